What follows belongs to an exercise in optimizing a design on an open flow for small area, a short achievable clock period and few clock cycles per item; a production flow would make more cautious choices.
At most, simulation tests tie the RTL to the original design; equivalence was not proved.
The runs stand in the order in which they began. Some may have run side by side, so a run need not build on the results above it, and the first need not be the original design.
Not every run is shown, and edits may drop behaviour that the tests do not exercise.
For runs 2 to 5, 7, 9, 13, 14, 18, 21, 22, 24 and 25, only the layout was checked, not whether the RTL still works.

==> config.mk <==
export PLATFORM = sky130hd
export DESIGN_NAME = fp_alu_seq
export DESIGN_NICKNAME = fp_alu_seq
export VERILOG_FILES = /design/flow/design.v
export SDC_FILE = /design/flow/constraint.sdc
export NUM_CORES = 4
export LEC_CHECK = 0
export CAP_MARGIN = 20
export CORE_MARGIN = 2
export CORE_UTILIZATION = 40
export SLEW_MARGIN = 20
==> constraint.sdc <==
create_clock -name core_clock -period 11.0 [get_ports {clk}]
set_input_delay 2.2000 -clock core_clock [delete_from_list [all_inputs] [get_ports {clk}]]
set_output_delay 2.2000 -clock core_clock [all_outputs]
set_load 0.01 [all_outputs]
==> design.v <==
module fp_alu_seq #(
   parameter int EXP_W = 8,
   parameter int MAN_W = 23
) (
   input  logic                   clk,
   input  logic                   rst,
   input  logic                   in_valid,
   output logic                   in_ready,
   input  logic [2:0]             op,
   input  logic [EXP_W+MAN_W:0]   a,
   input  logic [EXP_W+MAN_W:0]   b,
   output logic                   out_valid,
   input  logic                   out_ready,
   output logic [EXP_W+MAN_W:0]   result,
   output logic [3:0]             flags
);
   localparam int W  = 1 + EXP_W + MAN_W;
   localparam int SW = MAN_W + 1;    
   localparam int AW = MAN_W + 4;    
   localparam int MW = 2 * SW;       
   localparam int EW = EXP_W + 2;    
   localparam int LW = $clog2(MW);
   localparam int QW = MAN_W + 3;    
   localparam int CW = $clog2(QW);
   localparam logic [2:0] OP_ADD = 3'b000;
   localparam logic [2:0] OP_SUB = 3'b001;
   localparam logic [2:0] OP_MUL = 3'b010;
   localparam logic [2:0] OP_DIV = 3'b011;
   localparam logic [1:0] S_IDLE = 2'd0;
   localparam logic [1:0] S_EXEC = 2'd1;
   localparam logic [1:0] S_NORM = 2'd2;
   localparam logic [1:0] S_DONE = 2'd3;
   localparam logic [EW-1:0]    BIAS  = EW'((1 << (EXP_W - 1)) - 1);
   localparam logic [EW-1:0]    EMAX  = EW'((1 << EXP_W) - 1);
   localparam logic [EXP_W-1:0] SHMAX = EXP_W'(MAN_W + 3);
   localparam logic [W-1:0]     QNAN  = {1'b0, {EXP_W{1'b1}}, 1'b1, {(MAN_W-1){1'b0}}};
   function automatic logic [W-1:0] inf_w(input logic s);
      inf_w = {s, {EXP_W{1'b1}}, {MAN_W{1'b0}}};
   endfunction
   function automatic logic [W-1:0] zero_w(input logic s);
      zero_w = {s, {(W-1){1'b0}}};
   endfunction
   logic [1:0]    state_q, state_d;
   logic [W-1:0]  a_q, a_d, b_q, b_d;
   logic [2:0]    op_q, op_d;
   logic [CW-1:0] cnt_q, cnt_d;
   logic [MW-1:0] m_q, m_d;
   logic [EW-1:0] e_q, e_d;
   logic          s_q, s_d;
   logic [QW-1:0] q_q, q_d;
   logic [SW:0]   r_q, r_d;
   logic [W-1:0]  result_q, result_d;
   logic [3:0]    flags_q, flags_d;
   logic             sa, sb, sb_eff, sx;
   logic [EXP_W-1:0] ea, eb;
   logic             za, zb, ia, ib, na, nb;
   logic [SW-1:0]    siga, sigb;
   assign sa     = a_q[W-1];
   assign sb     = b_q[W-1];
   assign ea     = a_q[W-2 -: EXP_W];
   assign eb     = b_q[W-2 -: EXP_W];
   assign za     = (ea == '0);
   assign zb     = (eb == '0);
   assign ia     = (ea == '1) && (a_q[MAN_W-1:0] == '0);
   assign ib     = (eb == '1) && (b_q[MAN_W-1:0] == '0);
   assign na     = (ea == '1) && (a_q[MAN_W-1:0] != '0);
   assign nb     = (eb == '1) && (b_q[MAN_W-1:0] != '0);
   assign siga   = za ? '0 : {1'b1, a_q[MAN_W-1:0]};
   assign sigb   = zb ? '0 : {1'b1, b_q[MAN_W-1:0]};
   assign sb_eff = sb ^ (op_q == OP_SUB);
   assign sx     = sa ^ sb;
   logic             swap, big_s, sml_s;
   logic [EXP_W-1:0] big_e, sml_e, ediff, shamt;
   logic [SW-1:0]    big_sig, sml_sig;
   logic [2*AW-1:0]  wide;
   logic [AW-1:0]    aligned, big_ext;
   logic [AW:0]      sum;
   logic [MW-1:0]    m_add;
   always_comb begin
      swap    = (eb > ea) || ((eb == ea) && (sigb > siga));
      big_e   = swap ? eb : ea;
      sml_e   = swap ? ea : eb;
      big_sig = swap ? sigb : siga;
      sml_sig = swap ? siga : sigb;
      big_s   = swap ? sb_eff : sa;
      sml_s   = swap ? sa : sb_eff;
      ediff   = big_e - sml_e;
      shamt   = (ediff > SHMAX) ? SHMAX : ediff;
      wide    = {sml_sig, 3'b000, {AW{1'b0}}} >> shamt;
      aligned = {wide[2*AW-1:AW+1], wide[AW] | (|wide[AW-1:0])};
      big_ext = {big_sig, 3'b000};
      sum     = (big_s == sml_s) ? ({1'b0, big_ext} + {1'b0, aligned})
                                 : ({1'b0, big_ext} - {1'b0, aligned});
      m_add   = {sum, {(MW-AW-1){1'b0}}};
   end
   logic [MW-1:0] prod, m_div;
   logic [EW-1:0] e_mul, e_div;
   logic [SW:0]   dvs, r_sub, r_next;
   logic          rge;
   always_comb begin
      prod   = {{SW{1'b0}}, siga} * {{SW{1'b0}}, sigb};
      e_mul  = {2'b00, ea} + {2'b00, eb} - BIAS;
      e_div  = {2'b00, ea} - {2'b00, eb} + BIAS;
      dvs    = {1'b0, sigb};
      rge    = (r_q >= dvs);
      r_sub  = rge ? (r_q - dvs) : r_q;
      r_next = r_sub << 1;
      m_div  = {1'b0, q_q, {(MW-QW-2){1'b0}}, |r_q};
   end
   logic [MW-1:0]    m_n, norm;
   logic [LW-1:0]    lead;
   logic [EW-1:0]    e_n, e_r;
   logic [MAN_W-1:0] frac, frac_r;
   logic             norm_unused;
   always_comb begin
      m_n  = (op_q == OP_DIV) ? m_div : m_q;
      lead = '0;
      for (int i = 0; i < MW; i++) begin
         if (m_n[i]) lead = LW'(i);
      end
      norm = m_n << (LW'(MW - 1) - lead);
      e_n  = e_q + EW'(lead) - EW'(MW - 2);
      frac = norm[MW-2 -: MAN_W];
      frac_r = frac;
      e_r    = e_n;
      norm_unused = ^{norm[MW-1], norm[MW-2-MAN_W:0]};
   end
   logic          spec;
   logic [W-1:0]  spec_res;
   logic [3:0]    spec_fl;
   always_comb begin
      spec     = 1'b1;
      spec_res = QNAN;
      spec_fl  = 4'b0000;
      if (op_q[2]) begin
         spec_fl = 4'b1000;
      end else if (na || nb) begin
         spec_fl = 4'b0000;
      end else begin
         case (op_q[1:0])
            2'b00, 2'b01: begin
               if (ia && ib && (sa != sb_eff)) spec_fl  = 4'b1000;
               else if (ia)                    spec_res = inf_w(sa);
               else if (ib)                    spec_res = inf_w(sb_eff);
               else                            spec     = 1'b0;
            end
            2'b10: begin
               if ((ia && zb) || (za && ib)) spec_fl  = 4'b1000;
               else if (ia || ib)            spec_res = inf_w(sx);
               else if (za || zb)            spec_res = zero_w(sx);
               else                          spec     = 1'b0;
            end
            default: begin
               if ((za && zb) || (ia && ib)) spec_fl = 4'b1000;
               else if (ia)                  spec_res = inf_w(sx);
               else if (zb) begin
                  spec_res = inf_w(sx);
                  spec_fl  = 4'b0100;
               end
               else if (ib || za)            spec_res = zero_w(sx);
               else                          spec     = 1'b0;
            end
         endcase
      end
   end
   logic [W-1:0] res_fin;
   logic [3:0]   fl_fin;
   always_comb begin
      res_fin = {s_q, e_r[EXP_W-1:0], frac_r};
      fl_fin  = 4'b0000;
      if (spec) begin
         res_fin = spec_res;
         fl_fin  = spec_fl;
      end else if (m_n == '0) begin
         res_fin = '0;
      end else if (!e_r[EW-1] && (e_r >= EMAX)) begin
         res_fin = inf_w(s_q);
         fl_fin  = 4'b0010;
      end else if (e_r[EW-1] || (e_r == '0)) begin
         res_fin = zero_w(s_q);
         fl_fin  = 4'b0001;
      end
   end
   always_comb begin
      state_d  = state_q;
      a_d      = a_q;
      b_d      = b_q;
      op_d     = op_q;
      cnt_d    = cnt_q;
      m_d      = m_q;
      e_d      = e_q;
      s_d      = s_q;
      q_d      = q_q;
      r_d      = r_q;
      result_d = result_q;
      flags_d  = flags_q;
      case (state_q)
         S_IDLE: begin
            if (in_valid) begin
               a_d     = a;
               b_d     = b;
               op_d    = op;
               cnt_d   = '0;
               q_d     = '0;
               r_d     = {1'b0, 1'b1, a[MAN_W-1:0]};
               flags_d = 4'b0000;
               state_d = S_EXEC;
            end
         end
         S_EXEC: begin
            m_d = (op_q == OP_MUL) ? prod : m_add;
            e_d = (op_q == OP_MUL) ? e_mul : (op_q == OP_DIV) ? e_div : {2'b00, big_e};
            s_d = ((op_q == OP_MUL) || (op_q == OP_DIV)) ? sx : big_s;
            if (op_q == OP_DIV) begin
               q_d   = {q_q[QW-2:0], rge};
               r_d   = r_next;
               cnt_d = cnt_q + 1'b1;
               if (cnt_q == CW'(QW - 1)) state_d = S_NORM;
            end else begin
               state_d = S_NORM;
            end
         end
         S_NORM: begin
            result_d = res_fin;
            flags_d  = fl_fin;
            state_d  = S_DONE;
         end
         default: begin
            if (out_ready) state_d = S_IDLE;
         end
      endcase
   end
   always_ff @(posedge clk) begin
      if (rst) begin
         state_q  <= S_IDLE;
         a_q      <= '0;
         b_q      <= '0;
         op_q     <= '0;
         cnt_q    <= '0;
         m_q      <= '0;
         e_q      <= '0;
         s_q      <= 1'b0;
         q_q      <= '0;
         r_q      <= '0;
         result_q <= '0;
         flags_q  <= '0;
      end else begin
         state_q  <= state_d;
         a_q      <= a_d;
         b_q      <= b_d;
         op_q     <= op_d;
         cnt_q    <= cnt_d;
         m_q      <= m_d;
         e_q      <= e_d;
         s_q      <= s_d;
         q_q      <= q_d;
         r_q      <= r_d;
         result_q <= result_d;
         flags_q  <= flags_d;
      end
   end
   assign in_ready  = (state_q == S_IDLE);
   assign out_valid = (state_q == S_DONE);
   assign result    = result_q;
   assign flags     = flags_q;
endmodule
==> run.sh <==
#!/bin/bash
# synth_recipe.tcl (not shown) runs the flow's synth.tcl, then flattens the netlist and writes it again
# the make line also repeats each setting of config.mk as NAME=value (left out here)
make -C /OpenROAD-flow-scripts/flow DESIGN_CONFIG=/design/flow/config.mk WORK_HOME=/design/flow/orfs CLKGATE_MAP_FILE= SYNTH_SCRIPT=/design/flow/synth_recipe.tcl finish
==> summary.txt, run 1 <==
Worst hold path
  – Hold Path Sink: result_q[8]$_SDFFE_PP0P_
  – Hold path depth: 2
  – Min-Delay Path Class: reg2reg
  – Hold Path Origin: result_q[8]$_SDFFE_PP0P_

Logic synthesis
  – Post-synth EDFFs: 0
  – Syn Area/Cell: 7.71 um2
  – Top cell type by total area after synthesis: fa_1
  – Top cell type's share of synthesized area: 24.6%
  – Most frequent cells after synthesis: 842 x nand2_1, 704 x inv_1, 487 x fa_1
  – Mapped Area: 39700 um2
  – Synth top area cells: fa_1 25%, dfxtp_1 11%, ha_1 11%
  – Cells after synthesis: 5144
  – Asr flop ratio synth: 0%
  – Syn Nets: 6043
  – Post-synthesis register bit count: 220
  – Post-synthesis sequential area ratio: 11.1%
  – Count leader, synth: nand2_1
  – Top_reg_cell synth: dfxtp_1
  – Cell variety after synth: 100
  – Synth warn: 1

Floorplanning
  – Die area: 102000 um2
  – Boundary Pins: 109
  – Die width: 319 um
  – Core area: 98300 um2
  – Die Y: 319 um
  – Initial core utilization: 40.4%
  – Row count: 115

Clock tree
  – Clock Tree Root: clkbuf_16
  – CTS tree: built
  – Post-CTS Hold Buffers: 0
  – # H-tree levels: 1
  – Clock Path Buffers: 3
  – Clk latency of the worst-skew pair: 0.60 ns
  – Clock buffer count from CTS: 26
  – Clock Sinks: 220
  – Worst-path clk slew: 0.06 ns

Routing
  – Via density: 5.69
  – Routed vias: 37529
  – Post-route ant nets: 0
  – # DRC: 0
  – Initial DRC Count: 3652
  – WL final: 152 mm
  – Drt pass-1 iters: 6
  – DR WL/cell: 23.1 um

Critical path
  – CP Class: reg2reg
  – Crit-path slowest cell: nor4_1
  – Worst Path Required: 11.50 ns
  – R2R setup slack: 0.58 ns
  – Reg2reg start: a_q[27]$_SDFFE_PP0P_
  – Worst setup SP type: register
  – Crit path DAT: 10.91 ns
  – Cells on worst reg2reg path: 51
  – Worst reg2reg path endpoint: m_q[45]$_SDFFE_PP0P_
  – CP peak stage delay: 0.75 ns
  – Endpoint class of the critical path: register
  – Largest fanout on the critical path: 27

Placement
  – Final Wtd Congestion: 0.998
  – PortBufs: 108
  – DP HPWL: 123 mm

Global routing
  – Pin count of the biggest net entering global routing: 101
  – Vias in the first global route: 36750
  – Total gr overflow: 0
  – Global-route wire length before repair: 231 mm
  – GRT Total Usage: 29.6%
  – Initial antenna violation count: 2

Timing
  – Final Skew: 0.0195 ns
  – Worst Tran Pin Value: 1.14 ns
  – Final Hold Viols: 0
  – Final setup vio count: 0
  – Fin crit share: 94.7%
  – Slew headroom: 23.3%
  – Minimum clock period after layout: 10.42 ns
  – Max-slew violation count: 0
  – Max Freq: 96.0 MHz

Flow run
  – Max Cap Violations: 0

Final layout
  – Layout fillers: 10004
  – Final Core Density: 45.5%
  – Syn-to-layout area delta: 12.8%
  – Nets: 6192
  – Share of layout cells above drive strength 1: 8.40%

Outcome
  – Status: complete, no violations
[how the worst max path moves through the flow]
stage | endpoint | start
2_1_floorplan | m_q[45]$_SDFFE_PP0P_ | b_q[27]$_SDFFE_PP0P_
3_3_place_gp | m_q[45]$_SDFFE_PP0P_ | b_q[27]$_SDFFE_PP0P_
3_5_place_dp | m_q[45]$_SDFFE_PP0P_ | b_q[24]$_SDFFE_PP0P_
4_1_cts | m_q[45]$_SDFFE_PP0P_ | b_q[24]$_SDFFE_PP0P_
5_1_grt | m_q[45]$_SDFFE_PP0P_ | b_q[24]$_SDFFE_PP0P_
6_report | m_q[45]$_SDFFE_PP0P_ | a_q[27]$_SDFFE_PP0P_
[layout by cell type (no fill, tap or decap), types with 24 or more instances in the layout]
master             n
a211oi_1          62
a21boi_0          27
a21o_1            34
a21oi_1          297
a22oi_1           52
a31oi_1           27
and2_1           190
buf_4            288
clkbuf_16         26
clkdlybuf4s50_1  107
dfxtp_1          219
fa_1             487
ha_1             340
inv_1            703
mux2i_1          161
nand2_1          839
nand2b_1          29
nand3_1           53
nand4_1           35
nor2_1           389
nor2b_1           24
nor3_1            79
nor4_1            42
o211ai_1          52
o21a_1            27
o21ai_0          200
o21bai_1          30
xnor2_1           58
xor2_1            36
[cell families (layout without fill, tap and decap cells)]
kind of cell             after synthesis  in the layout  synth area share [%]
AND/OR/NAND/NOR                     1801           1801                  20.6
AO/OA/AOI/OAI                       1029           1029                  16.8
buffers and inverters                993           1157                  9.56
adder cells (fa/ha/maj)              828            828                  35.3
flip-flops                           220            220                  11.1
multiplexers                         176            176                  4.49
XOR/XNOR                              97             97                  2.14
other                                  0              1                     0
[routing by layer]
layer | vias up | global-route usage (%) | wire (um) | part of all wire (%)
met1 | 18454 | 42.8 | 68500 | 45
met5 | - | 0 | 13 | 0.0085
li1 | 17296 | - | - | -
met3 | 264 | 4.57 | 12800 | 8.4
met4 | 2 | 10.2 | 6200 | 4.1
met2 | 1513 | 44.8 | 64900 | 43
[critical path, delay by kind of cell, from the launching register on]
kind                     cells  cell delay, ns
AND/OR/NAND/NOR             14            3.19
adder cells (fa/ha/maj)      3            0.92
AO/OA/AOI/OAI               26            4.63
flip-flops                   1            0.30
buffers and inverters        8            1.23
[layout make-up]
| cell class | count | area (um2) | area share, % |
|---|---|---|---|
| sequential | 220 | 4410 | 9.85 |
| multi-input combinational | 3931 | 31800 | 71.1 |
| inverter | 709 | 2660 | 5.95 |
| tap | 1287 | 1610 | 3.60 |
| clock buffer | 33 | 727 | 1.63 |
| antenna | 1 | 2.50 | 0.00560 |
| timing repair buffer | 405 | 3410 | 7.62 |
| clock inverter | 10 | 118 | 0.263 |
[what timing repair did]
item | CTS | global route
setup buffers | 0 | 4
hold endpoints to repair | 0 | 0
setup endpoints to repair | 0 | 8
resized for setup | 0 | 42
[per-stage QoR]
step | hold slack, ns | setup TNS, ns | instance area [um2] | setup WS (ns) | cells
after floorplan | 0.432 | 0 | 39700 | 0.826 | 5144
after global placement | 0.430 | 0 | 43600 | 0.241 | 6546
after detailed placement | 0.438 | 0 | 43600 | 0.156 | 6546
after CTS | 0.446 | 0 | 44400 | 0.0656 | 6589
after global routing | 0.475 | -0.0364 | 44700 | -0.0364 | 6595
final | 0.437 | 0 | 44700 | 0.584 | 6596
[registers in the layout, summed over array words and instances, names as in the netlist]
name	count
s_q	1
q_q	26
result_q	32
state_q	2
op_q	3
m_q	48
r_q	25
a_q	32
flags_q	4
cnt_q	5
e_q	10
b_q	32
Testbench counts, summed over its fixed seeds: cycles 26,625, items 3,000.
Power of run 1 is not shown: the default activity estimate is doubtful for this run.
## Run 2: large edit since run 1, in outline
design.v: 266 -> 1981 lines; modules unchanged: 0
  fp_alu_seq: edited, 266 -> 316 lines
  fp_div_step: new, 44 lines
  fp_mul_cs: new, 1621 lines, shown in part
==> module fp_alu_seq as of run 2 <==
module fp_alu_seq #(
   parameter int EXP_W = 8,
   parameter int MAN_W = 23
) (
   input  logic                   clk,
   input  logic                   rst,
   input  logic                   in_valid,
   output logic                   in_ready,
   input  logic [2:0]             op,
   input  logic [EXP_W+MAN_W:0]   a,
   input  logic [EXP_W+MAN_W:0]   b,
   output logic                   out_valid,
   input  logic                   out_ready,
   output logic [EXP_W+MAN_W:0]   result,
   output logic [3:0]             flags
);
   localparam logic [2:0] OP_SUB = 3'b001;
   localparam logic [2:0] OP_MUL = 3'b010;
   localparam logic [2:0] OP_DIV = 3'b011;
   logic        v0, st0;
   logic [2:0]  op0;
   logic [31:0] a0, b0;
   logic        v1, add1, mul1, div1, sub1, s1;
   logic [9:0]  e1;
   logic [50:0] x1;
   logic        sp1, spn1, spi1, sps1, nv1, dz1;
   logic        v2, div2, s2, z2;
   logic [9:0]  e2;
   logic [22:0] f2;
   logic        sp2, spn2, spi2, sps2, nv2, dz2;
   logic        v3, v3b;
   logic [31:0] res3, res3b;
   logic [3:0]  fl3, fl3b;
   logic        dbusy;
   logic [2:0]  dcnt;
   logic [26:0] dws, dwc;
   logic [24:0] dq, dqm;
   logic [23:0] dd;
   logic adv, adv0, accept, consume, dfree, start_in, start_r0, div0;
   assign div0     = (op0 == OP_DIV);
   assign adv      = !v3b && !(v2 && div2 && (dcnt != 3'd0));
   assign consume  = v2 && div2 && adv;
   assign dfree    = !dbusy || consume;
   assign start_r0 = v0 && div0 && !st0 && dfree;
   assign adv0     = adv && (!div0 || (st0 && (dcnt <= 3'd2)));
   assign in_ready = !v0 || adv0;
   assign accept   = in_valid && in_ready;
   assign start_in = accept && (op == OP_DIV) && dfree;
   logic       sa, sb, sb_eff, sx;
   logic [7:0] ea, eb;
   logic       za, zb, ia, ib, na, nb;
   logic [23:0] siga, sigb;
   logic       is_add, is_mul, is_div;
   assign sa     = a0[31];
   assign sb     = b0[31];
   assign ea     = a0[30:23];
   assign eb     = b0[30:23];
   assign za     = (ea == 8'd0);
   assign zb     = (eb == 8'd0);
   assign ia     = (ea == 8'hFF) && (a0[22:0] == 23'd0);
   assign ib     = (eb == 8'hFF) && (b0[22:0] == 23'd0);
   assign na     = (ea == 8'hFF) && (a0[22:0] != 23'd0);
   assign nb     = (eb == 8'hFF) && (b0[22:0] != 23'd0);
   assign siga   = za ? 24'd0 : {1'b1, a0[22:0]};
   assign sigb   = zb ? 24'd0 : {1'b1, b0[22:0]};
   assign sb_eff = sb ^ (op0 == OP_SUB);
   assign sx     = sa ^ sb;
   assign is_add = (op0[2:1] == 2'b00);
   assign is_mul = (op0 == OP_MUL);
   assign is_div = (op0 == OP_DIV);
   logic sp, spn, spi, sps, nv, dz;
   always_comb begin
      sp  = 1'b1;
      spn = 1'b1;
      spi = 1'b0;
      sps = 1'b0;
      nv  = 1'b0;
      dz  = 1'b0;
      if (op0[2]) begin
         nv = 1'b1;
      end else if (na || nb) begin
         nv = 1'b0;
      end else begin
         case (op0[1:0])
            2'b00, 2'b01: begin
               if (ia && ib && (sa != sb_eff)) nv = 1'b1;
               else if (ia) begin spn = 1'b0; spi = 1'b1; sps = sa; end
               else if (ib) begin spn = 1'b0; spi = 1'b1; sps = sb_eff; end
               else sp = 1'b0;
            end
            2'b10: begin
               if ((ia && zb) || (za && ib)) nv = 1'b1;
               else if (ia || ib) begin spn = 1'b0; spi = 1'b1; sps = sx; end
               else if (za || zb) begin spn = 1'b0; sps = sx; end
               else sp = 1'b0;
            end
            default: begin
               if ((za && zb) || (ia && ib)) nv = 1'b1;
               else if (ia) begin spn = 1'b0; spi = 1'b1; sps = sx; end
               else if (zb) begin spn = 1'b0; spi = 1'b1; sps = sx; dz = 1'b1; end
               else if (ib || za) begin spn = 1'b0; sps = sx; end
               else sp = 1'b0;
            end
         endcase
      end
   end
   logic        swap, big_s;
   logic [7:0]  big_e, dab, dba, ediff;
   logic [4:0]  shamt;
   logic [23:0] big_sig, sml_sig;
   logic [26:0] sml_ext, aligned;
   logic        sticky;
   always_comb begin
      swap    = {eb, sigb} > {ea, siga};
      big_e   = swap ? eb : ea;
      big_sig = swap ? sigb : siga;
      sml_sig = swap ? siga : sigb;
      big_s   = swap ? sb_eff : sa;
      dab     = ea - eb;
      dba     = eb - ea;
      ediff   = swap ? dba : dab;
      shamt   = (ediff > 8'd26) ? 5'd26 : ediff[4:0];
      sml_ext = {sml_sig, 3'b000};
      sticky  = |(sml_ext & ~(27'h7FFFFFF << shamt));
      aligned = (sml_ext >> shamt) | {26'd0, sticky};
   end
   logic [24:0] mhs, mhc;
   logic        mlc;
   fp_mul_cs u_mul (.a({1'b1, a0[22:0]}), .b({1'b1, b0[22:0]}), .hs(mhs), .hc(mhc), .lc(mlc));
   logic [9:0] e_mul, e_div;
   assign e_mul = {2'b00, ea} + {2'b00, eb} - 10'd127;
   assign e_div = {2'b00, ea} - {2'b00, eb} + 10'd127;
   always_ff @(posedge clk) begin
      if (rst) v1 <= 1'b0;
      else if (adv) v1 <= v0 && adv0;
      if (adv) begin
         add1 <= is_add;
         mul1 <= is_mul;
         div1 <= is_div;
         sub1 <= sa ^ sb_eff;
         s1   <= is_add ? big_s : sx;
         e1   <= is_add ? {2'b00, big_e} : is_mul ? e_mul : e_div;
         x1   <= is_mul ? {mhs, mhc, mlc} : {big_sig, aligned};
         sp1  <= sp;
         spn1 <= spn;
         spi1 <= spi;
         sps1 <= sps;
         nv1  <= nv;
         dz1  <= dz;
      end
   end
   logic [26:0] big_ext, al1;
   logic [27:0] sum, sum_n;
   logic [4:0]  lsum;
   logic [24:0] phi;
   logic [22:0] f_add, f_mul;
   logic [9:0]  e_add, e_mn;
   always_comb begin
      big_ext = {x1[50:27], 3'b000};
      al1     = x1[26:0];
      sum     = sub1 ? ({1'b0, big_ext} - {1'b0, al1}) : ({1'b0, big_ext} + {1'b0, al1});
      lsum    = 5'd0;
      for (int i = 0; i < 28; i++) begin
         if (sum[i]) lsum = 5'(i);
      end
      sum_n   = sum << (5'd27 - lsum);
      f_add   = sum_n[26:4];
      e_add   = e1 + {5'd0, lsum} - 10'd26;
      phi     = x1[50:26] + x1[25:1] + {24'd0, x1[0]};
      f_mul   = phi[24] ? phi[23:1] : phi[22:0];
      e_mn    = e1 + {9'd0, phi[24]};
   end
   always_ff @(posedge clk) begin
      if (rst) v2 <= 1'b0;
      else if (adv) v2 <= v1;
      if (adv) begin
         div2 <= div1;
         s2   <= s1;
         z2   <= add1 && (sum == 28'd0);
         e2   <= add1 ? e_add : mul1 ? e_mn : e1;
         f2   <= add1 ? f_add : f_mul;
         sp2  <= sp1;
         spn2 <= spn1;
         spi2 <= spi1;
         sps2 <= sps1;
         nv2  <= nv1;
         dz2  <= dz1;
      end
   end
   logic [26:0] wsum;
   logic [24:0] qf;
   logic [22:0] f3;
   logic [9:0]  e2m1;
   logic [7:0]  e3;
   logic        ovf, unf, ovf_a, unf_a, ovf_b, unf_b, dhi;
   logic [31:0] res_n;
   logic [3:0]  fl_n;
   always_comb begin
      wsum  = dws + dwc;
      qf    = wsum[26] ? dqm : dq;
      dhi   = qf[24];
      e2m1  = e2 - 10'd1;
      ovf_a = !e2[9] && (e2 >= 10'd255);
      unf_a = e2[9] || (e2 == 10'd0);
      ovf_b = !e2m1[9] && (e2m1 >= 10'd255);
      unf_b = e2m1[9] || (e2m1 == 10'd0);
      if (div2 && !dhi) begin
         f3  = qf[22:0];
         e3  = e2m1[7:0];
         ovf = ovf_b;
         unf = unf_b;
      end else begin
         f3  = div2 ? qf[23:1] : f2;
         e3  = e2[7:0];
         ovf = ovf_a;
         unf = unf_a;
      end
      fl_n  = 4'b0000;
      res_n = {s2, e3, f3};
      if (sp2) begin
         res_n = spn2 ? 32'h7FC00000 : {sps2, spi2 ? 8'hFF : 8'h00, 23'd0};
         fl_n  = {nv2, dz2, 2'b00};
      end else if (z2) begin
         res_n = 32'd0;
      end else if (ovf) begin
         res_n = {s2, 8'hFF, 23'd0};
         fl_n  = 4'b0010;
      end else if (unf) begin
         res_n = {s2, 31'd0};
         fl_n  = 4'b0001;
      end
   end
   logic take, new3;
   assign take = v3 && out_ready;
   assign new3 = v2 && adv;
   always_ff @(posedge clk) begin
      if (rst) begin
         v3  <= 1'b0;
         v3b <= 1'b0;
      end else if (v3b) begin
         if (take) v3b <= 1'b0;
      end else if (new3) begin
         v3 <= 1'b1;
         if (v3 && !take) v3b <= 1'b1;
      end else if (take) begin
         v3 <= 1'b0;
      end
      if (v3b) begin
         if (take) begin
            res3 <= res3b;
            fl3  <= fl3b;
         end
      end else if (new3) begin
         if (!v3 || take) begin
            res3 <= res_n;
            fl3  <= fl_n;
         end else begin
            res3b <= res_n;
            fl3b  <= fl_n;
         end
      end
   end
   assign out_valid = v3;
   assign result    = res3;
   assign flags     = fl3;
   always_ff @(posedge clk) begin
      if (rst) v0 <= 1'b0;
      else if (!v0 || adv0) v0 <= accept;
      if (accept) begin
         a0  <= a;
         b0  <= b;
         op0 <= op;
         st0 <= start_in;
      end else if (start_r0) begin
         st0 <= 1'b1;
      end
   end
   logic [31:0] da_src, db_src;
   logic [26:0] lws, lwc, sws1, swc1, sws2, swc2;
   logic [24:0] lq, lqm, sq1, sqm1, sq2, sqm2;
   logic [23:0] ld;
   assign da_src = start_r0 ? a0 : a;
   assign db_src = start_r0 ? b0 : b;
   assign ld     = {1'b1, db_src[22:0]};
   fp_div_step u_ds0 (.ws({4'b0000, da_src[22:0]} | 27'h0800000), .wc(27'd0),
                      .q(25'd0), .qm({25{1'b1}}), .d(ld),
                      .ws_n(lws), .wc_n(lwc), .q_n(lq), .qm_n(lqm));
   fp_div_step u_ds1 (.ws(dws), .wc(dwc), .q(dq), .qm(dqm), .d(dd),
                      .ws_n(sws1), .wc_n(swc1), .q_n(sq1), .qm_n(sqm1));
   fp_div_step u_ds2 (.ws(sws1), .wc(swc1), .q(sq1), .qm(sqm1), .d(dd),
                      .ws_n(sws2), .wc_n(swc2), .q_n(sq2), .qm_n(sqm2));
   always_ff @(posedge clk) begin
      if (rst) begin
         dbusy <= 1'b0;
         dcnt  <= 3'd0;
      end else if (start_in || start_r0) begin
         dbusy <= 1'b1;
         dcnt  <= 3'd6;
      end else begin
         if (consume) dbusy <= 1'b0;
         if (dbusy && (dcnt != 3'd0)) dcnt <= dcnt - 3'd1;
      end
      if (start_in || start_r0) begin
         dws <= lws;
         dwc <= lwc;
         dq  <= lq;
         dqm <= lqm;
         dd  <= ld;
      end else if (dbusy && (dcnt != 3'd0)) begin
         dws <= sws2;
         dwc <= swc2;
         dq  <= sq2;
         dqm <= sqm2;
      end
   end
endmodule
==> module fp_div_step as of run 2 <==
module fp_div_step (
   input  logic [26:0] ws,
   input  logic [26:0] wc,
   input  logic [24:0] q,
   input  logic [24:0] qm,
   input  logic [23:0] d,
   output logic [26:0] ws_n,
   output logic [26:0] wc_n,
   output logic [24:0] q_n,
   output logic [24:0] qm_n
);
   logic signed [6:0] y, m2, m1, m0, mn1;
   logic        pos, neg, two, one;
   logic [26:0] md, cm, s4, c4;
   always_comb begin
      y = ws[26:20] + wc[26:20];
      case (d[22:20])
         3'd0:    begin m2 = 7'sd12; m1 = 7'sd4; m0 = -7'sd4; mn1 = -7'sd13; end
         3'd1:    begin m2 = 7'sd14; m1 = 7'sd4; m0 = -7'sd6; mn1 = -7'sd15; end
         3'd2:    begin m2 = 7'sd15; m1 = 7'sd4; m0 = -7'sd6; mn1 = -7'sd16; end
         3'd3:    begin m2 = 7'sd16; m1 = 7'sd4; m0 = -7'sd6; mn1 = -7'sd18; end
         3'd4:    begin m2 = 7'sd18; m1 = 7'sd6; m0 = -7'sd8; mn1 = -7'sd20; end
         3'd5:    begin m2 = 7'sd20; m1 = 7'sd6; m0 = -7'sd8; mn1 = -7'sd20; end
         3'd6:    begin m2 = 7'sd20; m1 = 7'sd8; m0 = -7'sd8; mn1 = -7'sd22; end
         default: begin m2 = 7'sd24; m1 = 7'sd8; m0 = -7'sd8; mn1 = -7'sd24; end
      endcase
      pos = (y >= m1);
      neg = (y < m0);
      two = (y >= m2) || (y < mn1);
      one = !two && (pos || neg);
      md  = two ? {d, 3'b000} : one ? {1'b0, d, 2'b00} : 27'd0;
      cm  = pos ? ~md : md;
      s4  = {ws[24:0], 2'b00};
      c4  = {wc[24:0], 2'b00};
      ws_n = s4 ^ c4 ^ cm;
      wc_n = {(s4[25:0] & c4[25:0]) | (s4[25:0] & cm[25:0]) | (c4[25:0] & cm[25:0]), pos};
      if (pos)      q_n = {q[22:0], two ? 2'b10 : 2'b01};
      else if (neg) q_n = {qm[22:0], two ? 2'b10 : 2'b11};
      else          q_n = {q[22:0], 2'b00};
      if (pos)      qm_n = {q[22:0], two ? 2'b01 : 2'b00};
      else if (neg) qm_n = {qm[22:0], two ? 2'b01 : 2'b10};
      else          qm_n = {qm[22:0], 2'b11};
   end
endmodule
==> module fp_mul_cs as of run 2, first 105 of 1621 lines <==
module fp_mul_cs (
   input  logic [23:0] a,
   input  logic [23:0] b,
   output logic [24:0] hs,
   output logic [24:0] hc,
   output logic        lc
);
   logic one0, two0;
   logic pp0_0;
   logic pp0_1;
   logic pp0_2;
   logic pp0_3;
   logic pp0_4;
   logic pp0_5;
   logic pp0_6;
   logic pp0_7;
   logic pp0_8;
   logic pp0_9;
   logic pp0_10;
   logic pp0_11;
   logic pp0_12;
   logic pp0_13;
   logic pp0_14;
   logic pp0_15;
   logic pp0_16;
   logic pp0_17;
   logic pp0_18;
   logic pp0_19;
   logic pp0_20;
   logic pp0_21;
   logic pp0_22;
   logic pp0_23;
   logic pp0_24;
   logic ns0;
   logic one1, two1;
   logic pp1_0;
   logic pp1_1;
   logic pp1_2;
   logic pp1_3;
   logic pp1_4;
   logic pp1_5;
   logic pp1_6;
   logic pp1_7;
   logic pp1_8;
   logic pp1_9;
   logic pp1_10;
   logic pp1_11;
   logic pp1_12;
   logic pp1_13;
   logic pp1_14;
   logic pp1_15;
   logic pp1_16;
   logic pp1_17;
   logic pp1_18;
   logic pp1_19;
   logic pp1_20;
   logic pp1_21;
   logic pp1_22;
   logic pp1_23;
   logic pp1_24;
   logic ns1;
   logic one2, two2;
   logic pp2_0;
   logic pp2_1;
   logic pp2_2;
   logic pp2_3;
   logic pp2_4;
   logic pp2_5;
   logic pp2_6;
   logic pp2_7;
   logic pp2_8;
   logic pp2_9;
   logic pp2_10;
   logic pp2_11;
   logic pp2_12;
   logic pp2_13;
   logic pp2_14;
   logic pp2_15;
   logic pp2_16;
   logic pp2_17;
   logic pp2_18;
   logic pp2_19;
   logic pp2_20;
   logic pp2_21;
   logic pp2_22;
   logic pp2_23;
   logic pp2_24;
   logic ns2;
   logic one3, two3;
   logic pp3_0;
   logic pp3_1;
   logic pp3_2;
   logic pp3_3;
   logic pp3_4;
   logic pp3_5;
   logic pp3_6;
   logic pp3_7;
   logic pp3_8;
   logic pp3_9;
   logic pp3_10;
   logic pp3_11;
   logic pp3_12;
   logic pp3_13;
   logic pp3_14;
   logic pp3_15;
--- a/config.mk
+++ b/config.mk
@@ -5,6 +5,7 @@
 export SDC_FILE = /design/flow/constraint.sdc
 export NUM_CORES = 4
 export LEC_CHECK = 0
+export ABC_AREA = 1
 export CAP_MARGIN = 20
 export CORE_MARGIN = 2
 export CORE_UTILIZATION = 40
==> summary.txt, run 2 <==
Outcome
  – Status: complete, no violations (unchanged)

Logic synthesis
  – Post-synth EDFFs: 377 (was 0)
  – Syn Area/Cell: 7.91 um2 (was 7.71 um2)
  – Synth top area cells: edfxtp_1 26%, fa_1 13%, nand2_1 9.6% (was fa_1 25%, dfxtp_1 11%, ha_1 11%)
  – Top cell type by total area after synthesis: edfxtp_1 (was fa_1)
  – Asr flop ratio synth: 0% (unchanged)
  – Mapped Area: 44000 um2 (was 39700 um2)
  – Compound-cell area share of the yosys netlist: 16.1% (was 16.8%)
  – Simple-Gate Fraction of Synth Area: 17.2% (was 20.6%)
  – Largest family of logic cells by synthesized area: adder cells (unchanged)
  – Syn Nets: 6249 (was 6043)
  – Adder-cell share of the synthesized area: 22.3% (was 35.3%)
  – Top_reg_cell synth: edfxtp_1 (was dfxtp_1)
  – Cells after synthesis: 5570 (was 5144)
  – Cell variety after synth: 70 (was 100)
  – Top cell type's share of synthesized area: 25.7% (was 24.6%)
  – Synth warn: 2 (was 1)
  – Mux cell area share after synthesis: 0.0682% (was 4.49%)
  – Count leader, synth: nand2_1 (unchanged)
  – Xor-xnor portion of the synthesized cell area: 8.29% (was 2.14%)
  – Most frequent cells after synthesis: 1132 x nand2_1, 742 x inv_1, 387 x xor2_1 (was 842 x nand2_1, 704 x inv_1, 487 x fa_1)
  – Post-synthesis register bit count: 386 (was 220)
  – Post-synthesis sequential area ratio: 26.1% (was 11.1%)

Routing
  – Drt pass-1 iters: 7 (was 6)
  – Routed vias: 39426 (was 37529)
  – WL final: 153 mm (was 152 mm)
  – # DRC: 0 (unchanged)
  – Post-route ant nets: 0 (unchanged)
  – Via density: 5.66 (was 5.69)
  – DR WL/cell: 22.0 um (was 23.1 um)
  – Initial DRC Count: 3865 (was 3652)

Placement
  – DP HPWL: 115 mm (was 123 mm)
  – DP Cell Count: 6876 (was 6546)
  – PortBufs: 108 (unchanged)
  – Final Wtd Congestion: 0.969 (was 0.998)

Floorplanning
  – Boundary Pins: 109 (unchanged)
  – Initial core utilization: 40.4% (about the same)
  – Die width: 336 um (was 319 um)
  – Core area: 109000 um2 (was 98300 um2)
  – Die area: 113000 um2 (was 102000 um2)
  – Row count: 121 (was 115)
  – Die Y: 336 um (was 319 um)

Final layout
  – Layout fillers: 10888 (was 10004)
  – Biggest register: x1 (was m_q)
  – Layout Cells excl Fill: 6961 (was 6596)
  – Syn-to-layout area delta: 9.04% (was 12.8%)
  – Register area: 11500 um2 (was 4410 um2)
  – Multi-input logic area: 28300 um2 (was 31800 um2)
  – Share of layout cells above drive strength 1: 5.28% (was 8.40%)
  – Most common cell after layout, fill and taps aside: nand2_1 (unchanged)
  – Final Core Density: 44.1% (was 45.5%)
  – Max reg flops: 51 (was 48)
  – Nets: 6190 (was 6192)
  – Most frequent cells in the layout: 1129 x nand2_1, 741 x inv_1, 387 x xor2_1, 377 x edfxtp_1, 361 x o22ai_1 (was 839 x nand2_1, 703 x inv_1, 487 x fa_1, 389 x nor2_1, 340 x ha_1)

Clock tree
  – Clock Tree Root: clkbuf_16 (unchanged)
  – Clock buffer count from CTS: 46 (was 26)
  – # H-tree levels: 2 (was 1)
  – Clock Sinks: 386 (was 220)
  – Post-CTS Setup Bufs: 0 (unchanged)
  – Post_cts resized: 0 (unchanged)
  – Worst-path clk slew: 0.06 ns (about the same)
  – Clk latency of the worst-skew pair: 0.61 ns (was 0.60 ns)
  – Clock Path Buffers: 3 (unchanged)
  – CTS tree: built (unchanged)
  – Post-CTS Hold Buffers: 0 (unchanged)

Critical path
  – Kind of cell adding the most delay to the critical path: adder cells (was compound AO/OA/AOI/OAI gates)
  – Most frequent CP cell: nand2_1
  – Worst Path Required: 11.35 ns (was 11.50 ns)
  – Crit-path slowest cell: fa_1 (was nor4_1)
  – Worst setup SP type: register (unchanged)
  – CP Class: reg2reg (unchanged)
  – Critical path buffers and inverters: 5 (was 8)
  – Critical Path Source: dws[20]$_DFFE_PP_ (was a_q[27]$_SDFFE_PP0P_)
  – Crit path DAT: 9.19 ns (was 10.91 ns)
  – Reg2reg start: dws[20]$_DFFE_PP_ (was a_q[27]$_SDFFE_PP0P_)
  – Largest fanout on the critical path: 47 (was 27)
  – CP peak stage delay: 0.59 ns (was 0.75 ns)
  – Endpoint class of the critical path: register (unchanged)

Timing
  – Final Skew: 0.0209 ns (was 0.0195 ns)
  – Max-slew violation count: 0 (unchanged)
  – Slew headroom: 30.4% (was 23.3%)
  – Unrepaired setup endpoints after global routing: false
  – Worst Tran Pin Value: 1.04 ns (was 1.14 ns)
  – Final setup vio count: 0 (unchanged)
  – Hold_ws: 0.417 ns (was 0.437 ns)
  – TNS Setup: 0 ns (unchanged)
  – Fin crit share: 80.3% (was 94.7%)
  – Minimum clock period after layout: 8.84 ns (was 10.42 ns)
  – Max Freq: 113 MHz (was 96.0 MHz)
  – Final Hold Viols: 0 (unchanged)

Worst hold path
  – Min-Delay Path Class: reg2reg (unchanged)
  – Hold Path Origin: sp1$_SDFFCE_PP1P_ (was result_q[8]$_SDFFE_PP0P_)

Global routing
  – Vias in the first global route: 38063 (was 36750)
  – Total gr overflow: 0 (unchanged)
  – GRT Total Usage: 26.9% (was 29.6%)
  – Initial antenna violation count: 1 (was 2)
  – Pin count of the biggest net entering global routing: 79 (was 101)
  – Global-route wire length before repair: 233 mm (was 231 mm)

Flow run
  – Max Cap Violations: 0 (unchanged)
==> run 2: final timing paths <==
path | endpoint | slack, ns | cells past startpoint
max | dws[6]$_DFFE_PP_ | 2.16 | 31
min reg2reg | sp2$_DFFE_PP_ | 0.42 | 0
max reg2reg | dws[6]$_DFFE_PP_ | 2.16 | 31
min | sp2$_DFFE_PP_ | 0.42 | 0
==> run 2: worst register-to-register path, delay by kind of cell (launching register included) <==
family	cells	cell delay (ns)
buf+inv	5	1.43
compound gates	7	1.24
xor+xnor	4	1.29
simple gates	7	1.16
fa+ha+maj	8	3.04
flops	1	0.43
==> run 2: cells by family after synthesis <==
logic type | after synthesis
compound gates | 1220
xor+xnor | 417
fa+ha+maj | 608
buf+inv | 1121
flops | 386
mux | 3
simple gates | 1815
==> run 2: layout make-up <==
type / instances / area share, %
Inverter: 802 / 6.28
Timing Repair Buffer: 212 / 3.90
Sequential cell: 386 / 23.9
Clock inverter: 32 / 0.857
Antenna cell: 1 / 0.00521
Multi-Input combinational cell: 4063 / 58.9
Clock buffer: 51 / 2.44
Tap cell: 1414 / 3.68
==> run 2: per-stage QoR <==
| stage | area, um2 | worst slack [ns] |
|---|---|---|
| global route | 48000 | 1.56 |
| finish | 48000 | 2.16 |
| CTS | 48000 | 2.18 |
| global placement | 46400 | 2.09 |
| detailed placement | 46400 | 2.17 |
| floorplan | 44100 | 1.26 |
==> run 2: layer usage <==
layer / vias to the layer above / wire [um] / GRT usage [%]
li1: 18449 / - / -
met1: 18687 / 62600 / 35.0
met2: 1880 / 68400 / 42.7
met3: 410 / 14200 / 5.99
met4: 0 / 7850 / 11.9
met5: - / 0 / 0
Power of run 2 is left out: the tool's default activity adds up to more than one toggle a clock period on the data nets, which glitch-free logic cannot reach.
==> run 3: changes to the inputs <==
--- a/config.mk
+++ b/config.mk
@@ -5,7 +5,6 @@
 export SDC_FILE = /design/flow/constraint.sdc
 export NUM_CORES = 4
 export LEC_CHECK = 0
-export ABC_AREA = 1
 export CAP_MARGIN = 20
 export CORE_MARGIN = 2
 export CORE_UTILIZATION = 40
==> summary.txt, run 3 <==
Floorplanning
  – Die Y: 349 um (was 336 um)
  – Core area: 118000 um2 (was 109000 um2)
  – Initial core utilization: 40.3% (was 40.4%)
  – Row count: 126 (was 121)
  – Die width: 349 um (was 336 um)
  – Die area: 122000 um2 (was 113000 um2)
  – Boundary Pins: 109 (unchanged)

Logic synthesis
  – Count leader, synth: o21ai_0 (was nand2_1)
  – Xor-xnor portion of the synthesized cell area: 2.77% (was 8.29%)
  – Synth top area cells: edfxtp_1 24%, fa_1 12%, ha_1 8.3% (was edfxtp_1 26%, fa_1 13%, nand2_1 9.6%)
  – Syn Nets: 6356 (was 6249)
  – Top_reg_cell synth: edfxtp_1 (unchanged)
  – Top cell type's share of synthesized area: 23.8% (was 25.7%)
  – Post-synth EDFFs: 377 (unchanged)
  – Mapped Area: 47600 um2 (was 44000 um2)
  – Cells after synthesis: 5677 (was 5570)
  – Compound-cell area share of the yosys netlist: 24.2% (was 16.1%)
  – Most frequent cells after synthesis: 536 x o21ai_0, 526 x nor2_1, 501 x nand2_1 (was 1132 x nand2_1, 742 x inv_1, 387 x xor2_1)
  – Syn Area/Cell: 8.39 um2 (was 7.91 um2)
  – Post-synthesis sequential area ratio: 24.2% (was 26.1%)
  – Adder-cell share of the synthesized area: 20.6% (was 22.3%)
  – Mux cell area share after synthesis: 7.09% (was 0.0682%)
  – Asr flop ratio synth: 0% (unchanged)
  – Cell variety after synth: 100 (was 70)
  – Top cell type by total area after synthesis: edfxtp_1 (unchanged)
  – Largest family of logic cells by synthesized area: compound AO/OA/AOI/OAI gates (was adder cells)
  – Synth warn: 2 (unchanged)
  – Simple-Gate Fraction of Synth Area: 13.6% (was 17.2%)
  – Post-synthesis register bit count: 386 (unchanged)

Clock tree
  – Clock buffer count from CTS: 48 (was 46)
  – Clock Tree Root: clkbuf_16 (unchanged)
  – Clock Path Buffers: 3 (unchanged)
  – CTS tree: built (unchanged)
  – Clock Sinks: 386 (unchanged)
  – Clk latency of the worst-skew pair: 0.65 ns (was 0.61 ns)
  – Worst-path clk slew: 0.06 ns (about the same)
  – # H-tree levels: 2 (unchanged)
  – Post-CTS Hold Buffers: 0 (unchanged)
  – Post_cts resized: 0 (unchanged)
  – Post-CTS Setup Bufs: 0 (unchanged)

Timing
  – Minimum clock period after layout: 9.10 ns (was 8.84 ns)
  – Final Hold Viols: 0 (unchanged)
  – Unrepaired setup endpoints after global routing: false (unchanged)
  – Max Freq: 110 MHz (was 113 MHz)
  – Final Skew: 0.0859 ns (was 0.0209 ns)
  – TNS Setup: 0 ns (unchanged)
  – Max-slew violation count: 0 (unchanged)
  – Final setup vio count: 0 (unchanged)
  – Fin crit share: 82.8% (was 80.3%)
  – Worst Tran Pin Value: 1.18 ns (was 1.04 ns)
  – Slew headroom: 20.5% (was 30.4%)

Final layout
  – Register area: 11500 um2 (about the same)
  – Nets: 6153 (was 6190)
  – Most frequent cells in the layout: 536 x o21ai_0, 516 x nor2_1, 500 x nand2_1, 439 x inv_1, 416 x a21oi_1 (was 1129 x nand2_1, 741 x inv_1, 387 x xor2_1, 377 x edfxtp_1, 361 x o22ai_1)
  – Share of layout cells above drive strength 1: 6.89% (was 5.28%)
  – Multi-input logic area: 32700 um2 (was 28300 um2)
  – Max reg flops: 51 (unchanged)
  – Biggest register: x1 (unchanged)
  – Syn-to-layout area delta: 8.30% (was 9.04%)
  – Layout fillers: 11626 (was 10888)
  – Most common cell after layout, fill and taps aside: o21ai_0 (was nand2_1)

Critical path
  – Crit-path slowest cell: inv_2 (was fa_1)
  – CP peak stage delay: 0.75 ns (was 0.59 ns)
  – Largest fanout on the critical path: 55 (was 47)
  – Crit path DAT: 9.44 ns (was 9.19 ns)
  – CP Class: reg2reg (unchanged)
  – Worst setup SP type: register (unchanged)
  – Worst Path Required: 11.33 ns (was 11.35 ns)
  – Endpoint class of the critical path: register (unchanged)
  – Kind of cell adding the most delay to the critical path: adder cells (unchanged)
  – Critical path buffers and inverters: 6 (was 5)

Routing
  – # DRC: 0 (unchanged)
  – Initial DRC Count: 5287 (was 3865)
  – Via density: 6.23 (was 5.66)
  – Drt pass-1 iters: 6 (was 7)
  – DR WL/cell: 25.3 um (was 22.0 um)
  – M1 WL: 73.2 mm (was 62.6 mm)
  – Uppermost routed layer: met5 (was met4)
  – Routed vias: 43923 (was 39426)
  – Met2 wire length: 78.3 mm (was 68.4 mm)
  – Post-route ant nets: 0 (unchanged)
  – WL final: 178 mm (was 153 mm)
  – Met3 Wirelength: 16.4 mm (was 14.2 mm)

Outcome
  – Status: complete, no violations (unchanged)

Global routing
  – Initial antenna violation count: 9 (was 1)
  – Global-route wire length before repair: 267 mm (was 233 mm)
  – Pin count of the biggest net entering global routing: 84 (was 79)
  – Vias in the first global route: 41385 (was 38063)
  – Total gr overflow: 0 (unchanged)
  – GRT Total Usage: 28.5% (was 26.9%)

Placement
  – Final Wtd Congestion: 0.961 (was 0.969)
  – DP HPWL: 129 mm (was 115 mm)
  – PortBufs: 108 (unchanged)

Flow run
  – Max Cap Violations: 0 (unchanged)

Worst hold path
  – Min-Delay Path Class: reg2reg (unchanged)
[run 3: layout make-up]
class | instances | area share, %
Antenna cell | 2 | 0.00971
Clock buffer | 54 | 2.37
Clock inverter | 34 | 0.803
Inverter | 449 | 3.27
Multi-Input combinational cell | 4344 | 63.3
Sequential cell | 386 | 22.3
Tap cell | 1536 | 3.73
Timing Repair Buffer | 245 | 4.17
[run 3: worst paths after layout]
path | slack (ns) | cells past startpoint | startpoint | endpoint
min reg2reg | 0.42 | 0 | spn1$_SDFFCE_PP1P_ | spn2$_DFFE_PP_
max reg2reg | 1.90 | 31 | dws[20]$_DFFE_PP_ | dws[6]$_DFFE_PP_
min | 0.42 | 0 | spn1$_SDFFCE_PP1P_ | spn2$_DFFE_PP_
max | 1.90 | 31 | dws[20]$_DFFE_PP_ | dws[6]$_DFFE_PP_
[run 3: metal layers]
metal	up-vias	GRT usage (%)
li1	19893	-
met1	21083	38.5
met2	2417	44.3
met3	522	4.69
met4	8	14.2
met5	-	0
[run 3: cells by family after synthesis]
logic type,after synthesis
buffers and inverters,947
flip-flops,386
AO/OA/AOI/OAI,1811
multiplexers,323
adder cells (fa/ha/maj),610
AND/OR/NAND/NOR,1450
XOR/XNOR,150
[run 3: stage by stage]
stage	worst slack (ns)	utilization (%)	hold slack, ns	cell area [um2]	instances
floorplan	2.43	-	0.400	47600	5677
global placement	2.06	42.2	0.404	49900	6958
detailed placement	1.98	42.3	0.405	49900	6959
CTS	1.88	43.6	0.418	51500	7047
global route	1.24	43.7	0.423	51600	7048
finish	1.90	43.7	0.417	51600	7050
Power of run 3 is left out for the same reason.
==> run 4: changes to the inputs <==
--- a/design.v
+++ b/design.v
@@ -17,12 +17,15 @@
    localparam logic [2:0] OP_SUB = 3'b001;
    localparam logic [2:0] OP_MUL = 3'b010;
    localparam logic [2:0] OP_DIV = 3'b011;
+   localparam int         XST    = 2;    
    logic        v0, st0;
    logic [2:0]  op0;
    logic [31:0] a0, b0;
-   logic        v1, add1, mul1, div1, sub1, s1;
+   logic        v1, add1, mul1, div1, s1;
    logic [9:0]  e1;
-   logic [50:0] x1;
+   logic [26:0] xa1;
+   logic [27:0] xb1;
+   logic        xc1;
    logic        sp1, spn1, spi1, sps1, nv1, dz1;
    logic        v2, div2, s2, z2;
    logic [9:0]  e2;
@@ -42,7 +45,7 @@
    assign consume  = v2 && div2 && adv;
    assign dfree    = !dbusy || consume;
    assign start_r0 = v0 && div0 && !st0 && dfree;
-   assign adv0     = adv && (!div0 || (st0 && (dcnt <= 3'd2)));
+   assign adv0     = adv && (!div0 || (st0 && ({1'b0, dcnt} <= 4'(2 + XST))));
    assign in_ready = !v0 || adv0;
    assign accept   = in_valid && in_ready;
    assign start_in = accept && (op == OP_DIV) && dfree;
@@ -109,7 +112,7 @@
    logic [4:0]  shamt;
    logic [23:0] big_sig, sml_sig;
    logic [26:0] sml_ext, aligned;
-   logic        sticky;
+   logic        sticky, eff_sub;
    always_comb begin
       swap    = {eb, sigb} > {ea, siga};
       big_e   = swap ? eb : ea;
@@ -123,6 +126,7 @@
       sml_ext = {sml_sig, 3'b000};
       sticky  = |(sml_ext & ~(27'h7FFFFFF << shamt));
       aligned = (sml_ext >> shamt) | {26'd0, sticky};
+      eff_sub = sa ^ sb_eff;
    end
    logic [24:0] mhs, mhc;
    logic        mlc;
@@ -137,10 +141,11 @@
          add1 <= is_add;
          mul1 <= is_mul;
          div1 <= is_div;
-         sub1 <= sa ^ sb_eff;
          s1   <= is_add ? big_s : sx;
          e1   <= is_add ? {2'b00, big_e} : is_mul ? e_mul : e_div;
-         x1   <= is_mul ? {mhs, mhc, mlc} : {big_sig, aligned};
+         xa1  <= is_mul ? {2'b00, mhs} : {big_sig, 3'b000};
+         xb1  <= is_mul ? {3'b000, mhc} : {eff_sub, aligned ^ {27{eff_sub}}};
+         xc1  <= is_mul ? mlc : eff_sub;
          sp1  <= sp;
          spn1 <= spn;
          spi1 <= spi;
@@ -149,16 +154,13 @@
          dz1  <= dz;
       end
    end
-   logic [26:0] big_ext, al1;
    logic [27:0] sum, sum_n;
    logic [4:0]  lsum;
-   logic [24:0] phi;
+   logic [24:0] phi;    
    logic [22:0] f_add, f_mul;
    logic [9:0]  e_add, e_mn;
    always_comb begin
-      big_ext = {x1[50:27], 3'b000};
-      al1     = x1[26:0];
-      sum     = sub1 ? ({1'b0, big_ext} - {1'b0, al1}) : ({1'b0, big_ext} + {1'b0, al1});
+      sum     = {1'b0, xa1} + xb1 + {27'd0, xc1};
       lsum    = 5'd0;
       for (int i = 0; i < 28; i++) begin
          if (sum[i]) lsum = 5'(i);
@@ -166,27 +168,25 @@
       sum_n   = sum << (5'd27 - lsum);
       f_add   = sum_n[26:4];
       e_add   = e1 + {5'd0, lsum} - 10'd26;
-      phi     = x1[50:26] + x1[25:1] + {24'd0, x1[0]};
+      phi     = sum[24:0];
       f_mul   = phi[24] ? phi[23:1] : phi[22:0];
       e_mn    = e1 + {9'd0, phi[24]};
    end
-   always_ff @(posedge clk) begin
-      if (rst) v2 <= 1'b0;
-      else if (adv) v2 <= v1;
-      if (adv) begin
-         div2 <= div1;
-         s2   <= s1;
-         z2   <= add1 && (sum == 28'd0);
-         e2   <= add1 ? e_add : mul1 ? e_mn : e1;
-         f2   <= add1 ? f_add : f_mul;
-         sp2  <= sp1;
-         spn2 <= spn1;
-         spi2 <= spi1;
-         sps2 <= sps1;
-         nv2  <= nv1;
-         dz2  <= dz1;
+   localparam int BW = 42;
+   logic [BW-1:0] b2n;
+   assign b2n = {div1, s1, add1 && (sum == 28'd0), add1 ? e_add : mul1 ? e_mn : e1,
+                 add1 ? f_add : f_mul, sp1, spn1, spi1, sps1, nv1, dz1};
+   logic [BW-1:0] bq [XST+1];
+   logic          vq [XST+1];
+   for (genvar i = 0; i <= XST; i++) begin : g_r2
+      always_ff @(posedge clk) begin
+         if (rst) vq[i] <= 1'b0;
+         else if (adv) vq[i] <= (i == 0) ? v1 : vq[(i == 0) ? 0 : i - 1];
+         if (adv) bq[i] <= (i == 0) ? b2n : bq[(i == 0) ? 0 : i - 1];
       end
    end
+   assign v2 = vq[XST];
+   assign {div2, s2, z2, e2, f2, sp2, spn2, spi2, sps2, nv2, dz2} = bq[XST];
    logic [26:0] wsum;
    logic [24:0] qf;
    logic [22:0] f3;
--- a/config.mk
+++ b/config.mk
@@ -5,7 +5,9 @@
 export SDC_FILE = /design/flow/constraint.sdc
 export NUM_CORES = 4
 export LEC_CHECK = 0
+export ABC_CLOCK_PERIOD_IN_PS = 5000
 export CAP_MARGIN = 20
 export CORE_MARGIN = 2
 export CORE_UTILIZATION = 40
+export SETUP_SLACK_MARGIN = 5
 export SLEW_MARGIN = 20
==> summary.txt, run 4 <==
Clock tree
  – Clock Path Buffers: 3 (unchanged)
  – Worst-path clk slew: 0.07 ns (was 0.06 ns)
  – Clk latency of the worst-skew pair: 0.68 ns (was 0.65 ns)
  – Clock Tree Root: clkbuf_16 (unchanged)
  – CTS tree: built (unchanged)
  – Clock Sinks: 476 (was 386)
  – Clock buffer count from CTS: 56 (was 48)
  – # H-tree levels: 2 (unchanged)
  – Post-CTS Hold Buffers: 0 (unchanged)

Timing
  – Unrepaired setup endpoints after global routing: true (was false)
  – Max Freq: 133 MHz (was 110 MHz)
  – Final Hold Viols: 0 (unchanged)
  – Final setup vio count: 0 (unchanged)
  – Worst Tran Pin Value: 1.07 ns (was 1.18 ns)
  – TNS Setup: 0 ns (unchanged)
  – Minimum clock period after layout: 7.52 ns (was 9.10 ns)
  – Final setup margin: 3.48 ns (was 1.90 ns)
  – Max-slew violation count: 0 (unchanged)
  – Fin crit share: 68.4% (was 82.8%)
  – Slew headroom: 28.7% (was 20.5%)
  – Final Skew: 0.0466 ns (was 0.0859 ns)

Global routing
  – Total gr overflow: 0 (unchanged)
  – GR Layer Usage met3: 6.49% (was 4.69%)
  – Vias in the first global route: 41795 (was 41385)
  – GR met2 Demand/Resource: 40.8% (was 44.3%)
  – Initial antenna violation count: 5 (was 9)
  – Global-route wire length before repair: 266 mm (was 267 mm)
  – Pin count of the biggest net entering global routing: 152 (was 84)
  – GRT Total Usage: 27.4% (was 28.5%)
  – Met1 usage: 38.1% (was 38.5%)
  – GRT Max-Usage Layer: met2 (unchanged)

Final layout
  – Most frequent cells in the layout: 521 x o21ai_0, 491 x nor2_1, 465 x edfxtp_1, 443 x nand2_1, 383 x inv_1 (was 536 x o21ai_0, 516 x nor2_1, 500 x nand2_1, 439 x inv_1, 416 x a21oi_1)
  – Syn-to-layout area delta: 15.7% (was 8.30%)
  – Share of layout cells above drive strength 1: 14.2% (was 6.89%)
  – Nets: 6172 (was 6153)
  – Most common cell after layout, fill and taps aside: o21ai_0 (unchanged)
  – Layout Cells excl Fill: 7208 (was 7050)
  – Max reg flops: 126 (was 51)
  – Biggest register: bq (was x1)
  – # diodes: 0 (was 2)

Logic synthesis
  – Syn Area/Cell: 8.81 um2 (was 8.39 um2)
  – Post-synthesis sequential area ratio: 29.0% (was 24.2%)
  – Post-synth EDFFs: 465 (was 377)
  – Synth top area cells: edfxtp_1 29%, fa_1 12%, ha_1 6.8% (was edfxtp_1 24%, fa_1 12%, ha_1 8.3%)
  – Cells after synthesis: 5549 (was 5677)
  – Post-synthesis register bit count: 476 (was 386)
  – Top cell type by total area after synthesis: edfxtp_1 (unchanged)
  – Mapped Area: 48900 um2 (was 47600 um2)
  – Most frequent cells after synthesis: 542 x o21ai_0, 510 x nor2_1, 465 x edfxtp_1 (was 536 x o21ai_0, 526 x nor2_1, 501 x nand2_1)
  – Synth warn: 4 (was 2)
  – Top cell type's share of synthesized area: 28.6% (was 23.8%)
  – Cell variety after synth: 105 (was 100)
  – Asr flop ratio synth: 0% (unchanged)
  – Count leader, synth: o21ai_0 (unchanged)
  – Syn Nets: 6179 (was 6356)
  – Top_reg_cell synth: edfxtp_1 (unchanged)

Routing
  – Drt pass-1 iters: 8 (was 6)
  – # DRC: 0 (unchanged)
  – WL final: 178 mm (about the same)
  – Routed vias: 44402 (was 43923)
  – DR WL/cell: 24.7 um (was 25.3 um)
  – Post-route ant nets: 0 (unchanged)
  – Initial DRC Count: 5603 (was 5287)
  – Via density: 6.16 (was 6.23)

Critical path
  – Kind of cell adding the most delay to the critical path: adder cells (unchanged)
  – Crit path DAT: 8.04 ns (was 9.44 ns)
  – Worst setup SP type: register (unchanged)
  – Largest fanout on the critical path: 5 (was 55)
  – Most frequent CP cell: fa_2
  – CP peak stage delay: 0.58 ns (was 0.75 ns)
  – Critical path buffers and inverters: 5 (was 6)
  – Worst Path Required: 11.52 ns (was 11.33 ns)
  – Endpoint class of the critical path: register (unchanged)
  – Crit-path slowest cell: fa_2 (was inv_2)
  – CP Class: reg2reg (unchanged)

Floorplanning
  – Die Y: 354 um (was 349 um)
  – Boundary Pins: 109 (unchanged)
  – Die area: 125000 um2 (was 122000 um2)
  – Core area: 122000 um2 (was 118000 um2)
  – Die width: 354 um (was 349 um)
  – Initial core utilization: 40.2% (was 40.3%)
  – Row count: 128 (was 126)

Placement
  – DP Cell Count: 6942 (was 6959)
  – Final Wtd Congestion: 0.977 (was 0.961)
  – PortBufs: 108 (unchanged)
  – DP HPWL: 123 mm (was 129 mm)
  – Place WS: 1.96 ns (was 1.98 ns)

Outcome
  – Status: complete, no violations (unchanged)

Worst hold path
  – Min-Delay Path Class: reg2reg (unchanged)

Flow run
  – Max Cap Violations: 0 (unchanged)
run 4: cell count changes after synthesis, sizes merged, moves of 34 or more:
cell / change
a211oi: +35
edfxtp: +88
ha: -48
inv: -41
mux2i: -34
nand2: -46
run 4: per-layer routing:
metal | wire length [um] | share of wire [%] | vias up
met5 | 50 | 0.028 | -
met4 | 8270 | 4.6 | 8
met3 | 18700 | 11 | 442
met2 | 76300 | 43 | 2411
met1 | 74600 | 42 | 21435
li1 | - | - | 20106
run 4: logic make-up (layout without fill, tap and decap cells):
| logic type | count (synthesis) | count (layout) | synth area share (%) |
|---|---|---|---|
| AO/OA/AOI/OAI | 1826 | 1827 | 24.0 |
| AND/OR/NAND/NOR | 1381 | 1391 | 12.7 |
| buffers and inverters | 886 | 903 | 6.94 |
| adder cells (fa/ha/maj) | 564 | 564 | 18.9 |
| flip-flops | 476 | 476 | 29.0 |
| multiplexers | 268 | 274 | 5.78 |
| XOR/XNOR | 148 | 148 | 2.68 |
run 4: repair_timing:
action                                  4_1_cts  5_1_grt
setup buffers                                87       54
endpoints found under the setup margin      156      124
gates cloned                                 21        4
resized for setup                           228      152
pin swaps                                    63       58
run 4: layout make-up:
type,instances,area [um2]
Clock buffer,66,1440
Clock inverter,33,300
Fill cell,11521,65000
Inverter,404,1590
Multi-Input combinational cell,4204,33300
Sequential cell,476,14200
Tap cell,1625,2030
Timing Repair Buffer,398,3770
Timing Repair inverter,2,10.0
run 4: path summary, 6_finish.rpt:
check | from | to | slack [ns] | cells after the start
worst max-delay path | dwc[20]$_DFFE_PP_ | dws[20]$_DFFE_PP_ | 3.48 | 33
worst max register to register | dwc[20]$_DFFE_PP_ | dws[20]$_DFFE_PP_ | 3.48 | 33
worst min register to register | bq[1][8]$_DFFE_PP_ | bq[2][8]$_DFFE_PP_ | 0.40 | 0
worst min-delay path | bq[1][8]$_DFFE_PP_ | bq[2][8]$_DFFE_PP_ | 0.40 | 0
run 4: through the flow:
stage / hold WS (ns) / utilization [%] / area [um2]
2_1_floorplan: 0.400 / - / 49300
3_3_place_gp: 0.401 / 42.4 / 51500
3_5_place_dp: 0.405 / 42.4 / 51500
4_1_cts: 0.414 / 45.6 / 55400
5_1_grt: 0.420 / 46.5 / 56600
6_report: 0.400 / 46.5 / 56600
Power of run 4 is left out for the same reason.
==> run 5: changes to the inputs <==
--- a/config.mk
+++ b/config.mk
@@ -5,6 +5,7 @@
 export SDC_FILE = /design/flow/constraint.sdc
 export NUM_CORES = 4
 export LEC_CHECK = 0
+export ABC_AREA = 1
 export ABC_CLOCK_PERIOD_IN_PS = 5000
 export CAP_MARGIN = 20
 export CORE_MARGIN = 2
==> summary.txt, run 5 <==
Logic synthesis
  – Post-synth EDFFs: 465 (unchanged)
  – Synth top area cells: edfxtp_1 31%, fa_1 13%, nand2_1 9.6% (was edfxtp_1 29%, fa_1 12%, ha_1 6.8%)
  – Cell variety after synth: 72 (was 105)
  – Top_reg_cell synth: edfxtp_1 (unchanged)
  – Mapped Area: 44600 um2 (was 48900 um2)
  – Most frequent cells after synthesis: 1137 x nand2_1, 689 x inv_1, 465 x edfxtp_1 (was 542 x o21ai_0, 510 x nor2_1, 465 x edfxtp_1)
  – Cells after synthesis: 5333 (was 5549)
  – Synth warn: 4 (unchanged)
  – Post-synthesis register bit count: 476 (unchanged)
  – Top cell type's share of synthesized area: 31.3% (was 28.6%)
  – Syn Area/Cell: 8.36 um2 (was 8.81 um2)
  – Count leader, synth: nand2_1 (was o21ai_0)
  – Top cell type by total area after synthesis: edfxtp_1 (unchanged)
  – Post-synthesis sequential area ratio: 31.8% (was 29.0%)
  – Asr flop ratio synth: 0% (unchanged)
  – Syn Nets: 5963 (was 6179)

Routing
  – Post-route ant nets: 0 (unchanged)
  – Initial DRC Count: 4041 (was 5603)
  – WL final: 152 mm (was 178 mm)
  – # DRC: 0 (unchanged)
  – Routed vias: 38928 (was 44402)
  – DR WL/cell: 21.7 um (was 24.7 um)
  – Drt pass-1 iters: 8 (unchanged)
  – Via density: 5.58 (was 6.16)

Critical path
  – Critical path destination: dws[13]$_DFFE_PP_ (was dws[20]$_DFFE_PP_)
  – CP Class: reg2reg (unchanged)
  – Worst reg2reg path endpoint: dws[13]$_DFFE_PP_ (was dws[20]$_DFFE_PP_)
  – CP peak stage delay: 0.58 ns (about the same)
  – Crit-path slowest cell: fa_2 (unchanged)
  – Critical Path Source: dwc[20]$_DFFE_PP_ (unchanged)
  – Cells on worst reg2reg path: 33 (unchanged)
  – Crit path DAT: 7.37 ns (was 8.04 ns)
  – Largest fanout on the critical path: 6 (was 5)
  – Endpoint class of the critical path: register (unchanged)
  – Reg2reg start: dwc[20]$_DFFE_PP_ (unchanged)
  – R2R setup slack: 4.00 ns (was 3.48 ns)
  – Worst setup SP type: register (unchanged)
  – Worst Path Required: 11.37 ns (was 11.52 ns)

Clock tree
  – Clock Path Buffers: 3 (unchanged)
  – # H-tree levels: 2 (unchanged)
  – Clock buffer count from CTS: 54 (was 56)
  – Clk latency of the worst-skew pair: 0.66 ns (was 0.68 ns)
  – Clock Sinks: 476 (unchanged)
  – Worst-path clk slew: 0.06 ns (was 0.07 ns)
  – Clock Tree Root: clkbuf_16 (unchanged)
  – CTS tree: built (unchanged)

Floorplanning
  – Boundary Pins: 109 (unchanged)
  – Initial core utilization: 40.3% (was 40.2%)
  – Die width: 338 um (was 354 um)
  – Core area: 111000 um2 (was 122000 um2)
  – Die area: 114000 um2 (was 125000 um2)
  – Die Y: 338 um (was 354 um)
  – Row count: 122 (was 128)

Worst hold path
  – Min-Delay Path Class: reg2reg (unchanged)
  – Hold path depth: 0 (unchanged)

Global routing
  – GRT Total Usage: 25.8% (was 27.4%)
  – Initial antenna violation count: 0 (was 5)
  – Vias in the first global route: 37428 (was 41795)
  – Pin count of the biggest net entering global routing: 101 (was 152)
  – Total gr overflow: 0 (unchanged)
  – Global-route wire length before repair: 227 mm (was 266 mm)

Final layout
  – Layout fillers: 10646 (was 11521)
  – Design area: 51900 um2 (was 56600 um2)
  – Most frequent cells in the layout: 1104 x nand2_1, 663 x inv_1, 465 x edfxtp_1, 356 x xor2_1, 317 x o22ai_1 (was 521 x o21ai_0, 491 x nor2_1, 465 x edfxtp_1, 443 x nand2_1, 383 x inv_1)
  – # diodes: 0 (unchanged)
  – Max reg flops: 126 (unchanged)
  – Multi-input logic area: 27800 um2 (was 33300 um2)
  – Biggest register: bq (unchanged)
  – Syn-to-layout area delta: 16.5% (was 15.7%)
  – Register area: 14200 um2 (about the same)
  – Share of layout cells above drive strength 1: 11.5% (was 14.2%)
  – Layout Cells excl Fill: 6975 (was 7208)
  – Nets: 6073 (was 6172)
  – Most common cell after layout, fill and taps aside: nand2_1 (was o21ai_0)

Outcome
  – Status: complete, no violations (unchanged)

Placement
  – Final Wtd Congestion: 0.942 (was 0.977)
  – Dpl cell area: 47300 um2 (was 51500 um2)
  – PortBufs: 108 (unchanged)
  – DP Cell Count: 6726 (was 6942)
  – DP HPWL: 105 mm (was 123 mm)
  – Place WS: 2.17 ns (was 1.96 ns)

Timing
  – Final setup vio count: 0 (unchanged)
  – Max-slew violation count: 0 (unchanged)
  – Fin crit share: 63.6% (was 68.4%)
  – TNS Setup: 0 ns (unchanged)
  – Final Hold Viols: 0 (unchanged)
  – Final setup margin: 4.00 ns (was 3.48 ns)
  – Slew headroom: 24.5% (was 28.7%)
  – Max Freq: 143 MHz (was 133 MHz)
  – Worst Tran Pin Value: 1.12 ns (was 1.07 ns)
  – Unrepaired setup endpoints after global routing: true (unchanged)
  – Minimum clock period after layout: 7.00 ns (was 7.52 ns)
  – Final Skew: 0.0542 ns (was 0.0466 ns)

Flow run
  – Max Cap Violations: 0 (unchanged)
==> run 5: cell types whose count changed after synthesis, moves of 220 or more <==
cell	before	now
nand2_1	455	1137
a22oi_1	220	0
o22ai_1	17	354
inv_1	400	689
nand3_1	53	293
xor2_1	45	374
nor2_1	510	251
==> run 5: area by class of cell <==
type	instances	area share (%)
clock buffers	59	2.64
clock inverters	41	0.804
inverters	740	5.60
multi-input cells	3827	53.4
flip-flops and latches	476	27.3
well taps	1488	3.58
repair buffers	335	6.44
repair inverters	9	0.176
==> run 5: worst min-delay path by stage <==
stage,start,end
3_3_place_gp,bq[0][26]$_DFFE_PP_,bq[1][26]$_DFFE_PP_
2_1_floorplan,dz1$_SDFFCE_PP0P_,bq[0][0]$_DFFE_PP_
3_5_place_dp,bq[0][11]$_DFFE_PP_,bq[1][11]$_DFFE_PP_
4_1_cts,bq[0][11]$_DFFE_PP_,bq[1][11]$_DFFE_PP_
6_report,bq[0][10]$_DFFE_PP_,bq[1][10]$_DFFE_PP_
5_1_grt,bq[0][10]$_DFFE_PP_,bq[1][10]$_DFFE_PP_
==> run 5: timing repair <==
action                                 in CTS  in global routing
gates resized for setup                   150                210
hold buffers                                0                  0
gates cloned                               12                 19
pin swaps                                  48                 72
setup endpoints to repair                 155                201
endpoints found under the hold margin       0                  0
setup buffers                              30                 88
==> run 5: per-layer routing <==
layer | wire length (um) | GRT usage, %
met5 | 0 | 0
met4 | 7560 | 11.5
met3 | 13400 | 4.25
met2 | 68400 | 41.0
met1 | 62200 | 34.6
==> run 5: logic make-up after synthesis <==
family                     Yosys count  synth area share [%]
and+or+nand+nor                   1784                  16.6
buffers and inverters             1036                  8.94
adders and majority gates          559                  20.6
DFF                                476                  31.8
muxes                                2                0.0449
xor gates and xnor gates           393                  7.75
AOI/OAI and AO/OA                 1083                  14.2
==> run 5: per-stage QoR <==
stage / hold slack, ns / utilization [%]
floorplan: 0.400 / -
detailed placement: 0.405 / 42.7
global route: 0.419 / 46.9
CTS: 0.414 / 45.4
finish: 0.412 / 46.9
global placement: 0.400 / 42.7
==> run 5: critical path, delay by kind of cell, from the launching register on <==
| kind | cells | cell delay, ns |
|---|---|---|
| fa+ha+maj | 8 | 2.84 |
| compound gates | 7 | 1.35 |
| xor+xnor | 3 | 0.53 |
| buf+inv | 7 | 0.82 |
| simple gates | 8 | 0.71 |
| flops | 1 | 0.42 |
Power of run 5 is left out for the same reason.
==> run 6: changes to the inputs <==
--- a/design.v
+++ b/design.v
@@ -31,9 +31,9 @@
    logic [9:0]  e2;
    logic [22:0] f2;
    logic        sp2, spn2, spi2, sps2, nv2, dz2;
-   logic        v3, v3b;
-   logic [31:0] res3, res3b;
-   logic [3:0]  fl3, fl3b;
+   logic        v3;
+   logic [31:0] res3;
+   logic [3:0]  fl3;
    logic        dbusy;
    logic [2:0]  dcnt;
    logic [26:0] dws, dwc;
@@ -41,7 +41,7 @@
    logic [23:0] dd;
    logic adv, adv0, accept, consume, dfree, start_in, start_r0, div0;
    assign div0     = (op0 == OP_DIV);
-   assign adv      = !v3b && !(v2 && div2 && (dcnt != 3'd0));
+   assign adv      = !(v3 && !out_ready) && !(v2 && div2 && (dcnt != 3'd0));
    assign consume  = v2 && div2 && adv;
    assign dfree    = !dbusy || consume;
    assign start_r0 = v0 && div0 && !st0 && dfree;
@@ -230,34 +230,12 @@
          fl_n  = 4'b0001;
       end
    end
-   logic take, new3;
-   assign take = v3 && out_ready;
-   assign new3 = v2 && adv;
    always_ff @(posedge clk) begin
-      if (rst) begin
-         v3  <= 1'b0;
-         v3b <= 1'b0;
-      end else if (v3b) begin
-         if (take) v3b <= 1'b0;
-      end else if (new3) begin
-         v3 <= 1'b1;
-         if (v3 && !take) v3b <= 1'b1;
-      end else if (take) begin
-         v3 <= 1'b0;
-      end
-      if (v3b) begin
-         if (take) begin
-            res3 <= res3b;
-            fl3  <= fl3b;
-         end
-      end else if (new3) begin
-         if (!v3 || take) begin
-            res3 <= res_n;
-            fl3  <= fl_n;
-         end else begin
-            res3b <= res_n;
-            fl3b  <= fl_n;
-         end
+      if (rst) v3 <= 1'b0;
+      else if (!(v3 && !out_ready)) v3 <= adv && v2;
+      if (adv && v2) begin
+         res3 <= res_n;
+         fl3  <= fl_n;
       end
    end
    assign out_valid = v3;
==> summary.txt, run 6 <==
Outcome
  – Status: complete, no violations (unchanged)

Clock tree
  – # H-tree levels: 2 (unchanged)
  – Clock Sinks: 439 (was 476)
  – Clk latency of the worst-skew pair: 0.65 ns (was 0.66 ns)
  – Clock Path Buffers: 3 (unchanged)
  – Clock buffer count from CTS: 49 (was 54)
  – Clock Tree Root: clkbuf_16 (unchanged)
  – CTS tree: built (unchanged)
  – Worst-path clk slew: 0.06 ns (about the same)

Logic synthesis
  – Most frequent cells after synthesis: 912 x nand2_1, 682 x inv_1, 429 x edfxtp_1 (was 1137 x nand2_1, 689 x inv_1, 465 x edfxtp_1)
  – Top cell type's share of synthesized area: 29.9% (was 31.3%)
  – Top cell type by total area after synthesis: edfxtp_1 (unchanged)
  – Post-synthesis sequential area ratio: 30.3% (was 31.8%)
  – Cells after synthesis: 5128 (was 5333)
  – Syn Nets: 5758 (was 5963)
  – Synth top area cells: edfxtp_1 30%, fa_1 14%, nand2_1 7.9% (was edfxtp_1 31%, fa_1 13%, nand2_1 9.6%)
  – Syn Area/Cell: 8.41 um2 (was 8.36 um2)
  – Synth warn: 4 (unchanged)
  – Count leader, synth: nand2_1 (unchanged)
  – Post-synth EDFFs: 429 (was 465)
  – Asr flop ratio synth: 0% (unchanged)
  – Mapped Area: 43100 um2 (was 44600 um2)
  – Top_reg_cell synth: edfxtp_1 (unchanged)
  – Cell variety after synth: 73 (was 72)
  – Post-synthesis register bit count: 439 (was 476)

Timing
  – Worst Tran Pin Value: 1.03 ns (was 1.12 ns)
  – Max-slew violation count: 0 (unchanged)
  – TNS Setup: 0 ns (unchanged)
  – Final Hold Viols: 0 (unchanged)
  – Minimum clock period after layout: 6.89 ns (was 7.00 ns)
  – Final Skew: 0.0404 ns (was 0.0542 ns)
  – Fin crit share: 62.6% (was 63.6%)
  – Unrepaired setup endpoints after global routing: true (unchanged)
  – Final setup vio count: 0 (unchanged)
  – Slew headroom: 30.8% (was 24.5%)
  – Max Freq: 145 MHz (was 143 MHz)
  – Final setup margin: 4.11 ns (was 4.00 ns)

Critical path
  – Most frequent CP cell: nand2_8
  – CP peak stage delay: 0.53 ns (was 0.58 ns)
  – Largest fanout on the critical path: 6 (unchanged)
  – Worst Path Required: 11.37 ns (about the same)
  – Worst setup SP type: register (unchanged)
  – Endpoint class of the critical path: register (unchanged)
  – Crit path DAT: 7.26 ns (was 7.37 ns)
  – CP Class: reg2reg (unchanged)
  – Crit-path slowest cell: fa_1 (was fa_2)

Floorplanning
  – Core area: 107000 um2 (was 111000 um2)
  – Initial core utilization: 40.3% (about the same)
  – Row count: 120 (was 122)
  – Boundary Pins: 109 (unchanged)
  – Die width: 332 um (was 338 um)
  – Die area: 110000 um2 (was 114000 um2)
  – Die Y: 332 um (was 338 um)

Global routing
  – Global-route wire length before repair: 225 mm (was 227 mm)
  – Vias in the first global route: 37160 (was 37428)
  – Total gr overflow: 0 (unchanged)
  – Initial antenna violation count: 3 (was 0)
  – Pin count of the biggest net entering global routing: 101 (unchanged)
  – GRT Total Usage: 26.3% (was 25.8%)

Flow run
  – Max Cap Violations: 0 (unchanged)

Placement
  – Final Wtd Congestion: 0.980 (was 0.942)
  – Dpl cell area: 45700 um2 (was 47300 um2)
  – PortBufs: 108 (unchanged)
  – DP HPWL: 101 mm (was 105 mm)
  – Place WS: 1.59 ns (was 2.17 ns)

Final layout
  – Most common cell after layout, fill and taps aside: nand2_1 (unchanged)
  – Share of layout cells above drive strength 1: 12.8% (was 11.5%)
  – Max reg flops: 126 (unchanged)
  – Syn-to-layout area delta: 18.0% (was 16.5%)
  – Most frequent cells in the layout: 888 x nand2_1, 655 x inv_1, 429 x edfxtp_1, 342 x o21ai_0, 333 x xor2_1 (was 1104 x nand2_1, 663 x inv_1, 465 x edfxtp_1, 356 x xor2_1, 317 x o22ai_1)
  – Nets: 5899 (was 6073)
  – Biggest register: bq (unchanged)
  – Design area: 50900 um2 (was 51900 um2)
  – # diodes: 0 (unchanged)

Routing
  – # DRC: 0 (unchanged)
  – Post-route ant nets: 0 (unchanged)
  – Routed vias: 38656 (was 38928)
  – Drt pass-1 iters: 9 (was 8)
  – Initial DRC Count: 4393 (was 4041)
  – DR WL/cell: 22.7 um (was 21.7 um)
  – WL final: 152 mm (about the same)
  – Via density: 5.76 (was 5.58)

Worst hold path
  – Min-Delay Path Class: reg2reg (unchanged)
[run 6: cell types whose count changed after synthesis, sizes merged, moves of 7 or more]
cell	previous run	this run
nand2	1151	932
a211oi	11	52
edfxtp	465	429
o21ai	375	408
o211ai	59	28
xnor2	18	39
xor2	375	356
inv	715	697
nand3	293	307
clkbuf	213	204
buf	83	90
clkinv	25	32
[run 6: metal layers]
metal	global-route usage, %	share of wire, %	vias to the layer above	wire length [um]
met5	0	0	-	0
met1	34.8	40	18558	60900
li1	-	-	17572	-
met2	41.1	45	2074	67900
met4	14.0	5.9	0	8910
met3	4.50	9.5	452	14400
[run 6: what timing repair did]
item | CTS | global route
setup buffers | 66 | 81
gates cloned | 24 | 12
pin swaps | 41 | 95
setup endpoints to repair | 280 | 234
gates resized for setup | 188 | 169
hold buffers | 0 | 0
[run 6: path summary, 6_finish.rpt]
path                startpoint  slack (ns)  cells past startpoint                 end
min          dz1$_SDFFCE_PP0P_        0.42                      0  bq[0][0]$_DFFE_PP_
max          dwc[22]$_DFFE_PP_        4.11                     38    dws[6]$_DFFE_PP_
min reg2reg  dz1$_SDFFCE_PP0P_        0.42                      0  bq[0][0]$_DFFE_PP_
max reg2reg  dwc[22]$_DFFE_PP_        4.11                     38    dws[6]$_DFFE_PP_
[run 6: critical path: cells and delay by family, from the launching register on]
kind,cells,cell delay (ns)
adder cells (fa/ha/maj),6,2.14
AO/OA/AOI/OAI,8,1.20
XOR/XNOR,4,0.75
AND/OR/NAND/NOR,14,1.18
flip-flops,1,0.44
buffers and inverters,6,0.91
[run 6: layout make-up]
type / instances / area [um2]
fill: 10193 / 56200
multi-input combinational: 3678 / 27700
sequential: 439 / 13100
timing repair buffer: 365 / 3650
inverter: 729 / 2850
tap: 1403 / 1760
clock buffer: 51 / 1230
clock inverter: 41 / 598
timing repair inverter: 7 / 45.0
[run 6: cell families after synthesis]
group / after synthesis / synth area share [%]
AOI/OAI and AO/OA: 1126 / 15.4
DFF: 439 / 30.3
buffers and inverters: 1023 / 9.13
muxes: 3 / 0.0697
and+or+nand+nor: 1583 / 15.6
adders and majority gates: 559 / 21.3
xor gates and xnor gates: 395 / 8.15
[run 6: metrics by stage]
stage / hold WS (ns) / cells / utilization (%)
after global placement: 0.400 / 6436 / 42.7
after floorplan: 0.400 / 5128 / -
after CTS: 0.409 / 6619 / 46.1
final: 0.417 / 6713 / 47.5
after detailed placement: 0.405 / 6437 / 42.7
after global routing: 0.420 / 6713 / 47.5
Testbench counts for the RTL of run 6, summed over its fixed seeds: cycles 5,138, items 3,000.
Power of run 6 is left out for the same reason.
==> run 7: changes to the inputs <==
--- a/design.v
+++ b/design.v
@@ -254,8 +254,8 @@
       end
    end
    logic [31:0] da_src, db_src;
-   logic [26:0] lws, lwc, sws1, swc1, sws2, swc2;
-   logic [24:0] lq, lqm, sq1, sqm1, sq2, sqm2;
+   logic [26:0] lws, lwc, sws1, swc1, sws2, swc2, sws3, swc3;
+   logic [24:0] lq, lqm, sq1, sqm1, sq2, sqm2, sq3, sqm3;
    logic [23:0] ld;
    assign da_src = start_r0 ? a0 : a;
    assign db_src = start_r0 ? b0 : b;
@@ -267,13 +267,15 @@
                       .ws_n(sws1), .wc_n(swc1), .q_n(sq1), .qm_n(sqm1));
    fp_div_step u_ds2 (.ws(sws1), .wc(swc1), .q(sq1), .qm(sqm1), .d(dd),
                       .ws_n(sws2), .wc_n(swc2), .q_n(sq2), .qm_n(sqm2));
+   fp_div_step u_ds3 (.ws(sws2), .wc(swc2), .q(sq2), .qm(sqm2), .d(dd),
+                      .ws_n(sws3), .wc_n(swc3), .q_n(sq3), .qm_n(sqm3));
    always_ff @(posedge clk) begin
       if (rst) begin
          dbusy <= 1'b0;
          dcnt  <= 3'd0;
       end else if (start_in || start_r0) begin
          dbusy <= 1'b1;
-         dcnt  <= 3'd6;
+         dcnt  <= 3'd4;
       end else begin
          if (consume) dbusy <= 1'b0;
          if (dbusy && (dcnt != 3'd0)) dcnt <= dcnt - 3'd1;
@@ -285,10 +287,10 @@
          dqm <= lqm;
          dd  <= ld;
       end else if (dbusy && (dcnt != 3'd0)) begin
-         dws <= sws2;
-         dwc <= swc2;
-         dq  <= sq2;
-         dqm <= sqm2;
+         dws <= sws3;
+         dwc <= swc3;
+         dq  <= sq3;
+         dqm <= sqm3;
       end
    end
 endmodule
==> flow/run.sh (new file) <==
#!/bin/bash
# Own flow: the standard layout (standard.sh), except that synthesis runs without
# the full/half-adder extraction (ADDER_MAP_FILE empty), so that ABC maps the adders
# itself. Registers, floorplan, power grid, placement, CTS and routing are the standard ones.
set -euo pipefail
bash standard.sh ADDER_MAP_FILE= synth > synth.log 2>&1
bash standard.sh finish > layout.log 2>&1
==> standard.sh (new file) <==
#!/bin/bash
# synth_recipe.tcl (not shown) runs the flow's synth.tcl, then flattens the netlist and writes it again
# the make line also repeats each setting of config.mk as NAME=value (left out here)
make -C /OpenROAD-flow-scripts/flow DESIGN_CONFIG=/design/flow/config.mk WORK_HOME=/design/flow/orfs CLKGATE_MAP_FILE= SYNTH_SCRIPT=/design/flow/synth_recipe.tcl "${@:-finish}"
removed: run.sh
==> summary.txt, run 7 <==
Outcome
  – Status: complete, no violations (unchanged)

Timing
  – Max-slew violation count: 0 (unchanged)
  – Final Skew: 0.0601 ns (was 0.0404 ns)
  – Fin crit share: 58.8% (was 62.6%)
  – Final Hold Viols: 0 (unchanged)
  – Max Freq: 154 MHz (was 145 MHz)
  – Slew headroom: 28.0% (was 30.8%)
  – Unrepaired setup endpoints after global routing: true (unchanged)
  – Worst Tran Pin Value: 1.07 ns (was 1.03 ns)
  – TNS Setup: 0 ns (unchanged)
  – Final setup vio count: 0 (unchanged)
  – Minimum clock period after layout: 6.47 ns (was 6.89 ns)

Final layout
  – Register area: 13100 um2 (unchanged)
  – Most common cell after layout, fill and taps aside: nand2_1 (unchanged)
  – Biggest register: bq (unchanged)
  – Most frequent cells in the layout: 1660 x nand2_1, 871 x inv_1, 685 x nor2_1, 519 x xor2_1, 496 x o21ai_0 (was 888 x nand2_1, 655 x inv_1, 429 x edfxtp_1, 342 x o21ai_0, 333 x xor2_1)
  – Share of layout cells above drive strength 1: 15.4% (was 12.8%)
  – Syn-to-layout area delta: 20.7% (was 18.0%)
  – Multi-input logic area: 30400 um2 (was 27700 um2)
  – Max reg flops: 126 (unchanged)
  – # diodes: 0 (unchanged)
  – Layout fillers: 11364 (was 10193)
  – Nets: 7388 (was 5899)

Clock tree
  – CTS tree: built (unchanged)
  – Clock buffer count from CTS: 51 (was 49)
  – Clock Tree Root: clkbuf_16 (unchanged)
  – Post-CTS Hold Buffers: 0 (unchanged)
  – # H-tree levels: 2 (unchanged)
  – Clk latency of the worst-skew pair: 0.66 ns (was 0.65 ns)
  – Clock Path Buffers: 3 (unchanged)
  – Clock Sinks: 439 (unchanged)
  – Worst-path clk slew: 0.06 ns (about the same)

Worst hold path
  – Hold Path Sink: bq[1][20]$_DFFE_PP_ (was bq[0][0]$_DFFE_PP_)
  – Hold path depth: 0 (unchanged)
  – Min-Delay Path Class: reg2reg (unchanged)
  – Hold Path Origin: bq[0][20]$_DFFE_PP_ (was dz1$_SDFFCE_PP0P_)

Floorplanning
  – Core area: 114000 um2 (was 107000 um2)
  – Boundary Pins: 109 (unchanged)
  – Die width: 343 um (was 332 um)
  – Initial core utilization: 40.3% (about the same)
  – Die area: 118000 um2 (was 110000 um2)
  – Die Y: 343 um (was 332 um)
  – Row count: 124 (was 120)

Logic synthesis
  – Most frequent cells after synthesis: 1806 x nand2_1, 897 x inv_1, 730 x nor2_1 (was 912 x nand2_1, 682 x inv_1, 429 x edfxtp_1)
  – Post-synthesis register bit count: 439 (unchanged)
  – Top_reg_cell synth: edfxtp_1 (unchanged)
  – Cells after synthesis: 7112 (was 5128)
  – Post-synthesis sequential area ratio: 28.5% (was 30.3%)
  – Top cell type by total area after synthesis: edfxtp_1 (unchanged)
  – Post-synth EDFFs: 429 (unchanged)
  – Synth warn: 4 (unchanged)
  – Top cell type's share of synthesized area: 28.1% (was 29.9%)
  – Syn Nets: 7183 (was 5758)
  – Mapped Area: 45900 um2 (was 43100 um2)
  – Count leader, synth: nand2_1 (unchanged)
  – Asr flop ratio synth: 0% (unchanged)
  – Cell variety after synth: 66 (was 73)
  – Synth top area cells: edfxtp_1 28%, nand2_1 15%, xor2_1 10% (was edfxtp_1 30%, fa_1 14%, nand2_1 7.9%)
  – Syn Area/Cell: 6.46 um2 (was 8.41 um2)

Critical path
  – Reg2reg start: dwc[22]$_DFFE_PP_ (unchanged)
  – Worst reg2reg path endpoint: dws[4]$_DFFE_PP_ (was dws[6]$_DFFE_PP_)
  – Endpoint class of the critical path: register (unchanged)
  – Crit-path slowest cell: edfxtp_1 (was fa_1)
  – Most frequent CP cell: nand2_2 (was nand2_8)
  – Worst Path Required: 11.38 ns (was 11.37 ns)
  – Largest fanout on the critical path: 7 (was 6)
  – Crit path DAT: 6.85 ns (was 7.26 ns)
  – CP peak stage delay: 0.54 ns (was 0.53 ns)
  – CP Class: reg2reg (unchanged)
  – Cells on worst reg2reg path: 55 (was 38)
  – R2R setup slack: 4.53 ns (was 4.11 ns)
  – Worst setup SP type: register (unchanged)

Global routing
  – Total gr overflow: 0 (unchanged)
  – Global-route wire length before repair: 261 mm (was 225 mm)
  – Pin count of the biggest net entering global routing: 101 (unchanged)
  – Initial antenna violation count: 3 (unchanged)
  – GRT Total Usage: 28.5% (was 26.3%)
  – Vias in the first global route: 44799 (was 37160)

Placement
  – Final Wtd Congestion: 0.953 (was 0.980)
  – DP HPWL: 118 mm (was 101 mm)
  – PortBufs: 108 (unchanged)

Routing
  – Initial DRC Count: 5189 (was 4393)
  – Post-route ant nets: 0 (unchanged)
  – # DRC: 0 (unchanged)
  – WL final: 176 mm (was 152 mm)
  – Via density: 5.57 (was 5.76)
  – Drt pass-1 iters: 7 (was 9)
  – DR WL/cell: 19.9 um (was 22.7 um)
  – Routed vias: 49387 (was 38656)

Flow run
  – Max Cap Violations: 0 (unchanged)
run 7: cell count changes in the layout (fill, tap and decap cells not counted), moves of 160 or more:
cell,before,now
or2_2,5,165
ha_1,250,0
inv_1,655,871
xor2_1,333,519
nor2_1,221,685
fa_1,270,0
nand2_1,888,1660
run 7: cells by family after synthesis:
family | count (synthesis) | share of synthesized area, %
flip-flops | 439 | 28.5
adder cells (fa/ha/maj) | 6 | 0.131
XOR/XNOR | 631 | 12.0
AND/OR/NAND/NOR | 3320 | 30.7
multiplexers | 19 | 0.417
AO/OA/AOI/OAI | 1421 | 17.7
buffers and inverters | 1276 | 10.6
run 7: area by class of cell:
class / count / area share (%)
Clock inverter: 37 / 0.917
Inverter: 966 / 6.77
Clock buffer: 56 / 2.34
Timing Repair Buffer: 438 / 8.01
Sequential cell: 439 / 23.6
Tap cell: 1512 / 3.41
Multi-Input combinational cell: 5410 / 54.8
Timing Repair inverter: 11 / 0.131
run 7: worst max-delay path: cells and delay by family, from the launching register on:
| family | cells | cell delay [ns] |
|---|---|---|
| AOI/OAI and AO/OA | 1 | 0.12 |
| DFF | 1 | 0.54 |
| buffers and inverters | 8 | 1.11 |
| and+or+nand+nor | 46 | 4.44 |
run 7: repair_timing:
action                                  in CTS  in global routing
pin swaps                                  131                134
endpoints found under the setup margin     158                179
gates cloned                                31                 15
gates resized for setup                    401                300
setup buffers                              129                 71
run 7: worst max path at each step:
stage                       from                to  slack, ns  cells past startpoint
2_1_floorplan          out_ready   dq[0]$_DFFE_PP_       1.72                     12
3_3_place_gp   dwc[21]$_DFFE_PP_  dws[3]$_DFFE_PP_       2.53                     54
3_5_place_dp   dwc[21]$_DFFE_PP_  dws[7]$_DFFE_PP_       2.38                     50
4_1_cts        dwc[22]$_DFFE_PP_  dws[3]$_DFFE_PP_       4.83                     60
5_1_grt        dwc[22]$_DFFE_PP_  dws[4]$_DFFE_PP_       4.19                     54
6_report       dwc[22]$_DFFE_PP_  dws[4]$_DFFE_PP_       4.53                     55
run 7: through the flow:
step	area [um2]	hold WS [ns]	utilization, %	worst slack [ns]	instances
after floorplan	46100	0.400	-	1.72	7112
after global placement	48600	0.401	42.6	2.53	8530
after detailed placement	48600	0.405	42.6	2.38	8530
after CTS	53500	0.418	46.9	4.83	8783
after global routing	55400	0.419	48.6	4.19	8869
final	55400	0.416	48.6	4.53	8869
run 7: metal layers:
metal | vias up | track usage [%] | wire, um
met5 | - | 0 | 27
met2 | 2241 | 46.0 | 78900
met4 | 4 | 14.8 | 11000
li1 | 23790 | - | -
met1 | 22793 | 37.0 | 71700
met3 | 559 | 3.87 | 14700
Power of run 7 is left out for the same reason.
==> run 8: changes to the inputs <==
--- a/design.v
+++ b/design.v
@@ -254,8 +254,8 @@
       end
    end
    logic [31:0] da_src, db_src;
-   logic [26:0] lws, lwc, sws1, swc1, sws2, swc2, sws3, swc3;
-   logic [24:0] lq, lqm, sq1, sqm1, sq2, sqm2, sq3, sqm3;
+   logic [26:0] lws, lwc, sws1, swc1, sws2, swc2;
+   logic [24:0] lq, lqm, sq1, sqm1, sq2, sqm2;
    logic [23:0] ld;
    assign da_src = start_r0 ? a0 : a;
    assign db_src = start_r0 ? b0 : b;
@@ -267,15 +267,13 @@
                       .ws_n(sws1), .wc_n(swc1), .q_n(sq1), .qm_n(sqm1));
    fp_div_step u_ds2 (.ws(sws1), .wc(swc1), .q(sq1), .qm(sqm1), .d(dd),
                       .ws_n(sws2), .wc_n(swc2), .q_n(sq2), .qm_n(sqm2));
-   fp_div_step u_ds3 (.ws(sws2), .wc(swc2), .q(sq2), .qm(sqm2), .d(dd),
-                      .ws_n(sws3), .wc_n(swc3), .q_n(sq3), .qm_n(sqm3));
    always_ff @(posedge clk) begin
       if (rst) begin
          dbusy <= 1'b0;
          dcnt  <= 3'd0;
       end else if (start_in || start_r0) begin
          dbusy <= 1'b1;
-         dcnt  <= 3'd4;
+         dcnt  <= 3'd6;
       end else begin
          if (consume) dbusy <= 1'b0;
          if (dbusy && (dcnt != 3'd0)) dcnt <= dcnt - 3'd1;
@@ -287,10 +285,10 @@
          dqm <= lqm;
          dd  <= ld;
       end else if (dbusy && (dcnt != 3'd0)) begin
-         dws <= sws3;
-         dwc <= swc3;
-         dq  <= sq3;
-         dqm <= sqm3;
+         dws <= sws2;
+         dwc <= swc2;
+         dq  <= sq2;
+         dqm <= sqm2;
       end
    end
 endmodule
==> summary.txt, run 8 <==
Logic synthesis
  – Post-synthesis sequential area ratio: 28.8% (was 28.5%)
  – Post-synthesis register bit count: 439 (unchanged)
  – Top_reg_cell synth: edfxtp_1 (unchanged)
  – Mapped Area: 45500 um2 (was 45900 um2)
  – Count leader, synth: nand2_1 (unchanged)
  – Syn Area/Cell: 6.44 um2 (was 6.46 um2)
  – Synth top area cells: edfxtp_1 28%, nand2_1 16%, xor2_1 9.9% (was edfxtp_1 28%, nand2_1 15%, xor2_1 10%)
  – Cell variety after synth: 70 (was 66)
  – Most frequent cells after synthesis: 1992 x nand2_1, 856 x inv_1, 682 x nor2_1 (was 1806 x nand2_1, 897 x inv_1, 730 x nor2_1)
  – Syn Nets: 7130 (was 7183)
  – Top cell type by total area after synthesis: edfxtp_1 (unchanged)
  – Cells after synthesis: 7059 (was 7112)
  – Asr flop ratio synth: 0% (unchanged)
  – Top cell type's share of synthesized area: 28.3% (was 28.1%)
  – Post-synth EDFFs: 429 (unchanged)
  – Synth warn: 4 (unchanged)

Outcome
  – Status: complete, no violations (unchanged)

Final layout
  – Share of layout cells above drive strength 1: 6.91% (was 15.4%)
  – Nets: 7112 (was 7388)
  – Max reg flops: 126 (unchanged)
  – Most common cell after layout, fill and taps aside: nand2_1 (unchanged)
  – Layout fillers: 11782 (was 11364)
  – Multi-input logic area: 27800 um2 (was 30400 um2)
  – Most frequent cells in the layout: 1982 x nand2_1, 851 x inv_1, 676 x nor2_1, 513 x xor2_1, 497 x nand3_1 (was 1660 x nand2_1, 871 x inv_1, 685 x nor2_1, 519 x xor2_1, 496 x o21ai_0)
  – Register area: 13100 um2 (unchanged)
  – Syn-to-layout area delta: 10.5% (was 20.7%)
  – Biggest register: bq (unchanged)

Clock tree
  – Clock buffer count from CTS: 48 (was 51)
  – Clock Tree Root: clkbuf_16 (unchanged)
  – Clock Sinks: 439 (unchanged)
  – CTS tree: built (unchanged)
  – # H-tree levels: 2 (unchanged)
  – Clk latency of the worst-skew pair: 0.63 ns (was 0.66 ns)
  – Clock Path Buffers: 3 (unchanged)
  – Worst-path clk slew: 0.06 ns (about the same)

Critical path
  – Worst setup SP type: primary input (was register)
  – Crit-path slowest cell: clkdlybuf4s50_1 (was edfxtp_1)
  – Endpoint class of the critical path: output port (was register)
  – Kind of cell adding the most delay to the critical path: buffers and inverters (was simple AND/OR/NAND/NOR gates)
  – Crit path DAT: 3.76 ns (was 6.85 ns)
  – Largest fanout on the critical path: 5 (was 7)
  – Most frequent CP cell: nor2_4 (was nand2_2)
  – CP Class: in2out (was reg2reg)
  – Worst Path Required: 8.80 ns (was 11.38 ns)
  – Critical path buffers and inverters: 5 (was 8)
  – Cell Chain, Critical Path: clkdlybuf4s50_1 > nor2_4 > a31oi_4 > buf_12 > clkinvlp_4 > a21oi_4 > nor2_4 > inv_2 > clkdlybuf4s15_2
  – CP peak stage delay: 0.50 ns (was 0.54 ns)

Routing
  – DR WL/cell: 19.6 um (was 19.9 um)
  – Routed vias: 47227 (was 49387)
  – Met3 Wirelength: 15.6 mm (was 14.7 mm)
  – Drt pass-1 iters: 8 (was 7)
  – Via density: 5.50 (was 5.57)
  – Post-route ant nets: 0 (unchanged)
  – M1 WL: 72.4 mm (was 71.7 mm)
  – Initial DRC Count: 5273 (was 5189)
  – # DRC: 0 (unchanged)
  – Met2 wire length: 73.2 mm (was 78.9 mm)
  – Uppermost routed layer: met4 (was met5)
  – WL final: 168 mm (was 176 mm)

Timing
  – Slew headroom: 24.0% (was 28.0%)
  – Final Hold Viols: 0 (unchanged)
  – TNS Setup: 0 ns (unchanged)
  – Final setup vio count: 0 (unchanged)
  – Hold_ws: 0.398 ns (was 0.416 ns)
  – Unrepaired setup endpoints after global routing: false (was true)
  – Final Skew: 0.0477 ns (was 0.0601 ns)
  – Fin crit share: 54.2% (was 58.8%)
  – Max Freq: 168 MHz (was 154 MHz)
  – Worst Tran Pin Value: 1.14 ns (was 1.07 ns)
  – Minimum clock period after layout: 5.96 ns (was 6.47 ns)
  – Max-slew violation count: 0 (unchanged)

Floorplanning
  – Boundary Pins: 109 (unchanged)
  – Die Y: 341 um (was 343 um)
  – Initial core utilization: 40.3% (about the same)
  – Row count: 123 (was 124)
  – Die area: 116000 um2 (was 118000 um2)
  – Core area: 113000 um2 (was 114000 um2)
  – Die width: 341 um (was 343 um)

Placement
  – DP HPWL: 118 mm (about the same)
  – PortBufs: 108 (unchanged)
  – Final Wtd Congestion: 0.979 (was 0.953)

Global routing
  – Initial antenna violation count: 2 (was 3)
  – Total gr overflow: 0 (unchanged)
  – GRT Total Usage: 27.9% (was 28.5%)
  – Vias in the first global route: 42527 (was 44799)
  – Global-route wire length before repair: 253 mm (was 261 mm)
  – Pin count of the biggest net entering global routing: 80 (was 101)

Flow run
  – Max Cap Violations: 0 (unchanged)

Worst hold path
  – Min-Delay Path Class: reg2reg (unchanged)
-- run 8: metrics by stage --
stage | cells | area (um2) | util (%) | worst slack (ns)
6_report | 8582 | 50200 | 44.6 | 5.04
5_1_grt | 8581 | 50200 | 44.6 | 5.00
4_1_cts | 8562 | 49900 | 44.3 | 5.00
3_5_place_dp | 8461 | 47900 | 42.5 | 3.05
3_3_place_gp | 8461 | 47900 | 42.5 | 3.14
2_1_floorplan | 7059 | 45600 | - | 1.82
-- run 8: cell families after synthesis --
logic type                 share of synthesized area, %
and+or+nand+nor                                    33.1
DFF                                                28.8
adders and majority gates                         0.132
buffers and inverters                              10.7
xor gates and xnor gates                           11.9
muxes                                            0.0661
AOI/OAI and AO/OA                                  15.3
-- run 8: layout make-up --
class / count / area share, %
clock buffer: 54 / 2.48
inverter: 927 / 7.05
clock inverter: 36 / 1.02
timing repair buffer: 228 / 4.21
antenna: 1 / 0.00498
tap: 1500 / 3.74
multi-input combinational: 5397 / 55.4
sequential: 439 / 26.1
-- run 8: metal layers --
layer,global-route usage [%],vias up
li1,-,23017
met5,0,-
met1,38.6,21587
met4,10.4,0
met2,44.2,2221
met3,3.79,402
-- run 8: worst paths after layout --
| path | startpoint | end | slack (ns) | depth (start not counted) |
|---|---|---|---|---|
| max | out_ready | in_ready | 5.04 | 9 |
| min | bq[0][1]$_DFFE_PP_ | bq[1][1]$_DFFE_PP_ | 0.40 | 0 |
| max reg2reg | b0[21]$_DFFE_PP_ | xc1$_DFFE_PP_ | 5.23 | 27 |
| min reg2reg | bq[0][1]$_DFFE_PP_ | bq[1][1]$_DFFE_PP_ | 0.40 | 0 |
-- run 8: timing repair --
action / in CTS / in global routing
setup buffers: 6 / 14
endpoints found under the setup margin: 253 / 98
hold buffers: 0 / 0
pin swaps: 3 / 5
gates resized for setup: 36 / 37
gates cloned: 5 / 4
Testbench counts for the RTL of run 8, summed over its fixed seeds: cycles 5,138, items 3,000.
Power of run 8 is left out for the same reason.
==> run 9: changes to the inputs <==
--- a/design.v
+++ b/design.v
@@ -39,11 +39,16 @@
    logic [26:0] dws, dwc;
    logic [24:0] dq, dqm;
    logic [23:0] dd;
-   logic adv, adv0, accept, consume, dfree, start_in, start_r0, div0;
+   logic        hv;           
+   logic [26:0] hws, hwc;
+   logic [24:0] hq;
+   logic adv, adv0, accept, consume, dfree, start_in, start_r0, div0, dfin, dstep;
    assign div0     = (op0 == OP_DIV);
-   assign adv      = !(v3 && !out_ready) && !(v2 && div2 && (dcnt != 3'd0));
+   assign adv      = !(v3 && !out_ready) && !(v2 && div2 && !hv);
    assign consume  = v2 && div2 && adv;
-   assign dfree    = !dbusy || consume;
+   assign dfin     = dbusy && (dcnt == 3'd1) && (!hv || consume);
+   assign dstep    = dbusy && ((dcnt > 3'd1) || dfin);
+   assign dfree    = !dbusy || dfin;
    assign start_r0 = v0 && div0 && !st0 && dfree;
    assign adv0     = adv && (!div0 || (st0 && ({1'b0, dcnt} <= 4'(2 + XST))));
    assign in_ready = !v0 || adv0;
@@ -196,8 +201,8 @@
    logic [31:0] res_n;
    logic [3:0]  fl_n;
    always_comb begin
-      wsum  = dws + dwc;
-      qf    = wsum[26] ? dqm : dq;
+      wsum  = hws + hwc;
+      qf    = wsum[26] ? (hq - 25'd1) : hq;
       dhi   = qf[24];
       e2m1  = e2 - 10'd1;
       ovf_a = !e2[9] && (e2 >= 10'd255);
@@ -254,8 +259,8 @@
       end
    end
    logic [31:0] da_src, db_src;
-   logic [26:0] lws, lwc, sws1, swc1, sws2, swc2;
-   logic [24:0] lq, lqm, sq1, sqm1, sq2, sqm2;
+   logic [26:0] lws, lwc, sws1, swc1, sws2, swc2, sws3, swc3;
+   logic [24:0] lq, lqm, sq1, sqm1, sq2, sqm2, sq3, sqm3;
    logic [23:0] ld;
    assign da_src = start_r0 ? a0 : a;
    assign db_src = start_r0 ? b0 : b;
@@ -267,16 +272,23 @@
                       .ws_n(sws1), .wc_n(swc1), .q_n(sq1), .qm_n(sqm1));
    fp_div_step u_ds2 (.ws(sws1), .wc(swc1), .q(sq1), .qm(sqm1), .d(dd),
                       .ws_n(sws2), .wc_n(swc2), .q_n(sq2), .qm_n(sqm2));
+   fp_div_step u_ds3 (.ws(sws2), .wc(swc2), .q(sq2), .qm(sqm2), .d(dd),
+                      .ws_n(sws3), .wc_n(swc3), .q_n(sq3), .qm_n(sqm3));
    always_ff @(posedge clk) begin
       if (rst) begin
          dbusy <= 1'b0;
          dcnt  <= 3'd0;
-      end else if (start_in || start_r0) begin
-         dbusy <= 1'b1;
-         dcnt  <= 3'd6;
+         hv    <= 1'b0;
       end else begin
-         if (consume) dbusy <= 1'b0;
-         if (dbusy && (dcnt != 3'd0)) dcnt <= dcnt - 3'd1;
+         if (start_in || start_r0) begin
+            dbusy <= 1'b1;
+            dcnt  <= 3'd4;
+         end else if (dstep) begin
+            dcnt  <= dcnt - 3'd1;
+            if (dfin) dbusy <= 1'b0;
+         end
+         if (dfin) hv <= 1'b1;
+         else if (consume) hv <= 1'b0;
       end
       if (start_in || start_r0) begin
          dws <= lws;
@@ -284,11 +296,16 @@
          dq  <= lq;
          dqm <= lqm;
          dd  <= ld;
-      end else if (dbusy && (dcnt != 3'd0)) begin
-         dws <= sws2;
-         dwc <= swc2;
-         dq  <= sq2;
-         dqm <= sqm2;
+      end else if (dstep) begin
+         dws <= sws3;
+         dwc <= swc3;
+         dq  <= sq3;
+         dqm <= sqm3;
+      end
+      if (dfin) begin
+         hws <= sws3;
+         hwc <= swc3;
+         hq  <= sq3;
       end
    end
 endmodule
==> summary.txt, run 9 <==
Logic synthesis
  – Synth warn: 4 (unchanged)
  – Post-synthesis register bit count: 503 (was 439)
  – Post-synth EDFFs: 492 (was 429)
  – Syn Area/Cell: 6.57 um2 (was 6.44 um2)
  – Mapped Area: 48800 um2 (was 45500 um2)
  – Post-synthesis sequential area ratio: 30.7% (was 28.8%)
  – Top cell type's share of synthesized area: 30.3% (was 28.3%)
  – Largest family of logic cells by synthesized area: simple AND/OR/NAND/NOR gates (unchanged)
  – Asr flop ratio synth: 0% (unchanged)
  – Cells after synthesis: 7430 (was 7059)
  – Cell variety after synth: 70 (unchanged)
  – Most frequent cells after synthesis: 1942 x nand2_1, 960 x inv_1, 799 x nor2_1 (was 1992 x nand2_1, 856 x inv_1, 682 x nor2_1)
  – Top cell type by total area after synthesis: edfxtp_1 (unchanged)
  – Top_reg_cell synth: edfxtp_1 (unchanged)
  – Compound-cell area share of the yosys netlist: 16.7% (was 15.3%)
  – Synth top area cells: edfxtp_1 30%, nand2_1 15%, xor2_1 9.3% (was edfxtp_1 28%, nand2_1 16%, xor2_1 9.9%)
  – Count leader, synth: nand2_1 (unchanged)
  – Xor-xnor portion of the synthesized cell area: 11.7% (was 11.9%)
  – Syn Nets: 7501 (was 7130)
  – Mux cell area share after synthesis: 0.164% (was 0.0661%)
  – Simple-Gate Fraction of Synth Area: 30.1% (was 33.1%)
  – Adder-cell share of the synthesized area: 0.0820% (was 0.132%)

Timing
  – Minimum clock period after layout: 6.42 ns (was 5.96 ns)
  – Unrepaired setup endpoints after global routing: true (was false)
  – Final Skew: 0.0262 ns (was 0.0477 ns)
  – Slew headroom: 23.5% (was 24.0%)
  – Final setup vio count: 0 (unchanged)
  – TNS Setup: 0 ns (unchanged)
  – Worst Tran Pin Value: 1.14 ns (about the same)
  – Fin crit share: 58.4% (was 54.2%)
  – Final Hold Viols: 0 (unchanged)
  – Max-slew violation count: 0 (unchanged)
  – Max Freq: 156 MHz (was 168 MHz)

Floorplanning
  – Boundary Pins: 109 (unchanged)
  – Initial core utilization: 40.2% (was 40.3%)
  – Core area: 121000 um2 (was 113000 um2)
  – Row count: 128 (was 123)
  – Die area: 125000 um2 (was 116000 um2)
  – Die Y: 353 um (was 341 um)
  – Die width: 353 um (was 341 um)

Global routing
  – GRT Total Usage: 28.4% (was 27.9%)
  – Global-route wire length before repair: 279 mm (was 253 mm)
  – Total gr overflow: 0 (unchanged)
  – Vias in the first global route: 47118 (was 42527)
  – Pin count of the biggest net entering global routing: 89 (was 80)
  – Initial antenna violation count: 2 (unchanged)

Routing
  – Routed vias: 51704 (was 47227)
  – Drt pass-1 iters: 7 (was 8)
  – WL final: 188 mm (was 168 mm)
  – # DRC: 0 (unchanged)
  – Post-route ant nets: 0 (unchanged)
  – DR WL/cell: 20.2 um (was 19.6 um)
  – Via density: 5.54 (was 5.50)
  – Initial DRC Count: 5464 (was 5273)

Critical path
  – CP Class: reg2reg (was in2out)
  – Worst setup SP type: register (was primary input)
  – Most frequent CP cell: nand2_2 (was nor2_4)
  – Crit-path slowest cell: edfxtp_1 (was clkdlybuf4s50_1)
  – Worst Path Required: 11.39 ns (was 8.80 ns)
  – Largest fanout on the critical path: 21 (was 5)
  – CP peak stage delay: 0.53 ns (was 0.50 ns)
  – Cells on worst reg2reg path: 50 (was 27)
  – Endpoint class of the critical path: register (was output port)
  – Crit path DAT: 6.81 ns (was 3.76 ns)

Placement
  – Final Wtd Congestion: 0.927 (was 0.979)
  – PortBufs: 108 (unchanged)
  – DP HPWL: 123 mm (was 118 mm)

Clock tree
  – Clock Sinks: 503 (was 439)
  – Clock buffer count from CTS: 53 (was 48)
  – # H-tree levels: 2 (unchanged)
  – Clock Path Buffers: 3 (unchanged)
  – Clock Tree Root: clkbuf_16 (unchanged)
  – CTS tree: built (unchanged)
  – Worst-path clk slew: 0.07 ns (was 0.06 ns)
  – Clk latency of the worst-skew pair: 0.66 ns (was 0.63 ns)
  – Post-CTS Hold Buffers: 0 (unchanged)

Final layout
  – Share of layout cells above drive strength 1: 16.4% (was 6.91%)
  – Nets: 7744 (was 7112)
  – Syn-to-layout area delta: 22.8% (was 10.5%)
  – Most common cell after layout, fill and taps aside: nand2_1 (unchanged)
  – Most frequent cells in the layout: 1773 x nand2_1, 918 x inv_1, 747 x nor2_1, 509 x o21ai_0, 504 x xor2_1 (was 1982 x nand2_1, 851 x inv_1, 676 x nor2_1, 513 x xor2_1, 497 x nand3_1)
  – Biggest register: bq (unchanged)
  – Max reg flops: 126 (unchanged)

Flow run
  – Max Cap Violations: 0 (unchanged)

Worst hold path
  – Hold path depth: 0 (unchanged)
  – Min-Delay Path Class: reg2reg (unchanged)

Outcome
  – Status: complete, no violations (unchanged)
## run 9: cells by family after synthesis
logic type / Yosys count
AND/OR/NAND/NOR: 3514
AO/OA/AOI/OAI: 1425
buffers and inverters: 1327
XOR/XNOR: 649
flip-flops: 503
multiplexers: 8
adder cells (fa/ha/maj): 4
## run 9: path summary, 6_finish.rpt
path	slack [ns]	start	end
max	4.58	dws[22]$_DFFE_PP_	dwc[24]$_DFFE_PP_
min	0.41	bq[1][41]$_DFFE_PP_	bq[2][41]$_DFFE_PP_
max reg2reg	4.58	dws[22]$_DFFE_PP_	dwc[24]$_DFFE_PP_
min reg2reg	0.41	bq[1][41]$_DFFE_PP_	bq[2][41]$_DFFE_PP_
## run 9: cell type report
type | instances | area [um2]
Antenna cell | 1 | 2.50
Clock buffer | 61 | 1360
Clock inverter | 33 | 405
Fill cell | 11910 | 61400
Inverter | 1012 | 3960
Multi-Input combinational cell | 5615 | 32200
Sequential cell | 503 | 15000
Tap cell | 1625 | 2030
Timing Repair Buffer | 474 | 4880
Timing Repair inverter | 14 | 136
## run 9: stage by stage
step	cells	setup slack, ns	cell area [um2]	hold WS (ns)	util [%]
finish	9338	4.58	60000	0.405	49.4
detailed placement	8947	1.78	51500	0.405	42.4
global route	9338	4.29	60000	0.410	49.4
floorplan	7430	2.02	48900	0.400	-
CTS	9230	4.84	57700	0.401	47.5
global placement	8947	1.98	51500	0.400	42.4
## run 9: critical path, delay by kind of cell (launching register included)
kind	cells	cell delay [ns]
DFF	1	0.53
buffers and inverters	10	1.22
and+or+nand+nor	32	3.05
AOI/OAI and AO/OA	8	1.27
## run 9: what timing repair did
action                                  in CTS  in global routing
gates cloned                                39                 18
pin swaps                                  184                143
setup buffers                              150                 88
endpoints found under the setup margin     357                330
resized for setup                          630                338
## run 9: per-layer routing
layer  GRT usage (%)  wire length [um]  vias to the layer above
met5               0                11                        -
met2            46.2             84800                     2451
met3            3.90             16300                      542
met4            12.8              9810                        2
met1            37.6             77400                    23883
li1                -                 -                    24826
Power of run 9 is left out for the same reason.
==> run 10: changes to the inputs <==
--- a/design.v
+++ b/design.v
@@ -31,9 +31,6 @@
    logic [9:0]  e2;
    logic [22:0] f2;
    logic        sp2, spn2, spi2, sps2, nv2, dz2;
-   logic        v3;
-   logic [31:0] res3;
-   logic [3:0]  fl3;
    logic        dbusy;
    logic [2:0]  dcnt;
    logic [26:0] dws, dwc;
@@ -44,7 +41,8 @@
    logic [24:0] hq;
    logic adv, adv0, accept, consume, dfree, start_in, start_r0, div0, dfin, dstep;
    assign div0     = (op0 == OP_DIV);
-   assign adv      = !(v3 && !out_ready) && !(v2 && div2 && !hv);
+   assign out_valid = v2 && (!div2 || hv);
+   assign adv      = !v2 || (out_ready && (!div2 || hv));
    assign consume  = v2 && div2 && adv;
    assign dfin     = dbusy && (dcnt == 3'd1) && (!hv || consume);
    assign dstep    = dbusy && ((dcnt > 3'd1) || dfin);
@@ -235,17 +233,8 @@
          fl_n  = 4'b0001;
       end
    end
-   always_ff @(posedge clk) begin
-      if (rst) v3 <= 1'b0;
-      else if (!(v3 && !out_ready)) v3 <= adv && v2;
-      if (adv && v2) begin
-         res3 <= res_n;
-         fl3  <= fl_n;
-      end
-   end
-   assign out_valid = v3;
-   assign result    = res3;
-   assign flags     = fl3;
+   assign result    = res_n;
+   assign flags     = fl_n;
    always_ff @(posedge clk) begin
       if (rst) v0 <= 1'b0;
       else if (!v0 || adv0) v0 <= accept;
==> summary.txt, run 10 <==
Final layout
  – Share of layout cells above drive strength 1: 20.2% (was 16.4%)
  – # diodes: 0 (was 1)
  – Biggest register: bq (unchanged)
  – Max reg flops: 126 (unchanged)
  – Most frequent cells in the layout: 1696 x nand2_1, 858 x inv_1, 746 x nor2_1, 512 x xor2_1, 456 x edfxtp_1 (was 1773 x nand2_1, 918 x inv_1, 747 x nor2_1, 509 x o21ai_0, 504 x xor2_1)
  – Syn-to-layout area delta: 28.3% (was 22.8%)
  – Nets: 7754 (was 7744)
  – Top Registers: bq x126, a0 x32, b0 x32
  – Most common cell after layout, fill and taps aside: nand2_1 (unchanged)

Floorplanning
  – Die Y: 350 um (was 353 um)
  – Boundary Pins: 109 (unchanged)
  – Row count: 126 (was 128)
  – Die area: 122000 um2 (was 125000 um2)
  – Core area: 118000 um2 (was 121000 um2)
  – Die width: 350 um (was 353 um)
  – Initial core utilization: 40.4% (was 40.2%)

Logic synthesis
  – Top_reg_cell synth: edfxtp_1 (unchanged)
  – Post-synthesis register bit count: 466 (was 503)
  – Top cell type by total area after synthesis: edfxtp_1 (unchanged)
  – Synth warn: 4 (unchanged)
  – Asr flop ratio synth: 0% (unchanged)
  – Synth top area cells: edfxtp_1 29%, nand2_1 15%, xor2_1 9.7% (was edfxtp_1 30%, nand2_1 15%, xor2_1 9.3%)
  – Most frequent cells after synthesis: 1930 x nand2_1, 895 x inv_1, 810 x nor2_1 (was 1942 x nand2_1, 960 x inv_1, 799 x nor2_1)
  – Post-synthesis sequential area ratio: 29.0% (was 30.7%)
  – Syn Nets: 7437 (was 7501)
  – Cell variety after synth: 71 (was 70)
  – Post-synth EDFFs: 456 (was 492)
  – Count leader, synth: nand2_1 (unchanged)
  – Mapped Area: 47800 um2 (was 48800 um2)
  – Top cell type's share of synthesized area: 28.6% (was 30.3%)
  – Cells after synthesis: 7366 (was 7430)
  – Syn Area/Cell: 6.49 um2 (was 6.57 um2)

Clock tree
  – Worst-path clk slew: 0.07 ns (about the same)
  – # H-tree levels: 2 (unchanged)
  – Clock buffer count from CTS: 53 (unchanged)
  – Clock Path Buffers: 3 (unchanged)
  – Clock Sinks: 466 (was 503)
  – CTS tree: built (unchanged)
  – Clock Tree Root: clkbuf_16 (unchanged)
  – Clk latency of the worst-skew pair: 0.65 ns (was 0.66 ns)

Timing
  – Fin crit share: 61.2% (was 58.4%)
  – Hold_ws: 0.386 ns (was 0.405 ns)
  – Final setup vio count: 0 (unchanged)
  – Max-slew violation count: 0 (unchanged)
  – Max Freq: 149 MHz (was 156 MHz)
  – Minimum clock period after layout: 6.73 ns (was 6.42 ns)
  – Final Hold Viols: 0 (unchanged)
  – Final Skew: 0.0351 ns (was 0.0262 ns)
  – Slew headroom: 28.7% (was 23.5%)
  – Worst Tran Pin Value: 1.06 ns (was 1.14 ns)
  – TNS Setup: 0 ns (unchanged)
  – Unrepaired setup endpoints after global routing: true (unchanged)

Routing
  – WL final: 199 mm (was 188 mm)
  – Initial DRC Count: 5721 (was 5464)
  – # DRC: 0 (unchanged)
  – DR WL/cell: 21.3 um (was 20.2 um)
  – Drt pass-1 iters: 8 (was 7)
  – Via density: 5.66 (was 5.54)
  – Routed vias: 52799 (was 51704)
  – Post-route ant nets: 0 (unchanged)

Critical path
  – CP Class: reg2out (was reg2reg)
  – R2R setup slack: 4.45 ns (was 4.58 ns)
  – Endpoint class of the critical path: output port (was register)
  – Crit path DAT: 4.53 ns (was 6.81 ns)
  – Worst Path Required: 8.80 ns (was 11.39 ns)
  – Largest fanout on the critical path: 3 (was 21)
  – Worst setup SP type: register (unchanged)

Global routing
  – Vias in the first global route: 48142 (was 47118)
  – Global-route wire length before repair: 287 mm (was 279 mm)
  – GRT Total Usage: 30.3% (was 28.4%)
  – Pin count of the biggest net entering global routing: 89 (unchanged)
  – Initial antenna violation count: 5 (was 2)
  – Total gr overflow: 0 (unchanged)

Placement
  – DP HPWL: 127 mm (was 123 mm)
  – Final Wtd Congestion: 0.954 (was 0.927)
  – PortBufs: 108 (unchanged)

Flow run
  – Max Cap Violations: 0 (unchanged)

Worst hold path
  – Min-Delay Path Class: reg2reg (unchanged)

Outcome
  – Status: complete, no violations (unchanged)
## run 10: cell types whose count changed in the layout (fill, tap and decap cells not counted), moves of 33 or more
cell,before,now
a21oi_1,264,230
buf_4,267,305
clkdlybuf4s50_1,107,74
edfxtp_1,492,456
inv_1,918,858
nand2_1,1773,1696
nand3_4,28,75
o21ai_0,509,447
## run 10: final cells by class
cell class / count / area (um2)
tap: 1600 / 2000
timing repair buffer: 537 / 5450
clock inverter: 31 / 295
clock buffer: 64 / 1420
fill: 11244 / 57000
inverter: 955 / 3840
timing repair inverter: 16 / 174
sequential: 466 / 13900
multi-input combinational: 5654 / 34300
## run 10: worst max-delay path: stages, from the launching register on
cell	delay, ns
edfxtp_1	0.46
a22o_1	0.28
nor3_2	0.17
inv_2	0.10
nor3_4	0.23
and3_4	0.26
nand4_1	0.17
nand2_4	0.20
nand2_4	0.07
nand2_4	0.11
inv_4	0.05
nor2_4	0.08
inv_2	0.05
nor2_4	0.11
nand2_4	0.10
nor2_4	0.12
inv_2	0.06
nor3_4	0.20
inv_2	0.08
nor3_4	0.19
xnor2_2	0.19
nor2_1	0.10
a211oi_2	0.28
a211oi_4	0.06
buf_2	0.16
## run 10: cell families (layout without fill, tap and decap cells)
group	after synthesis	count (layout)	synth area share, %
compound gates	1345	1346	16.2
xor+xnor	660	660	12.1
fa+ha+maj	5	5	0.105
buf+inv	1269	1603	10.2
flops	466	466	29.0
mux	38	38	0.795
simple gates	3583	3605	31.6
## run 10: timing repair
action / 4_1_cts / 5_1_grt
hold buffers: 0 / 0
gates cloned: 42 / 19
setup buffers: 186 / 115
pin swaps: 178 / 250
resized for setup: 847 / 619
endpoints found under the setup margin: 254 / 252
## run 10: metal layers
layer	vias to the layer above	global-route usage [%]	part of all wire, %
met2	2747	48.1	44
li1	24829	-	-
met4	8	16.9	6.3
met3	679	4.68	9.2
met5	-	0	0.030
met1	24536	39.4	40
## run 10: worst paths after layout
check | from | end | depth (start not counted)
worst max-delay path | hws[25]$_DFFE_PP_ | result[19] | 24
worst min-delay path | bq[1][3]$_DFFE_PN_ | bq[2][3]$_DFFE_PN_ | 0
worst max register to register | dwc[21]$_DFFE_PP_ | hws[19]$_DFFE_PP_ | 39
worst min register to register | bq[1][3]$_DFFE_PN_ | bq[2][3]$_DFFE_PN_ | 0
## run 10: stage by stage
step                      utilization [%]  setup WS (ns)  std cells  area, um2
final                                51.8           4.27       9323      61400
after global routing                 51.8           4.11       9323      61400
after CTS                            48.6           4.18       9188      57500
after detailed placement             42.7           1.65       8865      50500
after global placement               42.7           1.46       8865      50500
after floorplan                         -           5.03       7366      47900
Testbench counts for the RTL of run 10, summed over its fixed seeds: cycles 3,617, items 3,000.
Power of run 10 is left out for the same reason.
==> run 11: changes to the inputs <==
--- a/config.mk
+++ b/config.mk
@@ -10,5 +10,5 @@
 export CAP_MARGIN = 20
 export CORE_MARGIN = 2
 export CORE_UTILIZATION = 40
-export SETUP_SLACK_MARGIN = 5
+export SETUP_SLACK_MARGIN = 4
 export SLEW_MARGIN = 20
==> summary.txt, run 11 <==
Worst hold path
  – Hold Path Origin: bq[1][19]$_DFFE_PN_ (was bq[1][3]$_DFFE_PN_)
  – Min-Delay Path Class: reg2reg (unchanged)

Floorplanning
  – Die Y: 350 um (unchanged)
  – Boundary Pins: 109 (unchanged)
  – Row count: 126 (unchanged)
  – Initial core utilization: 40.4% (unchanged)
  – Die area: 122000 um2 (unchanged)
  – Core area: 118000 um2 (unchanged)
  – Die width: 350 um (unchanged)

Placement
  – Final Wtd Congestion: 0.942 (was 0.954)
  – DP HPWL: 127 mm (about the same)
  – PortBufs: 108 (unchanged)

Critical path
  – CP peak stage delay: 0.41 ns (was 0.46 ns)
  – Reg2reg start: dd[21]$_DFFE_PN_ (was dwc[21]$_DFFE_PP_)
  – Worst Path Required: 8.80 ns (about the same)
  – Crit-path slowest cell: edfxtp_1 (unchanged)
  – Most frequent CP cell: nand2_2
  – Crit path DAT: 4.62 ns (was 4.53 ns)
  – Largest fanout on the critical path: 4 (was 3)
  – Cell Chain, Critical Path: a22o_1 > nor3_1 > inv_1 > nor3_4 > and3_4 > nand4_1 > nand2_2 > nand2_2 > nand2_4 > inv_2 > nor2_4 > inv_1 > nor2_2 > nand2_2 > nor4_4 > nand2_2 > nor3_4 > nand3_2 > xor2_2 > nand2_1 > a32o_1 > clkdlybuf4s15_2 (was a22o_1 > nor3_2 > inv_2 > nor3_4 > and3_4 > nand4_1 > nand2_4 > nand2_4 > nand2_4 > inv_4 > nor2_4 > inv_2 > nor2_4 > nand2_4 > nor2_4 > inv_2 > nor3_4 > inv_2 > nor3_4 > xnor2_2 > nor2_1 > a211oi_2 > a211oi_4 > buf_2)
  – Kind of cell adding the most delay to the critical path: simple AND/OR/NAND/NOR gates (unchanged)
  – Critical Path Source: hws[25]$_DFFE_PP_ (unchanged)
  – CP Class: reg2out (unchanged)
  – Endpoint class of the critical path: output port (unchanged)
  – Worst setup SP type: register (unchanged)
  – Critical path buffers and inverters: 4 (was 6)

Final layout
  – Share of layout cells above drive strength 1: 9.99% (was 20.2%)
  – Final Core Density: 46.2% (was 51.8%)
  – Max reg flops: 126 (unchanged)
  – Biggest register: bq (unchanged)
  – Syn-to-layout area delta: 14.4% (was 28.3%)
  – Most common cell after layout, fill and taps aside: nand2_1 (unchanged)
  – Top Registers: bq x126, a0 x32, b0 x32 (unchanged)
  – Nets: 7508 (was 7754)
  – Most frequent cells in the layout: 1858 x nand2_1, 880 x inv_1, 786 x nor2_1, 527 x xor2_1, 500 x o21ai_0 (was 1696 x nand2_1, 858 x inv_1, 746 x nor2_1, 512 x xor2_1, 456 x edfxtp_1)

Global routing
  – Initial antenna violation count: 4 (was 5)
  – Vias in the first global route: 45303 (was 48142)
  – Global-route wire length before repair: 271 mm (was 287 mm)
  – GRT Total Usage: 28.6% (was 30.3%)
  – Pin count of the biggest net entering global routing: 122 (was 89)
  – Total gr overflow: 0 (unchanged)

Logic synthesis
  – Syn Area/Cell: 6.49 um2 (unchanged)
  – Cells after synthesis: 7366 (unchanged)
  – Most frequent cells after synthesis: 1930 x nand2_1, 895 x inv_1, 810 x nor2_1 (unchanged)
  – Synth top area cells: edfxtp_1 29%, nand2_1 15%, xor2_1 9.7% (unchanged)
  – Asr flop ratio synth: 0% (unchanged)
  – Cell variety after synth: 71 (unchanged)
  – Post-synthesis sequential area ratio: 29.0% (unchanged)
  – Synth warn: 4 (unchanged)
  – Syn Nets: 7437 (unchanged)
  – Top cell type's share of synthesized area: 28.6% (unchanged)
  – Post-synth EDFFs: 456 (unchanged)
  – Mapped Area: 47800 um2 (unchanged)
  – Count leader, synth: nand2_1 (unchanged)
  – Top cell type by total area after synthesis: edfxtp_1 (unchanged)
  – Top_reg_cell synth: edfxtp_1 (unchanged)
  – Post-synthesis register bit count: 466 (unchanged)

Clock tree
  – Clock Sinks: 466 (unchanged)
  – # H-tree levels: 2 (unchanged)
  – Post-CTS Hold Buffers: 0 (unchanged)
  – Worst-path clk slew: 0.07 ns (about the same)
  – Clk latency of the worst-skew pair: 0.64 ns (was 0.65 ns)
  – Clock buffer count from CTS: 53 (unchanged)
  – Clock Path Buffers: 3 (unchanged)
  – CTS tree: built (unchanged)
  – Clock Tree Root: clkbuf_16 (unchanged)

Timing
  – Slew headroom: 30.4% (was 28.7%)
  – Unrepaired setup endpoints after global routing: true (unchanged)
  – TNS Setup: 0 ns (unchanged)
  – Fin crit share: 62.0% (was 61.2%)
  – Hold_ws: 0.414 ns (was 0.386 ns)
  – Worst Tran Pin Value: 1.04 ns (was 1.06 ns)
  – Max-slew violation count: 0 (unchanged)
  – Final Skew: 0.0223 ns (was 0.0351 ns)
  – Final setup vio count: 0 (unchanged)
  – Max Freq: 147 MHz (was 149 MHz)
  – Final Hold Viols: 0 (unchanged)
  – Minimum clock period after layout: 6.82 ns (was 6.73 ns)

Routing
  – Via density: 5.50 (was 5.66)
  – DR WL/cell: 20.1 um (was 21.3 um)
  – # DRC: 0 (unchanged)
  – Routed vias: 49941 (was 52799)
  – WL final: 182 mm (was 199 mm)
  – Post-route ant nets: 0 (unchanged)
  – Drt pass-1 iters: 8 (unchanged)
  – Initial DRC Count: 5151 (was 5721)

Flow run
  – Max Cap Violations: 0 (unchanged)

Outcome
  – Status: complete, no violations (unchanged)
[run 11: cell count changes in the layout (fill, tap and decap cells not counted), moves of 67 or more]
cell and change:
nand2_2 -67, nand2_4 -78, nand3_1 +202, nand3_2 -137
buf_4 -129, nand2_1 +162
[run 11: layout make-up]
type                            instances  area, um2
Fill cell                           12037      63700
Multi-Input combinational cell       5644      30300
Sequential cell                       466      13900
Inverter                              955       3740
Timing Repair Buffer                  311       2870
Tap cell                             1600       2000
Clock buffer                           61       1400
Clock inverter                         38        424
Timing Repair inverter                  6       43.8
Antenna cell                            1       2.50
[run 11: worst paths after layout]
kind,end,slack [ns],depth (start not counted)
max,result[22],4.18,22
min,bq[2][19]$_DFFE_PN_,0.41,0
max reg2reg,hws[9]$_DFFE_PP_,4.28,45
min reg2reg,bq[2][19]$_DFFE_PN_,0.41,0
[run 11: repair_timing]
action / 4_1_cts / 5_1_grt
endpoints found under the setup margin: 211 / 231
gates resized for setup: 129 / 208
cloned: 11 / 10
setup buffers: 43 / 56
pin swaps: 23 / 54
[run 11: worst register-to-register path, delay by kind of cell (launching register included)]
family	cells	cell delay, ns
XOR/XNOR	3	0.87
flip-flops	1	0.44
AND/OR/NAND/NOR	34	4.02
AO/OA/AOI/OAI	1	0.05
buffers and inverters	7	1.09
[run 11: metrics by stage]
stage	std cells	area, um2	worst slack (ns)
after floorplan	7366	47800	4.18
after global placement	8862	50500	1.69
after detailed placement	8862	50500	1.76
after CTS	9015	53300	3.89
after global routing	9081	54700	3.92
final	9082	54700	4.18
[run 11: logic make-up (layout without fill, tap and decap cells)]
group | Yosys count | in the layout | share of synthesized area [%]
AO/OA/AOI/OAI | 1345 | 1346 | 16.2
XOR/XNOR | 660 | 660 | 12.1
adder cells (fa/ha/maj) | 5 | 5 | 0.105
buffers and inverters | 1269 | 1371 | 10.2
flip-flops | 466 | 466 | 29.0
multiplexers | 38 | 38 | 0.795
other | 0 | 1 | 0
AND/OR/NAND/NOR | 3583 | 3595 | 31.6
[run 11: routing by layer]
metal	share of wire, %	global-route usage [%]
met3	8.3	3.71
met5	0.020	0
met2	45	46.3
met4	4.8	12.5
met1	42	38.3
Power of run 11 is left out for the same reason.
==> run 12: changes to the inputs <==
--- a/config.mk
+++ b/config.mk
@@ -6,9 +6,8 @@
 export NUM_CORES = 4
 export LEC_CHECK = 0
 export ABC_AREA = 1
-export ABC_CLOCK_PERIOD_IN_PS = 5000
 export CAP_MARGIN = 20
 export CORE_MARGIN = 2
 export CORE_UTILIZATION = 40
-export SETUP_SLACK_MARGIN = 4
+export SETUP_SLACK_MARGIN = 3.5
 export SLEW_MARGIN = 20
==> summary.txt, run 12 <==
Timing
  – Fin crit share: 66.2% (was 62.0%)
  – Slew headroom: 27.9% (was 30.4%)
  – Max-slew violation count: 0 (unchanged)
  – Final setup vio count: 0 (unchanged)
  – Worst Tran Pin Value: 1.07 ns (was 1.04 ns)
  – Minimum clock period after layout: 7.28 ns (was 6.82 ns)
  – Final Skew: 0.0433 ns (was 0.0223 ns)
  – TNS Setup: 0 ns (unchanged)
  – Max Freq: 137 MHz (was 147 MHz)
  – Unrepaired setup endpoints after global routing: true (unchanged)
  – Final Hold Viols: 0 (unchanged)

Floorplanning
  – Boundary Pins: 109 (unchanged)
  – Die width: 350 um (unchanged)
  – Core area: 118000 um2 (unchanged)
  – Die area: 122000 um2 (unchanged)
  – Die Y: 350 um (unchanged)
  – Initial core utilization: 40.4% (unchanged)
  – Row count: 126 (unchanged)

Logic synthesis
  – Cell variety after synth: 71 (unchanged)
  – Syn Area/Cell: 6.49 um2 (unchanged)
  – Post-synthesis register bit count: 466 (unchanged)
  – Count leader, synth: nand2_1 (unchanged)
  – Most frequent cells after synthesis: 1930 x nand2_1, 895 x inv_1, 810 x nor2_1 (unchanged)
  – Top cell type by total area after synthesis: edfxtp_1 (unchanged)
  – Post-synth EDFFs: 456 (unchanged)
  – Asr flop ratio synth: 0% (unchanged)
  – Synth top area cells: edfxtp_1 29%, nand2_1 15%, xor2_1 9.7% (unchanged)
  – Top_reg_cell synth: edfxtp_1 (unchanged)
  – Top cell type's share of synthesized area: 28.6% (unchanged)
  – Synth warn: 4 (unchanged)
  – Mapped Area: 47800 um2 (unchanged)
  – Cells after synthesis: 7366 (unchanged)
  – Post-synthesis sequential area ratio: 29.0% (unchanged)
  – Syn Nets: 7437 (unchanged)

Clock tree
  – CTS tree: built (unchanged)
  – # H-tree levels: 2 (unchanged)
  – Clock Sinks: 466 (unchanged)
  – Clock Path Buffers: 3 (unchanged)
  – Clock Tree Root: clkbuf_16 (unchanged)
  – Post-CTS Hold Buffers: 0 (unchanged)
  – Clk latency of the worst-skew pair: 0.65 ns (was 0.64 ns)
  – Clock buffer count from CTS: 51 (was 53)
  – Worst-path clk slew: 0.06 ns (was 0.07 ns)

Global routing
  – Total gr overflow: 0 (unchanged)
  – GRT Total Usage: 28.2% (was 28.6%)
  – Pin count of the biggest net entering global routing: 127 (was 122)
  – Initial antenna violation count: 3 (was 4)
  – Global-route wire length before repair: 268 mm (was 271 mm)
  – Vias in the first global route: 45043 (was 45303)

Routing
  – Drt pass-1 iters: 6 (was 8)
  – Initial DRC Count: 5290 (was 5151)
  – Routed vias: 49680 (was 49941)
  – WL final: 181 mm (was 182 mm)
  – Post-route ant nets: 0 (unchanged)
  – Via density: 5.50 (about the same)
  – # DRC: 0 (unchanged)
  – DR WL/cell: 20.0 um (was 20.1 um)

Final layout
  – Nets: 7455 (was 7508)
  – Share of layout cells above drive strength 1: 7.96% (was 9.99%)
  – Top Registers: bq x126, a0 x32, b0 x32 (unchanged)
  – Most frequent cells in the layout: 1902 x nand2_1, 881 x inv_1, 794 x nor2_1, 528 x xor2_1, 507 x o21ai_0 (was 1858 x nand2_1, 880 x inv_1, 786 x nor2_1, 527 x xor2_1, 500 x o21ai_0)
  – Most common cell after layout, fill and taps aside: nand2_1 (unchanged)
  – Max reg flops: 126 (unchanged)
  – Syn-to-layout area delta: 11.9% (was 14.4%)
  – Final Core Density: 45.2% (was 46.2%)
  – Biggest register: bq (unchanged)
  – Layout fillers: 12119 (was 12037)

Critical path
  – Crit path DAT: 5.08 ns (was 4.62 ns)
  – CP Class: reg2out (unchanged)
  – Worst setup SP type: register (unchanged)
  – Endpoint class of the critical path: output port (unchanged)
  – Largest fanout on the critical path: 28 (was 4)
  – Worst Path Required: 8.80 ns (about the same)

Placement
  – DP HPWL: 128 mm (was 127 mm)
  – Final Wtd Congestion: 0.945 (was 0.942)
  – PortBufs: 108 (unchanged)

Worst hold path
  – Min-Delay Path Class: reg2reg (unchanged)

Flow run
  – Max Cap Violations: 0 (unchanged)

Outcome
  – Status: complete, no violations (unchanged)
[run 12: final timing paths]
check / start / endpoint / slack (ns) / cells after the start
min: bq[0][36]$_DFFE_PN_ / bq[1][36]$_DFFE_PN_ / 0.42 / 0
max: hws[25]$_DFFE_PP_ / result[15] / 3.72 / 23
min reg2reg: bq[0][36]$_DFFE_PN_ / bq[1][36]$_DFFE_PN_ / 0.42 / 0
max reg2reg: dd[21]$_DFFE_PN_ / dwc[24]$_DFFE_PP_ / 3.79 / 38
[run 12: cell type report]
type | instances | area, um2 | area share, %
antenna | 2 | 5.00 | 0.00935
clock buffer | 55 | 1320 | 2.47
sequential | 466 | 13900 | 26.0
multi-input combinational | 5642 | 29700 | 55.5
timing repair buffer | 262 | 2410 | 4.50
clock inverter | 38 | 485 | 0.907
tap | 1600 | 2000 | 3.74
inverter | 955 | 3680 | 6.87
timing repair inverter | 6 | 37.5 | 0.0701
[run 12: cells by family (layout without fill, tap and decap cells)]
family,Yosys count,count (layout),share of synthesized area [%]
compound gates,1345,1346,16.2
xor+xnor,660,660,12.1
fa+ha+maj,5,5,0.105
buf+inv,1269,1316,10.2
flops,466,466,29.0
mux,38,38,0.795
other cells,0,2,0
simple gates,3583,3593,31.6
[run 12: worst max-delay path, cell delays in order (launching register included)]
cell and delay (ns):
edfxtp_1 0.42, a22o_1 0.27, nor3_1 0.15, inv_1 0.12
nor3_4 0.21, and3_4 0.25, nand4_1 0.18, nand2_2 0.22
buf_4 0.13, nand2_1 0.07, nand2_4 0.12, nand2_1 0.08
nand3_2 0.16, buf_12 0.18, clkinv_1 0.08, buf_6 0.18
nand2_1 0.08, nand2_1 0.13, nor2_2 0.15, inv_2 0.12
nor2_4 0.22, clkinv_2 0.17, nor2_1 0.16, clkdlybuf4s50_1 0.55
[run 12: metrics by stage]
stage | area [um2] | worst slack (ns) | hold WS, ns | cells
6_report | 53500 | 3.72 | 0.416 | 9026
5_1_grt | 53500 | 3.37 | 0.423 | 9024
4_1_cts | 52800 | 3.46 | 0.416 | 8987
2_1_floorplan | 47800 | 3.94 | 0.400 | 7366
3_3_place_gp | 50500 | 1.73 | 0.400 | 8862
3_5_place_dp | 50500 | 1.70 | 0.405 | 8862
[run 12: repair_timing]
action                                  in CTS  in global routing
pin swaps                                   11                 17
hold endpoints to repair                     0                  0
endpoints found under the setup margin     205                228
resized for setup                           50                104
cloned                                       8                 10
setup buffers                               24                 27
[run 12: metal layers]
| layer | GRT usage (%) | vias up | part of all wire, % |
|---|---|---|---|
| li1 | - | 24206 | - |
| met1 | 37.9 | 22901 | 42 |
| met2 | 45.9 | 2145 | 45 |
| met3 | 2.96 | 426 | 7.9 |
| met4 | 12.6 | 2 | 4.9 |
| met5 | 0 | - | 0.0083 |
Power of run 12 is left out for the same reason.
==> run 13: changes to the inputs <==
--- a/design.v
+++ b/design.v
@@ -17,7 +17,7 @@
    localparam logic [2:0] OP_SUB = 3'b001;
    localparam logic [2:0] OP_MUL = 3'b010;
    localparam logic [2:0] OP_DIV = 3'b011;
-   localparam int         XST    = 2;    
+   localparam int         K      = 4;    
    logic        v0, st0;
    logic [2:0]  op0;
    logic [31:0] a0, b0;
@@ -27,10 +27,10 @@
    logic [27:0] xb1;
    logic        xc1;
    logic        sp1, spn1, spi1, sps1, nv1, dz1;
-   logic        v2, div2, s2, z2;
-   logic [9:0]  e2;
-   logic [22:0] f2;
-   logic        sp2, spn2, spi2, sps2, nv2, dz2;
+   logic        v2, div2;
+   logic        v3;
+   logic [31:0] res3;
+   logic [3:0]  fl3;
    logic        dbusy;
    logic [2:0]  dcnt;
    logic [26:0] dws, dwc;
@@ -41,14 +41,13 @@
    logic [24:0] hq;
    logic adv, adv0, accept, consume, dfree, start_in, start_r0, div0, dfin, dstep;
    assign div0     = (op0 == OP_DIV);
-   assign out_valid = v2 && (!div2 || hv);
-   assign adv      = !v2 || (out_ready && (!div2 || hv));
+   assign adv      = !(v3 && !out_ready) && !(v2 && div2 && !hv);
    assign consume  = v2 && div2 && adv;
    assign dfin     = dbusy && (dcnt == 3'd1) && (!hv || consume);
    assign dstep    = dbusy && ((dcnt > 3'd1) || dfin);
    assign dfree    = !dbusy || dfin;
    assign start_r0 = v0 && div0 && !st0 && dfree;
-   assign adv0     = adv && (!div0 || (st0 && ({1'b0, dcnt} <= 4'(2 + XST))));
+   assign adv0     = adv && (!div0 || (st0 && ({1'b0, dcnt} <= 4'(K))));
    assign in_ready = !v0 || adv0;
    assign accept   = in_valid && in_ready;
    assign start_in = accept && (op == OP_DIV) && dfree;
@@ -157,84 +156,149 @@
          dz1  <= dz;
       end
    end
-   logic [27:0] sum, sum_n;
+   logic [27:0] sum;
+   assign sum = {1'b0, xa1} + xb1 + {27'd0, xc1};
+   logic        va, adda, mula, diva, sa2, spa, spna, spia, spsa, nva, dza;
+   logic [9:0]  ea2;
+   logic [27:0] suma;
+   always_ff @(posedge clk) begin
+      if (rst) va <= 1'b0;
+      else if (adv) va <= v1;
+      if (adv) begin
+         adda <= add1;
+         mula <= mul1;
+         diva <= div1;
+         sa2  <= s1;
+         ea2  <= e1;
+         suma <= sum;
+         spa  <= sp1;
+         spna <= spn1;
+         spia <= spi1;
+         spsa <= sps1;
+         nva  <= nv1;
+         dza  <= dz1;
+      end
+   end
+   logic [27:0] sum_n;
    logic [4:0]  lsum;
    logic [24:0] phi;    
    logic [22:0] f_add, f_mul;
    logic [9:0]  e_add, e_mn;
    always_comb begin
-      sum     = {1'b0, xa1} + xb1 + {27'd0, xc1};
       lsum    = 5'd0;
       for (int i = 0; i < 28; i++) begin
-         if (sum[i]) lsum = 5'(i);
+         if (suma[i]) lsum = 5'(i);
       end
-      sum_n   = sum << (5'd27 - lsum);
+      sum_n   = suma << (5'd27 - lsum);
       f_add   = sum_n[26:4];
-      e_add   = e1 + {5'd0, lsum} - 10'd26;
-      phi     = sum[24:0];
+      e_add   = ea2 + {5'd0, lsum} - 10'd26;
+      phi     = suma[24:0];
       f_mul   = phi[24] ? phi[23:1] : phi[22:0];
-      e_mn    = e1 + {9'd0, phi[24]};
+      e_mn    = ea2 + {9'd0, phi[24]};
+   end
+   logic        vb, divb, sb2, zb2, spb, spnb, spib, spsb, nvb, dzb;
+   logic [9:0]  eb2;
+   logic [22:0] fb2;
+   always_ff @(posedge clk) begin
+      if (rst) vb <= 1'b0;
+      else if (adv) vb <= va;
+      if (adv) begin
+         divb <= diva;
+         sb2  <= sa2;
+         zb2  <= adda && (suma == 28'd0);
+         eb2  <= adda ? e_add : mula ? e_mn : ea2;
+         fb2  <= adda ? f_add : f_mul;
+         spb  <= spa;
+         spnb <= spna;
+         spib <= spia;
+         spsb <= spsa;
+         nvb  <= nva;
+         dzb  <= dza;
+      end
    end
-   localparam int BW = 42;
-   logic [BW-1:0] b2n;
-   assign b2n = {div1, s1, add1 && (sum == 28'd0), add1 ? e_add : mul1 ? e_mn : e1,
-                 add1 ? f_add : f_mul, sp1, spn1, spi1, sps1, nv1, dz1};
-   logic [BW-1:0] bq [XST+1];
-   logic          vq [XST+1];
-   for (genvar i = 0; i <= XST; i++) begin : g_r2
-      always_ff @(posedge clk) begin
-         if (rst) vq[i] <= 1'b0;
-         else if (adv) vq[i] <= (i == 0) ? v1 : vq[(i == 0) ? 0 : i - 1];
-         if (adv) bq[i] <= (i == 0) ? b2n : bq[(i == 0) ? 0 : i - 1];
+   logic [9:0]  ebm1;
+   logic        ovf_a, unf_a, ovf_b, unf_b;
+   logic [31:0] res_c;
+   logic [3:0]  fl_c;
+   always_comb begin
+      ebm1  = eb2 - 10'd1;
+      ovf_a = !eb2[9] && (eb2 >= 10'd255);
+      unf_a = eb2[9] || (eb2 == 10'd0);
+      ovf_b = !ebm1[9] && (ebm1 >= 10'd255);
+      unf_b = ebm1[9] || (ebm1 == 10'd0);
+      fl_c  = 4'b0000;
+      res_c = {sb2, eb2[7:0], fb2};
+      if (divb) begin
+         res_c = {4'd0, sb2, eb2[7:0], ebm1[7:0], 1'b0, ovf_a, unf_a, ovf_b, unf_b,
+                  spb, spnb, spib, spsb, nvb, dzb};
+      end else if (spb) begin
+         res_c = spnb ? 32'h7FC00000 : {spsb, spib ? 8'hFF : 8'h00, 23'd0};
+         fl_c  = {nvb, dzb, 2'b00};
+      end else if (zb2) begin
+         res_c = 32'd0;
+      end else if (ovf_a) begin
+         res_c = {sb2, 8'hFF, 23'd0};
+         fl_c  = 4'b0010;
+      end else if (unf_a) begin
+         res_c = {sb2, 31'd0};
+         fl_c  = 4'b0001;
+      end
+   end
+   logic [31:0] res2;
+   logic [3:0]  fl2;
+   always_ff @(posedge clk) begin
+      if (rst) v2 <= 1'b0;
+      else if (adv) v2 <= vb;
+      if (adv) begin
+         div2 <= divb;
+         res2 <= res_c;
+         fl2  <= fl_c;
       end
    end
-   assign v2 = vq[XST];
-   assign {div2, s2, z2, e2, f2, sp2, spn2, spi2, sps2, nv2, dz2} = bq[XST];
    logic [26:0] wsum;
    logic [24:0] qf;
-   logic [22:0] f3;
-   logic [9:0]  e2m1;
-   logic [7:0]  e3;
-   logic        ovf, unf, ovf_a, unf_a, ovf_b, unf_b, dhi;
+   logic        dhi, dsg, dov, dun, dsp, dspn, dspi, dsps, dnv, ddz;
+   logic [7:0]  de8;
+   logic [22:0] df;
    logic [31:0] res_n;
    logic [3:0]  fl_n;
    always_comb begin
+      {dsg, de8} = res2[27:19];
+      {dsp, dspn, dspi, dsps, dnv, ddz} = res2[5:0];
       wsum  = hws + hwc;
       qf    = wsum[26] ? (hq - 25'd1) : hq;
       dhi   = qf[24];
-      e2m1  = e2 - 10'd1;
-      ovf_a = !e2[9] && (e2 >= 10'd255);
-      unf_a = e2[9] || (e2 == 10'd0);
-      ovf_b = !e2m1[9] && (e2m1 >= 10'd255);
-      unf_b = e2m1[9] || (e2m1 == 10'd0);
-      if (div2 && !dhi) begin
-         f3  = qf[22:0];
-         e3  = e2m1[7:0];
-         ovf = ovf_b;
-         unf = unf_b;
-      end else begin
-         f3  = div2 ? qf[23:1] : f2;
-         e3  = e2[7:0];
-         ovf = ovf_a;
-         unf = unf_a;
-      end
+      df    = dhi ? qf[23:1] : qf[22:0];
+      dov   = dhi ? res2[9] : res2[7];
+      dun   = dhi ? res2[8] : res2[6];
+      res_n = {dsg, dhi ? de8 : res2[18:11], df};
       fl_n  = 4'b0000;
-      res_n = {s2, e3, f3};
-      if (sp2) begin
-         res_n = spn2 ? 32'h7FC00000 : {sps2, spi2 ? 8'hFF : 8'h00, 23'd0};
-         fl_n  = {nv2, dz2, 2'b00};
-      end else if (z2) begin
-         res_n = 32'd0;
-      end else if (ovf) begin
-         res_n = {s2, 8'hFF, 23'd0};
+      if (dsp) begin
+         res_n = dspn ? 32'h7FC00000 : {dsps, dspi ? 8'hFF : 8'h00, 23'd0};
+         fl_n  = {dnv, ddz, 2'b00};
+      end else if (dov) begin
+         res_n = {dsg, 8'hFF, 23'd0};
          fl_n  = 4'b0010;
-      end else if (unf) begin
-         res_n = {s2, 31'd0};
+      end else if (dun) begin
+         res_n = {dsg, 31'd0};
          fl_n  = 4'b0001;
       end
+      if (!div2) begin
+         res_n = res2;
+         fl_n  = fl2;
+      end
+   end
+   always_ff @(posedge clk) begin
+      if (rst) v3 <= 1'b0;
+      else if (!(v3 && !out_ready)) v3 <= adv && v2;
+      if (adv && v2) begin
+         res3 <= res_n;
+         fl3  <= fl_n;
+      end
    end
-   assign result    = res_n;
-   assign flags     = fl_n;
+   assign out_valid = v3;
+   assign result    = res3;
+   assign flags     = fl3;
    always_ff @(posedge clk) begin
       if (rst) v0 <= 1'b0;
       else if (!v0 || adv0) v0 <= accept;
--- a/config.mk
+++ b/config.mk
@@ -9,5 +9,5 @@
 export CAP_MARGIN = 20
 export CORE_MARGIN = 2
 export CORE_UTILIZATION = 40
-export SETUP_SLACK_MARGIN = 3.5
+export SETUP_SLACK_MARGIN = 4
 export SLEW_MARGIN = 20
==> summary.txt, run 13 <==
Routing
  – Via density: 5.45 (was 5.50)
  – WL final: 174 mm (was 181 mm)
  – Met3 Wirelength: 13.2 mm (was 14.3 mm)
  – Uppermost routed layer: met4 (was met5)
  – M1 WL: 75.3 mm (was 76.4 mm)
  – Initial DRC Count: 4852 (was 5290)
  – Post-route ant nets: 0 (unchanged)
  – Met2 wire length: 77.8 mm (was 80.9 mm)
  – Drt pass-1 iters: 8 (was 6)
  – DR WL/cell: 19.2 um (was 20.0 um)
  – Routed vias: 49532 (was 49680)
  – # DRC: 0 (unchanged)

Clock tree
  – Clock Tree Root: clkbuf_16 (unchanged)
  – CTS tree: built (unchanged)
  – Clock buffer count from CTS: 57 (was 51)
  – # H-tree levels: 2 (unchanged)
  – Post-CTS Hold Buffers: 0 (unchanged)
  – Clk latency of the worst-skew pair: 0.67 ns (was 0.65 ns)
  – Worst-path clk slew: 0.06 ns (about the same)
  – Clock Sinks: 504 (was 466)
  – Clock Path Buffers: 3 (unchanged)

Floorplanning
  – Core area: 122000 um2 (was 118000 um2)
  – Die area: 125000 um2 (was 122000 um2)
  – Row count: 128 (was 126)
  – Die width: 354 um (was 350 um)
  – Die Y: 354 um (was 350 um)
  – Initial core utilization: 40.3% (was 40.4%)
  – Boundary Pins: 109 (unchanged)

Logic synthesis
  – Synth top area cells: edfxtp_1 30%, nand2_1 14%, xor2_1 9.5% (was edfxtp_1 29%, nand2_1 15%, xor2_1 9.7%)
  – Top_reg_cell synth: edfxtp_1 (unchanged)
  – Cell variety after synth: 72 (was 71)
  – Mapped Area: 49000 um2 (was 47800 um2)
  – Cells after synthesis: 7384 (was 7366)
  – Count leader, synth: nand2_1 (unchanged)
  – Syn Area/Cell: 6.64 um2 (was 6.49 um2)
  – Post-synthesis register bit count: 504 (was 466)
  – Post-synthesis sequential area ratio: 30.6% (was 29.0%)
  – Synth warn: 2 (was 4)
  – Asr flop ratio synth: 0% (unchanged)
  – Top cell type by total area after synthesis: edfxtp_1 (unchanged)
  – Most frequent cells after synthesis: 1774 x nand2_1, 948 x inv_1, 802 x nor2_1 (was 1930 x nand2_1, 895 x inv_1, 810 x nor2_1)
  – Syn Nets: 7455 (was 7437)
  – Top cell type's share of synthesized area: 30.2% (was 28.6%)
  – Post-synth EDFFs: 493 (was 456)

Critical path
  – Critical Path Source: dwc[21]$_DFFE_PP_ (was hws[25]$_DFFE_PP_)
  – Most frequent CP cell: nand2_1 (unchanged)
  – Worst setup SP type: register (unchanged)
  – Crit-path slowest cell: edfxtp_1 (was clkdlybuf4s50_1)
  – CP peak stage delay: 0.49 ns (was 0.55 ns)
  – Endpoint class of the critical path: register (was output port)
  – Largest fanout on the critical path: 33 (was 28)
  – Worst Path Required: 11.35 ns (was 8.80 ns)
  – R2R setup slack: 4.38 ns (was 3.79 ns)
  – Worst reg2reg path endpoint: dws[25]$_DFFE_PP_ (was dwc[24]$_DFFE_PP_)
  – Critical path destination: dws[25]$_DFFE_PP_ (was result[15])
  – CP Class: reg2reg (was reg2out)
  – Cells on worst reg2reg path: 45 (was 38)
  – Reg2reg start: dwc[21]$_DFFE_PP_ (was dd[21]$_DFFE_PN_)
  – Crit path DAT: 6.97 ns (was 5.08 ns)

Outcome
  – Status: complete, no violations (unchanged)

Placement
  – Final Wtd Congestion: 0.935 (was 0.945)
  – Place WS: 1.77 ns (was 1.70 ns)
  – DP HPWL: 124 mm (was 128 mm)
  – DP Cell Count: 8902 (was 8862)
  – PortBufs: 108 (unchanged)

Global routing
  – Initial antenna violation count: 1 (was 3)
  – Vias in the first global route: 45805 (was 45043)
  – Global-route wire length before repair: 265 mm (was 268 mm)
  – Total gr overflow: 0 (unchanged)
  – Pin count of the biggest net entering global routing: 206 (was 127)
  – GRT Total Usage: 26.7% (was 28.2%)

Final layout
  – Layout Cells excl Fill: 9087 (was 9026)
  – Syn-to-layout area delta: 12.9% (was 11.9%)
  – # diodes: 0 (was 2)
  – Most frequent cells in the layout: 1737 x nand2_1, 943 x inv_1, 780 x nor2_1, 579 x o21ai_0, 532 x xor2_1 (was 1902 x nand2_1, 881 x inv_1, 794 x nor2_1, 528 x xor2_1, 507 x o21ai_0)
  – Share of layout cells above drive strength 1: 8.79% (was 7.96%)
  – Most common cell after layout, fill and taps aside: nand2_1 (unchanged)
  – Layout fillers: 12500 (was 12119)
  – Nets: 7486 (was 7455)

Worst hold path
  – Hold Path Origin: diva$_DFFE_PP_ (was bq[0][36]$_DFFE_PN_)
  – Min-Delay Path Class: reg2reg (unchanged)

Timing
  – TNS Setup: 0 ns (unchanged)
  – Final Hold Viols: 0 (unchanged)
  – Fin crit share: 60.2% (was 66.2%)
  – Minimum clock period after layout: 6.62 ns (was 7.28 ns)
  – Unrepaired setup endpoints after global routing: true (unchanged)
  – Final setup margin: 4.38 ns (was 3.72 ns)
  – Worst Tran Pin Value: 1.01 ns (was 1.07 ns)
  – Max-slew violation count: 0 (unchanged)
  – Final Skew: 0.0691 ns (was 0.0433 ns)
  – Final setup vio count: 0 (unchanged)
  – Slew headroom: 32.4% (was 27.9%)
  – Max Freq: 151 MHz (was 137 MHz)

Flow run
  – Max Cap Violations: 0 (unchanged)
==> run 13: area by class of cell <==
type                            instances  area (um2)  share of cell area, %
Timing Repair Buffer                  283        2710                   4.90
Inverter                             1012        3880                   7.00
Timing Repair inverter                  1        5.00                0.00904
Clock buffer                           70        1490                   2.68
Tap cell                             1625        2030                   3.67
Clock inverter                         36         507                  0.916
Sequential cell                       504       15000                   27.1
Multi-Input combinational cell       5556       29700                   53.7
==> run 13: repair_timing <==
action                                  in CTS  in global routing
cloned                                       5                  6
endpoints found under the setup margin     181                170
gates resized for setup                     61                141
pin swaps                                    8                 42
setup buffers                               20                 47
==> run 13: kinds of logic after synthesis <==
logic type | Yosys count | share of synthesized area [%]
compound gates | 1492 | 17.5
xor+xnor | 660 | 11.8
fa+ha+maj | 8 | 0.163
buf+inv | 1331 | 10.5
flops | 504 | 30.6
mux | 14 | 0.286
simple gates | 3375 | 29.1
==> run 13: routing by layer <==
layer	GRT usage (%)	vias to the layer above
met2	43.2	1991
met3	3.21	409
met5	0	-
met4	11.4	0
li1	-	24359
met1	36.1	22773
==> run 13: critical path, delay by kind of cell (launching register included) <==
family | cells | cell delay, ns
flops | 1 | 0.49
compound gates | 4 | 0.79
buf+inv | 7 | 1.10
simple gates | 34 | 3.92
==> run 13: metrics by stage <==
step                      hold WS [ns]  cell area, um2  utilization (%)
after detailed placement         0.405           51700             42.5
after floorplan                  0.400           49100                -
final                            0.413           55300             45.5
after global routing             0.419           55300             45.5
after global placement           0.403           51700             42.5
after CTS                        0.412           54200             44.6
==> run 13: worst min-delay path by stage <==
| stage | endpoint | slack [ns] | cells past startpoint |
|---|---|---|---|
| floorplan | adda$_DFFE_PP_ | 0.40 | 0 |
| global placement | divb$_DFFE_PP_ | 0.40 | 0 |
| detailed placement | dza$_DFFE_PP_ | 0.40 | 0 |
| CTS | spsb$_DFFE_PP_ | 0.41 | 0 |
| global route | spa$_DFFE_PP_ | 0.42 | 0 |
| finish | divb$_DFFE_PP_ | 0.41 | 0 |
Power of run 13 is left out for the same reason.
==> run 14: changes to the inputs <==
--- a/design.v
+++ b/design.v
@@ -34,11 +34,11 @@
    logic        dbusy;
    logic [2:0]  dcnt;
    logic [26:0] dws, dwc;
-   logic [24:0] dq, dqm;
+   logic [24:0] dp, dn;      
    logic [23:0] dd;
    logic        hv;           
    logic [26:0] hws, hwc;
-   logic [24:0] hq;
+   logic [24:0] hp, hn;
    logic adv, adv0, accept, consume, dfree, start_in, start_r0, div0, dfin, dstep;
    assign div0     = (op0 == OP_DIV);
    assign adv      = !(v3 && !out_ready) && !(v2 && div2 && !hv);
@@ -266,7 +266,7 @@
       {dsg, de8} = res2[27:19];
       {dsp, dspn, dspi, dsps, dnv, ddz} = res2[5:0];
       wsum  = hws + hwc;
-      qf    = wsum[26] ? (hq - 25'd1) : hq;
+      qf    = hp + ~hn + {24'd0, !wsum[26]};
       dhi   = qf[24];
       df    = dhi ? qf[23:1] : qf[22:0];
       dov   = dhi ? res2[9] : res2[7];
@@ -313,20 +313,20 @@
    end
    logic [31:0] da_src, db_src;
    logic [26:0] lws, lwc, sws1, swc1, sws2, swc2, sws3, swc3;
-   logic [24:0] lq, lqm, sq1, sqm1, sq2, sqm2, sq3, sqm3;
+   logic [24:0] lp, ln, qp1, qn1, qp2, qn2, qp3, qn3;
    logic [23:0] ld;
    assign da_src = start_r0 ? a0 : a;
    assign db_src = start_r0 ? b0 : b;
    assign ld     = {1'b1, db_src[22:0]};
    fp_div_step u_ds0 (.ws({4'b0000, da_src[22:0]} | 27'h0800000), .wc(27'd0),
-                      .q(25'd0), .qm({25{1'b1}}), .d(ld),
-                      .ws_n(lws), .wc_n(lwc), .q_n(lq), .qm_n(lqm));
-   fp_div_step u_ds1 (.ws(dws), .wc(dwc), .q(dq), .qm(dqm), .d(dd),
-                      .ws_n(sws1), .wc_n(swc1), .q_n(sq1), .qm_n(sqm1));
-   fp_div_step u_ds2 (.ws(sws1), .wc(swc1), .q(sq1), .qm(sqm1), .d(dd),
-                      .ws_n(sws2), .wc_n(swc2), .q_n(sq2), .qm_n(sqm2));
-   fp_div_step u_ds3 (.ws(sws2), .wc(swc2), .q(sq2), .qm(sqm2), .d(dd),
-                      .ws_n(sws3), .wc_n(swc3), .q_n(sq3), .qm_n(sqm3));
+                      .p(25'd0), .n(25'd0), .d(ld),
+                      .ws_n(lws), .wc_n(lwc), .p_n(lp), .n_n(ln));
+   fp_div_step u_ds1 (.ws(dws), .wc(dwc), .p(dp), .n(dn), .d(dd),
+                      .ws_n(sws1), .wc_n(swc1), .p_n(qp1), .n_n(qn1));
+   fp_div_step u_ds2 (.ws(sws1), .wc(swc1), .p(qp1), .n(qn1), .d(dd),
+                      .ws_n(sws2), .wc_n(swc2), .p_n(qp2), .n_n(qn2));
+   fp_div_step u_ds3 (.ws(sws2), .wc(swc2), .p(qp2), .n(qn2), .d(dd),
+                      .ws_n(sws3), .wc_n(swc3), .p_n(qp3), .n_n(qn3));
    always_ff @(posedge clk) begin
       if (rst) begin
          dbusy <= 1'b0;
@@ -346,32 +346,33 @@
       if (start_in || start_r0) begin
          dws <= lws;
          dwc <= lwc;
-         dq  <= lq;
-         dqm <= lqm;
+         dp  <= lp;
+         dn  <= ln;
          dd  <= ld;
       end else if (dstep) begin
          dws <= sws3;
          dwc <= swc3;
-         dq  <= sq3;
-         dqm <= sqm3;
+         dp  <= qp3;
+         dn  <= qn3;
       end
       if (dfin) begin
          hws <= sws3;
          hwc <= swc3;
-         hq  <= sq3;
+         hp  <= qp3;
+         hn  <= qn3;
       end
    end
 endmodule
 module fp_div_step (
    input  logic [26:0] ws,
    input  logic [26:0] wc,
-   input  logic [24:0] q,
-   input  logic [24:0] qm,
+   input  logic [24:0] p,
+   input  logic [24:0] n,
    input  logic [23:0] d,
    output logic [26:0] ws_n,
    output logic [26:0] wc_n,
-   output logic [24:0] q_n,
-   output logic [24:0] qm_n
+   output logic [24:0] p_n,
+   output logic [24:0] n_n
 );
    logic signed [6:0] y, m2, m1, m0, mn1;
    logic        pos, neg, two, one;
@@ -398,12 +399,8 @@
       c4  = {wc[24:0], 2'b00};
       ws_n = s4 ^ c4 ^ cm;
       wc_n = {(s4[25:0] & c4[25:0]) | (s4[25:0] & cm[25:0]) | (c4[25:0] & cm[25:0]), pos};
-      if (pos)      q_n = {q[22:0], two ? 2'b10 : 2'b01};
-      else if (neg) q_n = {qm[22:0], two ? 2'b10 : 2'b11};
-      else          q_n = {q[22:0], 2'b00};
-      if (pos)      qm_n = {q[22:0], two ? 2'b01 : 2'b00};
-      else if (neg) qm_n = {qm[22:0], two ? 2'b01 : 2'b10};
-      else          qm_n = {qm[22:0], 2'b11};
+      p_n = {p[22:0], pos && two, pos && one};
+      n_n = {n[22:0], neg && two, neg && one};
    end
 endmodule
 module fp_mul_cs (
==> summary.txt, run 14 <==
Floorplanning
  – Die Y: 355 um (was 354 um)
  – Core area: 122000 um2 (about the same)
  – Row count: 128 (unchanged)
  – Die area: 126000 um2 (was 125000 um2)
  – Die width: 355 um (was 354 um)
  – Boundary Pins: 109 (unchanged)
  – Initial core utilization: 40.4% (was 40.3%)

Global routing
  – Pin count of the biggest net entering global routing: 173 (was 206)
  – Total gr overflow: 0 (unchanged)
  – Global-route wire length before repair: 272 mm (was 265 mm)
  – GRT Total Usage: 27.7% (was 26.7%)
  – Vias in the first global route: 46192 (was 45805)
  – Initial antenna violation count: 10 (was 1)

Final layout
  – Share of layout cells above drive strength 1: 10.0% (was 8.79%)
  – Most common cell after layout, fill and taps aside: nand2_1 (unchanged)
  – Syn-to-layout area delta: 14.1% (was 12.9%)
  – Nets: 7565 (was 7486)
  – Most frequent cells in the layout: 1725 x nand2_1, 986 x inv_1, 789 x nor2_1, 541 x xor2_1, 507 x o21ai_0 (was 1737 x nand2_1, 943 x inv_1, 780 x nor2_1, 579 x o21ai_0, 532 x xor2_1)

Timing
  – Final Hold Viols: 0 (unchanged)
  – Fin crit share: 61.3% (was 60.2%)
  – Slew headroom: 21.1% (was 32.4%)
  – Worst Tran Pin Value: 1.17 ns (was 1.01 ns)
  – Minimum clock period after layout: 6.75 ns (was 6.62 ns)
  – Max Freq: 148 MHz (was 151 MHz)
  – TNS Setup: 0 ns (unchanged)
  – Max-slew violation count: 0 (unchanged)
  – Unrepaired setup endpoints after global routing: false (was true)
  – Final Skew: 0.0399 ns (was 0.0691 ns)
  – Final setup vio count: 0 (unchanged)

Clock tree
  – Clock Path Buffers: 3 (unchanged)
  – Clock buffer count from CTS: 56 (was 57)
  – Worst-path clk slew: 0.06 ns (about the same)
  – CTS tree: built (unchanged)
  – Clock Sinks: 529 (was 504)
  – Clk latency of the worst-skew pair: 0.66 ns (was 0.67 ns)
  – Clock Tree Root: clkbuf_16 (unchanged)
  – # H-tree levels: 2 (unchanged)

Logic synthesis
  – Post-synth EDFFs: 484 (was 493)
  – Post-synthesis register bit count: 529 (was 504)
  – Top cell type's share of synthesized area: 29.5% (was 30.2%)
  – Syn Nets: 7499 (was 7455)
  – Mapped Area: 49200 um2 (was 49000 um2)
  – Cell variety after synth: 70 (was 72)
  – Top cell type by total area after synthesis: edfxtp_1 (unchanged)
  – Synth warn: 2 (unchanged)
  – Asr flop ratio synth: 0% (unchanged)
  – Most frequent cells after synthesis: 1806 x nand2_1, 993 x inv_1, 818 x nor2_1 (was 1774 x nand2_1, 948 x inv_1, 802 x nor2_1)
  – Top_reg_cell synth: edfxtp_1 (unchanged)
  – Post-synthesis sequential area ratio: 31.3% (was 30.6%)
  – Cells after synthesis: 7428 (was 7384)
  – Count leader, synth: nand2_1 (unchanged)
  – Syn Area/Cell: 6.63 um2 (was 6.64 um2)
  – Synth top area cells: edfxtp_1 30%, nand2_1 14%, xor2_1 9.6% (was edfxtp_1 30%, nand2_1 14%, xor2_1 9.5%)

Critical path
  – Endpoint class of the critical path: output port (was register)
  – R2R setup slack: 4.30 ns (was 4.38 ns)
  – CP Class: in2out (was reg2reg)
  – Worst setup SP type: primary input (was register)
  – Cells on worst reg2reg path: 50 (was 45)
  – Crit path DAT: 4.55 ns (was 6.97 ns)
  – Worst Path Required: 8.80 ns (was 11.35 ns)
  – Largest fanout on the critical path: 35 (was 33)

Outcome
  – Status: complete, no violations (unchanged)

Routing
  – WL final: 181 mm (was 174 mm)
  – Via density: 5.45 (about the same)
  – # DRC: 0 (unchanged)
  – Routed vias: 50016 (was 49532)
  – Post-route ant nets: 0 (unchanged)
  – Drt pass-1 iters: 8 (unchanged)
  – Initial DRC Count: 4932 (was 4852)
  – DR WL/cell: 19.7 um (was 19.2 um)

Worst hold path
  – Hold path depth: 0 (unchanged)
  – Min-Delay Path Class: reg2reg (unchanged)

Placement
  – Final Wtd Congestion: 0.963 (was 0.935)
  – PortBufs: 108 (unchanged)
  – DP HPWL: 129 mm (was 124 mm)

Flow run
  – Max Cap Violations: 0 (unchanged)
-- run 14: timing repair --
action / 4_1_cts / 5_1_grt
setup buffers: 32 / 47
endpoints found under the setup margin: 159 / 158
gates cloned: 6 / 5
hold buffers: 0 / 0
resized for setup: 73 / 178
pin swaps: 9 / 66
-- run 14: cells by family (layout without fill, tap and decap cells) --
| logic type | Yosys count | count (layout) | share of synthesized area (%) |
|---|---|---|---|
| and+or+nand+nor | 3432 | 3438 | 29.3 |
| other | 0 | 5 | 0 |
| DFF | 529 | 529 | 31.3 |
| buffers and inverters | 1357 | 1465 | 10.5 |
| AOI/OAI and AO/OA | 1434 | 1434 | 16.7 |
| muxes | 10 | 10 | 0.203 |
| xor gates and xnor gates | 663 | 663 | 11.8 |
| adders and majority gates | 3 | 3 | 0.0610 |
-- run 14: worst paths after layout --
kind                      from                 to
max                  out_ready           in_ready
min          sp1$_SDFFCE_PP1P_      spa$_DFFE_PP_
max reg2reg   dd[21]$_DFFE_PN_  dwc[20]$_DFFE_PP_
min reg2reg  sp1$_SDFFCE_PP1P_      spa$_DFFE_PP_
-- run 14: final cells by class --
class / instances / area [um2]
Timing Repair Buffer: 296 / 2710
Sequential cell: 529 / 15400
Clock buffer: 70 / 1550
Multi-Input combinational cell: 5548 / 29800
Clock inverter: 36 / 549
Antenna cell: 5 / 12.5
Tap cell: 1625 / 2030
Timing Repair inverter: 2 / 12.5
Inverter: 1061 / 4060
Fill cell: 12435 / 65900
-- run 14: routing by layer --
layer | vias up | GRT usage, % | wire [um]
met5 | - | 0 | 25
met4 | 4 | 12.7 | 9070
met3 | 467 | 3.87 | 14500
met2 | 2093 | 44.6 | 80400
met1 | 22987 | 36.7 | 76700
li1 | 24465 | - | -
-- run 14: worst max-delay path: stages --
cell and delay [ns]:
clkdlybuf4s50_1 0.50, nor2_4 0.08, a21oi_4 0.10, buf_4 0.44, inv_1 0.25, a21oi_2 0.20, nor2_2 0.09, inv_2 0.12
clkdlybuf4s50_1 0.55
-- run 14: through the flow --
step / instances / util [%] / area [um2] / hold WS [ns] / setup slack, ns
floorplan: 7428 / - / 49700 / 0.400 / 2.20
global placement: 8971 / 42.9 / 52300 / 0.402 / 2.41
detailed placement: 8971 / 42.9 / 52300 / 0.405 / 2.35
CTS: 9115 / 45.1 / 55100 / 0.419 / 4.01
global route: 9167 / 46.0 / 56200 / 0.423 / 3.93
finish: 9172 / 46.0 / 56200 / 0.418 / 4.25
Power of run 14 is left out for the same reason.
==> run 15: changes to the inputs <==
==> design.v: back to that of run 10 <==
--- a/config.mk
+++ b/config.mk
@@ -9,5 +9,5 @@
 export CAP_MARGIN = 20
 export CORE_MARGIN = 2
 export CORE_UTILIZATION = 40
-export SETUP_SLACK_MARGIN = 4
+export SETUP_SLACK_MARGIN = 4.5
 export SLEW_MARGIN = 20
==> summary.txt, run 15 <==
Outcome
  – Status: complete, no violations (unchanged)

Clock tree
  – CTS tree: built (unchanged)
  – # H-tree levels: 2 (unchanged)
  – Clock Tree Root: clkbuf_16 (unchanged)
  – Worst-path clk slew: 0.07 ns (was 0.06 ns)
  – Clock Sinks: 466 (was 529)
  – Clk latency of the worst-skew pair: 0.64 ns (was 0.66 ns)
  – Clock buffer count from CTS: 53 (was 56)
  – Clock Path Buffers: 3 (unchanged)

Floorplanning
  – Die area: 122000 um2 (was 126000 um2)
  – Row count: 126 (was 128)
  – Boundary Pins: 109 (unchanged)
  – Core area: 118000 um2 (was 122000 um2)
  – Initial core utilization: 40.4% (about the same)
  – Die width: 350 um (was 355 um)
  – Die Y: 350 um (was 355 um)

Critical path
  – Crit path depth: 53 (was 9)
  – CP Class: reg2reg (was in2out)
  – Crit-path slowest cell: edfxtp_1 (was clkdlybuf4s50_1)
  – Largest fanout on the critical path: 7 (was 35)
  – Worst reg2reg path endpoint: hws[9]$_DFFE_PP_ (was dwc[20]$_DFFE_PP_)
  – Reg2reg start: dwc[22]$_DFFE_PP_ (was dd[21]$_DFFE_PN_)
  – CP peak stage delay: 0.51 ns (was 0.55 ns)
  – Cells on worst reg2reg path: 53 (was 50)
  – Worst Path Required: 11.39 ns (was 8.80 ns)
  – Crit path DAT: 7.12 ns (was 4.55 ns)
  – Worst setup SP type: register (was primary input)
  – Endpoint class of the critical path: register (was output port)
  – Critical path buffers and inverters: 10 (was 5)
  – Kind of cell adding the most delay to the critical path: simple AND/OR/NAND/NOR gates (was buffers and inverters)
  – R2R setup slack: 4.26 ns (was 4.30 ns)

Timing
  – Fin crit share: 61.3% (about the same)
  – Slew headroom: 30.2% (was 21.1%)
  – Max-slew violation count: 0 (unchanged)
  – Final Skew: 0.0335 ns (was 0.0399 ns)
  – Unrepaired setup endpoints after global routing: true (was false)
  – Final setup vio count: 0 (unchanged)
  – Worst Tran Pin Value: 1.05 ns (was 1.17 ns)
  – Max Freq: 148 MHz (about the same)
  – Minimum clock period after layout: 6.74 ns (was 6.75 ns)
  – Final Hold Viols: 0 (unchanged)
  – TNS Setup: 0 ns (unchanged)

Logic synthesis
  – Mapped Area: 47800 um2 (was 49200 um2)
  – Asr flop ratio synth: 0% (unchanged)
  – Post-synth EDFFs: 456 (was 484)
  – Cell variety after synth: 71 (was 70)
  – Post-synthesis sequential area ratio: 29.0% (was 31.3%)
  – Adder-cell share of the synthesized area: 0.105% (was 0.0610%)
  – Top cell type's share of synthesized area: 28.6% (was 29.5%)
  – Count leader, synth: nand2_1 (unchanged)
  – Syn Nets: 7437 (was 7499)
  – Post-synthesis register bit count: 466 (was 529)
  – Largest family of logic cells by synthesized area: simple AND/OR/NAND/NOR gates (unchanged)
  – Xor-xnor portion of the synthesized cell area: 12.1% (was 11.8%)
  – Synth top area cells: edfxtp_1 29%, nand2_1 15%, xor2_1 9.7% (was edfxtp_1 30%, nand2_1 14%, xor2_1 9.6%)
  – Synth warn: 4 (was 2)
  – Most frequent cells after synthesis: 1930 x nand2_1, 895 x inv_1, 810 x nor2_1 (was 1806 x nand2_1, 993 x inv_1, 818 x nor2_1)
  – Simple-Gate Fraction of Synth Area: 31.6% (was 29.3%)
  – Syn Area/Cell: 6.49 um2 (was 6.63 um2)
  – Compound-cell area share of the yosys netlist: 16.2% (was 16.7%)
  – Cells after synthesis: 7366 (was 7428)
  – Mux cell area share after synthesis: 0.795% (was 0.203%)
  – Top_reg_cell synth: edfxtp_1 (unchanged)
  – Top cell type by total area after synthesis: edfxtp_1 (unchanged)

Final layout
  – Most frequent cells in the layout: 1723 x nand2_1, 863 x inv_1, 754 x nor2_1, 523 x xor2_1, 485 x o21ai_0 (was 1725 x nand2_1, 986 x inv_1, 789 x nor2_1, 541 x xor2_1, 507 x o21ai_0)
  – Design area: 59700 um2 (was 56200 um2)
  – # diodes: 0 (was 5)
  – Share of layout cells above drive strength 1: 17.8% (was 10.0%)
  – Top Registers: bq x126, a0 x32, b0 x32
  – Max reg flops: 126
  – Biggest register: bq
  – Most common cell after layout, fill and taps aside: nand2_1 (unchanged)
  – Layout fillers: 11466 (was 12435)
  – Syn-to-layout area delta: 24.8% (was 14.1%)
  – Nets: 7690 (was 7565)

Placement
  – Dpl cell area: 50500 um2 (was 52300 um2)
  – Final Wtd Congestion: 0.951 (was 0.963)
  – DP HPWL: 127 mm (was 129 mm)
  – PortBufs: 108 (unchanged)

Flow run
  – Max Cap Violations: 0 (unchanged)

Routing
  – # DRC: 0 (unchanged)
  – Via density: 5.61 (was 5.45)
  – Post-route ant nets: 0 (unchanged)
  – Initial DRC Count: 5093 (was 4932)
  – DR WL/cell: 20.8 um (was 19.7 um)
  – WL final: 192 mm (was 181 mm)
  – Drt pass-1 iters: 7 (was 8)
  – Routed vias: 51940 (was 50016)

Worst hold path
  – Hold path depth: 0 (unchanged)
  – Min-Delay Path Class: reg2reg (unchanged)
  – Hold Path Sink: bq[1][25]$_DFFE_PN_ (was spa$_DFFE_PP_)
  – Hold Path Origin: bq[0][25]$_DFFE_PN_ (was sp1$_SDFFCE_PP1P_)

Global routing
  – Pin count of the biggest net entering global routing: 89 (was 173)
  – Total gr overflow: 0 (unchanged)
  – GRT Total Usage: 28.8% (was 27.7%)
  – Initial antenna violation count: 1 (was 10)
  – Vias in the first global route: 46143 (was 46192)
  – Global-route wire length before repair: 274 mm (was 272 mm)
==> run 15: cell types whose count changed after synthesis, moves of 10 or more <==
cell,change
o21ai_0,-31
o21ai_1,+13
a211oi_1,+16
nand2_1,+124
dfxtp_1,-35
a21oi_1,-43
mux2i_1,+28
inv_1,-98
o22ai_1,-18
edfxtp_1,-28
xor2_1,-10
nand3_1,+21
==> run 15: final cells by class <==
cell class | count | area (um2) | share of cell area (%)
multi-input combinational | 5650 | 33400 | 56.0
sequential | 466 | 13900 | 23.3
timing repair buffer | 477 | 4540 | 7.61
inverter | 955 | 3840 | 6.44
tap | 1600 | 2000 | 3.35
clock buffer | 61 | 1400 | 2.34
clock inverter | 38 | 432 | 0.723
timing repair inverter | 16 | 173 | 0.289
==> run 15: layer usage <==
layer	vias up	GRT usage, %	routed length (um)
li1	24718	-	-
met1	24037	38.2	78400
met2	2542	45.8	85000
met3	641	4.02	17300
met4	2	14.4	11800
met5	-	0	13
==> run 15: kinds of logic after synthesis <==
logic type | count (synthesis)
adder cells (fa/ha/maj) | 5
flip-flops | 466
AO/OA/AOI/OAI | 1345
multiplexers | 38
buffers and inverters | 1269
XOR/XNOR | 660
AND/OR/NAND/NOR | 3583
==> run 15: stage by stage <==
step | hold slack (ns) | util, % | worst slack, ns | std cells
floorplan | 0.400 | - | 4.60 | 7366
global placement | 0.401 | 42.6 | 1.69 | 8858
detailed placement | 0.405 | 42.6 | 1.64 | 8858
CTS | 0.394 | 45.9 | 4.25 | 9074
global route | 0.414 | 50.4 | 3.91 | 9263
finish | 0.388 | 50.4 | 4.26 | 9263
==> run 15: worst max path at each step <==
stage	start	end
finish	dwc[22]$_DFFE_PP_	hws[9]$_DFFE_PP_
global route	dwc[22]$_DFFE_PP_	dws[9]$_DFFE_PP_
CTS	hwc[25]$_DFFE_PP_	result[21]
detailed placement	dd[22]$_DFFE_PN_	dwc[7]$_DFFE_PP_
global placement	dd[22]$_DFFE_PN_	hws[25]$_DFFE_PP_
floorplan	out_ready	dq[0]$_DFFE_PP_
==> run 15: timing repair <==
action / CTS / global route
pin swaps: 72 / 243
setup buffers: 94 / 168
gates cloned: 23 / 21
setup endpoints to repair: 246 / 248
hold buffers: 0 / 0
resized for setup: 368 / 813
hold endpoints to repair: 0 / 0
Testbench counts for the RTL of run 15, summed over its fixed seeds: cycles 3,617, items 3,000.
Power of run 15 is left out for the same reason.
==> run 16: changes to the inputs <==
--- a/config.mk
+++ b/config.mk
@@ -9,5 +9,6 @@
 export CAP_MARGIN = 20
 export CORE_MARGIN = 2
 export CORE_UTILIZATION = 40
-export SETUP_SLACK_MARGIN = 4.5
+export SETUP_SLACK_MARGIN = 4
 export SLEW_MARGIN = 20
+export TNS_END_PERCENT = 0
==> summary.txt, run 16 <==
Outcome
  – Status: complete, no violations (unchanged)

Clock tree
  – Clock buffer count from CTS: 53 (unchanged)
  – Clock Sinks: 466 (unchanged)
  – # H-tree levels: 2 (unchanged)
  – Clock Path Buffers: 3 (unchanged)
  – Post-CTS Hold Buffers: 0 (unchanged)
  – Worst-path clk slew: 0.07 ns (about the same)
  – Clock Tree Root: clkbuf_16 (unchanged)
  – Clk latency of the worst-skew pair: 0.64 ns (about the same)
  – CTS tree: built (unchanged)

Logic synthesis
  – Cells after synthesis: 7366 (unchanged)
  – Syn Nets: 7437 (unchanged)
  – Post-synthesis sequential area ratio: 29.0% (unchanged)
  – Count leader, synth: nand2_1 (unchanged)
  – Largest family of logic cells by synthesized area: simple AND/OR/NAND/NOR gates (unchanged)
  – Most frequent cells after synthesis: 1930 x nand2_1, 895 x inv_1, 810 x nor2_1 (unchanged)
  – Post-synthesis register bit count: 466 (unchanged)
  – Syn Area/Cell: 6.49 um2 (unchanged)
  – Xor-xnor portion of the synthesized cell area: 12.1% (unchanged)
  – Compound-cell area share of the yosys netlist: 16.2% (unchanged)
  – Top_reg_cell synth: edfxtp_1 (unchanged)
  – Simple-Gate Fraction of Synth Area: 31.6% (unchanged)
  – Post-synth EDFFs: 456 (unchanged)
  – Cell variety after synth: 71 (unchanged)
  – Synth warn: 4 (unchanged)
  – Top cell type's share of synthesized area: 28.6% (unchanged)
  – Asr flop ratio synth: 0% (unchanged)
  – Top cell type by total area after synthesis: edfxtp_1 (unchanged)
  – Adder-cell share of the synthesized area: 0.105% (unchanged)
  – Mapped Area: 47800 um2 (unchanged)
  – Mux cell area share after synthesis: 0.795% (unchanged)
  – Synth top area cells: edfxtp_1 29%, nand2_1 15%, xor2_1 9.7% (unchanged)

Final layout
  – Most frequent cells in the layout: 1890 x nand2_1, 882 x inv_1, 793 x nor2_1, 528 x xor2_1, 503 x o21ai_0 (was 1723 x nand2_1, 863 x inv_1, 754 x nor2_1, 523 x xor2_1, 485 x o21ai_0)
  – Nets: 7463 (was 7690)
  – Max reg flops: 126 (unchanged)
  – Top Registers: bq x126, a0 x32, b0 x32 (unchanged)
  – Share of layout cells above drive strength 1: 8.46% (was 17.8%)
  – Most common cell after layout, fill and taps aside: nand2_1 (unchanged)
  – Syn-to-layout area delta: 12.4% (was 24.8%)
  – Biggest register: bq (unchanged)

Critical path
  – Crit-path slowest cell: edfxtp_1 (unchanged)
  – Crit path DAT: 4.92 ns (was 7.12 ns)
  – Largest fanout on the critical path: 4 (was 7)
  – Worst Path Required: 8.80 ns (was 11.39 ns)
  – Most frequent CP cell: nand2_2
  – CP Class: reg2out (was reg2reg)
  – CP peak stage delay: 0.41 ns (was 0.51 ns)
  – Worst setup SP type: register (unchanged)
  – Cell Chain, Critical Path: a22o_1 > nor3_1 > inv_1 > nor3_4 > and3_4 > nand4_1 > nand2_2 > nand2_1 > nand2_4 > inv_2 > nor2_2 > inv_1 > nor2_2 > nand2_2 > nor4_4 > nand2_2 > nor3_4 > nand3_1 > xor2_2 > nand2_1 > a32o_1 > dlygate4sd2_1
  – Endpoint class of the critical path: output port (was register)

Routing
  – Post-route ant nets: 0 (unchanged)
  – Drt pass-1 iters: 7 (unchanged)
  – # DRC: 0 (unchanged)
  – WL final: 181 mm (was 192 mm)
  – Routed vias: 49759 (was 51940)
  – DR WL/cell: 20.0 um (was 20.8 um)
  – Initial DRC Count: 4979 (was 5093)
  – Via density: 5.51 (was 5.61)

Flow run
  – Max Cap Violations: 0 (unchanged)

Timing
  – Slew headroom: 32.0% (was 30.2%)
  – Unrepaired setup endpoints after global routing: true (unchanged)
  – Max-slew violation count: 0 (unchanged)
  – Max Freq: 140 MHz (was 148 MHz)
  – Worst Tran Pin Value: 1.01 ns (was 1.05 ns)
  – Final setup vio count: 0 (unchanged)
  – Final Hold Viols: 0 (unchanged)
  – Fin crit share: 64.8% (was 61.3%)
  – Final Skew: 0.0251 ns (was 0.0335 ns)
  – Minimum clock period after layout: 7.12 ns (was 6.74 ns)
  – TNS Setup: 0 ns (unchanged)

Floorplanning
  – Row count: 126 (unchanged)
  – Die area: 122000 um2 (unchanged)
  – Boundary Pins: 109 (unchanged)
  – Initial core utilization: 40.4% (unchanged)
  – Die width: 350 um (unchanged)
  – Core area: 118000 um2 (unchanged)
  – Die Y: 350 um (unchanged)

Global routing
  – Global-route wire length before repair: 269 mm (was 274 mm)
  – Pin count of the biggest net entering global routing: 122 (was 89)
  – Total gr overflow: 0 (unchanged)
  – Initial antenna violation count: 4 (was 1)
  – GRT Total Usage: 28.4% (was 28.8%)
  – Vias in the first global route: 45126 (was 46143)

Worst hold path
  – Min-Delay Path Class: reg2reg (unchanged)

Placement
  – DP HPWL: 127 mm (about the same)
  – Final Wtd Congestion: 0.942 (was 0.951)
  – PortBufs: 108 (unchanged)
[run 16: worst paths after layout]
kind	end	from	cells after the start	slack (ns)
hold / removal	bq[2][19]$_DFFE_PN_	bq[1][19]$_DFFE_PN_	0	0.41
setup / recovery	result[22]	hws[25]$_DFFE_PP_	22	3.88
hold reg to reg	bq[2][19]$_DFFE_PN_	bq[1][19]$_DFFE_PN_	0	0.41
setup reg to reg	dws[21]$_DFFE_PP_	dd[21]$_DFFE_PN_	49	3.93
[run 16: routing by layer]
metal | track usage, % | up-vias | share of wire [%] | wire length [um]
met2 | 45.8 | 2226 | 45 | 80600
met4 | 12.6 | 6 | 5.0 | 8970
met3 | 3.48 | 444 | 8.6 | 15600
met1 | 38.1 | 22850 | 42 | 75700
li1 | - | 24233 | - | -
met5 | 0 | - | 0.020 | 36
[run 16: logic make-up (layout without fill, tap and decap cells)]
logic type,count (synthesis),after routing
xor+xnor,660,660
other cells,0,1
fa+ha+maj,5,5
simple gates,3583,3591
mux,38,38
flops,466,466
compound gates,1345,1346
buf+inv,1269,1330
[run 16: what timing repair did]
action                     CTS  global route
pin swaps                   13            25
setup endpoints to repair  211           250
gates cloned                 8             5
setup buffers               21            41
hold endpoints to repair     0             0
gates resized for setup     85           103
[run 16: cell type report]
class	instances	area (um2)
fillers	12122	64600
multi-input cells	5640	29800
flip-flops and latches	466	13900
inverters	955	3710
repair buffers	274	2520
well taps	1600	2000
clock buffers	61	1400
clock inverters	38	424
repair inverters	2	16.3
diodes	1	2.50
[run 16: worst max-delay path, delay by kind of cell (launching register included)]
kind,cells,cell delay [ns]
buf+inv,4,0.58
simple gates,15,2.52
xor+xnor,1,0.28
compound gates,2,0.50
flops,1,0.41
[run 16: stage by stage]
stage / cells / instance area, um2 / setup slack, ns / utilization [%] / hold WS, ns
2_1_floorplan: 7366 / 47800 / 4.18 / - / 0.400
3_3_place_gp: 8862 / 50500 / 1.69 / 42.6 / 0.401
3_5_place_dp: 8862 / 50500 / 1.76 / 42.6 / 0.405
4_1_cts: 8990 / 53000 / 3.74 / 44.7 / 0.416
5_1_grt: 9036 / 53800 / 3.55 / 45.4 / 0.420
6_report: 9037 / 53800 / 3.88 / 45.4 / 0.414
Power of run 16 is left out for the same reason.
==> run 17: changes to the inputs <==
--- a/config.mk
+++ b/config.mk
@@ -5,10 +5,8 @@
 export SDC_FILE = /design/flow/constraint.sdc
 export NUM_CORES = 4
 export LEC_CHECK = 0
-export ABC_AREA = 1
 export CAP_MARGIN = 20
 export CORE_MARGIN = 2
 export CORE_UTILIZATION = 40
 export SETUP_SLACK_MARGIN = 4
 export SLEW_MARGIN = 20
-export TNS_END_PERCENT = 0
==> summary.txt, run 17 <==
Clock tree
  – Clk latency of the worst-skew pair: 0.63 ns (was 0.64 ns)
  – Clock Path Buffers: 3 (unchanged)
  – Clock Sinks: 466 (unchanged)
  – # H-tree levels: 2 (unchanged)
  – Clock Tree Root: clkbuf_16 (unchanged)
  – Clock buffer count from CTS: 47 (was 53)
  – CTS tree: built (unchanged)
  – Worst-path clk slew: 0.07 ns (about the same)
  – Post-CTS Hold Buffers: 0 (unchanged)

Timing
  – Max-slew violation count: 0 (unchanged)
  – Final Skew: 0.0492 ns (was 0.0251 ns)
  – Fin crit share: 84.2% (was 64.8%)
  – Unrepaired setup endpoints after global routing: true (unchanged)
  – Slew headroom: 29.5% (was 32.0%)
  – Final Hold Viols: 0 (unchanged)
  – TNS Setup: 0 ns (unchanged)
  – Max Freq: 108 MHz (was 140 MHz)
  – Minimum clock period after layout: 9.26 ns (was 7.12 ns)
  – Worst Tran Pin Value: 1.06 ns (was 1.01 ns)
  – Final setup vio count: 0 (unchanged)

Logic synthesis
  – Top cell type's share of synthesized area: 27.0% (was 28.6%)
  – Syn Nets: 6526 (was 7437)
  – Count leader, synth: nor2_1 (was nand2_1)
  – Synth warn: 4 (unchanged)
  – Top cell type by total area after synthesis: edfxtp_1 (unchanged)
  – Syn Area/Cell: 7.86 um2 (was 6.49 um2)
  – Cell variety after synth: 106 (was 71)
  – Synth top area cells: edfxtp_1 27%, xnor2_1 10%, nor2_1 5.2% (was edfxtp_1 29%, nand2_1 15%, xor2_1 9.7%)
  – Post-synth EDFFs: 456 (unchanged)
  – Post-synthesis sequential area ratio: 27.4% (was 29.0%)
  – Mapped Area: 50700 um2 (was 47800 um2)
  – Most frequent cells after synthesis: 706 x nor2_1, 599 x xnor2_1, 529 x a21oi_1 (was 1930 x nand2_1, 895 x inv_1, 810 x nor2_1)
  – Asr flop ratio synth: 0% (unchanged)
  – Post-synthesis register bit count: 466 (unchanged)
  – Cells after synthesis: 6455 (was 7366)
  – Top_reg_cell synth: edfxtp_1 (unchanged)

Floorplanning
  – Row count: 130 (was 126)
  – Die Y: 360 um (was 350 um)
  – Die width: 360 um (was 350 um)
  – Initial core utilization: 40.3% (was 40.4%)
  – Core area: 126000 um2 (was 118000 um2)
  – Die area: 130000 um2 (was 122000 um2)
  – Boundary Pins: 109 (unchanged)

Placement
  – DP HPWL: 127 mm (about the same)
  – PortBufs: 108 (unchanged)
  – Final Wtd Congestion: 0.945 (was 0.942)

Routing
  – Routed vias: 51124 (was 49759)
  – Drt pass-1 iters: 8 (was 7)
  – M1 WL: 79.4 mm (was 75.7 mm)
  – DR WL/cell: 23.5 um (was 20.0 um)
  – Initial DRC Count: 6290 (was 4979)
  – Via density: 6.24 (was 5.51)
  – WL final: 193 mm (was 181 mm)
  – Met2 wire length: 85.9 mm (was 80.6 mm)
  – Post-route ant nets: 0 (unchanged)
  – Met3 Wirelength: 16.0 mm (was 15.6 mm)
  – # DRC: 0 (unchanged)
  – Uppermost routed layer: met5 (unchanged)

Worst hold path
  – Hold Path Origin: bq[0][32]$_DFFE_PN_ (was bq[1][19]$_DFFE_PN_)
  – Hold Path Sink: bq[1][32]$_DFFE_PN_ (was bq[2][19]$_DFFE_PN_)
  – Min-Delay Path Class: reg2reg (unchanged)
  – Hold path depth: 0 (unchanged)

Critical path
  – Crit path DAT: 7.06 ns (was 4.92 ns)
  – Reg2reg start: dws[22]$_DFFE_PP_ (was dd[21]$_DFFE_PN_)
  – Most frequent CP cell: maj3_2 (was nand2_2)
  – Worst setup SP type: register (unchanged)
  – Worst reg2reg path endpoint: dq[6]$_SDFFCE_PN0P_ (was dws[21]$_DFFE_PP_)
  – Endpoint class of the critical path: output port (unchanged)
  – Largest fanout on the critical path: 7 (was 4)
  – Cells on worst reg2reg path: 33 (was 49)
  – CP peak stage delay: 0.48 ns (was 0.41 ns)
  – CP Class: reg2out (unchanged)
  – Crit-path slowest cell: edfxtp_1 (unchanged)
  – R2R setup slack: 2.20 ns (was 3.93 ns)
  – Worst Path Required: 8.80 ns (about the same)

Global routing
  – Initial antenna violation count: 9 (was 4)
  – Pin count of the biggest net entering global routing: 116 (was 122)
  – Global-route wire length before repair: 290 mm (was 269 mm)
  – GRT Total Usage: 28.3% (was 28.4%)
  – Vias in the first global route: 47623 (was 45126)
  – Total gr overflow: 0 (unchanged)

Final layout
  – Top Registers: bq x126, a0 x32, b0 x32 (unchanged)
  – Register area: 13900 um2 (unchanged)
  – Biggest register: bq (unchanged)
  – Syn-to-layout area delta: 21.4% (was 12.4%)
  – Layout fillers: 11727 (was 12122)
  – Nets: 6571 (was 7463)
  – Most frequent cells in the layout: 655 x nor2_1, 559 x xnor2_1, 489 x a21oi_1, 479 x o21ai_0, 456 x edfxtp_1 (was 1890 x nand2_1, 882 x inv_1, 793 x nor2_1, 528 x xor2_1, 503 x o21ai_0)
  – Multi-input logic area: 37500 um2 (was 29800 um2)
  – Most common cell after layout, fill and taps aside: nor2_1 (was nand2_1)
  – Max reg flops: 126 (unchanged)
  – Share of layout cells above drive strength 1: 18.7% (was 8.46%)

Outcome
  – Status: complete, no violations (unchanged)

Flow run
  – Max Cap Violations: 0 (unchanged)
[run 17: repair_timing]
| action | in CTS | in global routing |
|---|---|---|
| setup buffers | 233 | 73 |
| gates cloned | 25 | 2 |
| resized for setup | 675 | 180 |
| pin swaps | 206 | 97 |
| endpoints found under the setup margin | 253 | 250 |
[run 17: how the worst max path moves through the flow]
stage / depth (start not counted) / start / to
2_1_floorplan: 33 / dwc[21]$_DFFE_PP_ / dq[15]$_SDFFCE_PN0P_
3_3_place_gp: 30 / dwc[22]$_DFFE_PP_ / dq[14]$_SDFFCE_PN0P_
3_5_place_dp: 28 / dwc[21]$_DFFE_PP_ / dq[10]$_SDFFCE_PN0P_
4_1_cts: 33 / hws[2]$_DFFE_PP_ / result[26]
5_1_grt: 30 / hws[1]$_DFFE_PP_ / result[27]
6_report: 31 / hws[3]$_DFFE_PP_ / result[29]
[run 17: cell families after synthesis]
kind of cell / count (synthesis) / synth area share [%]
AO/OA/AOI/OAI: 2134 / 26.5
XOR/XNOR: 854 / 15.0
adder cells (fa/ha/maj): 241 / 4.76
buffers and inverters: 778 / 5.95
flip-flops: 466 / 27.4
multiplexers: 244 / 5.12
AND/OR/NAND/NOR: 1738 / 15.3
[run 17: critical path: cells and delay by family, from the launching register on]
| kind | cells | cell delay (ns) |
|---|---|---|
| AOI/OAI and AO/OA | 13 | 2.34 |
| xor gates and xnor gates | 3 | 0.49 |
| adders and majority gates | 4 | 1.25 |
| and+or+nand+nor | 8 | 1.42 |
| buffers and inverters | 3 | 0.49 |
| DFF | 1 | 0.48 |
[run 17: layout make-up]
cell class                      instances  share of cell area (%)
Timing Repair Buffer                  594                    9.53
Tap cell                             1650                    3.35
Antenna cell                            2                 0.00812
Clock inverter                         28                   0.534
Inverter                              173                    1.11
Sequential cell                       466                    22.6
Multi-Input combinational cell       5218                    60.9
Clock buffer                           60                    2.02
[run 17: stage by stage]
| step | hold WS, ns | util, % | cells | cell area (um2) | setup slack, ns |
|---|---|---|---|---|---|
| floorplan | 0.400 | - | 6455 | 51600 | 2.50 |
| global placement | 0.401 | 42.7 | 7768 | 53600 | 0.898 |
| global route | 0.420 | 49.0 | 8189 | 61600 | 1.41 |
| finish | 0.418 | 49.0 | 8191 | 61600 | 1.74 |
| CTS | 0.418 | 47.9 | 8114 | 60200 | 1.70 |
| detailed placement | 0.405 | 42.7 | 7768 | 53700 | 0.664 |
[run 17: routing by layer]
metal | GRT usage (%) | up-vias
li1 | - | 23549
met1 | 37.8 | 24439
met2 | 44.9 | 2555
met3 | 3.28 | 575
met4 | 15.1 | 6
met5 | 0 | -
Power of run 17 is left out for the same reason.
==> run 18: changes to the inputs <==
==> design.v: back to that of run 13 <==
--- a/config.mk
+++ b/config.mk
@@ -5,8 +5,9 @@
 export SDC_FILE = /design/flow/constraint.sdc
 export NUM_CORES = 4
 export LEC_CHECK = 0
+export ABC_AREA = 1
 export CAP_MARGIN = 20
 export CORE_MARGIN = 2
-export CORE_UTILIZATION = 40
+export CORE_UTILIZATION = 50
 export SETUP_SLACK_MARGIN = 4
 export SLEW_MARGIN = 20
==> summary.txt, run 18 <==
Outcome
  – Status: complete, no violations (unchanged)

Timing
  – Unrepaired setup endpoints after global routing: false (was true)
  – Final setup margin: 4.26 ns (was 1.74 ns)
  – Final setup vio count: 0 (unchanged)
  – Max-slew violation count: 0 (unchanged)
  – Fin crit share: 61.3% (was 84.2%)
  – Hold_ws: 0.403 ns (was 0.418 ns)
  – Final Hold Viols: 0 (unchanged)
  – Slew headroom: 26.9% (was 29.5%)
  – TNS Setup: 0 ns (unchanged)
  – Final Skew: 0.0506 ns (was 0.0492 ns)
  – Max Freq: 148 MHz (was 108 MHz)
  – Minimum clock period after layout: 6.74 ns (was 9.26 ns)
  – Worst Tran Pin Value: 1.09 ns (was 1.06 ns)

Logic synthesis
  – Synth top area cells: edfxtp_1 30%, nand2_1 14%, xor2_1 9.5% (was edfxtp_1 27%, xnor2_1 10%, nor2_1 5.2%)
  – Cells after synthesis: 7384 (was 6455)
  – Syn Nets: 7455 (was 6526)
  – Post-synth EDFFs: 493 (was 456)
  – Top cell type by total area after synthesis: edfxtp_1 (unchanged)
  – Count leader, synth: nand2_1 (was nor2_1)
  – Post-synthesis sequential area ratio: 30.6% (was 27.4%)
  – Syn Area/Cell: 6.64 um2 (was 7.86 um2)
  – Mapped Area: 49000 um2 (was 50700 um2)
  – Asr flop ratio synth: 0% (unchanged)
  – Top_reg_cell synth: edfxtp_1 (unchanged)
  – Top cell type's share of synthesized area: 30.2% (was 27.0%)
  – Post-synthesis register bit count: 504 (was 466)
  – Most frequent cells after synthesis: 1774 x nand2_1, 948 x inv_1, 802 x nor2_1 (was 706 x nor2_1, 599 x xnor2_1, 529 x a21oi_1)
  – Cell variety after synth: 72 (was 106)
  – Synth warn: 2 (was 4)

Clock tree
  – Clock Sinks: 504 (was 466)
  – Clock Tree Root: clkbuf_16 (unchanged)
  – Worst-path clk slew: 0.06 ns (was 0.07 ns)
  – Clk latency of the worst-skew pair: 0.69 ns (was 0.63 ns)
  – Clock buffer count from CTS: 57 (was 47)
  – CTS tree: built (unchanged)
  – # H-tree levels: 2 (unchanged)
  – Clock Path Buffers: 3 (unchanged)

Worst hold path
  – Hold path depth: 0 (unchanged)
  – Hold Path Sink: dza$_DFFE_PP_ (was bq[1][32]$_DFFE_PN_)
  – Min-Delay Path Class: reg2reg (unchanged)
  – Hold Path Origin: dz1$_SDFFCE_PP0P_ (was bq[0][32]$_DFFE_PN_)

Placement
  – DP HPWL: 125 mm (was 127 mm)
  – PortBufs: 108 (unchanged)
  – Place WS: 2.02 ns (was 0.664 ns)
  – Final Wtd Congestion: 0.956 (was 0.945)

Routing
  – Via density: 5.72 (was 6.24)
  – Drt pass-1 iters: 6 (was 8)
  – WL final: 179 mm (was 193 mm)
  – Routed vias: 50101 (was 51124)
  – # DRC: 0 (unchanged)
  – Post-route ant nets: 0 (unchanged)
  – DR WL/cell: 20.4 um (was 23.5 um)
  – Initial DRC Count: 5566 (was 6290)

Critical path
  – Crit-path slowest cell: edfxtp_1 (unchanged)
  – Crit path DAT: 7.15 ns (was 7.06 ns)
  – Critical path buffers and inverters: 7 (was 3)
  – Worst reg2reg path endpoint: dws[5]$_DFFE_PP_ (was dq[6]$_SDFFCE_PN0P_)
  – Most frequent CP cell: nand2_1 (was maj3_2)
  – Largest fanout on the critical path: 11 (was 7)
  – Endpoint class of the critical path: register (was output port)
  – CP Class: reg2reg (was reg2out)
  – Worst Path Required: 11.41 ns (was 8.80 ns)
  – Reg2reg start: dd[21]$_DFFE_PN_ (was dws[22]$_DFFE_PP_)
  – Worst setup SP type: register (unchanged)
  – CP peak stage delay: 0.57 ns (was 0.48 ns)
  – Cells on worst reg2reg path: 53 (was 33)
  – Kind of cell adding the most delay to the critical path: simple AND/OR/NAND/NOR gates (was compound AO/OA/AOI/OAI gates)
  – R2R setup slack: 4.26 ns (was 2.20 ns)

Final layout
  – Nets: 7511 (was 6571)
  – Share of layout cells above drive strength 1: 9.08% (was 18.7%)
  – Syn-to-layout area delta: 12.3% (was 21.4%)
  – Final Core Density: 56.7% (was 49.0%)
  – Most common cell after layout, fill and taps aside: nand2_1 (was nor2_1)
  – Most frequent cells in the layout: 1735 x nand2_1, 943 x inv_1, 781 x nor2_1, 582 x o21ai_0, 532 x xor2_1 (was 655 x nor2_1, 559 x xnor2_1, 489 x a21oi_1, 479 x o21ai_0, 456 x edfxtp_1)

Global routing
  – Total gr overflow: 0 (unchanged)
  – GRT Total Usage: 34.4% (was 28.3%)
  – Global-route wire length before repair: 266 mm (was 290 mm)
  – Pin count of the biggest net entering global routing: 168 (was 116)
  – Initial antenna violation count: 8 (was 9)
  – Vias in the first global route: 45420 (was 47623)

Floorplanning
  – Die area: 101000 um2 (was 130000 um2)
  – Initial core utilization: 50.5% (was 40.3%)
  – Die Y: 317 um (was 360 um)
  – Boundary Pins: 109 (unchanged)
  – Row count: 114 (was 130)
  – Die width: 317 um (was 360 um)
  – Core area: 97000 um2 (was 126000 um2)

Flow run
  – Max Cap Violations: 0 (unchanged)
[run 18: cell count changes after synthesis, moves of 268 or more]
cell / delta
xnor2_1: -474
inv_1: +780
xor2_1: +287
a22oi_1: -268
nand3_1: +270
nand2_1: +1298
[run 18: timing repair]
item / in CTS / in global routing
setup endpoints to repair: 184 / 181
setup buffers: 21 / 70
gates resized for setup: 65 / 141
cloned: 7 / 9
pin swaps: 8 / 50
hold buffers: 0 / 0
[run 18: metal layers]
layer  vias to the layer above  track usage (%)  part of all wire (%)
met1                     22903             46.8                    42
met2                      2314             54.1                    44
li1                      24420                -                     -
met4                         6             15.0                   5.2
met3                       458             5.33                   9.1
met5                         -                0                 0.021
[run 18: worst max-delay path by stage]
stage | from | end | slack [ns] | depth (start not counted)
finish | dd[21]$_DFFE_PN_ | dws[5]$_DFFE_PP_ | 4.26 | 53
global route | dd[21]$_DFFE_PN_ | dwc[15]$_DFFE_PP_ | 3.85 | 52
CTS | dws[24]$_DFFE_PP_ | hws[18]$_DFFE_PP_ | 4.00 | 48
detailed placement | dd[22]$_DFFE_PN_ | hws[7]$_DFFE_PP_ | 2.02 | 41
global placement | dd[22]$_DFFE_PN_ | hws[23]$_DFFE_PP_ | 2.23 | 38
floorplan | out_ready | dq[0]$_DFFE_PP_ | 1.98 | 12
[run 18: area by class of cell]
| cell class | count | area [um2] |
|---|---|---|
| timing repair buffer | 302 | 2790 |
| tap | 1276 | 1600 |
| sequential | 504 | 15000 |
| inverter | 1012 | 3870 |
| timing repair inverter | 2 | 16.3 |
| fill | 9494 | 42000 |
| multi-input combinational | 5561 | 29800 |
| clock inverter | 35 | 418 |
| clock buffer | 72 | 1490 |
| antenna | 1 | 2.50 |
[run 18: metrics by stage]
step	cells	area, um2
2_1_floorplan	7384	49100
3_3_place_gp	8550	51300
3_5_place_dp	8550	51300
4_1_cts	8685	53700
5_1_grt	8764	55000
6_report	8765	55000
[run 18: cell families after synthesis]
logic type,after synthesis,share of synthesized area [%]
multiplexers,14,0.286
AND/OR/NAND/NOR,3375,29.1
adder cells (fa/ha/maj),8,0.163
XOR/XNOR,660,11.8
AO/OA/AOI/OAI,1492,17.5
buffers and inverters,1331,10.5
flip-flops,504,30.6
[run 18: worst register-to-register path, delay by kind of cell, from the launching register on]
kind                   cells  cell delay [ns]
AND/OR/NAND/NOR           42             4.50
buffers and inverters      7             0.90
flip-flops                 1             0.57
AO/OA/AOI/OAI              4             0.50
Power of run 18 is left out for the same reason.
==> run 19: changes to the inputs <==
==> design.v: back to that of run 10 <==
--- a/config.mk
+++ b/config.mk
@@ -9,5 +9,6 @@
 export CAP_MARGIN = 20
 export CORE_MARGIN = 2
 export CORE_UTILIZATION = 50
+export GPL_ROUTABILITY_DRIVEN = 0
 export SETUP_SLACK_MARGIN = 4
 export SLEW_MARGIN = 20
==> summary.txt, run 19 <==
Outcome
  – Status: complete, no violations (unchanged)

Final layout
  – Share of layout cells above drive strength 1: 9.02% (was 9.08%)
  – Syn-to-layout area delta: 12.2% (was 12.3%)
  – Nets: 7481 (was 7511)
  – Most frequent cells in the layout: 1886 x nand2_1, 879 x inv_1, 786 x nor2_1, 527 x xor2_1, 499 x o21ai_0 (was 1735 x nand2_1, 943 x inv_1, 781 x nor2_1, 582 x o21ai_0, 532 x xor2_1)
  – Most common cell after layout, fill and taps aside: nand2_1 (unchanged)
  – Top Registers: bq x126, a0 x32, b0 x32
  – Max reg flops: 126
  – Layout Cells excl Fill: 8721 (was 8765)
  – Biggest register: bq

Clock tree
  – Clock Tree Root: clkbuf_16 (unchanged)
  – CTS tree: built (unchanged)
  – Clk latency of the worst-skew pair: 0.68 ns (was 0.69 ns)
  – Clock Path Buffers: 3 (unchanged)
  – # H-tree levels: 2 (unchanged)
  – Clock buffer count from CTS: 55 (was 57)
  – Clock Sinks: 466 (was 504)
  – Worst-path clk slew: 0.07 ns (was 0.06 ns)

Logic synthesis
  – Count leader, synth: nand2_1 (unchanged)
  – Syn Area/Cell: 6.49 um2 (was 6.64 um2)
  – Adder-cell share of the synthesized area: 0.105% (was 0.163%)
  – Syn Nets: 7437 (was 7455)
  – Post-synth EDFFs: 456 (was 493)
  – Post-synthesis register bit count: 466 (was 504)
  – Cells after synthesis: 7366 (was 7384)
  – Compound-cell area share of the yosys netlist: 16.2% (was 17.5%)
  – Synth top area cells: edfxtp_1 29%, nand2_1 15%, xor2_1 9.7% (was edfxtp_1 30%, nand2_1 14%, xor2_1 9.5%)
  – Xor-xnor portion of the synthesized cell area: 12.1% (was 11.8%)
  – Simple-Gate Fraction of Synth Area: 31.6% (was 29.1%)
  – Asr flop ratio synth: 0% (unchanged)
  – Top cell type's share of synthesized area: 28.6% (was 30.2%)
  – Top cell type by total area after synthesis: edfxtp_1 (unchanged)
  – Cell variety after synth: 71 (was 72)
  – Synth warn: 4 (was 2)
  – Mux cell area share after synthesis: 0.795% (was 0.286%)
  – Largest family of logic cells by synthesized area: simple AND/OR/NAND/NOR gates (unchanged)
  – Top_reg_cell synth: edfxtp_1 (unchanged)
  – Post-synthesis sequential area ratio: 29.0% (was 30.6%)
  – Most frequent cells after synthesis: 1930 x nand2_1, 895 x inv_1, 810 x nor2_1 (was 1774 x nand2_1, 948 x inv_1, 802 x nor2_1)
  – Mapped Area: 47800 um2 (was 49000 um2)

Timing
  – Worst Tran Pin Value: 1.04 ns (was 1.09 ns)
  – Final setup margin: 4.12 ns (was 4.26 ns)
  – Final setup vio count: 0 (unchanged)
  – Max-slew violation count: 0 (unchanged)
  – Hold_ws: 0.411 ns (was 0.403 ns)
  – Minimum clock period after layout: 6.88 ns (was 6.74 ns)
  – Final Hold Viols: 0 (unchanged)
  – Fin crit share: 62.5% (was 61.3%)
  – Slew headroom: 29.9% (was 26.9%)
  – Unrepaired setup endpoints after global routing: true (was false)
  – Final Skew: 0.0515 ns (was 0.0506 ns)
  – Max Freq: 145 MHz (was 148 MHz)
  – TNS Setup: 0 ns (unchanged)

Global routing
  – Vias in the first global route: 44755 (was 45420)
  – GR met2 Demand/Resource: 52.6% (was 54.1%)
  – GRT Max-Usage Layer: met2 (unchanged)
  – Total gr overflow: 0 (unchanged)
  – Initial antenna violation count: 4 (was 8)
  – GR Layer Usage met3: 6.34% (was 5.33%)
  – Met1 usage: 48.5% (was 46.8%)
  – Global-route wire length before repair: 265 mm (was 266 mm)
  – Pin count of the biggest net entering global routing: 164 (was 168)
  – GRT Total Usage: 34.8% (was 34.4%)

Placement
  – PortBufs: 108 (unchanged)
  – Place WS: 1.77 ns (was 2.02 ns)
  – DP HPWL: 122 mm (was 125 mm)
  – DP Cell Count: 8518 (was 8550)

Routing
  – # DRC: 0 (unchanged)
  – Routed vias: 50214 (was 50101)
  – Post-route ant nets: 0 (unchanged)
  – DR WL/cell: 20.4 um (about the same)
  – Drt pass-1 iters: 7 (was 6)
  – Via density: 5.76 (was 5.72)
  – WL final: 178 mm (was 179 mm)
  – Initial DRC Count: 6000 (was 5566)

Critical path
  – Worst Path Required: 8.80 ns (was 11.41 ns)
  – CP peak stage delay: 0.54 ns (was 0.57 ns)
  – Largest fanout on the critical path: 16 (was 11)
  – Cell Chain, Critical Path: o21ai_0 > o21ai_2 > a221oi_1 > nand2_2 > or2_4 > nand2_4 > inv_2 > nand2_1 > nand3_4 > buf_12 > nand2_1 > nand2_1 > nor2_2 > inv_2 > nor2_4 > clkinv_2 > buf_12 > nor2_1 > clkdlybuf4s50_1
  – Kind of cell adding the most delay to the critical path: simple AND/OR/NAND/NOR gates (unchanged)
  – CP Class: reg2out (was reg2reg)
  – Crit-path slowest cell: clkdlybuf4s50_1 (was edfxtp_1)
  – Worst setup SP type: register (unchanged)
  – Crit path DAT: 4.68 ns (was 7.15 ns)
  – Critical path buffers and inverters: 6 (was 7)
  – Endpoint class of the critical path: output port (was register)
  – Most frequent CP cell: nand2_1 (unchanged)

Flow run
  – Max Cap Violations: 0 (unchanged)

Worst hold path
  – Min-Delay Path Class: reg2reg (unchanged)

Floorplanning
  – Die width: 313 um (was 317 um)
  – Core area: 94900 um2 (was 97000 um2)
  – Die Y: 313 um (was 317 um)
  – Die area: 98200 um2 (was 101000 um2)
  – Row count: 113 (was 114)
  – Boundary Pins: 109 (unchanged)
  – Initial core utilization: 50.4% (was 50.5%)
-- run 19: path summary, 6_finish.rpt --
kind                            slack (ns)                   to                start  cells after the start
worst min-delay path                  0.41  bq[1][41]$_DFFE_PN_  bq[0][41]$_DFFE_PN_                      0
worst max register to register        4.26     dws[9]$_DFFE_PP_     dd[21]$_DFFE_PN_                     47
worst min register to register        0.41  bq[1][41]$_DFFE_PN_  bq[0][41]$_DFFE_PN_                      0
worst max-delay path                  4.12            result[7]    hws[25]$_DFFE_PP_                     19
-- run 19: area by class of cell --
cell class / count / area [um2]
clock inverter: 32 / 308
fill: 9255 / 41200
timing repair buffer: 280 / 2580
inverter: 955 / 3710
sequential: 466 / 13900
multi-input combinational: 5645 / 30000
timing repair inverter: 7 / 47.5
tap: 1265 / 1580
antenna: 2 / 5.00
clock buffer: 69 / 1480
-- run 19: cell families (layout without fill, tap and decap cells) --
kind of cell | after synthesis | after routing
compound gates | 1345 | 1345
xor+xnor | 660 | 660
fa+ha+maj | 5 | 5
buf+inv | 1269 | 1343
flops | 466 | 466
mux | 38 | 38
other cells | 0 | 2
simple gates | 3583 | 3597
-- run 19: repair_timing --
item                                    CTS  global route
cloned                                   10            13
endpoints found under the setup margin  223           212
resized for setup                       101           155
setup buffers                            25            52
hold buffers                              0             0
pin swaps                                16            42
-- run 19: metrics by stage --
stage          util, %  instance area, um2
3_5_place_dp      52.7               50000
6_report          56.6               53600
3_3_place_gp      52.7               50000
5_1_grt           56.5               53600
2_1_floorplan        -               47800
4_1_cts           55.3               52500
-- run 19: per-layer routing --
metal | vias to the layer above | routed length (um)
met5 | - | 28
met4 | 4 | 9360
met3 | 503 | 18000
met2 | 2555 | 74700
met1 | 22876 | 75800
li1 | 24276 | -
Testbench counts for the RTL of run 19, summed over its fixed seeds: cycles 3,617, items 3,000.
Power of run 19 is left out for the same reason.
==> run 20: changes to the inputs <==
--- a/config.mk
+++ b/config.mk
@@ -6,9 +6,8 @@
 export NUM_CORES = 4
 export LEC_CHECK = 0
 export ABC_AREA = 1
-export CAP_MARGIN = 20
+export CAP_MARGIN = 5
 export CORE_MARGIN = 2
 export CORE_UTILIZATION = 50
-export GPL_ROUTABILITY_DRIVEN = 0
 export SETUP_SLACK_MARGIN = 4
-export SLEW_MARGIN = 20
+export SLEW_MARGIN = 5
==> summary.txt, run 20 <==
Routing
  – DR WL/cell: 20.6 um (was 20.4 um)
  – Routed vias: 50086 (was 50214)
  – WL final: 180 mm (was 178 mm)
  – # DRC: 0 (unchanged)
  – Via density: 5.74 (was 5.76)
  – Post-route ant nets: 0 (unchanged)
  – Initial DRC Count: 5460 (was 6000)
  – Drt pass-1 iters: 10 (was 7)

Critical path
  – Endpoint class of the critical path: output port (unchanged)
  – Worst Path Required: 8.80 ns (about the same)
  – Worst setup SP type: register (unchanged)
  – CP Class: reg2out (unchanged)
  – Crit-path slowest cell: edfxtp_1 (was clkdlybuf4s50_1)
  – Crit path DAT: 4.60 ns (was 4.68 ns)
  – Most frequent CP cell: inv_1 (was nand2_1)
  – Cell Chain, Critical Path: buf_4 > o21ai_0 > o21ai_1 > a221oi_2 > nand2_2 > or2_4 > nand2_4 > inv_2 > nor2_4 > inv_1 > nor2_2 > nand2_2 > nor2_1 > inv_1 > nor3_2 > inv_1 > nor3_2 > xnor2_2 > nor2_1 > a211oi_1 > a211oi_2 > dlygate4sd2_1 (was o21ai_0 > o21ai_2 > a221oi_1 > nand2_2 > or2_4 > nand2_4 > inv_2 > nand2_1 > nand3_4 > buf_12 > nand2_1 > nand2_1 > nor2_2 > inv_2 > nor2_4 > clkinv_2 > buf_12 > nor2_1 > clkdlybuf4s50_1)
  – Largest fanout on the critical path: 4 (was 16)
  – Critical path buffers and inverters: 6 (unchanged)
  – Kind of cell adding the most delay to the critical path: simple AND/OR/NAND/NOR gates (unchanged)
  – CP peak stage delay: 0.42 ns (was 0.54 ns)

Clock tree
  – CTS tree: built (unchanged)
  – Clock buffer count from CTS: 52 (was 55)
  – Worst-path clk slew: 0.06 ns (was 0.07 ns)
  – Clock Sinks: 466 (unchanged)
  – Clk latency of the worst-skew pair: 0.67 ns (was 0.68 ns)
  – Clock Path Buffers: 3 (unchanged)
  – Post-CTS Hold Buffers: 0 (unchanged)
  – # H-tree levels: 2 (unchanged)
  – Clock Tree Root: clkbuf_16 (unchanged)

Final layout
  – Multi-input logic area: 30200 um2 (was 30000 um2)
  – Most common cell after layout, fill and taps aside: nand2_1 (unchanged)
  – Top Registers: bq x126, a0 x32, b0 x32 (unchanged)
  – Biggest register: bq (unchanged)
  – Share of layout cells above drive strength 1: 9.56% (was 9.02%)
  – Register area: 13900 um2 (unchanged)
  – Layout fillers: 9204 (was 9255)
  – Layout Cells excl Fill: 8726 (was 8721)
  – Nets: 7489 (was 7481)
  – Design area: 54000 um2 (was 53600 um2)
  – Most frequent cells in the layout: 1867 x nand2_1, 877 x inv_1, 781 x nor2_1, 528 x xor2_1, 494 x o21ai_0 (was 1886 x nand2_1, 879 x inv_1, 786 x nor2_1, 527 x xor2_1, 499 x o21ai_0)
  – Syn-to-layout area delta: 12.9% (was 12.2%)
  – Max reg flops: 126 (unchanged)

Logic synthesis
  – Top_reg_cell synth: edfxtp_1 (unchanged)
  – Top cell type by total area after synthesis: edfxtp_1 (unchanged)
  – Cells after synthesis: 7366 (unchanged)
  – Syn Area/Cell: 6.49 um2 (unchanged)
  – Post-synth EDFFs: 456 (unchanged)
  – Synth warn: 4 (unchanged)
  – Count leader, synth: nand2_1 (unchanged)
  – Synth top area cells: edfxtp_1 29%, nand2_1 15%, xor2_1 9.7% (unchanged)
  – Syn Nets: 7437 (unchanged)
  – Cell variety after synth: 71 (unchanged)
  – Mapped Area: 47800 um2 (unchanged)
  – Asr flop ratio synth: 0% (unchanged)
  – Most frequent cells after synthesis: 1930 x nand2_1, 895 x inv_1, 810 x nor2_1 (unchanged)
  – Post-synthesis register bit count: 466 (unchanged)
  – Post-synthesis sequential area ratio: 29.0% (unchanged)
  – Top cell type's share of synthesized area: 28.6% (unchanged)

Timing
  – Unrepaired setup endpoints after global routing: true (unchanged)
  – Worst Tran Pin Value: 1.06 ns (was 1.04 ns)
  – Final Hold Viols: 0 (unchanged)
  – Max-slew violation count: 0 (unchanged)
  – Final setup vio count: 0 (unchanged)
  – Fin crit share: 61.8% (was 62.5%)
  – TNS Setup: 0 ns (unchanged)
  – Minimum clock period after layout: 6.80 ns (was 6.88 ns)
  – Slew headroom: 29.1% (was 29.9%)
  – Final Skew: 0.0605 ns (was 0.0515 ns)
  – Max Freq: 147 MHz (was 145 MHz)

Outcome
  – Status: complete, no violations (unchanged)

Global routing
  – Global-route wire length before repair: 268 mm (was 265 mm)
  – GRT Total Usage: 35.5% (was 34.8%)
  – Total gr overflow: 0 (unchanged)
  – Initial antenna violation count: 5 (was 4)
  – Pin count of the biggest net entering global routing: 125 (was 164)
  – Vias in the first global route: 44599 (was 44755)

Placement
  – Dpl cell area: 50000 um2 (about the same)
  – DP HPWL: 126 mm (was 122 mm)
  – DP Cell Count: 8522 (was 8518)
  – PortBufs: 108 (unchanged)
  – Final Wtd Congestion: 0.962

Floorplanning
  – Row count: 113 (unchanged)
  – Initial core utilization: 50.4% (unchanged)
  – Die Y: 313 um (unchanged)
  – Die area: 98200 um2 (unchanged)
  – Core area: 94900 um2 (unchanged)
  – Die width: 313 um (unchanged)
  – Boundary Pins: 109 (unchanged)

Flow run
  – Max Cap Violations: 0 (unchanged)

Worst hold path
  – Min-Delay Path Class: reg2reg (unchanged)
## run 20: cell count changes in the layout (fill, tap and decap cells not counted), sizes merged
| cell | before | now |
|---|---|---|
| nor2 | 824 | 825 |
| dlygate4sd2 | 10 | 13 |
| clkdlybuf4s50 | 91 | 87 |
| bufbuf | 1 | 2 |
| bufinv | 2 | 7 |
| dlymetal6s2s | 5 | 8 |
| clkinvlp | 18 | 20 |
| clkinv | 43 | 37 |
| buf | 171 | 182 |
| clkbuf | 71 | 65 |
| nand2 | 1979 | 1975 |
| nand3 | 452 | 451 |
## run 20: metrics by stage
stage	hold slack, ns	setup slack [ns]	util, %
6_report	0.416	4.20	56.9
5_1_grt	0.424	3.90	56.9
4_1_cts	0.419	3.90	55.6
3_5_place_dp	0.405	2.07	52.7
3_3_place_gp	0.402	2.22	52.7
2_1_floorplan	0.400	4.18	-
## run 20: worst reg2reg max path: cells and delay by family, from the launching register on
kind            cells  cell delay (ns)
simple gates       16             2.50
compound gates      7             1.50
buf+inv             4             1.19
xor+xnor            4             0.82
flops               1             0.37
## run 20: repair_timing
action,4_1_cts,5_1_grt
pin swaps,24,43
setup endpoints to repair,256,233
gates cloned,15,6
gates resized for setup,125,203
setup buffers,35,51
## run 20: logic make-up after synthesis
logic type                 after synthesis  synth area share [%]
adders and majority gates                5                 0.105
buffers and inverters                 1269                  10.2
muxes                                   38                 0.795
and+or+nand+nor                       3583                  31.6
DFF                                    466                  29.0
xor gates and xnor gates               660                  12.1
AOI/OAI and AO/OA                     1345                  16.2
## run 20: routing by layer
metal | wire [um] | GRT usage [%]
met3 | 17800 | 6.01
met2 | 76200 | 54.2
met4 | 8960 | 14.7
met1 | 77100 | 49.7
met5 | 8 | 0
## run 20: area by class of cell
class	instances	share of cell area (%)
antenna	2	0.00927
clock buffer	63	2.49
clock inverter	32	0.711
inverter	955	6.97
multi-input combinational	5641	56.0
sequential	466	25.7
tap	1265	2.93
timing repair buffer	294	5.09
timing repair inverter	8	0.104
## run 20: path summary, 6_finish.rpt
check / start / endpoint / slack (ns) / cells after the start
max reg2reg: b0[7]$_DFFE_PP_ / xc1$_DFFE_PN_ / 4.32 / 31
min reg2reg: bq[0][0]$_DFFE_PN_ / bq[1][0]$_DFFE_PN_ / 0.42 / 0
min: bq[0][0]$_DFFE_PN_ / bq[1][0]$_DFFE_PN_ / 0.42 / 0
max: hws[25]$_DFFE_PP_ / result[19] / 4.20 / 22
Power of run 20 is left out for the same reason.
==> run 21: changes to the inputs <==
--- a/design.v
+++ b/design.v
@@ -117,14 +117,14 @@
    logic [26:0] sml_ext, aligned;
    logic        sticky, eff_sub;
    always_comb begin
-      swap    = {eb, sigb} > {ea, siga};
+      swap    = b0[30:0] > a0[30:0];
       big_e   = swap ? eb : ea;
       big_sig = swap ? sigb : siga;
       sml_sig = swap ? siga : sigb;
       big_s   = swap ? sb_eff : sa;
       dab     = ea - eb;
       dba     = eb - ea;
-      ediff   = swap ? dba : dab;
+      ediff   = (eb > ea) ? dba : dab;    
       shamt   = (ediff > 8'd26) ? 5'd26 : ediff[4:0];
       sml_ext = {sml_sig, 3'b000};
       sticky  = |(sml_ext & ~(27'h7FFFFFF << shamt));
--- a/config.mk
+++ b/config.mk
@@ -6,8 +6,8 @@
 export NUM_CORES = 4
 export LEC_CHECK = 0
 export ABC_AREA = 1
-export CAP_MARGIN = 5
+export CAP_MARGIN = 20
 export CORE_MARGIN = 2
-export CORE_UTILIZATION = 50
+export CORE_UTILIZATION = 40
 export SETUP_SLACK_MARGIN = 4
-export SLEW_MARGIN = 5
+export SLEW_MARGIN = 20
==> summary.txt, run 21 <==
Outcome
  – Status: complete, no violations (unchanged)

Clock tree
  – Post-CTS Hold Buffers: 0 (unchanged)
  – Clk latency of the worst-skew pair: 0.65 ns (was 0.67 ns)
  – Clock Path Buffers: 3 (unchanged)
  – Clock Tree Root: clkbuf_16 (unchanged)
  – Clock buffer count from CTS: 51 (was 52)
  – # H-tree levels: 2 (unchanged)
  – Clock Sinks: 466 (unchanged)
  – Worst-path clk slew: 0.07 ns (was 0.06 ns)
  – CTS tree: built (unchanged)

Global routing
  – Initial antenna violation count: 5 (unchanged)
  – GRT Total Usage: 28.1% (was 35.5%)
  – Global-route wire length before repair: 267 mm (was 268 mm)
  – Pin count of the biggest net entering global routing: 130 (was 125)
  – Vias in the first global route: 45736 (was 44599)
  – Total gr overflow: 0 (unchanged)

Critical path
  – Crit-path slowest cell: edfxtp_1 (unchanged)
  – Reg2reg start: dd[21]$_DFFE_PN_ (was b0[7]$_DFFE_PP_)
  – CP peak stage delay: 0.39 ns (was 0.42 ns)
  – Endpoint class of the critical path: output port (unchanged)
  – Crit path DAT: 5.29 ns (was 4.60 ns)
  – Largest fanout on the critical path: 3 (was 4)
  – R2R setup slack: 4.39 ns (was 4.32 ns)
  – Critical path destination: result[21] (was result[19])
  – Cells on worst reg2reg path: 50 (was 31)
  – Most frequent CP cell: nor2_4 (was inv_1)
  – Critical Path Source: hwc[16]$_DFFE_PP_ (was hws[25]$_DFFE_PP_)
  – Worst setup SP type: register (unchanged)
  – Worst reg2reg path endpoint: dwc[21]$_DFFE_PP_ (was xc1$_DFFE_PN_)
  – Worst Path Required: 8.80 ns (about the same)
  – CP Class: reg2out (unchanged)

Final layout
  – Max reg flops: 126 (unchanged)
  – Syn-to-layout area delta: 14.7% (was 12.9%)
  – Share of layout cells above drive strength 1: 10.9% (was 9.56%)
  – Biggest register: bq (unchanged)
  – Nets: 7472 (was 7489)
  – Most common cell after layout, fill and taps aside: nand2_1 (unchanged)
  – Most frequent cells in the layout: 1860 x nand2_1, 866 x inv_1, 731 x nor2_1, 522 x xor2_1, 511 x o21ai_0 (was 1867 x nand2_1, 877 x inv_1, 781 x nor2_1, 528 x xor2_1, 494 x o21ai_0)
  – Top Registers: bq x126, a0 x32, b0 x32 (unchanged)

Timing
  – Slew headroom: 28.3% (was 29.1%)
  – Final setup vio count: 0 (unchanged)
  – Max Freq: 133 MHz (was 147 MHz)
  – TNS Setup: 0 ns (unchanged)
  – Max-slew violation count: 0 (unchanged)
  – Fin crit share: 68.1% (was 61.8%)
  – Final Skew: 0.0528 ns (was 0.0605 ns)
  – Unrepaired setup endpoints after global routing: true (unchanged)
  – Worst Tran Pin Value: 1.07 ns (was 1.06 ns)
  – Final Hold Viols: 0 (unchanged)
  – Minimum clock period after layout: 7.49 ns (was 6.80 ns)

Logic synthesis
  – Xor-xnor portion of the synthesized cell area: 12.0% (was 12.1%)
  – Adder-cell share of the synthesized area: 0.126% (was 0.105%)
  – Syn Area/Cell: 6.52 um2 (was 6.49 um2)
  – Syn Nets: 7374 (was 7437)
  – Synth top area cells: edfxtp_1 29%, nand2_1 15%, xor2_1 9.7% (unchanged)
  – Mapped Area: 47600 um2 (was 47800 um2)
  – Simple-Gate Fraction of Synth Area: 31.6% (about the same)
  – Post-synthesis sequential area ratio: 29.2% (was 29.0%)
  – Top cell type by total area after synthesis: edfxtp_1 (unchanged)
  – Mux cell area share after synthesis: 0.273% (was 0.795%)
  – Asr flop ratio synth: 0% (unchanged)
  – Post-synthesis register bit count: 466 (unchanged)
  – Cell variety after synth: 74 (was 71)
  – Largest family of logic cells by synthesized area: simple AND/OR/NAND/NOR gates (unchanged)
  – Post-synth EDFFs: 456 (unchanged)
  – Top cell type's share of synthesized area: 28.8% (was 28.6%)
  – Most frequent cells after synthesis: 1927 x nand2_1, 887 x inv_1, 764 x nor2_1 (was 1930 x nand2_1, 895 x inv_1, 810 x nor2_1)
  – Top_reg_cell synth: edfxtp_1 (unchanged)
  – Synth warn: 4 (unchanged)
  – Cells after synthesis: 7303 (was 7366)
  – Count leader, synth: nand2_1 (unchanged)
  – Compound-cell area share of the yosys netlist: 16.7% (was 16.2%)

Floorplanning
  – Boundary Pins: 109 (unchanged)
  – Die width: 349 um (was 313 um)
  – Die area: 122000 um2 (was 98200 um2)
  – Initial core utilization: 40.3% (was 50.4%)
  – Die Y: 349 um (was 313 um)
  – Core area: 118000 um2 (was 94900 um2)
  – Row count: 126 (was 113)

Flow run
  – Max Cap Violations: 0 (unchanged)

Routing
  – DR WL/cell: 20.0 um (was 20.6 um)
  – Via density: 5.56 (was 5.74)
  – Routed vias: 49896 (was 50086)
  – Post-route ant nets: 0 (unchanged)
  – WL final: 179 mm (was 180 mm)
  – # DRC: 0 (unchanged)
  – Drt pass-1 iters: 6 (was 10)
  – Initial DRC Count: 5139 (was 5460)

Worst hold path
  – Min-Delay Path Class: reg2reg (unchanged)
  – Hold Path Origin: bq[0][20]$_DFFE_PN_ (was bq[0][0]$_DFFE_PN_)

Placement
  – DP HPWL: 126 mm (about the same)
  – PortBufs: 108 (unchanged)
  – Final Wtd Congestion: 0.976 (was 0.962)
[run 21: final cells by class]
cell class	instances	area, um2
antenna	2	5.00
clock inverter	37	548
multi-input combinational	5591	30000
timing repair buffer	347	3230
clock buffer	59	1350
sequential	466	13900
fill	12068	63500
timing repair inverter	5	30.0
inverter	939	3600
tap	1536	1920
[run 21: per-layer routing]
| layer | vias up | part of all wire [%] | GRT usage [%] |
|---|---|---|---|
| met5 | - | 0 | 0 |
| li1 | 24219 | - | - |
| met1 | 22924 | 42 | 37.3 |
| met3 | 470 | 8.7 | 3.88 |
| met4 | 0 | 4.8 | 12.4 |
| met2 | 2283 | 44 | 45.5 |
[run 21: cells by family after synthesis]
group | after synthesis
simple gates | 3532
buf+inv | 1250
compound gates | 1383
fa+ha+maj | 6
xor+xnor | 653
flops | 466
mux | 13
[run 21: metrics by stage]
step                      std cells  util [%]  cell area, um2  hold WS, ns  worst slack, ns
after floorplan                7303         -           47600        0.400             4.00
after global placement         8750      42.5           50200        0.401             2.09
after detailed placement       8750      42.5           50200        0.405             1.99
after CTS                      8907      44.9           53000        0.409             3.21
after global routing           8981      46.2           54600        0.417             3.17
final                          8982      46.2           54600        0.411             3.51
[run 21: how the worst min path moves through the flow]
stage	endpoint	slack [ns]	cells past startpoint
after floorplan	bq[0][0]$_DFFE_PN_	0.40	0
after global placement	bq[2][0]$_DFFE_PN_	0.40	0
after detailed placement	bq[1][12]$_DFFE_PN_	0.40	0
after CTS	bq[1][6]$_DFFE_PN_	0.41	0
after global routing	bq[1][20]$_DFFE_PN_	0.42	0
final	bq[1][20]$_DFFE_PN_	0.41	0
[run 21: timing repair]
action | 4_1_cts | 5_1_grt
gates cloned | 7 | 10
resized for setup | 198 | 237
pin swaps | 40 | 92
endpoints found under the setup margin | 197 | 222
setup buffers | 54 | 63
[run 21: worst max-delay path, delay by kind of cell, from the launching register on]
kind / cells / cell delay (ns)
XOR/XNOR: 1 / 0.10
flip-flops: 1 / 0.39
AO/OA/AOI/OAI: 5 / 1.09
AND/OR/NAND/NOR: 24 / 2.63
buffers and inverters: 7 / 0.49
Power of run 21 is left out for the same reason.
==> run 22: changes to the inputs <==
--- a/config.mk
+++ b/config.mk
@@ -8,6 +8,6 @@
 export ABC_AREA = 1
 export CAP_MARGIN = 20
 export CORE_MARGIN = 2
-export CORE_UTILIZATION = 40
+export CORE_UTILIZATION = 50
 export SETUP_SLACK_MARGIN = 4
 export SLEW_MARGIN = 20
==> summary.txt, run 22 <==
Final layout
  – Multi-input logic area: 30000 um2 (about the same)
  – Syn-to-layout area delta: 13.9% (was 14.7%)
  – Final Core Density: 57.2% (was 46.2%)
  – Top Registers: bq x126, a0 x32, b0 x32 (unchanged)
  – Most common cell after layout, fill and taps aside: nand2_1 (unchanged)
  – Most frequent cells in the layout: 1878 x nand2_1, 866 x inv_1, 724 x nor2_1, 522 x xor2_1, 518 x o21ai_0 (was 1860 x nand2_1, 866 x inv_1, 731 x nor2_1, 522 x xor2_1, 511 x o21ai_0)
  – Share of layout cells above drive strength 1: 10.8% (was 10.9%)
  – Nets: 7488 (was 7472)
  – Biggest register: bq (unchanged)
  – Max reg flops: 126 (unchanged)
  – Register area: 13900 um2 (unchanged)
  – Layout fillers: 9258 (was 12068)

Flow run
  – Max Cap Violations: 0 (unchanged)

Timing
  – Fin crit share: 69.0% (was 68.1%)
  – Worst Tran Pin Value: 1.17 ns (was 1.07 ns)
  – Final Skew: 0.0760 ns (was 0.0528 ns)
  – Unrepaired setup endpoints after global routing: true (unchanged)
  – Minimum clock period after layout: 7.59 ns (was 7.49 ns)
  – Final setup margin: 3.41 ns (was 3.51 ns)
  – Hold_ws: 0.412 ns (was 0.411 ns)
  – Slew headroom: 21.5% (was 28.3%)
  – Max-slew violation count: 0 (unchanged)
  – Max Freq: 132 MHz (was 133 MHz)
  – Final setup vio count: 0 (unchanged)
  – Final Hold Viols: 0 (unchanged)
  – TNS Setup: 0 ns (unchanged)

Critical path
  – Most frequent CP cell: nor2_4 (unchanged)
  – CP peak stage delay: 0.44 ns (was 0.39 ns)
  – Crit-path slowest cell: or3b_2 (was edfxtp_1)
  – Largest fanout on the critical path: 3 (unchanged)
  – Worst Path Required: 8.80 ns (about the same)
  – Worst setup SP type: register (unchanged)
  – CP Class: reg2out (unchanged)
  – Endpoint class of the critical path: output port (unchanged)
  – Crit path DAT: 5.39 ns (was 5.29 ns)

Worst hold path
  – Min-Delay Path Class: reg2reg (unchanged)

Global routing
  – Vias in the first global route: 44415 (was 45736)
  – Initial antenna violation count: 11 (was 5)
  – Global-route wire length before repair: 267 mm (about the same)
  – Total gr overflow: 0 (unchanged)
  – Pin count of the biggest net entering global routing: 133 (was 130)
  – GRT Total Usage: 35.3% (was 28.1%)

Logic synthesis
  – Most frequent cells after synthesis: 1927 x nand2_1, 887 x inv_1, 764 x nor2_1 (unchanged)
  – Top_reg_cell synth: edfxtp_1 (unchanged)
  – Top cell type by total area after synthesis: edfxtp_1 (unchanged)
  – Mapped Area: 47600 um2 (unchanged)
  – Syn Area/Cell: 6.52 um2 (unchanged)
  – Post-synthesis register bit count: 466 (unchanged)
  – Cells after synthesis: 7303 (unchanged)
  – Asr flop ratio synth: 0% (unchanged)
  – Syn Nets: 7374 (unchanged)
  – Synth top area cells: edfxtp_1 29%, nand2_1 15%, xor2_1 9.7% (unchanged)
  – Top cell type's share of synthesized area: 28.8% (unchanged)
  – Cell variety after synth: 74 (unchanged)
  – Post-synthesis sequential area ratio: 29.2% (unchanged)
  – Synth warn: 4 (unchanged)
  – Post-synth EDFFs: 456 (unchanged)
  – Count leader, synth: nand2_1 (unchanged)

Outcome
  – Status: complete, no violations (unchanged)

Routing
  – Via density: 5.74 (was 5.56)
  – # DRC: 0 (unchanged)
  – DR WL/cell: 20.8 um (was 20.0 um)
  – Initial DRC Count: 5490 (was 5139)
  – Drt pass-1 iters: 6 (unchanged)
  – Routed vias: 50111 (was 49896)
  – WL final: 182 mm (was 179 mm)
  – Post-route ant nets: 0 (unchanged)

Clock tree
  – Clk latency of the worst-skew pair: 0.66 ns (was 0.65 ns)
  – Post-CTS Hold Buffers: 0 (unchanged)
  – Clock buffer count from CTS: 53 (was 51)
  – Clock Path Buffers: 3 (unchanged)
  – # H-tree levels: 2 (unchanged)
  – CTS tree: built (unchanged)
  – Clock Sinks: 466 (unchanged)
  – Clock Tree Root: clkbuf_16 (unchanged)
  – Worst-path clk slew: 0.06 ns (was 0.07 ns)

Floorplanning
  – Core area: 94700 um2 (was 118000 um2)
  – Die area: 97700 um2 (was 122000 um2)
  – Boundary Pins: 109 (unchanged)
  – Initial core utilization: 50.2% (was 40.3%)
  – Die Y: 313 um (was 349 um)
  – Die width: 313 um (was 349 um)
  – Row count: 113 (was 126)

Placement
  – PortBufs: 108 (unchanged)
  – Place WS: 2.16 ns (was 1.99 ns)
  – Final Wtd Congestion: 0.988 (was 0.976)
  – DP HPWL: 126 mm (about the same)
==> run 22: layer usage <==
layer	share of wire (%)	vias to the layer above	wire, um	global-route usage, %
met4	5.0	10	9070	15.5
met5	0.037	-	67	0
li1	-	24246	-	-
met3	9.7	495	17600	5.54
met2	43	2391	78200	54.1
met1	42	22969	76600	49.3
==> run 22: kinds of logic (layout without fill, tap and decap cells) <==
| family | after synthesis | after routing | synth area share (%) |
|---|---|---|---|
| xor+xnor | 653 | 653 | 12.0 |
| fa+ha+maj | 6 | 6 | 0.126 |
| flops | 466 | 466 | 29.2 |
| mux | 13 | 13 | 0.273 |
| other cells | 0 | 3 | 0 |
| simple gates | 3532 | 3541 | 31.6 |
| compound gates | 1383 | 1383 | 16.7 |
| buf+inv | 1250 | 1398 | 10.1 |
==> run 22: worst paths after layout <==
kind                           start                 end  slack (ns)  cells after the start
setup reg to reg   dwc[21]$_DFFE_PP_   dwc[24]$_DFFE_PP_        4.23                     52
setup / recovery    hws[9]$_DFFE_PP_          result[22]        3.41                     34
hold / removal    bq[1][2]$_DFFE_PN_  bq[2][2]$_DFFE_PN_        0.41                      0
hold reg to reg   bq[1][2]$_DFFE_PN_  bq[2][2]$_DFFE_PN_        0.41                      0
==> run 22: worst max-delay path: cells and delay by family (launching register included) <==
family / cells / cell delay, ns
compound gates: 3 / 0.78
buf+inv: 6 / 0.57
simple gates: 24 / 2.82
flops: 1 / 0.38
xor+xnor: 1 / 0.16
==> run 22: through the flow <==
stage,std cells,area (um2)
after detailed placement,8478,49900
after floorplan,7303,47600
after global routing,8725,54200
final,8728,54200
after global placement,8478,49900
after CTS,8648,52700
==> run 22: timing repair <==
action	CTS	global route
gates cloned	10	16
endpoints found under the setup margin	194	223
setup buffers	62	61
pin swaps	38	73
resized for setup	206	189
==> run 22: final cells by class <==
cell class	count	share of cell area, %
clock buffer	65	2.57
timing repair inverter	7	0.0877
inverter	939	6.65
timing repair buffer	354	6.03
multi-input combinational	5596	55.4
sequential	466	25.6
clock inverter	33	0.686
antenna	3	0.0139
tap	1265	2.92
Power of run 22 is left out for the same reason.
==> run 23: changes to the inputs <==
--- a/design.v
+++ b/design.v
@@ -117,14 +117,14 @@
    logic [26:0] sml_ext, aligned;
    logic        sticky, eff_sub;
    always_comb begin
-      swap    = b0[30:0] > a0[30:0];
+      swap    = {eb, sigb} > {ea, siga};
       big_e   = swap ? eb : ea;
       big_sig = swap ? sigb : siga;
       sml_sig = swap ? siga : sigb;
       big_s   = swap ? sb_eff : sa;
       dab     = ea - eb;
       dba     = eb - ea;
-      ediff   = (eb > ea) ? dba : dab;    
+      ediff   = swap ? dba : dab;
       shamt   = (ediff > 8'd26) ? 5'd26 : ediff[4:0];
       sml_ext = {sml_sig, 3'b000};
       sticky  = |(sml_ext & ~(27'h7FFFFFF << shamt));
==> summary.txt, run 23 <==
Outcome
  – Status: complete, no violations (unchanged)

Timing
  – Unrepaired setup endpoints after global routing: true (unchanged)
  – Minimum clock period after layout: 6.80 ns (was 7.59 ns)
  – Final Hold Viols: 0 (unchanged)
  – Final Skew: 0.0605 ns (was 0.0760 ns)
  – TNS Setup: 0 ns (unchanged)
  – Final setup vio count: 0 (unchanged)
  – Fin crit share: 61.8% (was 69.0%)
  – Max-slew violation count: 0 (unchanged)
  – Worst Tran Pin Value: 1.06 ns (was 1.17 ns)
  – Max Freq: 147 MHz (was 132 MHz)
  – Slew headroom: 29.1% (was 21.5%)

Critical path
  – CP Class: reg2out (unchanged)
  – Endpoint class of the critical path: output port (unchanged)
  – Crit path DAT: 4.60 ns (was 5.39 ns)
  – Worst Path Required: 8.80 ns (about the same)
  – Largest fanout on the critical path: 4 (was 3)
  – Worst setup SP type: register (unchanged)

Final layout
  – Biggest register: bq (unchanged)
  – Top Registers: bq x126, a0 x32, b0 x32 (unchanged)
  – Layout fillers: 9204 (was 9258)
  – Most frequent cells in the layout: 1867 x nand2_1, 877 x inv_1, 781 x nor2_1, 528 x xor2_1, 494 x o21ai_0 (was 1878 x nand2_1, 866 x inv_1, 724 x nor2_1, 522 x xor2_1, 518 x o21ai_0)
  – Share of layout cells above drive strength 1: 9.56% (was 10.8%)
  – Max reg flops: 126 (unchanged)
  – Syn-to-layout area delta: 12.9% (was 13.9%)
  – Layout Cells excl Fill: 8726 (was 8728)
  – Most common cell after layout, fill and taps aside: nand2_1 (unchanged)
  – Nets: 7489 (was 7488)

Routing
  – Initial DRC Count: 5460 (was 5490)
  – Routed vias: 50086 (was 50111)
  – Via density: 5.74 (about the same)
  – Post-route ant nets: 0 (unchanged)
  – DR WL/cell: 20.6 um (was 20.8 um)
  – Drt pass-1 iters: 10 (was 6)
  – # DRC: 0 (unchanged)
  – WL final: 180 mm (was 182 mm)

Placement
  – DP Cell Count: 8522 (was 8478)
  – DP HPWL: 126 mm (about the same)
  – Final Wtd Congestion: 0.962 (was 0.988)
  – PortBufs: 108 (unchanged)

Logic synthesis
  – Syn Nets: 7437 (was 7374)
  – Mapped Area: 47800 um2 (was 47600 um2)
  – Cells after synthesis: 7366 (was 7303)
  – Top cell type by total area after synthesis: edfxtp_1 (unchanged)
  – Cell variety after synth: 71 (was 74)
  – Top cell type's share of synthesized area: 28.6% (was 28.8%)
  – Syn Area/Cell: 6.49 um2 (was 6.52 um2)
  – Post-synth EDFFs: 456 (unchanged)
  – Post-synthesis register bit count: 466 (unchanged)
  – Count leader, synth: nand2_1 (unchanged)
  – Top_reg_cell synth: edfxtp_1 (unchanged)
  – Most frequent cells after synthesis: 1930 x nand2_1, 895 x inv_1, 810 x nor2_1 (was 1927 x nand2_1, 887 x inv_1, 764 x nor2_1)
  – Synth top area cells: edfxtp_1 29%, nand2_1 15%, xor2_1 9.7% (unchanged)
  – Asr flop ratio synth: 0% (unchanged)
  – Synth warn: 4 (unchanged)
  – Post-synthesis sequential area ratio: 29.0% (was 29.2%)

Clock tree
  – # H-tree levels: 2 (unchanged)
  – Clk latency of the worst-skew pair: 0.67 ns (was 0.66 ns)
  – Clock Path Buffers: 3 (unchanged)
  – Clock Tree Root: clkbuf_16 (unchanged)
  – Clock Sinks: 466 (unchanged)
  – Clock buffer count from CTS: 52 (was 53)
  – CTS tree: built (unchanged)
  – Worst-path clk slew: 0.06 ns (about the same)

Floorplanning
  – Die width: 313 um (about the same)
  – Die area: 98200 um2 (was 97700 um2)
  – Core area: 94900 um2 (was 94700 um2)
  – Die Y: 313 um (about the same)
  – Boundary Pins: 109 (unchanged)
  – Row count: 113 (unchanged)
  – Initial core utilization: 50.4% (was 50.2%)

Global routing
  – GRT Total Usage: 35.5% (was 35.3%)
  – Initial antenna violation count: 5 (was 11)
  – Global-route wire length before repair: 268 mm (was 267 mm)
  – Total gr overflow: 0 (unchanged)
  – Pin count of the biggest net entering global routing: 125 (was 133)
  – Vias in the first global route: 44599 (was 44415)

Worst hold path
  – Min-Delay Path Class: reg2reg (unchanged)

Flow run
  – Max Cap Violations: 0 (unchanged)
run 23: cell types whose count changed after synthesis, moves of 7 or more:
| cell | change |
|---|---|
| a21oi_1 | -28 |
| inv_1 | +8 |
| inv_2 | +7 |
| mux2i_1 | +25 |
| nand2_2 | -12 |
| nand3_1 | +81 |
| nand4_1 | -33 |
| nor2_1 | +46 |
| nor3_1 | +7 |
| o21ai_0 | -19 |
| o21ai_1 | +17 |
| or2_2 | -27 |
run 23: timing repair:
item,CTS,global route
endpoints found under the setup margin,256,233
setup buffers,35,51
pin swaps,24,43
hold buffers,0,0
cloned,15,6
resized for setup,125,203
run 23: worst max-delay path, stage by stage (launching register included):
cell           delay, ns
edfxtp_1            0.42
buf_4               0.16
o21ai_0             0.29
o21ai_1             0.29
a221oi_2            0.26
nand2_2             0.16
or2_4               0.27
nand2_4             0.09
inv_2               0.08
nor2_4              0.11
inv_1               0.06
nor2_2              0.12
nand2_2             0.11
nor2_1              0.10
inv_1               0.06
nor3_2              0.17
inv_1               0.10
nor3_2              0.21
xnor2_2             0.18
nor2_1              0.06
a211oi_1            0.22
a211oi_2            0.09
dlygate4sd2_1       0.30
run 23: final cells by class:
cell class / instances / area, um2 / share of cell area, %
sequential: 466 / 13900 / 25.7
clock buffer: 63 / 1340 / 2.49
inverter: 955 / 3760 / 6.97
tap: 1265 / 1580 / 2.93
clock inverter: 32 / 384 / 0.711
timing repair inverter: 8 / 56.3 / 0.104
timing repair buffer: 294 / 2750 / 5.09
antenna: 2 / 5.00 / 0.00927
multi-input combinational: 5641 / 30200 / 56.0
run 23: worst paths after layout:
check | slack (ns) | end | start | cells past startpoint
worst min register to register | 0.42 | bq[1][0]$_DFFE_PN_ | bq[0][0]$_DFFE_PN_ | 0
worst max register to register | 4.32 | xc1$_DFFE_PN_ | b0[7]$_DFFE_PP_ | 31
worst max-delay path | 4.20 | result[19] | hws[25]$_DFFE_PP_ | 22
worst min-delay path | 0.42 | bq[1][0]$_DFFE_PN_ | bq[0][0]$_DFFE_PN_ | 0
run 23: through the flow:
stage	util, %	instance area [um2]	hold slack, ns	setup slack, ns
after global placement	52.7	50000	0.402	2.22
after floorplan	-	47800	0.400	4.18
after detailed placement	52.7	50000	0.405	2.07
final	56.9	54000	0.416	4.20
after global routing	56.9	54000	0.424	3.90
after CTS	55.6	52700	0.419	3.90
run 23: kinds of logic after synthesis:
family	Yosys count	share of synthesized area (%)
AOI/OAI and AO/OA	1345	16.2
xor gates and xnor gates	660	12.1
adders and majority gates	5	0.105
buffers and inverters	1269	10.2
DFF	466	29.0
muxes	38	0.795
and+or+nand+nor	3583	31.6
run 23: metal layers:
layer  global-route usage, %  routed length [um]  part of all wire (%)  vias to the layer above
li1                        -                   -                     -                    24265
met1                    49.7               77100                    43                    22777
met5                       0                   8                0.0044                        -
met2                    54.2               76200                    42                     2512
met3                    6.01               17800                   9.9                      530
met4                    14.7                8960                   5.0                        2
Testbench counts for the RTL of run 23, summed over its fixed seeds: cycles 3,617, items 3,000.
Power of run 23 is left out for the same reason.
==> run 24: changes to the inputs <==
--- a/design.v
+++ b/design.v
@@ -17,7 +17,7 @@
    localparam logic [2:0] OP_SUB = 3'b001;
    localparam logic [2:0] OP_MUL = 3'b010;
    localparam logic [2:0] OP_DIV = 3'b011;
-   localparam int         XST    = 2;    
+   localparam int         K      = 4;    
    logic        v0, st0;
    logic [2:0]  op0;
    logic [31:0] a0, b0;
@@ -27,10 +27,10 @@
    logic [27:0] xb1;
    logic        xc1;
    logic        sp1, spn1, spi1, sps1, nv1, dz1;
-   logic        v2, div2, s2, z2;
-   logic [9:0]  e2;
-   logic [22:0] f2;
-   logic        sp2, spn2, spi2, sps2, nv2, dz2;
+   logic        v2, div2;
+   logic        v3;
+   logic [31:0] res3;
+   logic [3:0]  fl3;
    logic        dbusy;
    logic [2:0]  dcnt;
    logic [26:0] dws, dwc;
@@ -38,17 +38,16 @@
    logic [23:0] dd;
    logic        hv;           
    logic [26:0] hws, hwc;
-   logic [24:0] hq;
+   logic [24:0] hq, hqm;
    logic adv, adv0, accept, consume, dfree, start_in, start_r0, div0, dfin, dstep;
    assign div0     = (op0 == OP_DIV);
-   assign out_valid = v2 && (!div2 || hv);
-   assign adv      = !v2 || (out_ready && (!div2 || hv));
+   assign adv      = !(v3 && !out_ready) && !(v2 && div2 && !hv);
    assign consume  = v2 && div2 && adv;
    assign dfin     = dbusy && (dcnt == 3'd1) && (!hv || consume);
    assign dstep    = dbusy && ((dcnt > 3'd1) || dfin);
    assign dfree    = !dbusy || dfin;
    assign start_r0 = v0 && div0 && !st0 && dfree;
-   assign adv0     = adv && (!div0 || (st0 && ({1'b0, dcnt} <= 4'(2 + XST))));
+   assign adv0     = adv && (!div0 || (st0 && ({1'b0, dcnt} <= 4'(K))));
    assign in_ready = !v0 || adv0;
    assign accept   = in_valid && in_ready;
    assign start_in = accept && (op == OP_DIV) && dfree;
@@ -117,14 +116,14 @@
    logic [26:0] sml_ext, aligned;
    logic        sticky, eff_sub;
    always_comb begin
-      swap    = {eb, sigb} > {ea, siga};
+      swap    = b0[30:0] > a0[30:0];
       big_e   = swap ? eb : ea;
       big_sig = swap ? sigb : siga;
       sml_sig = swap ? siga : sigb;
       big_s   = swap ? sb_eff : sa;
       dab     = ea - eb;
       dba     = eb - ea;
-      ediff   = swap ? dba : dab;
+      ediff   = (eb > ea) ? dba : dab;    
       shamt   = (ediff > 8'd26) ? 5'd26 : ediff[4:0];
       sml_ext = {sml_sig, 3'b000};
       sticky  = |(sml_ext & ~(27'h7FFFFFF << shamt));
@@ -157,84 +156,149 @@
          dz1  <= dz;
       end
    end
-   logic [27:0] sum, sum_n;
+   logic [27:0] sum;
+   assign sum = {1'b0, xa1} + xb1 + {27'd0, xc1};
+   logic        va, adda, mula, diva, sa2, spa, spna, spia, spsa, nva, dza;
+   logic [9:0]  ea2;
+   logic [27:0] suma;
+   always_ff @(posedge clk) begin
+      if (rst) va <= 1'b0;
+      else if (adv) va <= v1;
+      if (adv) begin
+         adda <= add1;
+         mula <= mul1;
+         diva <= div1;
+         sa2  <= s1;
+         ea2  <= e1;
+         suma <= sum;
+         spa  <= sp1;
+         spna <= spn1;
+         spia <= spi1;
+         spsa <= sps1;
+         nva  <= nv1;
+         dza  <= dz1;
+      end
+   end
+   logic [27:0] sum_n;
    logic [4:0]  lsum;
    logic [24:0] phi;    
    logic [22:0] f_add, f_mul;
    logic [9:0]  e_add, e_mn;
    always_comb begin
-      sum     = {1'b0, xa1} + xb1 + {27'd0, xc1};
       lsum    = 5'd0;
       for (int i = 0; i < 28; i++) begin
-         if (sum[i]) lsum = 5'(i);
+         if (suma[i]) lsum = 5'(i);
       end
-      sum_n   = sum << (5'd27 - lsum);
+      sum_n   = suma << (5'd27 - lsum);
       f_add   = sum_n[26:4];
-      e_add   = e1 + {5'd0, lsum} - 10'd26;
-      phi     = sum[24:0];
+      e_add   = ea2 + {5'd0, lsum} - 10'd26;
+      phi     = suma[24:0];
       f_mul   = phi[24] ? phi[23:1] : phi[22:0];
-      e_mn    = e1 + {9'd0, phi[24]};
+      e_mn    = ea2 + {9'd0, phi[24]};
+   end
+   logic        vb, divb, sb2, zb2, spb, spnb, spib, spsb, nvb, dzb;
+   logic [9:0]  eb2;
+   logic [22:0] fb2;
+   always_ff @(posedge clk) begin
+      if (rst) vb <= 1'b0;
+      else if (adv) vb <= va;
+      if (adv) begin
+         divb <= diva;
+         sb2  <= sa2;
+         zb2  <= adda && (suma == 28'd0);
+         eb2  <= adda ? e_add : mula ? e_mn : ea2;
+         fb2  <= adda ? f_add : f_mul;
+         spb  <= spa;
+         spnb <= spna;
+         spib <= spia;
+         spsb <= spsa;
+         nvb  <= nva;
+         dzb  <= dza;
+      end
    end
-   localparam int BW = 42;
-   logic [BW-1:0] b2n;
-   assign b2n = {div1, s1, add1 && (sum == 28'd0), add1 ? e_add : mul1 ? e_mn : e1,
-                 add1 ? f_add : f_mul, sp1, spn1, spi1, sps1, nv1, dz1};
-   logic [BW-1:0] bq [XST+1];
-   logic          vq [XST+1];
-   for (genvar i = 0; i <= XST; i++) begin : g_r2
-      always_ff @(posedge clk) begin
-         if (rst) vq[i] <= 1'b0;
-         else if (adv) vq[i] <= (i == 0) ? v1 : vq[(i == 0) ? 0 : i - 1];
-         if (adv) bq[i] <= (i == 0) ? b2n : bq[(i == 0) ? 0 : i - 1];
+   logic [9:0]  ebm1;
+   logic        ovf_a, unf_a, ovf_b, unf_b;
+   logic [31:0] res_c;
+   logic [3:0]  fl_c;
+   always_comb begin
+      ebm1  = eb2 - 10'd1;
+      ovf_a = !eb2[9] && (eb2 >= 10'd255);
+      unf_a = eb2[9] || (eb2 == 10'd0);
+      ovf_b = !ebm1[9] && (ebm1 >= 10'd255);
+      unf_b = ebm1[9] || (ebm1 == 10'd0);
+      fl_c  = 4'b0000;
+      res_c = {sb2, eb2[7:0], fb2};
+      if (divb) begin
+         res_c = {4'd0, sb2, eb2[7:0], ebm1[7:0], 1'b0, ovf_a, unf_a, ovf_b, unf_b,
+                  spb, spnb, spib, spsb, nvb, dzb};
+      end else if (spb) begin
+         res_c = spnb ? 32'h7FC00000 : {spsb, spib ? 8'hFF : 8'h00, 23'd0};
+         fl_c  = {nvb, dzb, 2'b00};
+      end else if (zb2) begin
+         res_c = 32'd0;
+      end else if (ovf_a) begin
+         res_c = {sb2, 8'hFF, 23'd0};
+         fl_c  = 4'b0010;
+      end else if (unf_a) begin
+         res_c = {sb2, 31'd0};
+         fl_c  = 4'b0001;
+      end
+   end
+   logic [31:0] res2;
+   logic [3:0]  fl2;
+   always_ff @(posedge clk) begin
+      if (rst) v2 <= 1'b0;
+      else if (adv) v2 <= vb;
+      if (adv) begin
+         div2 <= divb;
+         res2 <= res_c;
+         fl2  <= fl_c;
       end
    end
-   assign v2 = vq[XST];
-   assign {div2, s2, z2, e2, f2, sp2, spn2, spi2, sps2, nv2, dz2} = bq[XST];
    logic [26:0] wsum;
    logic [24:0] qf;
-   logic [22:0] f3;
-   logic [9:0]  e2m1;
-   logic [7:0]  e3;
-   logic        ovf, unf, ovf_a, unf_a, ovf_b, unf_b, dhi;
+   logic        dhi, dsg, dov, dun, dsp, dspn, dspi, dsps, dnv, ddz;
+   logic [7:0]  de8;
+   logic [22:0] df;
    logic [31:0] res_n;
    logic [3:0]  fl_n;
    always_comb begin
+      {dsg, de8} = res2[27:19];
+      {dsp, dspn, dspi, dsps, dnv, ddz} = res2[5:0];
       wsum  = hws + hwc;
-      qf    = wsum[26] ? (hq - 25'd1) : hq;
+      qf    = wsum[26] ? hqm : hq;
       dhi   = qf[24];
-      e2m1  = e2 - 10'd1;
-      ovf_a = !e2[9] && (e2 >= 10'd255);
-      unf_a = e2[9] || (e2 == 10'd0);
-      ovf_b = !e2m1[9] && (e2m1 >= 10'd255);
-      unf_b = e2m1[9] || (e2m1 == 10'd0);
-      if (div2 && !dhi) begin
-         f3  = qf[22:0];
-         e3  = e2m1[7:0];
-         ovf = ovf_b;
-         unf = unf_b;
-      end else begin
-         f3  = div2 ? qf[23:1] : f2;
-         e3  = e2[7:0];
-         ovf = ovf_a;
-         unf = unf_a;
-      end
+      df    = dhi ? qf[23:1] : qf[22:0];
+      dov   = dhi ? res2[9] : res2[7];
+      dun   = dhi ? res2[8] : res2[6];
+      res_n = {dsg, dhi ? de8 : res2[18:11], df};
       fl_n  = 4'b0000;
-      res_n = {s2, e3, f3};
-      if (sp2) begin
-         res_n = spn2 ? 32'h7FC00000 : {sps2, spi2 ? 8'hFF : 8'h00, 23'd0};
-         fl_n  = {nv2, dz2, 2'b00};
-      end else if (z2) begin
-         res_n = 32'd0;
-      end else if (ovf) begin
-         res_n = {s2, 8'hFF, 23'd0};
+      if (dsp) begin
+         res_n = dspn ? 32'h7FC00000 : {dsps, dspi ? 8'hFF : 8'h00, 23'd0};
+         fl_n  = {dnv, ddz, 2'b00};
+      end else if (dov) begin
+         res_n = {dsg, 8'hFF, 23'd0};
          fl_n  = 4'b0010;
-      end else if (unf) begin
-         res_n = {s2, 31'd0};
+      end else if (dun) begin
+         res_n = {dsg, 31'd0};
          fl_n  = 4'b0001;
       end
+      if (!div2) begin
+         res_n = res2;
+         fl_n  = fl2;
+      end
+   end
+   always_ff @(posedge clk) begin
+      if (rst) v3 <= 1'b0;
+      else if (!(v3 && !out_ready)) v3 <= adv && v2;
+      if (adv && v2) begin
+         res3 <= res_n;
+         fl3  <= fl_n;
+      end
    end
-   assign result    = res_n;
-   assign flags     = fl_n;
+   assign out_valid = v3;
+   assign result    = res3;
+   assign flags     = fl3;
    always_ff @(posedge clk) begin
       if (rst) v0 <= 1'b0;
       else if (!v0 || adv0) v0 <= accept;
@@ -295,6 +359,7 @@
          hws <= sws3;
          hwc <= swc3;
          hq  <= sq3;
+         hqm <= sqm3;
       end
    end
 endmodule
--- a/config.mk
+++ b/config.mk
@@ -8,6 +8,6 @@
 export ABC_AREA = 1
 export CAP_MARGIN = 20
 export CORE_MARGIN = 2
-export CORE_UTILIZATION = 50
+export CORE_UTILIZATION = 40
 export SETUP_SLACK_MARGIN = 4
 export SLEW_MARGIN = 20
==> summary.txt, run 24 <==
Clock tree
  – Clock buffer count from CTS: 56 (was 52)
  – CTS tree: built (unchanged)
  – Clock Tree Root: clkbuf_16 (unchanged)
  – Worst-path clk slew: 0.06 ns (about the same)
  – Clock Path Buffers: 3 (unchanged)
  – Clock Sinks: 529 (was 466)
  – Clk latency of the worst-skew pair: 0.67 ns (about the same)
  – # H-tree levels: 2 (unchanged)

Critical path
  – Cell Chain, Critical Path: clkdlybuf4s50_1 > nor2_1 > inv_1 > o21ai_1 > a21oi_1 > nor2_1 > inv_1 > clkdlybuf4s50_1 (was buf_4 > o21ai_0 > o21ai_1 > a221oi_2 > nand2_2 > or2_4 > nand2_4 > inv_2 > nor2_4 > inv_1 > nor2_2 > nand2_2 > nor2_1 > inv_1 > nor3_2 > inv_1 > nor3_2 > xnor2_2 > nor2_1 > a211oi_1 > a211oi_2 > dlygate4sd2_1)
  – Worst Path Required: 8.80 ns (about the same)
  – Largest fanout on the critical path: 7 (was 4)
  – Crit path DAT: 4.57 ns (was 4.60 ns)
  – Kind of cell adding the most delay to the critical path: buffers and inverters (was simple AND/OR/NAND/NOR gates)
  – Critical path buffers and inverters: 4 (was 6)
  – Reg2reg start: dws[25]$_DFFE_PP_ (was b0[7]$_DFFE_PP_)
  – Endpoint class of the critical path: output port (unchanged)
  – CP Class: in2out (was reg2out)
  – Crit-path slowest cell: clkdlybuf4s50_1 (was edfxtp_1)
  – CP peak stage delay: 0.51 ns (was 0.42 ns)
  – Worst setup SP type: primary input (was register)
  – Critical Path Source: out_ready (was hws[25]$_DFFE_PP_)

Global routing
  – Vias in the first global route: 46186 (was 44599)
  – Initial antenna violation count: 4 (was 5)
  – GRT Total Usage: 27.6% (was 35.5%)
  – Pin count of the biggest net entering global routing: 118 (was 125)
  – Total gr overflow: 0 (unchanged)
  – Global-route wire length before repair: 275 mm (was 268 mm)

Logic synthesis
  – Xor-xnor portion of the synthesized cell area: 11.0% (was 12.1%)
  – Top cell type by total area after synthesis: edfxtp_1 (unchanged)
  – Post-synth EDFFs: 518 (was 456)
  – Count leader, synth: nand2_1 (unchanged)
  – Syn Nets: 7600 (was 7437)
  – Largest family of logic cells by synthesized area: simple AND/OR/NAND/NOR gates (unchanged)
  – Top cell type's share of synthesized area: 31.0% (was 28.6%)
  – Post-synthesis sequential area ratio: 31.4% (was 29.0%)
  – Asr flop ratio synth: 0% (unchanged)
  – Adder-cell share of the synthesized area: 0.140% (was 0.105%)
  – Synth warn: 2 (was 4)
  – Synth top area cells: edfxtp_1 31%, nand2_1 14%, xor2_1 9.1% (was edfxtp_1 29%, nand2_1 15%, xor2_1 9.7%)
  – Mapped Area: 50200 um2 (was 47800 um2)
  – Most frequent cells after synthesis: 1877 x nand2_1, 975 x inv_1, 762 x nor2_1 (was 1930 x nand2_1, 895 x inv_1, 810 x nor2_1)
  – Top_reg_cell synth: edfxtp_1 (unchanged)
  – Simple-Gate Fraction of Synth Area: 29.5% (was 31.6%)
  – Mux cell area share after synthesis: 0.339% (was 0.795%)
  – Compound-cell area share of the yosys netlist: 17.1% (was 16.2%)
  – Syn Area/Cell: 6.66 um2 (was 6.49 um2)
  – Cells after synthesis: 7529 (was 7366)
  – Post-synthesis register bit count: 529 (was 466)
  – Cell variety after synth: 71 (unchanged)

Final layout
  – Syn-to-layout area delta: 13.1% (was 12.9%)
  – Layout fillers: 12629 (was 9204)
  – Nets: 7652 (was 7489)
  – Layout Cells excl Fill: 9267 (was 8726)
  – Most frequent cells in the layout: 1820 x nand2_1, 962 x inv_1, 747 x nor2_1, 616 x o21ai_0 (was 1867 x nand2_1, 877 x inv_1, 781 x nor2_1, 528 x xor2_1, 494 x o21ai_0)
  – Most common cell after layout, fill and taps aside: nand2_1 (unchanged)
  – Share of layout cells above drive strength 1: 9.58% (was 9.56%)

Timing
  – Worst Tran Pin Value: 1.10 ns (was 1.06 ns)
  – Unrepaired setup endpoints after global routing: true (unchanged)
  – Final Hold Viols: 0 (unchanged)
  – Minimum clock period after layout: 6.77 ns (was 6.80 ns)
  – Max-slew violation count: 0 (unchanged)
  – TNS Setup: 0 ns (unchanged)
  – Slew headroom: 26.5% (was 29.1%)
  – Max Freq: 148 MHz (was 147 MHz)
  – Final setup vio count: 0 (unchanged)
  – Final Skew: 0.0555 ns (was 0.0605 ns)
  – Fin crit share: 61.6% (was 61.8%)

Routing
  – DR WL/cell: 19.9 um (was 20.6 um)
  – Post-route ant nets: 0 (unchanged)
  – WL final: 184 mm (was 180 mm)
  – Drt pass-1 iters: 6 (was 10)
  – # DRC: 0 (unchanged)
  – Routed vias: 51281 (was 50086)
  – Initial DRC Count: 4896 (was 5460)
  – Via density: 5.53 (was 5.74)

Placement
  – DP Cell Count: 9054 (was 8522)
  – DP HPWL: 131 mm (was 126 mm)
  – Final Wtd Congestion: 0.961 (was 0.962)
  – PortBufs: 108 (unchanged)

Floorplanning
  – Die Y: 358 um (was 313 um)
  – Row count: 129 (was 113)
  – Core area: 124000 um2 (was 94900 um2)
  – Die width: 358 um (was 313 um)
  – Initial core utilization: 40.4% (was 50.4%)
  – Die area: 128000 um2 (was 98200 um2)
  – Boundary Pins: 109 (unchanged)

Worst hold path
  – Hold Path Origin: nva$_DFFE_PP_ (was bq[0][0]$_DFFE_PN_)
  – Min-Delay Path Class: reg2reg (unchanged)

Outcome
  – Status: complete, no violations (unchanged)

Flow run
  – Max Cap Violations: 0 (unchanged)
run 24: cell types whose count changed after synthesis, sizes merged, moves of 22 or more:
cell    change
o21ai     +110
inv        +74
edfxtp     +62
nand2      -49
nor2       -47
o32ai      +30
clkbuf     +23
or2        +23
a21oi      +22
run 24: through the flow:
step	utilization, %	instance area, um2	worst slack, ns	hold slack [ns]
after floorplan	-	50200	4.06	0.400
after global placement	42.6	52800	2.60	0.402
after detailed placement	42.6	52800	2.45	0.406
after CTS	44.6	55300	3.99	0.422
after global routing	45.7	56700	3.87	0.427
final	45.7	56700	4.23	0.419
run 24: kinds of logic (layout without fill, tap and decap cells):
| family | Yosys count | count (layout) |
|---|---|---|
| DFF | 529 | 529 |
| muxes | 17 | 17 |
| adders and majority gates | 7 | 7 |
| and+or+nand+nor | 3491 | 3502 |
| AOI/OAI and AO/OA | 1493 | 1495 |
| xor gates and xnor gates | 629 | 629 |
| other | 0 | 1 |
| buffers and inverters | 1363 | 1450 |
run 24: final cells by class:
class	count	area, um2	area share [%]
inverters	1027	3920	6.92
flip-flops and latches	529	15800	27.8
clock inverters	43	515	0.909
clock buffers	63	1430	2.52
well taps	1637	2050	3.61
diodes	1	2.50	0.00441
multi-input cells	5650	30200	53.2
repair buffers	316	2870	5.05
repair inverters	1	5.00	0.00882
run 24: timing repair:
action	CTS	global route
hold buffers	0	0
gates cloned	8	11
gates resized for setup	55	183
setup buffers	29	58
pin swaps	12	47
endpoints found under the setup margin	218	219
run 24: path summary, 6_finish.rpt:
path	to	cells after the start	slack [ns]
worst min register to register	nvb$_DFFE_PP_	0	0.42
worst max register to register	dwc[20]$_DFFE_PP_	50	4.27
worst min-delay path	nvb$_DFFE_PP_	0	0.42
worst max-delay path	in_ready	8	4.23
run 24: per-layer routing:
metal | routed length (um) | track usage (%) | vias to the layer above | share of wire (%)
met5 | 22 | 0 | - | 0.012
met3 | 15200 | 3.06 | 474 | 8.2
met4 | 8210 | 10.9 | 4 | 4.5
met2 | 82400 | 44.7 | 2313 | 45
li1 | - | - | 24857 | -
met1 | 78300 | 37.6 | 23633 | 43
run 24: worst register-to-register path: cells and delay by family (launching register included):
family | cells | cell delay [ns]
simple gates | 42 | 4.89
compound gates | 4 | 0.66
buf+inv | 4 | 0.49
flops | 1 | 0.48
Power of run 24 is left out for the same reason.
==> run 25: changes to the inputs <==
--- a/design.v
+++ b/design.v
@@ -311,6 +311,19 @@
          st0 <= 1'b1;
       end
    end
+   function automatic logic [27:0] sel_thr(input logic [2:0] di);
+      case (di)
+         3'd0:    sel_thr = {7'sd12, 7'sd4, -7'sd4, -7'sd13};
+         3'd1:    sel_thr = {7'sd14, 7'sd4, -7'sd6, -7'sd15};
+         3'd2:    sel_thr = {7'sd15, 7'sd4, -7'sd6, -7'sd16};
+         3'd3:    sel_thr = {7'sd16, 7'sd4, -7'sd6, -7'sd18};
+         3'd4:    sel_thr = {7'sd18, 7'sd6, -7'sd8, -7'sd20};
+         3'd5:    sel_thr = {7'sd20, 7'sd6, -7'sd8, -7'sd20};
+         3'd6:    sel_thr = {7'sd20, 7'sd8, -7'sd8, -7'sd22};
+         default: sel_thr = {7'sd24, 7'sd8, -7'sd8, -7'sd24};
+      endcase
+   endfunction
+   logic [27:0] lthr, dthr;     
    logic [31:0] da_src, db_src;
    logic [26:0] lws, lwc, sws1, swc1, sws2, swc2, sws3, swc3;
    logic [24:0] lq, lqm, sq1, sqm1, sq2, sqm2, sq3, sqm3;
@@ -318,14 +331,15 @@
    assign da_src = start_r0 ? a0 : a;
    assign db_src = start_r0 ? b0 : b;
    assign ld     = {1'b1, db_src[22:0]};
+   assign lthr   = sel_thr(db_src[22:20]);
    fp_div_step u_ds0 (.ws({4'b0000, da_src[22:0]} | 27'h0800000), .wc(27'd0),
-                      .q(25'd0), .qm({25{1'b1}}), .d(ld),
+                      .q(25'd0), .qm({25{1'b1}}), .d(ld), .m(lthr),
                       .ws_n(lws), .wc_n(lwc), .q_n(lq), .qm_n(lqm));
-   fp_div_step u_ds1 (.ws(dws), .wc(dwc), .q(dq), .qm(dqm), .d(dd),
+   fp_div_step u_ds1 (.ws(dws), .wc(dwc), .q(dq), .qm(dqm), .d(dd), .m(dthr),
                       .ws_n(sws1), .wc_n(swc1), .q_n(sq1), .qm_n(sqm1));
-   fp_div_step u_ds2 (.ws(sws1), .wc(swc1), .q(sq1), .qm(sqm1), .d(dd),
+   fp_div_step u_ds2 (.ws(sws1), .wc(swc1), .q(sq1), .qm(sqm1), .d(dd), .m(dthr),
                       .ws_n(sws2), .wc_n(swc2), .q_n(sq2), .qm_n(sqm2));
-   fp_div_step u_ds3 (.ws(sws2), .wc(swc2), .q(sq2), .qm(sqm2), .d(dd),
+   fp_div_step u_ds3 (.ws(sws2), .wc(swc2), .q(sq2), .qm(sqm2), .d(dd), .m(dthr),
                       .ws_n(sws3), .wc_n(swc3), .q_n(sq3), .qm_n(sqm3));
    always_ff @(posedge clk) begin
       if (rst) begin
@@ -349,6 +363,7 @@
          dq  <= lq;
          dqm <= lqm;
          dd  <= ld;
+         dthr <= lthr;
       end else if (dstep) begin
          dws <= sws3;
          dwc <= swc3;
@@ -369,6 +384,7 @@
    input  logic [24:0] q,
    input  logic [24:0] qm,
    input  logic [23:0] d,
+   input  logic [27:0] m,       
    output logic [26:0] ws_n,
    output logic [26:0] wc_n,
    output logic [24:0] q_n,
@@ -379,16 +395,7 @@
    logic [26:0] md, cm, s4, c4;
    always_comb begin
       y = ws[26:20] + wc[26:20];
-      case (d[22:20])
-         3'd0:    begin m2 = 7'sd12; m1 = 7'sd4; m0 = -7'sd4; mn1 = -7'sd13; end
-         3'd1:    begin m2 = 7'sd14; m1 = 7'sd4; m0 = -7'sd6; mn1 = -7'sd15; end
-         3'd2:    begin m2 = 7'sd15; m1 = 7'sd4; m0 = -7'sd6; mn1 = -7'sd16; end
-         3'd3:    begin m2 = 7'sd16; m1 = 7'sd4; m0 = -7'sd6; mn1 = -7'sd18; end
-         3'd4:    begin m2 = 7'sd18; m1 = 7'sd6; m0 = -7'sd8; mn1 = -7'sd20; end
-         3'd5:    begin m2 = 7'sd20; m1 = 7'sd6; m0 = -7'sd8; mn1 = -7'sd20; end
-         3'd6:    begin m2 = 7'sd20; m1 = 7'sd8; m0 = -7'sd8; mn1 = -7'sd22; end
-         default: begin m2 = 7'sd24; m1 = 7'sd8; m0 = -7'sd8; mn1 = -7'sd24; end
-      endcase
+      {m2, m1, m0, mn1} = m;
       pos = (y >= m1);
       neg = (y < m0);
       two = (y >= m2) || (y < mn1);
==> summary.txt, run 25 <==
Outcome
  – Status: complete, no violations (unchanged)

Timing
  – Unrepaired setup endpoints after global routing: true (unchanged)
  – Max Freq: 148 MHz (about the same)
  – Minimum clock period after layout: 6.76 ns (was 6.77 ns)
  – Final Hold Viols: 0 (unchanged)
  – Slew headroom: 22.3% (was 26.5%)
  – Max-slew violation count: 0 (unchanged)
  – Final Skew: 0.0477 ns (was 0.0555 ns)
  – TNS Setup: 0 ns (unchanged)
  – Worst Tran Pin Value: 1.16 ns (was 1.10 ns)
  – Final setup vio count: 0 (unchanged)
  – Fin crit share: 61.5% (was 61.6%)

Logic synthesis
  – Count leader, synth: nand2_1 (unchanged)
  – Post-synth EDFFs: 532 (was 518)
  – Top cell type's share of synthesized area: 31.5% (was 31.0%)
  – Xor-xnor portion of the synthesized cell area: 10.9% (was 11.0%)
  – Adder-cell share of the synthesized area: 0.0593% (was 0.140%)
  – Top_reg_cell synth: edfxtp_1 (unchanged)
  – Most frequent cells after synthesis: 1928 x nand2_1, 1022 x inv_1, 777 x nor2_1 (was 1877 x nand2_1, 975 x inv_1, 762 x nor2_1)
  – Asr flop ratio synth: 0% (unchanged)
  – Simple-Gate Fraction of Synth Area: 29.6% (was 29.5%)
  – Syn Nets: 7631 (was 7600)
  – Compound-cell area share of the yosys netlist: 16.6% (was 17.1%)
  – Synth warn: 2 (unchanged)
  – Cells after synthesis: 7560 (was 7529)
  – Post-synthesis sequential area ratio: 32.0% (was 31.4%)
  – Mux cell area share after synthesis: 0.356% (was 0.339%)
  – Mapped Area: 50600 um2 (was 50200 um2)
  – Syn Area/Cell: 6.70 um2 (was 6.66 um2)
  – Post-synthesis register bit count: 543 (was 529)
  – Cell variety after synth: 65 (was 71)
  – Top cell type by total area after synthesis: edfxtp_1 (unchanged)
  – Largest family of logic cells by synthesized area: simple AND/OR/NAND/NOR gates (unchanged)
  – Synth top area cells: edfxtp_1 32%, nand2_1 14%, xor2_1 9.0% (was edfxtp_1 31%, nand2_1 14%, xor2_1 9.1%)

Global routing
  – Vias in the first global route: 47011 (was 46186)
  – Pin count of the biggest net entering global routing: 144 (was 118)
  – Total gr overflow: 0 (unchanged)
  – Initial antenna violation count: 6 (was 4)
  – Global-route wire length before repair: 280 mm (was 275 mm)
  – GRT Total Usage: 27.7% (was 27.6%)

Clock tree
  – CTS tree: built (unchanged)
  – Worst-path clk slew: 0.06 ns (about the same)
  – Clock buffer count from CTS: 61 (was 56)
  – Clock Path Buffers: 3 (unchanged)
  – Clock Sinks: 543 (was 529)
  – # H-tree levels: 2 (unchanged)
  – Post-CTS Hold Buffers: 0 (unchanged)
  – Clock Tree Root: clkbuf_16 (unchanged)
  – Clk latency of the worst-skew pair: 0.68 ns (was 0.67 ns)

Final layout
  – Nets: 7676 (was 7652)
  – Syn-to-layout area delta: 12.8% (was 13.1%)
  – Most frequent cells in the layout: 1894 x nand2_1, 1015 x inv_1, 764 x nor2_1, 580 x o21ai_0, 532 x edfxtp_1 (was 1820 x nand2_1, 962 x inv_1, 747 x nor2_1, 616 x o21ai_0)
  – Most common cell after layout, fill and taps aside: nand2_1 (unchanged)
  – Share of layout cells above drive strength 1: 9.28% (was 9.58%)
  – Layout fillers: 12777 (was 12629)

Critical path
  – Largest fanout on the critical path: 42 (was 7)
  – Worst setup SP type: register (was primary input)
  – Crit path DAT: 7.19 ns (was 4.57 ns)
  – Crit-path slowest cell: edfxtp_1 (was clkdlybuf4s50_1)
  – Worst Path Required: 11.43 ns (was 8.80 ns)
  – Endpoint class of the critical path: register (was output port)
  – CP peak stage delay: 0.49 ns (was 0.51 ns)
  – CP Class: reg2reg (was in2out)

Floorplanning
  – Row count: 130 (was 129)
  – Boundary Pins: 109 (unchanged)
  – Initial core utilization: 40.3% (was 40.4%)
  – Core area: 126000 um2 (was 124000 um2)
  – Die area: 129000 um2 (was 128000 um2)
  – Die Y: 360 um (was 358 um)
  – Die width: 360 um (was 358 um)

Routing
  – WL final: 189 mm (was 184 mm)
  – Via density: 5.54 (was 5.53)
  – DR WL/cell: 20.3 um (was 19.9 um)
  – Routed vias: 51532 (was 51281)
  – Initial DRC Count: 5632 (was 4896)
  – # DRC: 0 (unchanged)
  – Drt pass-1 iters: 8 (was 6)
  – Post-route ant nets: 0 (unchanged)

Placement
  – DP HPWL: 131 mm (about the same)
  – PortBufs: 108 (unchanged)
  – Final Wtd Congestion: 0.943 (was 0.961)

Flow run
  – Max Cap Violations: 0 (unchanged)

Worst hold path
  – Min-Delay Path Class: reg2reg (unchanged)
==> run 25: cell count changes after synthesis, moves of 11 or more <==
cell,before,now
a21oi_1,272,298
buf_1,69,58
edfxtp_1,518,532
inv_1,975,1022
nand2_1,1877,1928
nand2_2,33,55
nand3_1,448,362
nand3_2,12,40
nand3b_1,41,28
nor2_1,762,777
o21ai_0,620,587
o21ai_1,45,20
==> run 25: kinds of logic (layout without fill, tap and decap cells) <==
kind of cell               after synthesis  count (layout)
adders and majority gates                3               3
xor gates and xnor gates               631             631
AOI/OAI and AO/OA                     1460            1460
and+or+nand+nor                       3506            3526
muxes                                   18              18
buffers and inverters                 1399            1477
DFF                                    543             543
other                                    0               1
==> run 25: final cells by class <==
cell class                      count  area [um2]  share of cell area [%]
Timing Repair inverter              4        35.0                  0.0614
Timing Repair Buffer              279        2510                    4.40
Multi-Input combinational cell   5638       30000                    52.5
Clock inverter                     50         662                    1.16
Clock buffer                       66        1550                    2.71
Tap cell                         1650        2060                    3.62
Sequential cell                   543       16200                    28.4
Antenna cell                        1        2.50                 0.00438
Inverter                         1078        4120                    7.22
==> run 25: worst paths after layout <==
check	startpoint	end	slack (ns)	cells after the start
setup reg to reg	dwc[21]$_DFFE_PP_	dws[25]$_DFFE_PP_	4.24	47
setup / recovery	dwc[21]$_DFFE_PP_	dws[25]$_DFFE_PP_	4.24	47
hold / removal	e1[9]$_SDFFCE_PP0P_	ea2[9]$_DFFE_PP_	0.42	0
hold reg to reg	e1[9]$_SDFFCE_PP0P_	ea2[9]$_DFFE_PP_	0.42	0
==> run 25: through the flow <==
| step | util [%] | instances | setup WS (ns) | cell area (um2) | hold WS, ns |
|---|---|---|---|---|---|
| 6_report | 45.5 | 9309 | 4.24 | 57100 | 0.418 |
| 5_1_grt | 45.5 | 9308 | 3.92 | 57100 | 0.424 |
| 4_1_cts | 44.6 | 9238 | 4.04 | 56000 | 0.420 |
| 3_5_place_dp | 42.5 | 9095 | 2.21 | 53300 | 0.406 |
| 3_3_place_gp | 42.5 | 9095 | 2.32 | 53300 | 0.401 |
| 2_1_floorplan | - | 7560 | 4.06 | 50700 | 0.400 |
==> run 25: metal layers <==
metal	GRT usage [%]	up-vias	part of all wire (%)
met5	0	-	0.012
met4	12.2	4	5.1
met3	3.54	498	8.6
met2	44.4	2332	44
met1	37.4	23872	43
li1	-	24826	-
==> run 25: timing repair <==
item                                    4_1_cts  5_1_grt
setup buffers                                15       56
gates cloned                                 12       14
pin swaps                                    11       49
resized for setup                            50      105
endpoints found under the setup margin      186      222
==> run 25: worst max-delay path: cells and delay by family (launching register included) <==
family	cells	cell delay, ns
AO/OA/AOI/OAI	2	0.32
XOR/XNOR	2	0.50
buffers and inverters	7	0.85
flip-flops	1	0.49
AND/OR/NAND/NOR	36	4.29
Power of run 25 is left out for the same reason.

[port drivers added, routing unchanged]
How much do the figures lean on ideal ports? The routed layouts below were timed once more, with nothing changed but the port constraints. Step 1 (the two cells are an assumption about what drives the block):
set clk [get_ports {clk}]
set_driving_cell -lib_cell sky130_fd_sc_hd__clkbuf_16 $clk
set_driving_cell -lib_cell sky130_fd_sc_hd__buf_2 [delete_from_list [all_inputs] $clk]
Step 2 also shifts input and output timing later by t, the mid clock arrival at the registers, as if the neighbouring blocks saw the same clock. Three values: no drivers, after step 1, after step 2; two values: the first two.
| run | shift t [ns] | slack for setup (ns) | worst hold slack (ns) |
|---|---|---|---|
| run 1 | 0.652 | 0.584 / 0.584 / 0.584 | 0.437 / 0.437 / 0.437 |
| run 2 | 0.661 | 2.165 / 2.165 / 2.165 | 0.417 / 0.417 / 0.417 |
| run 3 | 0.681 | 1.896 / 1.896 / 1.896 | 0.417 / 0.417 / 0.417 |
| run 4 | 0.734 | 3.481 / 3.481 / 3.481 | 0.400 / 0.400 / 0.400 |
| run 5 | 0.697 | 4.000 / 4.000 / 3.729 | 0.412 / 0.412 / 0.412 |
| run 6 | 0.701 | 4.112 / 4.112 / 4.091 | 0.417 / 0.417 / 0.417 |
| run 7 | 0.699 | 4.527 / 4.527 / 4.527 | 0.416 / 0.416 / 0.416 |
| run 8 | 0.673 | 5.041 / 5.016 / 4.702 | 0.398 / 0.398 / 0.398 |
| run 9 | 0.714 | 4.581 / 4.581 / 4.478 | 0.405 / 0.405 / 0.405 |
| run 10 | 0.702 | 4.271 / 4.199 / 4.445 | 0.386 / 0.386 / 0.386 |
| run 11 | 0.695 | 4.183 / 4.116 / 4.233 | 0.414 / 0.414 / 0.414 |
| run 12 | 0.690 | 3.721 / 3.654 / 3.793 | 0.416 / 0.416 / 0.416 |
| run 13 | 0.703 | 4.377 / 4.377 / 4.203 | 0.413 / 0.413 / 0.413 |
| run 14 | 0.712 | 4.252 / 4.228 / 4.228 | 0.418 / 0.418 / 0.418 |
| run 15 | 0.690 | 4.261 / 4.237 / 4.261 | 0.388 / 0.388 / 0.388 |
| run 16 | 0.697 | 3.877 / 3.808 / 3.931 | 0.414 / 0.414 / 0.414 |
| run 17 | 0.674 | 1.740 / 1.669 / 2.196 | 0.418 / 0.418 / 0.418 |
| run 18 | 0.736 | 4.262 / 4.262 / 3.909 | 0.403 / 0.403 / 0.403 |
| run 19 | 0.724 | 4.124 / 4.054 / 3.961 | 0.411 / 0.411 / 0.411 |
| run 20 | 0.715 | 4.197 / 4.119 / 3.878 | 0.416 / 0.416 / 0.416 |
| run 21 | 0.696 | 3.509 / 3.436 / 4.018 | 0.411 / 0.411 / 0.411 |
| run 22 | 0.700 | 3.409 / 3.335 / 3.866 | 0.412 / 0.412 / 0.412 |
| run 23 | 0.715 | 4.197 / 4.119 / 3.878 | 0.416 / 0.416 / 0.416 |
| run 24 | 0.708 | 4.229 / 4.198 / 3.810 | 0.419 / 0.419 / 0.419 |
| run 25 | 0.722 | 4.239 / 4.239 / 3.763 | 0.418 / 0.418 / 0.418 |
After both steps setup and hold are still met in every run listed. The setup slack of run 25, which loses most, moves by 0.000 ns with the drivers and by -0.476 ns with both steps.
